This design comes from an exercise in tuning for small area, a short achievable clock period and few clock cycles on the open sky130 flow, not from production work.
Where RTL was checked, it was by simulation tests only, not by an equivalence proof against the original.
The runs stand in the order in which they began. Some may have run side by side, so a run need not build on the results above it, and the first need not be the original design.
Some runs may be left out. An edit can pass the tests and still lose a function that they never use.
Only the layout flow was run in runs 2 to 4; the RTL was not checked for function there.
Power is estimated from default activity; no workload was simulated.

File: flow/design.v
package mcg_pkg;
  localparam int COORD_BITS_DEF  = 16;
  localparam int RADIUS_BITS_DEF = 14;
  localparam int JOB_QUEUE_DEPTH = 2;
  localparam logic ACT_START = 1'b0;
  localparam logic ACT_STEP  = 1'b1;
  typedef struct packed {
    logic start;
    logic fill;
    logic done;
  } job_ctl_t;
  localparam int JOB_CTL_BITS = 3;
  typedef struct packed {
    logic swap;
    logic xs_neg;
    logic ys_neg;
    logic xe_neg;
    logic ye_neg;
  } pat_t;
  localparam logic [2:0] LAST_START_FILL = 3'd1;
  localparam logic [2:0] LAST_START_LINE = 3'd3;
  localparam logic [2:0] LAST_STEP_FILL  = 3'd3;
  localparam logic [2:0] LAST_STEP_LINE  = 3'd7;
  function automatic logic [2:0] last_index(input logic start, input logic fill);
    logic [2:0] idx;
    if (start) begin
      idx = fill ? LAST_START_FILL : LAST_START_LINE;
    end else begin
      idx = fill ? LAST_STEP_FILL : LAST_STEP_LINE;
    end
    last_index = idx;
  endfunction
  function automatic logic [4:0] pattern(input logic start, input logic fill, input logic [2:0] k);
    logic [4:0] p;
    p = 5'b00000;
    if (start && fill) begin
      case (k)
        3'd0:    p = 5'b00010;
        default: p = 5'b10001;
      endcase
    end else if (start) begin
      case (k)
        3'd0:    p = 5'b00000;
        3'd1:    p = 5'b01010;
        3'd2:    p = 5'b10000;
        default: p = 5'b10101;
      endcase
    end else if (fill) begin
      case (k)
        3'd0:    p = 5'b00010;
        3'd1:    p = 5'b00111;
        3'd2:    p = 5'b11101;
        default: p = 5'b11000;
      endcase
    end else begin
      case (k)
        3'd0:    p = 5'b00000;
        3'd1:    p = 5'b01010;
        3'd2:    p = 5'b00101;
        3'd3:    p = 5'b01111;
        3'd4:    p = 5'b11111;
        3'd5:    p = 5'b10101;
        3'd6:    p = 5'b11010;
        default: p = 5'b10000;
      endcase
    end
    pattern = p;
  endfunction
endpackage
module mcg_queue #(
  parameter int WIDTH = 8,
  parameter int DEPTH = 2
) (
  input  logic             clk,
  input  logic             rst,
  input  logic             push,
  input  logic [WIDTH-1:0] push_data,
  input  logic             pop,
  output logic [WIDTH-1:0] head,
  output logic             empty,
  output logic             full
);
  localparam int PTR_BITS = (DEPTH > 1) ? $clog2(DEPTH) : 1;
  localparam int CNT_BITS = $clog2(DEPTH + 1);
  logic [WIDTH-1:0]    entries [DEPTH];
  logic [PTR_BITS-1:0] wr_ptr;
  logic [PTR_BITS-1:0] rd_ptr;
  logic [CNT_BITS-1:0] count;
  assign empty = (count == '0);
  assign full  = (count == CNT_BITS'(DEPTH));
  assign head  = entries[rd_ptr];
  function automatic logic [PTR_BITS-1:0] ptr_inc(input logic [PTR_BITS-1:0] p);
    logic [PTR_BITS-1:0] n;
    n = (p == PTR_BITS'(DEPTH - 1)) ? '0 : p + 1'b1;
    ptr_inc = n;
  endfunction
  always_ff @(posedge clk) begin
    if (push && !full) begin
      entries[wr_ptr] <= push_data;
    end
  end
  always_ff @(posedge clk) begin
    if (rst) begin
      wr_ptr <= '0;
      rd_ptr <= '0;
      count  <= '0;
    end else begin
      if (push && !full) begin
        wr_ptr <= ptr_inc(wr_ptr);
      end
      if (pop && !empty) begin
        rd_ptr <= ptr_inc(rd_ptr);
      end
      case ({push && !full, pop && !empty})
        2'b10:   count <= count + 1'b1;
        2'b01:   count <= count - 1'b1;
        default: count <= count;
      endcase
    end
  end
endmodule
module mcg_front #(
  parameter int COORD_BITS  = 16,
  parameter int RADIUS_BITS = 14
) (
  input  logic                   clk,
  input  logic                   rst,
  input  logic                   cmd_valid,
  output logic                   cmd_ready,
  input  logic                   cmd_action,
  input  logic [COORD_BITS-1:0]  cmd_center_x,
  input  logic [COORD_BITS-1:0]  cmd_center_y,
  input  logic [RADIUS_BITS-1:0] cmd_radius,
  input  logic                   cmd_fill,
  input  logic                   queue_full,
  output logic                   push,
  output mcg_pkg::job_ctl_t      job_ctl,
  output logic [COORD_BITS-1:0]  job_cx,
  output logic [COORD_BITS-1:0]  job_cy,
  output logic [RADIUS_BITS-1:0] job_a,
  output logic [RADIUS_BITS-1:0] job_b
);
  localparam int DEC_BITS   = RADIUS_BITS + 4;
  localparam int DELTA_BITS = RADIUS_BITS + 3;
  logic                         active;
  logic                         fill_mode;
  logic [COORD_BITS-1:0]        center_x_reg;
  logic [COORD_BITS-1:0]        center_y_reg;
  logic [RADIUS_BITS-1:0]       step_x;
  logic [RADIUS_BITS-1:0]       step_y;
  logic signed [DEC_BITS-1:0]   decision;
  logic signed [DELTA_BITS-1:0] delta_x;
  logic signed [DELTA_BITS-1:0] delta_y;
  logic                         accept;
  logic                         is_start;
  logic                         dec_pos;
  logic [RADIUS_BITS-1:0]       step_x_next;
  logic [RADIUS_BITS-1:0]       step_y_next;
  logic signed [DELTA_BITS-1:0] delta_x_next;
  logic signed [DELTA_BITS-1:0] delta_y_next;
  logic signed [DEC_BITS-1:0]   decision_next;
  logic signed [DEC_BITS-1:0]   dy_term;
  logic signed [DEC_BITS-1:0]   r_ext;
  logic                         step_done;
  logic                         radius_zero;
  assign cmd_ready = !queue_full;
  assign accept    = cmd_valid && cmd_ready;
  assign is_start  = (cmd_action == mcg_pkg::ACT_START);
  assign dec_pos      = (decision > 0);
  assign step_x_next  = step_x + 1'b1;
  assign step_y_next  = dec_pos ? step_y - 1'b1 : step_y;
  assign delta_x_next = delta_x + DELTA_BITS'(2);
  assign delta_y_next = dec_pos ? delta_y + DELTA_BITS'(2) : delta_y;
  assign dy_term      = dec_pos ? DEC_BITS'(delta_y_next) : '0;
  assign decision_next = decision + dy_term + DEC_BITS'(delta_x_next) + DEC_BITS'(1);
  assign step_done    = (step_x_next >= step_y_next);
  assign r_ext       = DEC_BITS'({1'b0, cmd_radius});
  assign radius_zero = (cmd_radius == '0);
  assign push = accept && (is_start || active);
  always_comb begin
    job_ctl.start = is_start;
    job_ctl.fill  = is_start ? cmd_fill : fill_mode;
    job_ctl.done  = is_start ? radius_zero : step_done;
    job_cx        = is_start ? cmd_center_x : center_x_reg;
    job_cy        = is_start ? cmd_center_y : center_y_reg;
    job_a         = is_start ? cmd_radius : step_x_next;
    job_b         = is_start ? '0 : step_y_next;
  end
  always_ff @(posedge clk) begin
    if (rst) begin
      active       <= 1'b0;
      fill_mode    <= 1'b0;
      center_x_reg <= '0;
      center_y_reg <= '0;
      step_x       <= '0;
      step_y       <= '0;
      decision     <= '0;
      delta_x      <= '0;
      delta_y      <= '0;
    end else if (accept) begin
      if (is_start) begin
        active       <= !radius_zero;
        fill_mode    <= cmd_fill;
        center_x_reg <= cmd_center_x;
        center_y_reg <= cmd_center_y;
        step_x       <= '0;
        step_y       <= cmd_radius;
        decision     <= DEC_BITS'(1) - r_ext;
        delta_x      <= '0;
        delta_y      <= -(DELTA_BITS'({1'b0, cmd_radius, 1'b0}));
      end else if (active) begin
        active   <= !step_done;
        step_x   <= step_x_next;
        step_y   <= step_y_next;
        decision <= decision_next;
        delta_x  <= delta_x_next;
        delta_y  <= delta_y_next;
      end
    end
  end
endmodule
module mcg_back #(
  parameter int COORD_BITS  = 16,
  parameter int RADIUS_BITS = 14
) (
  input  logic                   clk,
  input  logic                   rst,
  input  logic                   job_valid,
  input  mcg_pkg::job_ctl_t      job_ctl,
  input  logic [COORD_BITS-1:0]  job_cx,
  input  logic [COORD_BITS-1:0]  job_cy,
  input  logic [RADIUS_BITS-1:0] job_a,
  input  logic [RADIUS_BITS-1:0] job_b,
  output logic                   pop,
  input  logic                   pix_ready,
  output logic                   pix_valid,
  output logic [COORD_BITS:0]    pix_x_start,
  output logic [COORD_BITS:0]    pix_y_start,
  output logic [COORD_BITS:0]    pix_x_end,
  output logic [COORD_BITS:0]    pix_y_end,
  output logic                   pix_last_of_item,
  output logic                   pix_circle_done
);
  localparam int SUM_BITS = ((COORD_BITS > RADIUS_BITS) ? COORD_BITS : RADIUS_BITS) + 2;
  logic [2:0]            k;
  logic                  load;
  logic                  is_last;
  mcg_pkg::pat_t                pat;
  logic [SUM_BITS-1:0]   cx_ext;
  logic [SUM_BITS-1:0]   cy_ext;
  logic [SUM_BITS-1:0]   off_x;
  logic [SUM_BITS-1:0]   off_y;
  logic [SUM_BITS-1:0]   xs_sum;
  logic [SUM_BITS-1:0]   ys_sum;
  logic [SUM_BITS-1:0]   xe_sum;
  logic [SUM_BITS-1:0]   ye_sum;
  assign load    = job_valid && (!pix_valid || pix_ready);
  assign is_last = (k == mcg_pkg::last_index(job_ctl.start, job_ctl.fill));
  assign pop     = load && is_last;
  assign pat     = mcg_pkg::pattern(job_ctl.start, job_ctl.fill, k);
  assign cx_ext = {{(SUM_BITS-COORD_BITS){job_cx[COORD_BITS-1]}}, job_cx};
  assign cy_ext = {{(SUM_BITS-COORD_BITS){job_cy[COORD_BITS-1]}}, job_cy};
  assign off_x  = {{(SUM_BITS-RADIUS_BITS){1'b0}}, (pat.swap ? job_b : job_a)};
  assign off_y  = {{(SUM_BITS-RADIUS_BITS){1'b0}}, (pat.swap ? job_a : job_b)};
  assign xs_sum = pat.xs_neg ? cx_ext - off_x : cx_ext + off_x;
  assign ys_sum = pat.ys_neg ? cy_ext - off_y : cy_ext + off_y;
  assign xe_sum = pat.xe_neg ? cx_ext - off_x : cx_ext + off_x;
  assign ye_sum = pat.ye_neg ? cy_ext - off_y : cy_ext + off_y;
  always_ff @(posedge clk) begin
    if (rst) begin
      k           <= '0;
      pix_valid <= 1'b0;
    end else begin
      if (load) begin
        k           <= is_last ? '0 : k + 1'b1;
        pix_valid <= 1'b1;
      end else if (pix_ready) begin
        pix_valid <= 1'b0;
      end
    end
  end
  always_ff @(posedge clk) begin
    if (load) begin
      pix_x_start      <= xs_sum[COORD_BITS:0];
      pix_y_start      <= ys_sum[COORD_BITS:0];
      pix_x_end        <= xe_sum[COORD_BITS:0];
      pix_y_end        <= ye_sum[COORD_BITS:0];
      pix_last_of_item <= is_last;
      pix_circle_done  <= job_ctl.done;
    end
  end
endmodule
module midpoint_circle_generator #(
  parameter int COORD_BITS  = mcg_pkg::COORD_BITS_DEF,
  parameter int RADIUS_BITS = mcg_pkg::RADIUS_BITS_DEF
) (
  input  logic                   clk,
  input  logic                   rst,
  input  logic                   cmd_valid,
  output logic                   cmd_ready,
  input  logic                   cmd_action,
  input  logic [COORD_BITS-1:0]  cmd_center_x,
  input  logic [COORD_BITS-1:0]  cmd_center_y,
  input  logic [RADIUS_BITS-1:0] cmd_radius,
  input  logic                   cmd_fill,
  input  logic                   pix_ready,
  output logic                   pix_valid,
  output logic [COORD_BITS:0]    pix_x_start,
  output logic [COORD_BITS:0]    pix_y_start,
  output logic [COORD_BITS:0]    pix_x_end,
  output logic [COORD_BITS:0]    pix_y_end,
  output logic                   pix_last_of_item,
  output logic                   pix_circle_done
);
  localparam int JOB_BITS = mcg_pkg::JOB_CTL_BITS + 2 * COORD_BITS + 2 * RADIUS_BITS;
  logic                   push;
  logic                   pop;
  logic                   q_full;
  logic                   q_empty;
  mcg_pkg::job_ctl_t      f_ctl;
  logic [COORD_BITS-1:0]  f_cx;
  logic [COORD_BITS-1:0]  f_cy;
  logic [RADIUS_BITS-1:0] f_a;
  logic [RADIUS_BITS-1:0] f_b;
  logic [JOB_BITS-1:0]    q_head;
  mcg_pkg::job_ctl_t      b_ctl;
  logic [COORD_BITS-1:0]  b_cx;
  logic [COORD_BITS-1:0]  b_cy;
  logic [RADIUS_BITS-1:0] b_a;
  logic [RADIUS_BITS-1:0] b_b;
  mcg_front #(
    .COORD_BITS (COORD_BITS),
    .RADIUS_BITS(RADIUS_BITS)
  ) u_front (
    .clk         (clk),
    .rst         (rst),
    .cmd_valid   (cmd_valid),
    .cmd_ready   (cmd_ready),
    .cmd_action  (cmd_action),
    .cmd_center_x(cmd_center_x),
    .cmd_center_y(cmd_center_y),
    .cmd_radius  (cmd_radius),
    .cmd_fill    (cmd_fill),
    .queue_full  (q_full),
    .push        (push),
    .job_ctl     (f_ctl),
    .job_cx      (f_cx),
    .job_cy      (f_cy),
    .job_a       (f_a),
    .job_b       (f_b)
  );
  mcg_queue #(
    .WIDTH(JOB_BITS),
    .DEPTH(mcg_pkg::JOB_QUEUE_DEPTH)
  ) u_queue (
    .clk      (clk),
    .rst      (rst),
    .push     (push),
    .push_data({f_ctl, f_cx, f_cy, f_a, f_b}),
    .pop      (pop),
    .head     (q_head),
    .empty    (q_empty),
    .full     (q_full)
  );
  assign {b_ctl, b_cx, b_cy, b_a, b_b} = q_head;
  mcg_back #(
    .COORD_BITS (COORD_BITS),
    .RADIUS_BITS(RADIUS_BITS)
  ) u_back (
    .clk             (clk),
    .rst             (rst),
    .job_valid       (!q_empty),
    .job_ctl         (b_ctl),
    .job_cx          (b_cx),
    .job_cy          (b_cy),
    .job_a           (b_a),
    .job_b           (b_b),
    .pop             (pop),
    .pix_ready       (pix_ready),
    .pix_valid       (pix_valid),
    .pix_x_start     (pix_x_start),
    .pix_y_start     (pix_y_start),
    .pix_x_end       (pix_x_end),
    .pix_y_end       (pix_y_end),
    .pix_last_of_item(pix_last_of_item),
    .pix_circle_done (pix_circle_done)
  );
endmodule
File: flow/run.sh
#!/bin/bash
# synth_recipe.tcl (not shown) runs the flow's synth.tcl, then flattens the netlist and writes it again
# the make line also repeats each setting of config.mk as NAME=value (left out here)
make -C /OpenROAD-flow-scripts/flow DESIGN_CONFIG=/design/flow/config.mk WORK_HOME=/design/flow/orfs CLKGATE_MAP_FILE= SYNTH_SCRIPT=/design/flow/synth_recipe.tcl finish
File: flow/config.mk
export PLATFORM = sky130hd
export DESIGN_NAME = midpoint_circle_generator
export DESIGN_NICKNAME = midpoint_circle_generator
export VERILOG_FILES = /design/flow/design.v
export SDC_FILE = /design/flow/constraint.sdc
export NUM_CORES = 4
export LEC_CHECK = 0
export CAP_MARGIN = 20
export CORE_MARGIN = 2
export CORE_UTILIZATION = 40
export SLEW_MARGIN = 20
File: flow/constraint.sdc
create_clock -name core_clock -period 5.0 [get_ports {clk}]
set_input_delay 1.0000 -clock core_clock [delete_from_list [all_inputs] [get_ports {clk}]]
set_output_delay 1.0000 -clock core_clock [all_outputs]
set_load 0.01 [all_outputs]
==> results of run 1 <==
==> cell type report <==
class / count / area, um2 / share of cell area [%]
Inverter: 134 / 503 / 2.24
Timing Repair Buffer: 157 / 1520 / 6.76
Multi-Input combinational cell: 1399 / 10100 / 45.2
Sequential cell: 315 / 8250 / 36.7
Clock inverter: 18 / 251 / 1.12
Clock buffer: 48 / 1020 / 4.54
Tap cell: 615 / 769 / 3.43
==> worst register-to-register path: cells and delay by family, from the launching register on <==
kind | cells | cell delay (ns)
AND/OR/NAND/NOR | 2 | 0.38
flip-flops | 1 | 0.43
buffers and inverters | 2 | 0.42
XOR/XNOR | 1 | 0.09
multiplexers | 2 | 0.59
adder cells (fa/ha/maj) | 3 | 0.94
AO/OA/AOI/OAI | 6 | 1.53
==> placed cells by master (no fill, tap or decap), drive strengths merged, types with 44 or more instances in the layout <==
cell type / count
edfxtp: 194
xor2: 53
nor2: 197
dfxtp: 121
a21oi: 158
o21ai: 68
nand2: 170
ha: 101
clkdlybuf4s50: 121
inv: 138
xnor2: 100
clkbuf: 48
mux2i: 44
mux2: 65
nor3: 46
==> synthesized netlist by cell type (all sizes together) (4+ instances only) <==
library cell	instances
nor2	197
edfxtp	194
nand2	170
a21oi	158
inv	134
dfxtp	121
ha	101
xnor2	100
clkbuf	82
o21ai	68
mux2	65
xor2	53
nor3	46
mux2i	44
nand3	40
buf	29
mux4	28
a21o	27
a22oi	26
a211oi	25
fa	20
nor4	20
and3	17
a221oi	15
nand2b	14
nor2b	13
o22ai	12
o21a	11
o21bai	10
or3	10
and2	8
nand4	8
o211ai	8
o31ai	8
a31oi	7
nand3b	7
or2	6
a31o	4
==> layer usage <==
layer | global-route usage (%) | vias to the layer above
met5 | 0 | -
met4 | 7.10 | 0
met3 | 2.49 | 89
met2 | 35.1 | 398
met1 | 26.4 | 7212
li1 | - | 7158
==> worst min-delay path by stage <==
stage                             startpoint                       end  slack, ns
floorplan            u_front.center_x_reg[0]   u_front.center_x_reg[0]       0.43
global route        u_front.center_x_reg[10]  u_front.center_x_reg[10]       0.47
CTS                 u_front.center_x_reg[12]  u_front.center_x_reg[12]       0.45
global placement     u_front.center_y_reg[8]   u_front.center_y_reg[8]       0.44
detailed placement  u_front.center_y_reg[14]  u_front.center_y_reg[14]       0.45
finish              u_front.center_y_reg[14]  u_front.center_y_reg[14]       0.45
==> where the power goes <==
group          switching [mW]  internal [mW]  leakage, nW  total [mW]
Combinational            1.70           1.25         5.12        2.95
Sequential              0.109           3.17         2.80        3.28
Clock                    1.12           1.71        0.623        2.83
==> cell families after synthesis <==
| family | after synthesis | synth area share (%) |
|---|---|---|
| AND/OR/NAND/NOR | 564 | 13.1 |
| buffers and inverters | 245 | 4.99 |
| multiplexers | 137 | 9.46 |
| other | 1 | 0.0194 |
| flip-flops | 315 | 42.7 |
| adder cells (fa/ha/maj) | 121 | 8.61 |
| XOR/XNOR | 153 | 6.94 |
| AO/OA/AOI/OAI | 423 | 14.1 |
==> results by group, run 1 <==
Final layout
  – Area grow syn2layout: 16.2%
  – Layout Nets: between 2000 and 2500
  – Final Non-Filler Cells: 2686
  – Design area: 22500 um2
  – Number of diodes: 0
  – Layout cell share with drive strength beyond 1: a little over a tenth
  – Fin util: 47.0%
  – Biggest register: u_queue.entries
  – Largest regs: u_queue.entries (126), u_front.decision (18)
  – Largest register FFs: 126
  – Fillers: ~4400

Synthesis
  – Post-synth ARST share: 0%
  – Avg Inst Size Synth: about 10 um2
  – Mapped Cells: between 1500 and 2000
  – Seq/Total Area, Yosys: 42.7%
  – Ys Warns: 3
  – Synth top area share: 30.1%
  – Yosys reg bits: between 300 and 400
  – Post-synth top area cell: edfxtp_1
  – Yosys cell types: 88
  – Most used DFF post-synth: edfxtp_1
  – Synth Net Count: ~2100
  – Synth top area cells: edfxtp_1, dfxtp_1, ha_1, xnor2_1, a21oi_1
  – Post-synth EDFFs: 194
  – Synthesized area: 19300 um2

Clocking
  – H-tree Lvls: 2
  – CTS tree: done
  – CTS Hold Bufs: 0
  – Clock latency on the worst-skew pair: approximately 0.56 ns
  – Post-cts sizing count: 0
  – Cts bufs inserted: 37
  – Clock slew at reported path FFs: about 0.060 ns
  – Post-CTS Setup Bufs: 0
  – Root buf cell: clkbuf_16
  – Clock sink count: 315
  – Clock buffer depth: 3

Placed design
  – DP Worst Slack: 0.449 ns
  – Post-placement cell count: ~2600
  – Placed inst area: between 20000 and 25000 um2
  – Port-buffer cells: between 100 and 150
  – Routability congestion estimate: roughly 0.92
  – Post-DP HPWL: ~37000 um

Pwr
  – PwrDens: slightly above 400 nW/um2
  – Worst VDD drop: between 0.2 and 0.25 mV
  – Lkg Pwr: around 8.5 nW
  – PnR Total Power: a little over 9 mW

Routing
  – Drt via density: around 5.5
  – DRC violations left: 0
  – Final antenna-violating net count: 0
  – WL met3: between 2000 and 2500 um
  – DRT iter0 DRCs: ~1100
  – Top Layer Used: met4
  – M1 wire length: 22500 um
  – TritonRoute pass-1 iters: 5
  – Routed wl met2: about 25000 um
  – Routed len/inst: 19.0 um
  – Via count: roughly 15000
  – WL final: ~51000 um

Timing
  – Clk_skew: approximately 0.023 ns
  – Final period util: between 90 and 100%
  – Worst slew margin: 36.6%
  – Final Max Tran Viols: 0
  – Minimum clock period: around 4.6 ns
  – Setup TNS: 0 ns
  – Final setup vio count: 0
  – Fmax: approximately 0.22 GHz
  – Final setup margin: 0.377 ns
  – Tightest Pin Transition: 0.951 ns
  – Final Hold Fails: 0
  – Hold WS: roughly 0.45 ns

Global route
  – First-pass GRT wire length: about 80000 um
  – Grt ovf: 0
  – GRT Total Usage: between 20% and 30%
  – Vias in the first global route: ~14000
  – Maximum number of pins on one net before global-route repair: 68
  – Initial antenna violation count: 0

Setup path
  – Arr. time, crit path: between 4 and 5 ns
  – Capturing point of the worst reg2reg path: u_back.pix_x_start[14]
  – Crit Path Max Fanout: 20
  – Crit path capture: u_back.pix_x_start[14]
  – Worst r2r path cells: 16
  – CP required: between 5 and 6 ns
  – Critical path's top delay family: compound AO/OA/AOI/OAI gates
  – CP startpoint kind: flip-flop
  – Reg2Reg Setup Slack: around 0.38 ns
  – Crit path launch: u_back.k[0]
  – RR Startpoint: u_back.k[0]
  – CP endpoint kind: flip-flop
  – Crit path largest cell delay: approximately 0.45 ns
  – WS Path Type: flip-flop to flip-flop
  – Worst path depth: 16
  – Buf/Inv on CP: 2
  – Worst path slowest cell: o21ai_0
  – Crit path cell chain: inv_1 -> ha_1 -> o41ai_1 -> a21oi_1 -> a21oi_2 -> buf_4 -> mux4_2 -> ha_1 -> fa_1 -> nor3_1 -> nor3_1 -> o21ai_0 -> o41ai_2 -> o31a_1 -> mux2i_1 -> xnor2_1

Floorplanning
  – Die W: 224 um
  – Total core area: 47700 um2
  – Die area: 50100 um2
  – Die Ht: approximately 220 um
  – Initial Utilization: 40.5%
  – Row Count: 80
  – # IOs: 124

Outcome
  – Status: no timing/DRC/antenna violations

Job
  – Max-Cap Viols: 0

Min path
  – Hold WC Path Type: flip-flop to flip-flop
  – Hold Crit Depth: 2
Testbench counts, summed over its fixed seeds: cycles 38,852.
==> run 2, diff against run 1 <==
==> flow/design.v (replaced) <==
module midpoint_circle_generator #(
  parameter int COORD_BITS  = 16,
  parameter int RADIUS_BITS = 14
) (
  input  logic                   clk,
  input  logic                   rst,
  input  logic                   cmd_valid,
  output logic                   cmd_ready,
  input  logic                   cmd_action,
  input  logic [COORD_BITS-1:0]  cmd_center_x,
  input  logic [COORD_BITS-1:0]  cmd_center_y,
  input  logic [RADIUS_BITS-1:0] cmd_radius,
  input  logic                   cmd_fill,
  input  logic                   pix_ready,
  output logic                   pix_valid,
  output logic [COORD_BITS:0]    pix_x_start,
  output logic [COORD_BITS:0]    pix_y_start,
  output logic [COORD_BITS:0]    pix_x_end,
  output logic [COORD_BITS:0]    pix_y_end,
  output logic                   pix_last_of_item,
  output logic                   pix_circle_done
);
  localparam int EB = 16;   
  localparam int SB = COORD_BITS + 1;
  logic                   valid;
  logic                   start;
  logic                   fill;
  logic [2:0]             k;
  logic [COORD_BITS-1:0]  cx;
  logic [COORD_BITS-1:0]  cy;
  logic [RADIUS_BITS-1:0] x;
  logic [RADIUS_BITS-1:0] y;
  logic signed [EB-1:0]   e;
  logic                   running;
  logic                   last;
  logic                   free;
  logic                   accept;
  logic                   take_start;
  logic                   take_step;
  logic                   p;
  logic [RADIUS_BITS-1:0] x_nx;
  logic [RADIUS_BITS-1:0] y_nx;
  logic [EB-1:0]          e_nx;
  assign running = (x < y);
  always_comb begin
    if (start) last = fill ? (k == 3'd1) : (k == 3'd3);
    else       last = fill ? (k == 3'd3) : (k == 3'd7);
  end
  assign free       = !valid || (last && pix_ready);
  assign cmd_ready  = free;
  assign accept     = cmd_valid && free;
  assign take_start = accept && !cmd_action;
  assign take_step  = accept && cmd_action && running;
  assign p    = !e[EB-1];
  assign x_nx = x + 1'b1;
  assign y_nx = y - p;
  assign e_nx = e + {1'b0, x_nx, 1'b1} - (p ? {1'b0, y_nx, 1'b0} : 16'd0);
  always_ff @(posedge clk) begin
    if (rst) begin
      valid <= 1'b0;
      k     <= 3'd0;
      y     <= '0;
    end else if (take_start) begin
      valid <= 1'b1;
      k     <= 3'd0;
      y     <= cmd_radius;
    end else if (take_step) begin
      valid <= 1'b1;
      k     <= 3'd0;
      y     <= y_nx;
    end else if (valid && pix_ready) begin
      valid <= !last;
      k     <= k + 1'b1;
    end
  end
  always_ff @(posedge clk) begin
    if (take_start) begin
      start <= 1'b1;
      fill  <= cmd_fill;
      cx    <= cmd_center_x;
      cy    <= cmd_center_y;
      x     <= '0;
      e     <= -({2'b00, cmd_radius});
    end else if (take_step) begin
      start <= 1'b0;
      x     <= x_nx;
      e     <= e_nx;
    end
  end
  logic swap, xs_neg, ys_neg, xe_neg, ye_neg;
  always_comb begin
    swap = 1'b0; xs_neg = 1'b0; ys_neg = 1'b0; xe_neg = 1'b0; ye_neg = 1'b0;
    if (start && fill) begin
      if (k[0]) begin
        swap = 1'b0; xs_neg = 1'b0; ys_neg = 1'b0; xe_neg = 1'b0; ye_neg = 1'b1;
      end else begin
        swap = 1'b1; xs_neg = 1'b0; ys_neg = 1'b0; xe_neg = 1'b1; ye_neg = 1'b0;
      end
    end else if (start) begin
      case (k[1:0])
        2'd0:    begin swap = 1'b1; xs_neg = 1'b0; ys_neg = 1'b0; end
        2'd1:    begin swap = 1'b1; xs_neg = 1'b1; ys_neg = 1'b0; end
        2'd2:    begin swap = 1'b0; xs_neg = 1'b0; ys_neg = 1'b0; end
        default: begin swap = 1'b0; xs_neg = 1'b0; ys_neg = 1'b1; end
      endcase
      xe_neg = xs_neg; ye_neg = ys_neg;
    end else if (fill) begin
      swap   = k[1];
      xs_neg = k[1];
      xe_neg = !k[1];
      ys_neg = k[0] ^ k[1];
      ye_neg = k[0] ^ k[1];
    end else begin
      swap   = k[2];
      xs_neg = k[0] ^ k[2];
      ys_neg = k[1] ^ k[2];
      xe_neg = xs_neg;
      ye_neg = ys_neg;
    end
  end
  logic [SB-1:0] cx_e, cy_e, ox, oy, x_add, x_sub, y_add, y_sub;
  assign cx_e  = {cx[COORD_BITS-1], cx};
  assign cy_e  = {cy[COORD_BITS-1], cy};
  assign ox    = {3'b000, (swap ? y : x)};
  assign oy    = {3'b000, (swap ? x : y)};
  assign x_add = cx_e + ox;
  assign x_sub = cx_e - ox;
  assign y_add = cy_e + oy;
  assign y_sub = cy_e - oy;
  assign pix_valid        = valid;
  assign pix_x_start      = xs_neg ? x_sub : x_add;
  assign pix_y_start      = ys_neg ? y_sub : y_add;
  assign pix_x_end        = xe_neg ? x_sub : x_add;
  assign pix_y_end        = ye_neg ? y_sub : y_add;
  assign pix_last_of_item = last;
  assign pix_circle_done  = !running;
endmodule
==> run 2 against run 1 <==
Against the previous run:
- register-to-register slack improved by 0.15 ns
- final cell count down 38%
- critical path depth is 1 higher
- count of clock-buffer cells in the layout down 36
- hold slack improved by 0.051 ns
- die area decreased by 50%
- largest cell class unchanged
==> results by group, run 2 <==
Final layout
  – Most common cell after layout, fill and taps aside: inv_1
  – Design area: 12300 um2 (-45%)
  – Largest regs: cx (16), cy (16), e (16)
  – Layout Nets: 1516 (-32%)
  – Multi-input logic area: 7080 um2 (-30%)
  – Number of diodes: 0 (unchanged)
  – Layout cell share with drive strength beyond 1: 19.4% (+8.7 points)
  – Area grow syn2layout: 28.8%
  – Most frequent cells in the layout: inv_1, nor2_1, buf_4
  – Fillers: 2234 (-50%)
  – Fin util: 52.5% (+5.5 points)
  – Register area: 2130 um2 (-74%)

Global route
  – GRT Total Usage: 21.8% (+1.5 points)
  – Initial antenna violation count: 0 (unchanged)
  – Vias in the first global route: 8524 (-41%)
  – Maximum number of pins on one net before global-route repair: 65 (-4.4%)
  – First-pass GRT wire length: 43600 um (-46%)
  – Grt ovf: 0 (unchanged)

Pwr
  – Worst VDD drop: 0.268 mV (+30%)
  – Psw: 3.29 mW (+13%)
  – PwrDens: 583 nW/um2 (+44%)
  – Lkg Pwr: 5.18 nW (-39%)
  – Seq pwr share: 15.2% (-21 points)
  – Combinational share of power: 74.8% (+42 points)
  – Clk pwr share: 10.0% (-21 points)
  – Switching share of power: 45.8% (+14 points)
  – Pint: 3.89 mW (-37%)

Synthesis
  – Most common cell in the synthesized netlist: inv_1
  – Seq/Total Area, Yosys: 22.3% (-20 points)
  – Post-synth EDFFs: 49 (-75%)
  – Post-synth top area cell: edfxtp_1
  – Yosys reg bits: 82 (-74%)
  – Post-synth ARST share: 0% (unchanged)
  – Synthesized area: 9560 um2 (-51%)
  – Yosys cell types: 85 (-3.4%)
  – Synth top cells by count: inv_1, nor2_1, ha_1
  – Mapped Cells: 1180 (-40%)
  – Synth Net Count: 1348 (-37%)
  – Avg Inst Size Synth: 8.11 um2 (-18%)
  – Synth top area share: 15.4% (-15 points)
  – Most used DFF post-synth: edfxtp_1
  – Synth top area cells: edfxtp_1, ha_1, xnor2_1, dfxtp_1, inv_1
  – Ys Warns: 1 (-2)

Floorplanning
  – # IOs: 124 (unchanged)
  – Die W: 159 um (-29%)
  – Initial Utilization: 40.7% (+0.28 points)
  – Die area: 25200 um2 (-50%)
  – Row Count: 56 (-30%)
  – Total core area: 23500 um2 (-51%)
  – Die Ht: 159 um (-29%)

Setup path
  – Crit Path Max Fanout: 8 (-60%)
  – Crit path launch: fill
  – Worst r2r path cells: 20 (+4)
  – CP required: 4.00 ns (-1.29 ns)
  – Worst path depth: 17 (+1)
  – Worst path slowest cell: edfxtp_1
  – CP startpoint kind: flip-flop
  – Crit path largest cell delay: 0.45 ns (about the same)
  – Most frequent CP cell: buf_4
  – CP endpoint kind: output port
  – RR Startpoint: y[0]
  – Reg2Reg Setup Slack: 0.53 ns (+0.15 ns)
  – Arr. time, crit path: 3.93 ns (-0.98 ns)
  – Critical path's top delay family: compound AO/OA/AOI/OAI gates
  – Capturing point of the worst reg2reg path: e[15]
  – Buf/Inv on CP: 6 (+4)
  – Crit path capture: pix_x_end[15]
  – Crit path cell chain: buf_6 -> o31ai_2 -> buf_4 -> a21oi_4 -> buf_12 -> buf_8 -> mux2_4 -> ha_4 -> nor2b_2 -> or4_4 -> o211ai_2 -> buf_4 -> o221ai_4 -> a221oi_4 -> mux2i_1 -> xnor2_1 -> buf_2
  – WS Path Type: flip-flop to output port

Routing
  – DRT iter0 DRCs: 449 (-59%)
  – DRC violations left: 0 (unchanged)
  – WL final: 27600 um (-46%)
  – TritonRoute pass-1 iters: 5 (unchanged)
  – Drt via density: 5.34 (-3.4%)
  – Via count: 8936 (-40%)
  – Final antenna-violating net count: 0 (unchanged)
  – Routed len/inst: 16.5 um (-13%)

Clocking
  – Clock sink count: 82 (-74%)
  – Cts bufs inserted: 9 (-76%)
  – Root buf cell: clkbuf_16
  – Clock latency on the worst-skew pair: 0.35 ns (-0.21 ns)
  – Clock slew at reported path FFs: 0.07 ns (about the same)
  – CTS tree: done
  – CTS Hold Bufs: 0 (unchanged)
  – Clock buffer depth: 2 (-1)
  – H-tree Lvls: 3 (+1)

Timing
  – Final Hold Fails: 0 (unchanged)
  – Final period util: 98.5% (+6.1 points)
  – Fmax: 0.203 GHz (-6.2%)
  – RSZ-0062 raised after global routing: yes
  – Final setup vio count: 0 (unchanged)
  – Tightest Pin Transition: 1.06 ns (+0.111 ns)
  – Minimum clock period: 4.93 ns (+0.303 ns)
  – Final Max Tran Viols: 0 (unchanged)
  – Hold WS: 0.504 ns (+0.0511 ns)
  – Clk_skew: 0.00743 ns (-0.0159 ns)
  – Worst slew margin: 29.2% (-7.4 points)

Placed design
  – Routability congestion estimate: 0.915 (-0.72%)
  – Post-DP HPWL: 21100 um (-43%)
  – Port-buffer cells: 123 (unchanged)
  – Placed inst area: 11500 um2 (-46%)

Min path
  – Hold Crit Start: y[12]
  – Hold WC Path Type: flip-flop to flip-flop

Job
  – Max-Cap Viols: 0 (unchanged)

Outcome
  – Status: no timing/DRC/antenna violations
[run 2: cell count changes after synthesis, sizes merged, moves of 51 or more]
cell	change
a21oi	-69
dfxtp	-88
edfxtp	-145
mux2	-51
nand2	-89
nor2	-84
[run 2: cell families after synthesis]
family                   Yosys count  synth area share (%)
flip-flops                        82                  22.3
buffers and inverters            198                  8.35
adder cells (fa/ha/maj)          116                  16.6
multiplexers                      49                  5.44
AND/OR/NAND/NOR                  319                  15.5
XOR/XNOR                         109                  9.98
AO/OA/AOI/OAI                    307                  21.8
[run 2: what timing repair did]
item / CTS / global route
pin swaps: 19 / 31
setup endpoints to repair: 42 / 45
resized for setup: 111 / 112
gates cloned: 0 / 1
setup buffers: 8 / 11
[run 2: worst register-to-register path, stage by stage, from the launching register on]
cell,delay (ns)
dfxtp_1,0.36
inv_1,0.23
ha_1,0.21
ha_1,0.24
nor3b_1,0.20
buf_4,0.17
nand2_1,0.09
nor3_1,0.51
and3_1,0.30
xnor2_1,0.17
nor2_1,0.08
fa_1,0.49
inv_1,0.04
ha_1,0.23
a21oi_1,0.23
nand2_1,0.08
a21oi_1,0.14
nor2b_1,0.06
o22ai_1,0.16
xnor2_1,0.14
o21ai_1,0.07
[run 2: metrics by stage]
stage / instances / power [mW] / setup slack (ns) / setup TNS (ns)
detailed placement: 1636 / 6.27 / -0.195 / -1.52
global placement: 1636 / 6.23 / -0.0791 / -0.413
CTS: 1660 / 7.04 / 0.000852 / 0
global route: 1672 / 7.85 / -0.147 / -0.808
floorplan: 1180 / 4.61 / 0.441 / 0
finish: 1672 / 7.18 / 0.0739 / 0
[run 2: final cells by class]
type | count | share of cell area, %
multi-input cells | 900 | 57.5
flip-flops and latches | 82 | 17.3
repair buffers | 218 | 15.3
inverters | 137 | 4.17
well taps | 319 | 3.24
clock buffers | 12 | 2.08
clock inverters | 4 | 0.396
[run 2: how the worst min path moves through the flow]
stage	end	depth (start not counted)
finish	y[12]	2
global route	y[12]	2
CTS	y[12]	2
detailed placement	y[12]	2
global placement	y[12]	2
floorplan	y[12]	2
[run 2: metal layers]
| layer | part of all wire, % | track usage [%] | wire, um |
|---|---|---|---|
| met4 | 2.6 | 7.51 | 716 |
| met5 | 0 | 0 | 0 |
| met3 | 4.3 | 1.61 | 1170 |
| met2 | 46 | 35.7 | 12800 |
| met1 | 47 | 30.4 | 12900 |
[run 2: power by group through the flow]
stage | Sequential, mW | Combinational [mW] | Clock (mW)
floorplan | 1.05 | 3.56 | 0
CTS | 1.09 | 5.22 | 0.735
finish | 1.09 | 5.37 | 0.715
global placement | 1.10 | 5.13 | 0
detailed placement | 1.10 | 5.17 | 0
global route | 1.11 | 5.99 | 0.757
==> run 3, diff against run 2 <==
--- a/flow/design.v
+++ b/flow/design.v
@@ -22,17 +22,19 @@
 );
   localparam int EB = 16;   
   localparam int SB = COORD_BITS + 1;
-  logic                   valid;
+  logic                   jv;       
   logic                   start;
   logic                   fill;
-  logic [2:0]             k;
+  logic [2:0]             k;        
   logic [COORD_BITS-1:0]  cx;
   logic [COORD_BITS-1:0]  cy;
   logic [RADIUS_BITS-1:0] x;
   logic [RADIUS_BITS-1:0] y;
-  logic signed [EB-1:0]   e;
+  logic [EB-1:0]          e;
   logic                   running;
   logic                   last;
+  logic                   load;
+  logic                   give;
   logic                   free;
   logic                   accept;
   logic                   take_start;
@@ -46,7 +48,9 @@
     if (start) last = fill ? (k == 3'd1) : (k == 3'd3);
     else       last = fill ? (k == 3'd3) : (k == 3'd7);
   end
-  assign free       = !valid || (last && pix_ready);
+  assign load       = !pix_valid || pix_ready;
+  assign give       = jv && load;
+  assign free       = !jv || (last && load);
   assign cmd_ready  = free;
   assign accept     = cmd_valid && free;
   assign take_start = accept && !cmd_action;
@@ -57,20 +61,23 @@
   assign e_nx = e + {1'b0, x_nx, 1'b1} - (p ? {1'b0, y_nx, 1'b0} : 16'd0);
   always_ff @(posedge clk) begin
     if (rst) begin
-      valid <= 1'b0;
-      k     <= 3'd0;
-      y     <= '0;
+      jv <= 1'b0;
+      y  <= '0;
     end else if (take_start) begin
-      valid <= 1'b1;
-      k     <= 3'd0;
-      y     <= cmd_radius;
+      jv <= 1'b1;
+      y  <= cmd_radius;
     end else if (take_step) begin
-      valid <= 1'b1;
-      k     <= 3'd0;
-      y     <= y_nx;
-    end else if (valid && pix_ready) begin
-      valid <= !last;
-      k     <= k + 1'b1;
+      jv <= 1'b1;
+      y  <= y_nx;
+    end else if (give && last) begin
+      jv <= 1'b0;
+    end
+  end
+  always_ff @(posedge clk) begin
+    if (take_start || take_step) begin
+      k <= 3'd0;
+    end else if (give) begin
+      k <= k + 1'b1;
     end
   end
   always_ff @(posedge clk) begin
@@ -127,11 +134,21 @@
   assign x_sub = cx_e - ox;
   assign y_add = cy_e + oy;
   assign y_sub = cy_e - oy;
-  assign pix_valid        = valid;
-  assign pix_x_start      = xs_neg ? x_sub : x_add;
-  assign pix_y_start      = ys_neg ? y_sub : y_add;
-  assign pix_x_end        = xe_neg ? x_sub : x_add;
-  assign pix_y_end        = ye_neg ? y_sub : y_add;
-  assign pix_last_of_item = last;
-  assign pix_circle_done  = !running;
+  always_ff @(posedge clk) begin
+    if (rst) begin
+      pix_valid <= 1'b0;
+    end else if (load) begin
+      pix_valid <= jv;
+    end
+  end
+  always_ff @(posedge clk) begin
+    if (give) begin
+      pix_x_start      <= xs_neg ? x_sub : x_add;
+      pix_y_start      <= ys_neg ? y_sub : y_add;
+      pix_x_end        <= xe_neg ? x_sub : x_add;
+      pix_y_end        <= ye_neg ? y_sub : y_add;
+      pix_last_of_item <= last;
+      pix_circle_done  <= !running;
+    end
+  end
 endmodule
--- a/flow/config.mk
+++ b/flow/config.mk
@@ -8,4 +8,5 @@
 export CAP_MARGIN = 20
 export CORE_MARGIN = 2
 export CORE_UTILIZATION = 40
+export SETUP_SLACK_MARGIN = 2.4
 export SLEW_MARGIN = 20
==> run 3 against run 2 <==
Against the previous run:
- still clean on timing, DRC and antenna
- area after synthesis increased by 19%
- sequential cell count rose by 69
- die area rose by 18%
- critical path depth up 8
- combinational power increased by 74%
- global-route usage increased by 1.5 points
- clock skew grew 0.0083 ns
- first-iteration DRC count increased by 84%
- worst setup slack better by 0.91 ns
- hold slack better by 0.023 ns
- power increased by 79%
- sequential power grew 110%
- critical endpoint is now y[6]
- largest cell class unchanged
==> results by group, run 3 <==
Final layout
  – Largest regs: pix_x_start (17), pix_y_start (17)
  – Register area: 4220 um2 (+98%)
  – Fillers: 2136 (-4.4%)
  – Layout Nets: 1722 (+14%)
  – Final Non-Filler Cells: 1944 (+16%)
  – Most frequent cells in the layout: buf_4, clkdlybuf4s50_1, edfxtp_1
  – Area grow syn2layout: 57.1%
  – Most common cell after layout, fill and taps aside: buf_4
  – Number of diodes: 0 (unchanged)
  – Layout cell share with drive strength beyond 1: 37.3% (+18 points)
  – Multi-input logic area: 8460 um2 (+19%)

Synthesis
  – Synthesized area: 11400 um2 (+19%)
  – Post-synth EDFFs: 117 (+140%)
  – Most common cell in the synthesized netlist: inv_1
  – Synth top area cells: edfxtp_1, ha_1, dfxtp_1, xnor2_1, a21oi_1
  – Yosys cell types: 70 (-18%)
  – Post-synth top area cell: edfxtp_1
  – Yosys reg bits: 151 (+84%)
  – Avg Inst Size Synth: 9.20 um2 (+14%)
  – Post-synth ARST share: 0% (unchanged)
  – Ys Warns: 1 (unchanged)
  – Seq/Total Area, Yosys: 36.9% (+15 points)
  – Most used DFF post-synth: edfxtp_1
  – Synth top area share: 30.9% (+15 points)
  – Synth top cells by count: inv_1, edfxtp_1, nor2_1
  – Synth Net Count: 1406 (+4.3%)
  – Mapped Cells: 1237 (+4.8%)

Clocking
  – Clock slew at reported path FFs: 0.07 ns (about the same)
  – CTS Hold Bufs: 0 (unchanged)
  – Clock buffer depth: 2 (unchanged)
  – CTS tree: done
  – Clock sink count: 151 (+84%)
  – Cts bufs inserted: 17 (+8)
  – H-tree Lvls: 4 (+1)
  – Clock latency on the worst-skew pair: 0.45 ns (+0.10 ns)
  – Root buf cell: clkbuf_16

Timing
  – Final setup margin: 0.979 ns (+0.905 ns)
  – Minimum clock period: 4.02 ns (-0.905 ns)
  – Clk_skew: 0.0157 ns (+0.00825 ns)
  – Fmax: 0.249 GHz (+23%)
  – Final setup vio count: 0 (unchanged)
  – Final Max Tran Viols: 0 (unchanged)
  – Worst slew margin: 36.5% (+7.4 points)
  – RSZ-0062 raised after global routing: yes
  – Setup TNS: 0 ns (unchanged)
  – Final period util: 80.4% (-18 points)
  – Tightest Pin Transition: 0.949 ns (-0.114 ns)
  – Final Hold Fails: 0 (unchanged)

Placed design
  – Post-DP HPWL: 22000 um (+4.5%)
  – Port-buffer cells: 123 (unchanged)
  – Post-placement cell count: 1695 (+3.6%)
  – Routability congestion estimate: 0.890 (-2.7%)
  – DP Worst Slack: 0.905 ns (+1.10 ns)

Routing
  – Drt via density: 5.51 (+3.1%)
  – Routed len/inst: 19.3 um (+17%)
  – WL final: 37600 um (+36%)
  – DRC violations left: 0 (unchanged)
  – DRT iter0 DRCs: 828 (+84%)
  – Final antenna-violating net count: 0 (unchanged)
  – TritonRoute pass-1 iters: 5 (unchanged)
  – Via count: 10714 (+20%)

Pwr
  – Worst VDD drop: 0.384 mV (+43%)
  – Clk pwr share: 9.7% (-0.3 points)
  – Switching share of power: 42.6% (-3.2 points)
  – Psw: 5.47 mW (+66%)
  – PnR Total Power: 12.8 mW (+79%)
  – PwrDens: 718 nW/um2 (+23%)
  – Seq pwr share: 17.7% (+2.5 points)
  – Combinational share of power: 72.6% (-2.2 points)
  – Pint: 7.37 mW (+90%)
  – Lkg Pwr: 6.90 nW (+33%)

Setup path
  – CP endpoint kind: flip-flop
  – Crit Path Max Fanout: 3 (-5)
  – Arr. time, crit path: 4.30 ns (+0.37 ns)
  – WS Path Type: flip-flop to flip-flop
  – CP startpoint kind: flip-flop
  – Worst r2r path cells: 25 (+25%)
  – CP required: 5.28 ns (+1.28 ns)

Floorplanning
  – Row Count: 61 (+8.9%)
  – Die Ht: 173 um (+8.9%)
  – Total core area: 27900 um2 (+19%)
  – Die W: 173 um (+8.9%)
  – Die area: 29800 um2 (+18%)
  – Initial Utilization: 40.7% (about the same)
  – # IOs: 124 (unchanged)

Global route
  – First-pass GRT wire length: 55200 um (+27%)
  – Grt ovf: 0 (unchanged)
  – Maximum number of pins on one net before global-route repair: 35 (-46%)
  – GRT Total Usage: 23.3% (+1.5 points)
  – Initial antenna violation count: 0 (unchanged)
  – Vias in the first global route: 10244 (+20%)

Job
  – Max-Cap Viols: 0 (unchanged)

Min path
  – Hold Crit Depth: 2 (unchanged)
  – Hold WC Path Type: flip-flop to flip-flop

Outcome
  – Status: no timing/DRC/antenna violations
==> run 3: cell count changes after synthesis, sizes merged, moves of 6 or more <==
cell / previous run / this run
nand2: 81 / 90
xor2: 23 / 29
o21ai: 68 / 77
clkbuf: 33 / 41
nor2: 113 / 105
a21oi: 89 / 98
inv: 137 / 126
xnor2: 86 / 77
edfxtp: 49 / 117
a21o: 17 / 10
buf: 28 / 14
and2: 6 / 0
==> run 3: power groups by stage <==
stage	sequential [mW]	clock, mW	combinational, mW
floorplan	2.29	0	4.72
global placement	2.26	0	6.11
detailed placement	2.26	0	6.18
CTS	2.24	1.27	8.15
global route	2.30	1.32	10.0
finish	2.27	1.25	9.32
==> run 3: kinds of logic after synthesis <==
family,count (synthesis),share of synthesized area [%]
flip-flops,151,36.9
XOR/XNOR,106,8.16
AO/OA/AOI/OAI,301,16.5
multiplexers,51,4.65
AND/OR/NAND/NOR,328,13.6
adder cells (fa/ha/maj),117,14.1
buffers and inverters,183,6.19
==> run 3: final cells by class <==
| class | instances | share of cell area (%) |
|---|---|---|
| multi-input combinational | 903 | 47.3 |
| tap | 378 | 2.64 |
| clock buffer | 17 | 2.38 |
| clock inverter | 15 | 0.658 |
| inverter | 128 | 2.94 |
| timing repair buffer | 350 | 20.3 |
| sequential | 151 | 23.6 |
| timing repair inverter | 2 | 0.140 |
==> run 3: through the flow <==
stage | utilization (%) | hold slack (ns) | cell area (um2)
6_report | 64.0 | 0.527 | 17900
3_3_place_gp | 48.4 | 0.496 | 13500
4_1_cts | 59.2 | 0.514 | 16500
2_1_floorplan | - | 0.455 | 12100
5_1_grt | 64.0 | 0.546 | 17900
3_5_place_dp | 48.4 | 0.494 | 13500
==> run 3: final timing paths <==
path | slack, ns | end | start
worst max register to register | 0.98 | y[6] | e[15]
worst max-delay path | 0.98 | y[6] | e[15]
worst min register to register | 0.53 | pix_valid | jv
worst min-delay path | 0.53 | pix_valid | jv
==> run 3: repair_timing <==
| action | CTS | global route |
|---|---|---|
| gates cloned | 12 | 2 |
| pin swaps | 92 | 89 |
| resized for setup | 245 | 187 |
| setup buffers | 144 | 59 |
| endpoints found under the setup margin | 163 | 163 |
==> run 3: critical path, stage by stage, from the launching register on <==
cell and delay [ns]:
edfxtp_1 0.47, clkinv_4 0.08, ha_4 0.13, ha_4 0.12, or3b_4 0.39, nor2_4 0.14
nand2_2 0.10, buf_4 0.14, buf_4 0.12, buf_4 0.12, buf_4 0.13, buf_4 0.12
buf_4 0.12, buf_4 0.12, buf_4 0.12, buf_4 0.13, buf_4 0.12, buf_4 0.12
buf_4 0.13, buf_4 0.12, buf_4 0.12, buf_4 0.12, buf_4 0.12, buf_4 0.13
o211ai_1 0.21, a21oi_1 0.11
==> run 3: routing by layer <==
layer | vias to the layer above | global-route usage (%) | share of wire [%]
met4 | 0 | 8.93 | 3.0
met1 | 5210 | 30.4 | 42
li1 | 5006 | - | -
met3 | 70 | 3.12 | 5.7
met2 | 428 | 39.4 | 49
met5 | - | 0 | 0
==> run 4, diff against run 3 <==
--- a/flow/config.mk
+++ b/flow/config.mk
@@ -8,5 +8,4 @@
 export CAP_MARGIN = 20
 export CORE_MARGIN = 2
 export CORE_UTILIZATION = 40
-export SETUP_SLACK_MARGIN = 2.4
 export SLEW_MARGIN = 20
==> run 4 against run 3 <==
Against the previous run:
- final cell count shrank 11%
- sequential cell count unchanged
- critical path depth shrank 8
- critical path type unchanged
- highest routed layer unchanged
==> results by group, run 4 <==
Outcome
  – Status: no timing/DRC/antenna violations

Setup path
  – Arr. time, crit path: 4.84 ns (+0.54 ns)
  – CP required: 5.18 ns (-0.10 ns)
  – Buf/Inv on CP: 2 (-16)
  – WS Path Type: flip-flop to flip-flop
  – Crit path cell chain: inv_1 -> ha_1 -> or3_1 -> a21oi_1 -> a31o_2 -> nand2_1 -> o21ai_0 -> ha_1 -> inv_1 -> fa_1 -> nor2b_1 -> o21ai_0 -> a31oi_1 -> a2bb2oi_1 -> a211oi_1 -> mux2i_1 -> xnor2_1
  – Crit path launch: k[0]
  – RR Startpoint: k[0]
  – Worst path slowest cell: dfxtp_1
  – Crit Path Max Fanout: 19 (+16)
  – Crit path largest cell delay: 0.50 ns (+0.03 ns)
  – CP endpoint kind: flip-flop
  – CP startpoint kind: flip-flop
  – Critical path's top delay family: compound AO/OA/AOI/OAI gates

Clocking
  – Post-CTS Setup Bufs: 0 (-100%)
  – Clock sink count: 151 (unchanged)
  – Cts bufs inserted: 17 (unchanged)
  – CTS tree: done
  – Post-cts sizing count: 0 (-100%)
  – Root buf cell: clkbuf_16
  – Clock buffer depth: 2 (unchanged)
  – CTS Hold Bufs: 0 (unchanged)
  – H-tree Lvls: 4 (unchanged)
  – Clock slew at reported path FFs: 0.07 ns (about the same)
  – Clock latency on the worst-skew pair: 0.44 ns (about the same)

Synthesis
  – Yosys cell types: 70 (unchanged)
  – Seq/Total Area, Yosys: 36.9% (unchanged)
  – Avg Inst Size Synth: 9.20 um2 (unchanged)
  – Mapped Cells: 1237 (unchanged)
  – Post-synth top area cell: edfxtp_1
  – Most common cell in the synthesized netlist: inv_1
  – Post-synth ARST share: 0% (unchanged)
  – Synth top area cells: edfxtp_1, ha_1, dfxtp_1, xnor2_1, a21oi_1
  – Yosys reg bits: 151 (unchanged)
  – Most used DFF post-synth: edfxtp_1
  – Synth top cells by count: inv_1, edfxtp_1, nor2_1
  – Synth Net Count: 1406 (unchanged)
  – Synth top area share: 30.9% (unchanged)
  – Synthesized area: 11400 um2 (unchanged)
  – Ys Warns: 1 (unchanged)
  – Post-synth EDFFs: 117 (unchanged)

Routing
  – DRT iter0 DRCs: 701 (-15%)
  – WL final: 28700 um (-24%)
  – TritonRoute pass-1 iters: 5 (unchanged)
  – Via count: 9184 (-14%)
  – DRC violations left: 0 (unchanged)
  – Drt via density: 5.31 (-3.7%)
  – Final antenna-violating net count: 0 (unchanged)
  – Routed len/inst: 16.6 um (-14%)

Floorplanning
  – Die W: 173 um (unchanged)
  – Die area: 29800 um2 (unchanged)
  – # IOs: 124 (unchanged)
  – Total core area: 27900 um2 (unchanged)
  – Row Count: 61 (unchanged)
  – Initial Utilization: 40.7% (unchanged)
  – Die Ht: 173 um (unchanged)

Final layout
  – Layout Nets: 1508 (-12%)
  – Largest regs: pix_x_start (17), pix_y_start (17)
  – Layout cell share with drive strength beyond 1: 5.92% (-31 points)
  – Final Non-Filler Cells: 1730 (-11%)
  – Most frequent cells in the layout: inv_1, clkdlybuf4s50_1, edfxtp_1
  – Number of diodes: 0 (unchanged)
  – Area grow syn2layout: 19.5%

Pwr
  – Clk pwr share: 14.8% (+5.1 points)
  – Seq pwr share: 24.3% (+6.6 points)
  – Psw: 3.93 mW (-28%)
  – PwrDens: 676 nW/um2 (-5.9%)
  – Combinational share of power: 60.8% (-12 points)
  – Lkg Pwr: 5.33 nW (-23%)
  – Switching share of power: 42.7% (+0.14 points)
  – Pint: 5.26 mW (-29%)
  – Worst VDD drop: 0.291 mV (-24%)
  – PnR Total Power: 9.19 mW (-28%)

Global route
  – Maximum number of pins on one net before global-route repair: 41 (+17%)
  – First-pass GRT wire length: 46500 um (-16%)
  – Initial antenna violation count: 0 (unchanged)
  – GRT Total Usage: 19.4% (-3.9 points)
  – Vias in the first global route: 8847 (-14%)
  – Grt ovf: 0 (unchanged)

Timing
  – Minimum clock period: 4.66 ns (+0.637 ns)
  – RSZ-0062 raised after global routing: no
  – Fmax: 0.215 GHz (-14%)
  – Final Max Tran Viols: 0 (unchanged)
  – Hold WS: 0.520 ns (-0.00709 ns)
  – Final Hold Fails: 0 (unchanged)
  – Final period util: 93.2% (+13 points)
  – Worst slew margin: 33.4% (-3.2 points)
  – Tightest Pin Transition: 0.997 ns (+0.0482 ns)
  – Clk_skew: 0.0116 ns (-0.00406 ns)
  – Final setup vio count: 0 (unchanged)
  – Setup TNS: 0 ns (unchanged)

Min path
  – Hold Crit Start: jv
  – Hold WC Path Type: flip-flop to flip-flop

Placed design
  – Post-placement cell count: 1698 (+0.18%)
  – Post-DP HPWL: 21700 um (-1.6%)
  – Routability congestion estimate: 0.856 (-3.8%)
  – Port-buffer cells: 123 (unchanged)

Job
  – Max-Cap Viols: 0 (unchanged)
[run 4: cell counts after synthesis]
Identical to the previous run, type by type.
[run 4: logic make-up (layout without fill, tap and decap cells)]
group	Yosys count	count (layout)	share of synthesized area, %
AND/OR/NAND/NOR	328	328	13.6
AO/OA/AOI/OAI	301	301	16.5
buffers and inverters	183	298	6.19
flip-flops	151	151	36.9
adder cells (fa/ha/maj)	117	117	14.1
XOR/XNOR	106	106	8.16
multiplexers	51	51	4.65
[run 4: final cells by class]
cell class	count	area (um2)
tap	378	473
clock inverter	14	173
fill	2648	14300
inverter	128	480
multi-input combinational	903	6490
sequential	151	4190
timing repair buffer	138	1360
clock buffer	18	429
[run 4: power by group through the flow]
stage                     registers [mW]  logic, mW  clock network [mW]
after floorplan                     2.28       4.01                   0
after global placement              2.26       5.48                   0
after detailed placement            2.26       5.55                   0
after CTS                           2.24       5.59                1.38
after global routing                2.28       6.27                1.43
final                               2.23       5.59                1.36
[run 4: worst register-to-register path, stage by stage (launching register included)]
cell,delay [ns]
dfxtp_1,0.50
inv_1,0.11
ha_1,0.20
or3_1,0.34
a21oi_1,0.16
a31o_2,0.39
nand2_1,0.20
o21ai_0,0.23
ha_1,0.26
inv_1,0.06
fa_1,0.39
nor2b_1,0.16
o21ai_0,0.25
a31oi_1,0.13
a2bb2oi_1,0.19
a211oi_1,0.50
mux2i_1,0.18
xnor2_1,0.16
[run 4: path summary, 6_finish.rpt]
| path | endpoint | slack (ns) | cells past startpoint |
|---|---|---|---|
| worst max-delay path | pix_y_end[14] | 0.34 | 17 |
| worst max register to register | pix_y_end[14] | 0.34 | 17 |
| worst min register to register | pix_valid | 0.52 | 2 |
| worst min-delay path | pix_valid | 0.52 | 2 |
[run 4: per-layer routing]
layer / wire length (um) / vias to the layer above / global-route usage (%) / share of wire [%]
met4: 703 / 0 / 6.85 / 2.4
li1: - / 4558 / - / -
met2: 13000 / 269 / 30.8 / 45
met1: 13500 / 4316 / 26.9 / 47
met5: 0 / - / 0 / 0
met3: 1530 / 41 / 2.86 / 5.3
[run 4: through the flow]
step | worst slack, ns | cell area, um2 | util, %
after floorplan | 0.593 | 11400 | -
after global placement | 0.487 | 13000 | 46.5
after detailed placement | 0.419 | 13000 | 46.5
after CTS | 0.409 | 13600 | 48.7
after global routing | 0.0531 | 13600 | 48.7
final | 0.342 | 13600 | 48.7
==> run 5, diff against run 4 <==
==> flow/design.v (replaced) <==
module midpoint_circle_generator #(
  parameter int COORD_BITS  = 16,
  parameter int RADIUS_BITS = 14
) (
  input  logic                   clk,
  input  logic                   rst,
  input  logic                   cmd_valid,
  output logic                   cmd_ready,
  input  logic                   cmd_action,
  input  logic [COORD_BITS-1:0]  cmd_center_x,
  input  logic [COORD_BITS-1:0]  cmd_center_y,
  input  logic [RADIUS_BITS-1:0] cmd_radius,
  input  logic                   cmd_fill,
  input  logic                   pix_ready,
  output logic                   pix_valid,
  output logic [COORD_BITS:0]    pix_x_start,
  output logic [COORD_BITS:0]    pix_y_start,
  output logic [COORD_BITS:0]    pix_x_end,
  output logic [COORD_BITS:0]    pix_y_end,
  output logic                   pix_last_of_item,
  output logic                   pix_circle_done
);
  localparam int EB = 16;   
  localparam int SB = COORD_BITS + 1;
  localparam int RB = RADIUS_BITS;
  function automatic logic [SB-1:0] add_ks(input logic [SB-1:0] a, input logic [SB-1:0] b,
                                           input logic cin);
    logic [SB-1:0] g, pp, gn, pn, c;
    g  = a & b;
    pp = a ^ b;
    g[0] = g[0] | (pp[0] & cin);
    pn = pp;
    for (int d = 1; d < SB; d = d * 2) begin
      gn = g;
      for (int i = d; i < SB; i++) begin
        gn[i] = g[i] | (pn[i] & g[i-d]);
      end
      for (int i = SB - 1; i >= d; i--) begin
        pn[i] = pn[i] & pn[i-d];
      end
      g = gn;
    end
    c = {g[SB-2:0], cin};
    add_ks = pp ^ c;
  endfunction
  logic          jv;       
  logic          start;
  logic          fill;
  logic [2:0]    k;        
  logic          run;      
  logic [15:0]   cx;
  logic [15:0]   cy;
  logic [RB-1:0] x;
  logic [RB-1:0] y;
  logic [EB-1:0] e;
  logic          e_ph1;    
  logic          e_ph2;    
  logic          sw, xsn, ysn, xen, yen, lst;
  logic [RB-1:0] oxr, oyr;   
  logic [RB-1:0] xn, yn;
  logic          load, give, free, accept, take_start, take_step, adv;
  logic          p;
  logic          p1;       
  logic [RB-1:0] x_nx, y_nx;
  logic [EB-1:0] e_nx;
  logic [RB:0]   ymx;      
  logic          run_nx;
  logic          start_n, fill_n;
  logic [2:0]    k_n;
  logic          sw_n, xsn_n, ysn_n, xen_n, yen_n, lst_n;
  assign load       = !pix_valid || pix_ready;
  assign give       = jv && load;
  assign free       = !jv || (lst && load);
  assign cmd_ready  = free;
  assign accept     = cmd_valid && free;
  assign take_start = accept && !cmd_action;
  assign take_step  = accept && cmd_action && run;
  assign p      = !e[EB-1];
  assign x_nx   = x + 1'b1;
  assign y_nx   = y - p;
  assign e_nx   = e + (e_ph1 ? {1'b0, x, 1'b1} : ~{1'b0, y, 1'b0}) + {15'd0, !e_ph1};
  assign ymx    = {1'b0, y} - {1'b0, x};
  assign run_nx = !ymx[RB] && (ymx[RB-1:0] >= (p ? 14'd3 : 14'd2));
  always_ff @(posedge clk) begin
    if (rst) begin
      jv  <= 1'b0;
      run <= 1'b0;
    end else if (take_start) begin
      jv  <= 1'b1;
      run <= (cmd_radius != '0);
    end else if (take_step) begin
      jv  <= 1'b1;
      run <= run_nx;
    end else if (give && lst) begin
      jv  <= 1'b0;
    end
  end
  always_ff @(posedge clk) begin
    if (take_start) begin
      start <= 1'b1;
      fill  <= cmd_fill;
      cx    <= cmd_center_x;
      cy    <= cmd_center_y;
      x     <= '0;
      y     <= cmd_radius;
      e     <= -({2'b00, cmd_radius});
    end else if (take_step) begin
      start <= 1'b0;
      x     <= x_nx;
      y     <= y_nx;
    end else if (e_ph1 || e_ph2) begin
      e     <= e_nx;
    end
  end
  always_ff @(posedge clk) begin
    if (rst) begin
      e_ph1 <= 1'b0;
      e_ph2 <= 1'b0;
    end else begin
      e_ph1 <= take_step;
      e_ph2 <= e_ph1 && p1;
    end
  end
  always_ff @(posedge clk) begin
    if (take_step) begin
      p1 <= p;
    end
  end
  assign adv     = take_start || take_step;
  assign start_n = take_start ? 1'b1 : (take_step ? 1'b0 : start);
  assign fill_n  = take_start ? cmd_fill : fill;
  assign k_n     = adv ? 3'd0 : k + 1'b1;
  always_comb begin
    sw_n = 1'b0; xsn_n = 1'b0; ysn_n = 1'b0; xen_n = 1'b0; yen_n = 1'b0; lst_n = 1'b0;
    if (start_n && fill_n) begin
      lst_n = (k_n == 3'd1);
      if (k_n[0]) begin
        sw_n = 1'b0; xsn_n = 1'b0; ysn_n = 1'b0; xen_n = 1'b0; yen_n = 1'b1;
      end else begin
        sw_n = 1'b1; xsn_n = 1'b0; ysn_n = 1'b0; xen_n = 1'b1; yen_n = 1'b0;
      end
    end else if (start_n) begin
      lst_n = (k_n == 3'd3);
      case (k_n[1:0])
        2'd0:    begin sw_n = 1'b1; xsn_n = 1'b0; ysn_n = 1'b0; end
        2'd1:    begin sw_n = 1'b1; xsn_n = 1'b1; ysn_n = 1'b0; end
        2'd2:    begin sw_n = 1'b0; xsn_n = 1'b0; ysn_n = 1'b0; end
        default: begin sw_n = 1'b0; xsn_n = 1'b0; ysn_n = 1'b1; end
      endcase
      xen_n = xsn_n; yen_n = ysn_n;
    end else if (fill_n) begin
      lst_n = (k_n == 3'd3);
      sw_n  = k_n[1];
      xsn_n = k_n[1];
      xen_n = !k_n[1];
      ysn_n = k_n[0] ^ k_n[1];
      yen_n = k_n[0] ^ k_n[1];
    end else begin
      lst_n = (k_n == 3'd7);
      sw_n  = k_n[2];
      xsn_n = k_n[0] ^ k_n[2];
      ysn_n = k_n[1] ^ k_n[2];
      xen_n = xsn_n;
      yen_n = ysn_n;
    end
  end
  always_comb begin
    xn = x;
    yn = y;
    if (take_start) begin
      xn = '0;
      yn = cmd_radius;
    end else if (take_step) begin
      xn = x_nx;
      yn = y_nx;
    end
  end
  always_ff @(posedge clk) begin
    if (adv || give) begin
      oxr <= sw_n ? yn : xn;
      oyr <= sw_n ? xn : yn;
    end
  end
  always_ff @(posedge clk) begin
    if (adv || give) begin
      k   <= k_n;
      sw  <= sw_n;
      xsn <= xsn_n;
      ysn <= ysn_n;
      xen <= xen_n;
      yen <= yen_n;
      lst <= lst_n;
    end
  end
  logic [SB-1:0] cx_e, cy_e, ox, oy;
  assign cx_e = {cx[15], cx};
  assign cy_e = {cy[15], cy};
  assign ox   = {3'b000, oxr};
  assign oy   = {3'b000, oyr};
  always_ff @(posedge clk) begin
    if (rst) begin
      pix_valid <= 1'b0;
    end else if (load) begin
      pix_valid <= jv;
    end
  end
  always_ff @(posedge clk) begin
    if (give) begin
      pix_x_start      <= add_ks(cx_e, ox ^ {SB{xsn}}, xsn);
      pix_y_start      <= add_ks(cy_e, oy ^ {SB{ysn}}, ysn);
      pix_x_end        <= add_ks(cx_e, ox ^ {SB{xen}}, xen);
      pix_y_end        <= add_ks(cy_e, oy ^ {SB{yen}}, yen);
      pix_last_of_item <= lst;
      pix_circle_done  <= !run;
    end
  end
endmodule
--- a/flow/config.mk
+++ b/flow/config.mk
@@ -5,7 +5,9 @@
 export SDC_FILE = /design/flow/constraint.sdc
 export NUM_CORES = 4
 export LEC_CHECK = 0
+export ABC_AREA = 1
 export CAP_MARGIN = 20
 export CORE_MARGIN = 2
 export CORE_UTILIZATION = 40
+export SETUP_SLACK_MARGIN = 2.5
 export SLEW_MARGIN = 20
==> run 5 against run 4 <==
Against the previous run:
- clock skew is 0.0020 ns lower
- die area is 7.1% higher
- worst setup slack improved by 2.1 ns
- sequential share of layout area increased by 1.9 points
- sequential cell count increased by 39
- sequential power rose by 4%
- critical path depth did not move
- non-clock buffer count increased by 107
- clock power is 9.6% higher
- count of clock-buffer cells in the layout stayed put
- core utilization up 6.3 points
- critical path type is now input pin to flip-flop
- largest cell class unchanged
==> results by group, run 5 <==
Floorplanning
  – Die area: 31900 um2 (+7.1%)
  – # IOs: 124 (unchanged)
  – Die W: 179 um (+3.5%)
  – Total core area: 29900 um2 (+6.9%)
  – Die Ht: 179 um (+3.5%)
  – Row Count: 63 (+3.3%)
  – Initial Utilization: 40.9% (+0.13 points)

Final layout
  – Design area: 16400 um2 (+21%)
  – Layout Nets: 1770 (+17%)
  – Final Non-Filler Cells: 2020 (+17%)
  – Layout cell share with drive strength beyond 1: 22.4% (+16 points)
  – Most frequent cells in the layout: nand2_1, edfxtp_1, inv_1
  – Most common cell after layout, fill and taps aside: nand2_1
  – Number of diodes: 0 (unchanged)
  – Area grow syn2layout: 34.5%

Global route
  – Vias in the first global route: 9694 (+9.6%)
  – Maximum number of pins on one net before global-route repair: 71 (+73%)
  – Initial antenna violation count: 0 (unchanged)
  – First-pass GRT wire length: 49900 um (+7.1%)
  – Grt ovf: 0 (unchanged)
  – GRT Total Usage: 20.2% (+0.84 points)

Timing
  – RSZ-0062 raised after global routing: yes
  – Final period util: 51.5% (-42 points)
  – Clk_skew: 0.00968 ns (-0.00195 ns)
  – Fmax: 0.388 GHz (+81%)
  – Final setup vio count: 0 (unchanged)
  – Tightest Pin Transition: 0.891 ns (-0.106 ns)
  – Final Max Tran Viols: 0 (unchanged)
  – Setup TNS: 0 ns (unchanged)
  – Final Hold Fails: 0 (unchanged)
  – Worst slew margin: 40.6% (+7.2 points)
  – Minimum clock period: 2.58 ns (-2.08 ns)

Outcome
  – Status: no timing/DRC/antenna violations

Clocking
  – CTS tree: done
  – Root buf cell: clkbuf_16
  – Cts bufs inserted: 17 (unchanged)
  – Clock sink count: 190 (+26%)
  – Clock latency on the worst-skew pair: 0.43 ns (about the same)
  – Clock slew at reported path FFs: 0.07 ns (about the same)
  – H-tree Lvls: 4 (unchanged)
  – Clock buffer depth: 2 (unchanged)

Routing
  – Final antenna-violating net count: 0 (unchanged)
  – TritonRoute pass-1 iters: 5 (unchanged)
  – DRC violations left: 0 (unchanged)
  – DRT iter0 DRCs: 688 (-1.9%)
  – Drt via density: 5.10 (-4.0%)
  – Via count: 10297 (+12%)
  – WL final: 32700 um (+14%)
  – Routed len/inst: 16.2 um (-2.4%)

Setup path
  – Arr. time, crit path: 2.75 ns (-2.09 ns)
  – CP endpoint kind: flip-flop
  – Crit path cell chain: buf_8 -> inv_12 -> nand2_8 -> nand2_8 -> nand2_4 -> nand2_4 -> nor2_4 -> buf_6 -> or2_4 -> o21ai_4 -> inv_2 -> nand2_4 -> o211ai_4 -> buf_12 -> nand2_8 -> buf_6 -> o21ai_2
  – Worst path slowest cell: or2_4
  – Crit path largest cell delay: 0.23 ns (-0.27 ns)
  – Critical path's top delay family: simple AND/OR/NAND/NOR gates
  – Worst path depth: 17 (unchanged)
  – Crit Path Max Fanout: 8 (-11)
  – Buf/Inv on CP: 6 (+4)
  – WS Path Type: input pin to flip-flop
  – CP startpoint kind: input pin
  – Reg2Reg Setup Slack: 2.53 ns (+2.19 ns)
  – Worst r2r path cells: 19 (+2)
  – CP required: 5.17 ns (about the same)

Synthesis
  – Post-synth ARST share: 0% (unchanged)
  – Mapped Cells: 1374 (+11%)
  – Synth Net Count: 1527 (+8.6%)
  – Post-synth top area cell: edfxtp_1
  – Synth top cells by count: nand2_1, edfxtp_1, inv_1
  – Post-synth EDFFs: 155 (+32%)
  – Synth top area share: 38.1% (+7.2 points)
  – Seq/Total Area, Yosys: 43.9% (+7.0 points)
  – Ys Warns: 1 (unchanged)
  – Synthesized area: 12200 um2 (+7.3%)
  – Most common cell in the synthesized netlist: nand2_1
  – Synth top area cells: edfxtp_1, nand2_1, ha_1, xor2_1, dfxtp_1
  – Yosys cell types: 48 (-31%)
  – Avg Inst Size Synth: 8.89 um2 (-3.4%)
  – Most used DFF post-synth: edfxtp_1
  – Yosys reg bits: 190 (+26%)

Pwr
  – PwrDens: 457 nW/um2 (-32%)
  – Worst VDD drop: 0.232 mV (-20%)
  – Lkg Pwr: 7.02 nW (+32%)

Placed design
  – Routability congestion estimate: 0.957 (+12%)
  – Post-DP HPWL: 23100 um (+6.8%)
  – Placed inst area: 13900 um2 (+7.0%)
  – Port-buffer cells: 123 (unchanged)
  – Post-placement cell count: 1866 (+9.9%)

Min path
  – Hold Crit Depth: 2 (unchanged)
  – Hold WC Path Type: flip-flop to flip-flop

Job
  – Max-Cap Viols: 0 (unchanged)
## run 5: cell types whose count changed in the layout (fill, tap and decap cells not counted), moves of 23 or more
cell      before  now
o21ai_0       74   48
nand2_2        1   40
edfxtp_1     117  155
inv_1        123  146
mux2i_1       36    0
a21oi_1       98   62
nor2_1       105   65
xor2_1        29  106
buf_4         14   98
xnor2_1       77   27
nand2_1       89  280
o21ai_2        0   37
## run 5: through the flow
stage	total power, mW	util (%)	hold slack [ns]	setup WS (ns)
2_1_floorplan	4.40	-	0.440	2.32
3_3_place_gp	5.11	46.6	0.461	1.10
3_5_place_dp	5.15	46.6	0.466	0.986
4_1_cts	7.00	51.5	0.486	2.42
5_1_grt	8.01	55.0	0.530	2.37
6_report	7.51	55.0	0.483	2.42
## run 5: path summary, 6_finish.rpt
kind              from      to
max          pix_ready  oyr[4]
min                 p1   e_ph2
min reg2reg         p1   e_ph2
max reg2reg      e_ph1   e[12]
## run 5: layout make-up
class                           instances  area [um2]
Clock buffer                           18         429
Clock inverter                         14         204
Fill cell                            2653       13500
Inverter                              158         633
Multi-Input combinational cell       1001        6940
Sequential cell                       190        5370
Tap cell                              390         488
Timing Repair Buffer                  245        2310
Timing Repair inverter                  4        45.0
## run 5: kinds of logic (layout without fill, tap and decap cells)
family,after synthesis,count (layout),synth area share (%)
buf+inv,185,439,6.23
simple gates,514,516,17.7
flops,190,190,43.9
fa+ha+maj,101,101,10.7
compound gates,243,243,11.4
xor+xnor,141,141,10.1
## run 5: routing by layer
layer	track usage, %	wire length [um]	vias up	share of wire (%)
met5	0	0	-	0
met4	6.33	604	0	1.8
met3	2.84	1510	44	4.6
met2	34.8	16300	283	50
met1	26.3	14300	4828	44
li1	-	-	5142	-
## run 5: power by group
group          internal (mW)  leakage (nW)  switching [mW]  total (mW)
Combinational           1.70          4.97            1.99        3.69
Sequential              2.14          1.75           0.184        2.33
Clock                  0.850         0.299           0.636        1.49
## run 5: repair_timing
action	4_1_cts	5_1_grt
pin swaps	34	100
setup endpoints to repair	250	83
cloned	6	1
setup buffers	58	57
resized for setup	132	156
hold buffers	0	0
## run 5: worst reg2reg max path, cell delays in order (launching register included)
cell	delay (ns)
dfxtp_4	0.36
buf_6	0.13
nand2_1	0.09
o21ai_4	0.10
inv_1	0.10
fa_2	0.36
inv_2	0.06
nand2_1	0.06
nand2_1	0.10
nand2_2	0.08
nand2_4	0.08
a21oi_4	0.07
o21ai_2	0.14
nand2_1	0.08
nand2_2	0.06
nand3_1	0.06
nand2_1	0.09
nand2_1	0.06
nand2_1	0.06
o21ai_1	0.07
Testbench counts for the RTL of run 5, summed over its fixed seeds: cycles 38,852.
==> run 6, diff against run 5 <==
==> flow/design.v (replaced) <==
module midpoint_circle_generator #(
  parameter int COORD_BITS  = 16,
  parameter int RADIUS_BITS = 14
) (
  input  logic                   clk,
  input  logic                   rst,
  input  logic                   cmd_valid,
  output logic                   cmd_ready,
  input  logic                   cmd_action,
  input  logic [COORD_BITS-1:0]  cmd_center_x,
  input  logic [COORD_BITS-1:0]  cmd_center_y,
  input  logic [RADIUS_BITS-1:0] cmd_radius,
  input  logic                   cmd_fill,
  input  logic                   pix_ready,
  output logic                   pix_valid,
  output logic [COORD_BITS:0]    pix_x_start,
  output logic [COORD_BITS:0]    pix_y_start,
  output logic [COORD_BITS:0]    pix_x_end,
  output logic [COORD_BITS:0]    pix_y_end,
  output logic                   pix_last_of_item,
  output logic                   pix_circle_done
);
  localparam int EB = 16;   
  localparam int SB = COORD_BITS + 1;
  localparam int RB = RADIUS_BITS;
  function automatic logic [SB-1:0] add_ks(input logic [SB-1:0] a, input logic [SB-1:0] b,
                                           input logic cin);
    logic [SB-1:0] g, pp, gn, pn, c;
    g  = a & b;
    pp = a ^ b;
    g[0] = g[0] | (pp[0] & cin);
    pn = pp;
    for (int d = 1; d < SB; d = d * 2) begin
      gn = g;
      for (int i = d; i < SB; i++) begin
        gn[i] = g[i] | (pn[i] & g[i-d]);
      end
      for (int i = SB - 1; i >= d; i--) begin
        pn[i] = pn[i] & pn[i-d];
      end
      g = gn;
    end
    c = {g[SB-2:0], cin};
    add_ks = pp ^ c;
  endfunction
  function automatic logic [5:0] form(input logic st, input logic fl, input logic [2:0] kk);
    logic [5:0] f;
    if (st && fl) begin
      case (kk[0])
        1'b0:    f = 6'b100100;
        default: f = 6'b000011;
      endcase
    end else if (st) begin
      case (kk[1:0])
        2'd0:    f = 6'b100000;
        2'd1:    f = 6'b110100;
        2'd2:    f = 6'b000000;
        default: f = 6'b001011;
      endcase
    end else if (fl) begin
      case (kk[1:0])
        2'd0:    f = 6'b000100;
        2'd1:    f = 6'b001110;
        2'd2:    f = 6'b111010;
        default: f = 6'b110001;
      endcase
    end else begin
      case (kk)
        3'd0:    f = 6'b000000;
        3'd1:    f = 6'b010100;
        3'd2:    f = 6'b001010;
        3'd3:    f = 6'b011110;
        3'd4:    f = 6'b111110;
        3'd5:    f = 6'b101010;
        3'd6:    f = 6'b110100;
        default: f = 6'b100001;
      endcase
    end
    form = f;
  endfunction
  logic          jv;       
  logic          start;
  logic          fill;
  logic [2:0]    k;        
  logic          run;      
  logic [15:0]   cx;
  logic [15:0]   cy;
  logic [RB-1:0] ox;
  logic [RB-1:0] oy;
  logic [EB-1:0] e;
  logic          e_ph1;    
  logic          e_ph2;    
  logic          p1;       
  logic          sw, xsn, ysn, xen, yen, lst;   
  logic          load, give, free, accept, take_start, take_step;
  logic          p;
  logic [RB-1:0] x, y, x_nx, y_nx;
  logic [EB-1:0] e_nx;
  logic [RB:0]   ymx;      
  logic          run_nx;
  logic [5:0]    f_give;
  assign load       = !pix_valid || pix_ready;
  assign give       = jv && load;
  assign free       = !jv || (lst && load);
  assign cmd_ready  = free;
  assign accept     = cmd_valid && free;
  assign take_start = accept && !cmd_action;
  assign take_step  = accept && cmd_action && run;
  assign x      = sw ? oy : ox;
  assign y      = sw ? ox : oy;
  assign p      = !e[EB-1];
  assign x_nx   = x + 1'b1;
  assign y_nx   = y - p;
  assign ymx    = {1'b0, y} - {1'b0, x};
  assign run_nx = !ymx[RB] && (ymx[RB-1:0] >= (p ? 14'd3 : 14'd2));
  assign e_nx   = e + (e_ph1 ? {1'b0, ox, 1'b1} : ~{1'b0, oy, 1'b0}) + {15'd0, !e_ph1};
  assign f_give = form(start, fill, k + 1'b1);
  always_ff @(posedge clk) begin
    if (rst) begin
      jv  <= 1'b0;
      run <= 1'b0;
    end else if (take_start) begin
      jv  <= 1'b1;
      run <= (cmd_radius != '0);
    end else if (take_step) begin
      jv  <= 1'b1;
      run <= run_nx;
    end else if (give && lst) begin
      jv  <= 1'b0;
    end
  end
  always_ff @(posedge clk) begin
    if (rst) begin
      e_ph1 <= 1'b0;
      e_ph2 <= 1'b0;
    end else begin
      e_ph1 <= take_step;
      e_ph2 <= e_ph1 && p1;
    end
  end
  always_ff @(posedge clk) begin
    if (take_start) begin
      cx <= cmd_center_x;
      cy <= cmd_center_y;
    end
  end
  always_ff @(posedge clk) begin
    if (take_start) begin
      e <= -({2'b00, cmd_radius});
    end else if (e_ph1 || e_ph2) begin
      e <= e_nx;
    end
  end
  always_ff @(posedge clk) begin
    if (take_step) begin
      p1 <= p;
    end
  end
  always_ff @(posedge clk) begin
    if (take_start) begin
      start <= 1'b1;
      fill  <= cmd_fill;
      k     <= 3'd0;
      {sw, xsn, ysn, xen, yen, lst} <= {3'b100, cmd_fill, 2'b00};
      ox    <= cmd_radius;
      oy    <= '0;
    end else if (take_step) begin
      start <= 1'b0;
      k     <= 3'd0;
      {sw, xsn, ysn, xen, yen, lst} <= {3'b000, fill, 2'b00};
      ox    <= x_nx;
      oy    <= y_nx;
    end else if (give) begin
      k     <= k + 1'b1;
      {sw, xsn, ysn, xen, yen, lst} <= f_give;
      if (f_give[5] != sw) begin
        ox <= oy;
        oy <= ox;
      end
    end
  end
  logic [SB-1:0] cx_e, cy_e, ox_e, oy_e;
  assign cx_e = {cx[15], cx};
  assign cy_e = {cy[15], cy};
  assign ox_e = {3'b000, ox};
  assign oy_e = {3'b000, oy};
  always_ff @(posedge clk) begin
    if (rst) begin
      pix_valid <= 1'b0;
    end else if (load) begin
      pix_valid <= jv;
    end
  end
  always_ff @(posedge clk) begin
    if (give) begin
      pix_x_start      <= add_ks(cx_e, ox_e ^ {SB{xsn}}, xsn);
      pix_y_start      <= add_ks(cy_e, oy_e ^ {SB{ysn}}, ysn);
      pix_x_end        <= add_ks(cx_e, ox_e ^ {SB{xen}}, xen);
      pix_y_end        <= add_ks(cy_e, oy_e ^ {SB{yen}}, yen);
      pix_last_of_item <= lst;
      pix_circle_done  <= !run;
    end
  end
endmodule
==> run 6 against run 5 <==
Against the previous run:
- clock skew increased by 0.010 ns
- final cell count increased by 4.3%
- via count up 5.6%
- synthesized cell count rose by 6.8%
- global-route usage grew 0.77 points
- fmax down 0.31%
- non-clock buffer count up 27
- first-iteration DRC count up 15%
- critical endpoint is now pix_x_end[16]
- largest cell class unchanged
- highest routed layer unchanged
==> results by group, run 6 <==
Placed design
  – Port-buffer cells: 123 (unchanged)
  – Routability congestion estimate: 0.874 (-8.7%)
  – Placed inst area: 13500 um2 (-3.3%)
  – Post-DP HPWL: 23100 um (-0.20%)

Global route
  – Grt ovf: 0 (unchanged)
  – First-pass GRT wire length: 51500 um (+3.4%)
  – Vias in the first global route: 10348 (+6.7%)
  – Initial antenna violation count: 0 (unchanged)
  – GRT Total Usage: 21.0% (+0.77 points)
  – Maximum number of pins on one net before global-route repair: 74 (+4.2%)

Clocking
  – Cts bufs inserted: 17 (unchanged)
  – CTS tree: done
  – H-tree Lvls: 4 (unchanged)
  – Clock latency on the worst-skew pair: 0.43 ns (about the same)
  – CTS Hold Bufs: 0 (unchanged)
  – Root buf cell: clkbuf_16
  – Clock slew at reported path FFs: 0.07 ns (about the same)
  – Clock sink count: 163 (-14%)
  – Clock buffer depth: 2 (unchanged)

Routing
  – TritonRoute pass-1 iters: 5 (unchanged)
  – Via count: 10873 (+5.6%)
  – DRC violations left: 0 (unchanged)
  – DRT iter0 DRCs: 794 (+15%)
  – Routed len/inst: 16.0 um (-1.1%)
  – Drt via density: 5.16 (+1.2%)
  – WL final: 33800 um (+3.2%)
  – Final antenna-violating net count: 0 (unchanged)

Synthesis
  – Post-synth EDFFs: 135 (-13%)
  – Yosys reg bits: 163 (-14%)
  – Synth top area share: 34.1% (-4.0 points)
  – Seq/Total Area, Yosys: 38.8% (-5.1 points)
  – Yosys cell types: 53 (+10%)
  – Ys Warns: 1 (unchanged)
  – Post-synth top area cell: edfxtp_1
  – Post-synth ARST share: 0% (unchanged)
  – Synth top cells by count: nand2_1, inv_1, edfxtp_1
  – Synth Net Count: 1613 (+5.6%)
  – Most used DFF post-synth: edfxtp_1
  – Avg Inst Size Synth: 8.11 um2 (-8.8%)
  – Most common cell in the synthesized netlist: nand2_1
  – Mapped Cells: 1467 (+6.8%)
  – Synth top area cells: edfxtp_1, nand2_1, ha_1, xor2_1, inv_1
  – Synthesized area: 11900 um2 (-2.6%)

Pwr
  – Worst VDD drop: 0.276 mV (+19%)
  – PwrDens: 594 nW/um2 (+30%)
  – Lkg Pwr: 7.13 nW (+1.5%)

Setup path
  – Worst r2r path cells: 14 (-5)
  – WS Path Type: flip-flop to flip-flop
  – CP endpoint kind: flip-flop
  – Crit path capture: pix_x_end[16]
  – Arr. time, crit path: 2.77 ns (+0.02 ns)
  – Crit path launch: ox[0]
  – Capturing point of the worst reg2reg path: pix_x_end[16]
  – RR Startpoint: ox[0]
  – CP startpoint kind: flip-flop
  – Reg2Reg Setup Slack: 2.42 ns (-0.11 ns)
  – Crit Path Max Fanout: 4 (-4)
  – CP required: 5.19 ns (+0.02 ns)

Final layout
  – Fin util: 54.7% (-0.25 points)
  – Layout Nets: 1850 (+4.5%)
  – Number of diodes: 0 (unchanged)
  – Design area: 16100 um2 (-1.8%)
  – Area grow syn2layout: 35.6%
  – Most common cell after layout, fill and taps aside: nand2_1
  – Layout cell share with drive strength beyond 1: 23.5% (+1.1 points)
  – Most frequent cells in the layout: nand2_1, inv_1, edfxtp_1

Floorplanning
  – Row Count: 63 (unchanged)
  – Initial Utilization: 40.3% (-0.53 points)
  – Die W: 176 um (-1.3%)
  – Total core area: 29500 um2 (-1.3%)
  – Die area: 31100 um2 (-2.5%)
  – # IOs: 124 (unchanged)
  – Die Ht: 176 um (-1.3%)

Timing
  – Final setup vio count: 0 (unchanged)
  – RSZ-0062 raised after global routing: yes
  – Fmax: 0.387 GHz (-0.31%)
  – Final Max Tran Viols: 0 (unchanged)
  – Final Hold Fails: 0 (unchanged)
  – Final period util: 51.7% (+0.16 points)
  – Tightest Pin Transition: 0.633 ns (-0.258 ns)
  – Clk_skew: 0.0199 ns (+0.0102 ns)
  – Setup TNS: 0 ns (unchanged)
  – Hold WS: 0.480 ns (-0.00324 ns)
  – Minimum clock period: 2.58 ns (+0.00813 ns)
  – Worst slew margin: 57.8% (+17 points)

Outcome
  – Status: no timing/DRC/antenna violations

Min path
  – Hold WC Path Type: flip-flop to flip-flop

Job
  – Max-Cap Viols: 0 (unchanged)
-- run 6: worst min-delay path by stage --
stage | startpoint | endpoint | slack [ns] | cells past startpoint
after floorplan | lst | pix_last_of_item | 0.43 | 0
after global placement | p1 | e_ph2 | 0.47 | 2
after detailed placement | p1 | e_ph2 | 0.47 | 2
after CTS | p1 | e_ph2 | 0.48 | 2
after global routing | run | pix_circle_done | 0.53 | 1
final | p1 | e_ph2 | 0.48 | 2
-- run 6: layer usage --
layer / vias up / routed length, um / track usage [%]
li1: 5395 / - / -
met1: 5115 / 14900 / 27.8
met2: 317 / 16300 / 36.0
met3: 46 / 1880 / 3.27
met4: 0 / 669 / 4.82
met5: - / 0 / 0
-- run 6: cell type report --
| cell class | count | area, um2 |
|---|---|---|
| fillers | 2586 | 13300 |
| multi-input cells | 1083 | 7220 |
| flip-flops and latches | 163 | 4660 |
| repair buffers | 272 | 2520 |
| inverters | 166 | 646 |
| clock buffers | 23 | 500 |
| well taps | 390 | 488 |
| clock inverters | 9 | 91.3 |
| repair inverters | 1 | 7.51 |
-- run 6: cells by family after synthesis --
kind of cell | Yosys count | synth area share [%]
xor gates and xnor gates | 134 | 9.87
AOI/OAI and AO/OA | 288 | 13.5
buffers and inverters | 221 | 7.60
and+or+nand+nor | 567 | 20.1
adders and majority gates | 94 | 10.2
DFF | 163 | 38.8
-- run 6: repair_timing --
| action | in CTS | in global routing |
|---|---|---|
| endpoints found under the setup margin | 158 | 70 |
| pin swaps | 58 | 97 |
| gates cloned | 4 | 0 |
| setup buffers | 77 | 62 |
| gates resized for setup | 141 | 164 |
-- run 6: critical path, stage by stage, from the launching register on --
cell	delay (ns)
edfxtp_1	0.42
buf_6	0.16
buf_6	0.11
nand2_4	0.06
o21ai_4	0.07
fa_2	0.43
o21ai_4	0.21
a21oi_4	0.09
o21ai_2	0.14
nand3_1	0.09
and2_4	0.16
o21ai_4	0.16
nand2_2	0.09
nor2_2	0.09
o31ai_1	0.07
-- run 6: power by group --
group / switching, mW / internal, mW / total [mW] / leakage [nW]
Clock: 0.575 / 0.765 / 1.34 / 0.289
Combinational: 3.28 / 2.61 / 5.89 / 5.34
Sequential: 0.329 / 2.02 / 2.35 / 1.50
-- run 6: per-stage QoR --
step	worst slack [ns]	power [mW]	std cells
after floorplan	2.49	5.62	1467
after global placement	1.43	6.75	1932
after detailed placement	1.44	6.81	1932
final	2.42	9.58	2107
after global routing	2.34	10.3	2107
after CTS	2.41	8.75	2045
Testbench counts for the RTL of run 6, summed over its fixed seeds: cycles 38,852.
==> run 7, diff against run 6 <==
--- a/flow/config.mk
+++ b/flow/config.mk
@@ -8,6 +8,6 @@
 export ABC_AREA = 1
 export CAP_MARGIN = 20
 export CORE_MARGIN = 2
-export CORE_UTILIZATION = 40
-export SETUP_SLACK_MARGIN = 2.5
+export CORE_UTILIZATION = 65
+export SETUP_SLACK_MARGIN = 2.3
 export SLEW_MARGIN = 20
==> run 7 against run 6 <==
Against the previous run:
- area after synthesis did not move
- fmax shrank 12%
- sequential share of layout area rose by 2.5 points
- sequential cell count unchanged
- critical path depth shrank 1
- via count rose by 4.0%
- register-to-register slack got worse by 0.36 ns
- final cell count is 11% lower
- core utilization up 28 points
- clock skew fell by 0.0057 ns
- sequential power about the same
==> results by group, run 7 <==
Outcome
  – Status: no timing/DRC/antenna violations

Synthesis
  – Mapped Cells: 1467 (unchanged)
  – Seq/Total Area, Yosys: 38.8% (unchanged)
  – Post-synth ARST share: 0% (unchanged)
  – Most common cell in the synthesized netlist: nand2_1
  – Yosys cell types: 53 (unchanged)
  – Avg Inst Size Synth: 8.11 um2 (unchanged)
  – Most used DFF post-synth: edfxtp_1
  – Synth Net Count: 1613 (unchanged)
  – Synthesized area: 11900 um2 (unchanged)
  – Synth top area cells: edfxtp_1, nand2_1, ha_1, xor2_1, inv_1
  – Synth top area share: 34.1% (unchanged)
  – Largest family of logic cells by synthesized area: simple AND/OR/NAND/NOR gates
  – Ys Warns: 1 (unchanged)
  – Compound-Gate Fraction of Synth Area: 13.5% (unchanged)
  – Synth top cells by count: nand2_1, inv_1, edfxtp_1
  – Mux cell area share after synthesis: 0% (unchanged)
  – Post-synthesis adder-cell area fraction: 10.2% (unchanged)
  – Post-synth top area cell: edfxtp_1
  – Yosys reg bits: 163 (unchanged)
  – Post-synthesis xor/xnor area fraction: 9.87% (unchanged)
  – Simple-Gate Fraction of Synth Area: 20.1% (unchanged)
  – Post-synth EDFFs: 135 (unchanged)

Routing
  – Routed len/inst: 18.7 um (+17%)
  – Via count: 11313 (+4.0%)
  – Drt via density: 6.01 (+16%)
  – Final antenna-violating net count: 0 (unchanged)
  – TritonRoute pass-1 iters: 5 (unchanged)
  – DRC violations left: 0 (unchanged)
  – DRT iter0 DRCs: 1303 (+64%)
  – WL final: 35200 um (+4.3%)

Timing
  – Minimum clock period: 2.95 ns (+0.363 ns)
  – Fmax: 0.339 GHz (-12%)
  – Setup TNS: 0 ns (unchanged)
  – Worst slew margin: 43.0% (-15 points)
  – Tightest Pin Transition: 0.855 ns (+0.222 ns)
  – Final setup vio count: 0 (unchanged)
  – Final Hold Fails: 0 (unchanged)
  – Clk_skew: 0.0142 ns (-0.00572 ns)
  – Final setup margin: 2.05 ns (-0.363 ns)
  – Final period util: 58.9% (+7.3 points)
  – RSZ-0062 raised after global routing: yes
  – Final Max Tran Viols: 0 (unchanged)
  – Hold WS: 0.473 ns (-0.00690 ns)

Clocking
  – Clock slew at reported path FFs: 0.07 ns (about the same)
  – CTS Hold Bufs: 0 (unchanged)
  – CTS tree: done
  – Clock latency on the worst-skew pair: 0.44 ns (about the same)
  – Root buf cell: clkbuf_16
  – H-tree Lvls: 4 (unchanged)
  – Clock sink count: 163 (unchanged)
  – Cts bufs inserted: 17 (unchanged)
  – Clock buffer depth: 2 (unchanged)

Pwr
  – PwrDens: 601 nW/um2 (+1.1%)
  – PnR Total Power: 8.89 mW (-7.3%)
  – Lkg Pwr: 6.68 nW (-6.4%)
  – Worst VDD drop: 0.339 mV (+23%)

Setup path
  – Buf/Inv on CP: 1 (-1)
  – Crit path cell chain: buf_4 -> xor2_2 -> ha_1 -> nand2_1 -> o21ai_2 -> a21oi_2 -> o21ai_2 -> nand3_1 -> and2_4 -> o21ai_4 -> nand2_2 -> nor2_2 -> o31ai_2
  – CP startpoint kind: flip-flop
  – Crit Path Max Fanout: 4 (unchanged)
  – Worst path slowest cell: edfxtp_1
  – Critical path's top delay family: compound AO/OA/AOI/OAI gates
  – Most frequent CP cell: o21ai_2
  – CP endpoint kind: flip-flop
  – Arr. time, crit path: 3.13 ns (+0.36 ns)
  – Crit path largest cell delay: 0.50 ns (+0.07 ns)
  – WS Path Type: flip-flop to flip-flop
  – CP required: 5.18 ns (about the same)

Floorplanning
  – Die W: 139 um (-21%)
  – # IOs: 124 (unchanged)
  – Initial Utilization: 66.2% (+26 points)
  – Total core area: 18000 um2 (-39%)
  – Die Ht: 139 um (-21%)
  – Die area: 19400 um2 (-38%)
  – Row Count: 49 (-22%)

Final layout
  – Fin util: 82.4% (+28 points)
  – Fillers: 1082 (-58%)
  – Register area: 4640 um2 (-0.35%)
  – Final Non-Filler Cells: 1882 (-11%)
  – Layout Nets: 1786 (-3.5%)
  – Design area: 14800 um2 (-8.3%)
  – Most frequent cells in the layout: nand2_1, inv_1, edfxtp_1
  – Most common cell after layout, fill and taps aside: nand2_1
  – Area grow syn2layout: 24.4%
  – Number of diodes: 0 (unchanged)
  – Layout cell share with drive strength beyond 1: 15.0% (-8.5 points)
  – Multi-input logic area: 6750 um2 (-6.4%)

Global route
  – Grt ovf: 0 (unchanged)
  – Vias in the first global route: 10540 (+1.9%)
  – Initial antenna violation count: 0 (unchanged)
  – GRT Total Usage: 33.5% (+13 points)
  – Maximum number of pins on one net before global-route repair: 82 (+11%)
  – First-pass GRT wire length: 52200 um (+1.2%)

Placed design
  – DP Worst Slack: 1.53 ns (+0.0868 ns)
  – Placed inst area: 13200 um2 (-1.7%)
  – Post-placement cell count: 1773 (-8.2%)
  – Routability congestion estimate: 0.916 (+4.8%)
  – Post-DP HPWL: 23100 um (about the same)
  – Port-buffer cells: 123 (unchanged)

Min path
  – Hold WC Path Type: flip-flop to flip-flop

Job
  – Max-Cap Viols: 0 (unchanged)
## run 7: final cells by class
| class | count | share of cell area, % |
|---|---|---|
| tap | 229 | 1.94 |
| multi-input combinational | 1083 | 45.6 |
| sequential | 163 | 31.4 |
| clock inverter | 14 | 1.02 |
| inverter | 166 | 4.25 |
| clock buffer | 18 | 2.90 |
| timing repair buffer | 209 | 12.9 |
## run 7: kinds of logic (layout without fill, tap and decap cells)
group                      count (synthesis)  after routing
AOI/OAI and AO/OA                        288            288
buffers and inverters                    221            407
DFF                                      163            163
adders and majority gates                 94             94
xor gates and xnor gates                 134            134
and+or+nand+nor                          567            567
## run 7: timing repair
action | CTS | global route
endpoints found under the setup margin | 93 | 60
setup buffers | 43 | 34
pin swaps | 14 | 42
gates resized for setup | 54 | 96
## run 7: final timing paths
kind	cells after the start	from	to	slack, ns
worst min register to register	1	run	pix_circle_done	0.47
worst max register to register	13	ox[2]	pix_x_end[16]	2.05
worst min-delay path	1	run	pix_circle_done	0.47
worst max-delay path	13	ox[2]	pix_x_end[16]	2.05
## run 7: layer usage
layer	vias up	global-route usage (%)	part of all wire [%]
li1	5269	-	-
met1	5207	42.0	38
met2	687	56.4	48
met3	150	6.68	9.5
met4	0	14.8	4.9
met5	-	0	0
## run 7: where the power goes
group	total [mW]	leakage, nW	switching [mW]	internal (mW)
logic	5.19	4.90	3.10	2.09
registers	2.38	1.50	0.361	2.01
clock network	1.32	0.277	0.580	0.742
==> run 8, diff against run 7 <==
--- a/flow/design.v
+++ b/flow/design.v
@@ -43,37 +43,38 @@
     c = {g[SB-2:0], cin};
     add_ks = pp ^ c;
   endfunction
-  function automatic logic [5:0] form(input logic st, input logic fl, input logic [2:0] kk);
-    logic [5:0] f;
+  function automatic logic [6:0] form(input logic st, input logic fl, input logic [2:0] kk);
+    logic [6:0] f;
     if (st && fl) begin
-      case (kk[0])
-        1'b0:    f = 6'b100100;
-        default: f = 6'b000011;
+      case (kk[1:0])
+        2'd0:    f = 7'b1001000;
+        2'd1:    f = 7'b0000010;
+        default: f = 7'b0010101;
       endcase
     end else if (st) begin
       case (kk[1:0])
-        2'd0:    f = 6'b100000;
-        2'd1:    f = 6'b110100;
-        2'd2:    f = 6'b000000;
-        default: f = 6'b001011;
+        2'd0:    f = 7'b1000000;
+        2'd1:    f = 7'b1101000;
+        2'd2:    f = 7'b0000000;
+        default: f = 7'b0010100;
       endcase
     end else if (fl) begin
       case (kk[1:0])
-        2'd0:    f = 6'b000100;
-        2'd1:    f = 6'b001110;
-        2'd2:    f = 6'b111010;
-        default: f = 6'b110001;
+        2'd0:    f = 7'b0001000;
+        2'd1:    f = 7'b0011000;
+        2'd2:    f = 7'b1110000;
+        default: f = 7'b1100100;
       endcase
     end else begin
       case (kk)
-        3'd0:    f = 6'b000000;
-        3'd1:    f = 6'b010100;
-        3'd2:    f = 6'b001010;
-        3'd3:    f = 6'b011110;
-        3'd4:    f = 6'b111110;
-        3'd5:    f = 6'b101010;
-        3'd6:    f = 6'b110100;
-        default: f = 6'b100001;
+        3'd0:    f = 7'b0000000;
+        3'd1:    f = 7'b0101000;
+        3'd2:    f = 7'b0010000;
+        3'd3:    f = 7'b0111000;
+        3'd4:    f = 7'b1111000;
+        3'd5:    f = 7'b1010000;
+        3'd6:    f = 7'b1101000;
+        default: f = 7'b1000100;
       endcase
     end
     form = f;
@@ -91,14 +92,14 @@
   logic          e_ph1;    
   logic          e_ph2;    
   logic          p1;       
-  logic          sw, xsn, ysn, xen, yen, lst;   
+  logic          sw, xsn, yn, xen, lst, part, yeo;   
   logic          load, give, free, accept, take_start, take_step;
   logic          p;
   logic [RB-1:0] x, y, x_nx, y_nx;
   logic [EB-1:0] e_nx;
   logic [RB:0]   ymx;      
   logic          run_nx;
-  logic [5:0]    f_give;
+  logic [6:0]    f_give;
   assign load       = !pix_valid || pix_ready;
   assign give       = jv && load;
   assign free       = !jv || (lst && load);
@@ -161,19 +162,19 @@
       start <= 1'b1;
       fill  <= cmd_fill;
       k     <= 3'd0;
-      {sw, xsn, ysn, xen, yen, lst} <= {3'b100, cmd_fill, 2'b00};
+      {sw, xsn, yn, xen, lst, part, yeo} <= {3'b100, cmd_fill, 3'b000};
       ox    <= cmd_radius;
       oy    <= '0;
     end else if (take_step) begin
       start <= 1'b0;
       k     <= 3'd0;
-      {sw, xsn, ysn, xen, yen, lst} <= {3'b000, fill, 2'b00};
+      {sw, xsn, yn, xen, lst, part, yeo} <= {3'b000, fill, 3'b000};
       ox    <= x_nx;
       oy    <= y_nx;
     end else if (give) begin
       k     <= k + 1'b1;
-      {sw, xsn, ysn, xen, yen, lst} <= f_give;
-      if (f_give[5] != sw) begin
+      {sw, xsn, yn, xen, lst, part, yeo} <= f_give;
+      if (f_give[6] != sw) begin
         ox <= oy;
         oy <= ox;
       end
@@ -188,17 +189,23 @@
     if (rst) begin
       pix_valid <= 1'b0;
     end else if (load) begin
-      pix_valid <= jv;
+      pix_valid <= jv && !part;
+    end
+  end
+  logic [SB-1:0] y_sum;
+  assign y_sum = add_ks(cy_e, oy_e ^ {SB{yn}}, yn);
+  always_ff @(posedge clk) begin
+    if (give && !yeo) begin
+      pix_x_start      <= add_ks(cx_e, ox_e ^ {SB{xsn}}, xsn);
+      pix_y_start      <= y_sum;
+      pix_x_end        <= add_ks(cx_e, ox_e ^ {SB{xen}}, xen);
+      pix_last_of_item <= lst || part;
+      pix_circle_done  <= !run;
     end
   end
   always_ff @(posedge clk) begin
     if (give) begin
-      pix_x_start      <= add_ks(cx_e, ox_e ^ {SB{xsn}}, xsn);
-      pix_y_start      <= add_ks(cy_e, oy_e ^ {SB{ysn}}, ysn);
-      pix_x_end        <= add_ks(cx_e, ox_e ^ {SB{xen}}, xen);
-      pix_y_end        <= add_ks(cy_e, oy_e ^ {SB{yen}}, yen);
-      pix_last_of_item <= lst;
-      pix_circle_done  <= !run;
+      pix_y_end <= y_sum;
     end
   end
 endmodule
==> flow/flow/run.sh (new file) <==
#!/bin/bash
# The standard layout (standard.sh, unchanged synthesis and steps), except that the port
# buffers it inserts are plain sky130_fd_sc_hd__buf_1 cells rather than the default delay
# cells; the timing repairs resize them where needed. Every port still gets its buffer.
set -euo pipefail
export BUFFER_PORTS_ARGS="-buffer_cell sky130_fd_sc_hd__buf_1"
bash standard.sh > standard.log 2>&1
==> flow/standard.sh (new file) <==
#!/bin/bash
# synth_recipe.tcl (not shown) runs the flow's synth.tcl, then flattens the netlist and writes it again
# the make line also repeats each setting of config.mk as NAME=value (left out here)
make -C /OpenROAD-flow-scripts/flow DESIGN_CONFIG=/design/flow/config.mk WORK_HOME=/design/flow/orfs CLKGATE_MAP_FILE= SYNTH_SCRIPT=/design/flow/synth_recipe.tcl "${@:-finish}"
--- a/flow/config.mk
+++ b/flow/config.mk
@@ -8,6 +8,7 @@
 export ABC_AREA = 1
 export CAP_MARGIN = 20
 export CORE_MARGIN = 2
-export CORE_UTILIZATION = 65
-export SETUP_SLACK_MARGIN = 2.3
+export CORE_UTILIZATION = 40
+export CTS_BUF_LIST = sky130_fd_sc_hd__clkbuf_8
+export SETUP_SLACK_MARGIN = 2.5
 export SLEW_MARGIN = 20
removed: flow/run.sh
==> run 8 against run 7 <==
Against the previous run:
- still clean
- critical path depth increased by 2
- wire length decreased by 8.3%
- count of clock-buffer cells in the layout decreased by 1
- global-route usage fell by 12 points
- sequential share of layout area up 1.3 points
- worst setup slack improved by 0.36 ns
- synthesized cell count decreased by 7.9%
- critical path type unchanged
- critical endpoint is now e[3]
- largest power group unchanged
==> results by group, run 8 <==
Final layout
  – Multi-input logic area: 6550 um2 (-3.0%)
  – Most frequent cells in the layout: nand2_1, edfxtp_1, inv_1
  – Most common cell after layout, fill and taps aside: nand2_1
  – Number of diodes: 0 (unchanged)
  – Fillers: 2573 (+140%)
  – Design area: 14300 um2 (-3.4%)
  – Area grow syn2layout: 27.3%
  – Final Non-Filler Cells: 1966 (+4.5%)
  – Layout Nets: 1707 (-4.4%)
  – Register area: 4670 um2 (+0.62%)
  – Layout cell share with drive strength beyond 1: 22.7% (+7.7 points)

Min path
  – Hold WC Path Type: flip-flop to flip-flop

Timing
  – Worst slew margin: 49.2% (+6.2 points)
  – Hold WS: 0.513 ns (+0.0401 ns)
  – Setup TNS: 0 ns (unchanged)
  – Final period util: 51.7% (-7.2 points)
  – Final Max Tran Viols: 0 (unchanged)
  – Final setup vio count: 0 (unchanged)
  – Final Hold Fails: 0 (unchanged)
  – Fmax: 0.387 GHz (+14%)
  – RSZ-0062 raised after global routing: yes
  – Minimum clock period: 2.59 ns (-0.361 ns)
  – Clk_skew: 0.0288 ns (+0.0146 ns)
  – Tightest Pin Transition: 0.763 ns (-0.0923 ns)

Synthesis
  – Yosys cell types: 55 (+3.8%)
  – Avg Inst Size Synth: 8.31 um2 (+2.5%)
  – Synthesized area: 11200 um2 (-5.6%)
  – Synth top area share: 36.1% (+2.0 points)
  – Yosys reg bits: 164 (+0.61%)
  – Mapped Cells: 1351 (-7.9%)
  – Synth top cells by count: nand2_1, inv_1, edfxtp_1
  – Most used DFF post-synth: edfxtp_1
  – Synth top area cells: edfxtp_1, nand2_1, ha_1, xor2_1, dfxtp_1
  – Post-synth top area cell: edfxtp_1
  – Ys Warns: 1 (unchanged)
  – Post-synth EDFFs: 135 (unchanged)
  – Post-synth ARST share: 0% (unchanged)
  – Synth Net Count: 1483 (-8.1%)
  – Seq/Total Area, Yosys: 41.3% (+2.5 points)
  – Most common cell in the synthesized netlist: nand2_1

Clocking
  – Cts bufs inserted: 17 (unchanged)
  – Clock sink count: 164 (+0.61%)
  – H-tree Lvls: 4 (unchanged)
  – Clock slew at reported path FFs: 0.11 ns (+0.04 ns)
  – Root buf cell: clkbuf_8
  – Clock latency on the worst-skew pair: 0.48 ns (+0.04 ns)
  – CTS tree: done
  – Clock buffer depth: 2 (unchanged)

Placed design
  – Post-DP HPWL: 22400 um (-3.2%)
  – Post-placement cell count: 1812 (+2.2%)
  – Port-buffer cells: 123 (unchanged)
  – Routability congestion estimate: 0.908 (-0.91%)
  – Placed inst area: 12000 um2 (-9.1%)

Pwr
  – PwrDens: 608 nW/um2 (+1.3%)
  – Pint: 4.74 mW (-2.2%)
  – Clk pwr share: 11.5% (-3.4 points)
  – Psw: 3.96 mW (-2.1%)
  – Combinational share of power: 61.7% (+3.3 points)
  – Lkg Pwr: 6.20 nW (-7.1%)
  – Seq pwr share: 26.8% (about the same)
  – Worst VDD drop: 0.189 mV (-44%)
  – Switching share of power: 45.5% (about the same)
  – PnR Total Power: 8.70 mW (-2.1%)

Floorplanning
  – Die area: 29400 um2 (+52%)
  – Die Ht: 172 um (+23%)
  – Row Count: 61 (+24%)
  – Initial Utilization: 40.5% (-26 points)
  – # IOs: 124 (unchanged)
  – Total core area: 27700 um2 (+54%)
  – Die W: 172 um (+23%)

Routing
  – Routed len/inst: 16.4 um (-12%)
  – WL final: 32300 um (-8.3%)
  – DRT iter0 DRCs: 694 (-47%)
  – Drt via density: 5.15 (-14%)
  – TritonRoute pass-1 iters: 5 (unchanged)
  – Via count: 10121 (-11%)
  – DRC violations left: 0 (unchanged)
  – Final antenna-violating net count: 0 (unchanged)

Setup path
  – CP required: 5.25 ns (+0.07 ns)
  – Crit Path Max Fanout: 4 (unchanged)
  – CP endpoint kind: flip-flop
  – CP startpoint kind: flip-flop
  – Arr. time, crit path: 2.84 ns (-0.29 ns)
  – WS Path Type: flip-flop to flip-flop

Global route
  – Maximum number of pins on one net before global-route repair: 53 (-35%)
  – Initial antenna violation count: 0 (unchanged)
  – Grt ovf: 0 (unchanged)
  – First-pass GRT wire length: 48600 um (-6.8%)
  – Vias in the first global route: 9248 (-12%)
  – GRT Total Usage: 21.5% (-12 points)

Outcome
  – Status: no timing/DRC/antenna violations

Job
  – Max-Cap Viols: 0 (unchanged)
run 8: layout make-up:
| cell class | instances | share of cell area, % |
|---|---|---|
| flip-flops and latches | 164 | 32.7 |
| repair buffers | 250 | 11.4 |
| multi-input cells | 993 | 45.8 |
| clock inverters | 15 | 1.07 |
| clock buffers | 17 | 1.64 |
| well taps | 378 | 3.31 |
| inverters | 149 | 4.12 |
run 8: metal layers:
metal / GRT usage, % / wire length (um)
met5: 0 / 0
met4: 6.04 / 500
met3: 2.83 / 1930
met2: 35.6 / 15500
met1: 29.3 / 14400
run 8: repair_timing:
item | 4_1_cts | 5_1_grt
hold buffers | 0 | 0
cloned | 4 | 0
gates resized for setup | 101 | 136
setup endpoints to repair | 116 | 76
pin swaps | 55 | 84
setup buffers | 60 | 58
run 8: worst paths after layout:
path	slack, ns	start	endpoint	depth (start not counted)
setup / recovery	2.41	ox[2]	e[3]	15
setup reg to reg	2.41	ox[2]	e[3]	15
hold / removal	0.51	p1	e_ph2	2
hold reg to reg	0.51	p1	e_ph2	2
run 8: metrics by stage:
stage	setup WS [ns]	utilization, %
finish	2.41	51.6
CTS	2.38	48.0
global placement	1.49	43.4
floorplan	2.46	-
detailed placement	1.42	43.4
global route	2.27	51.6
run 8: cell families (layout without fill, tap and decap cells):
family | after synthesis | after routing | share of synthesized area [%]
flops | 164 | 164 | 41.3
buf+inv | 195 | 431 | 7.16
mux | 2 | 2 | 0.178
compound gates | 251 | 251 | 12.8
xor+xnor | 103 | 103 | 8.10
simple gates | 556 | 557 | 21.3
fa+ha+maj | 80 | 80 | 9.18
run 8: worst max-delay path: stages (launching register included):
cell and delay (ns):
edfxtp_1 0.44, buf_4 0.16, nand2_1 0.06, o21ai_2 0.08, ha_1 0.41, nand2_2 0.10, buf_4 0.14, buf_4 0.13
buf_4 0.12, buf_4 0.12, buf_4 0.12, buf_4 0.12, buf_4 0.12, buf_4 0.12, nand2_2 0.05, o22ai_1 0.06
run 8: power by group through the flow:
| stage | clock, mW | sequential [mW] | combinational, mW |
|---|---|---|---|
| finish | 1.00 | 2.33 | 5.36 |
| global route | 1.06 | 2.36 | 5.95 |
| CTS | 1.02 | 2.34 | 4.58 |
| detailed placement | 0 | 2.40 | 3.92 |
| global placement | 0 | 2.39 | 3.85 |
| floorplan | 0 | 2.24 | 3.11 |
Testbench counts for the RTL of run 8, summed over its fixed seeds: cycles 39,002.
==> run 9, diff against run 8 <==
==> flow/run.sh (new file) <==
#!/bin/bash
# synth_recipe.tcl (not shown) runs the flow's synth.tcl, then flattens the netlist and writes it again
# the make line also repeats each setting of config.mk as NAME=value (left out here)
make -C /OpenROAD-flow-scripts/flow DESIGN_CONFIG=/design/flow/config.mk WORK_HOME=/design/flow/orfs CLKGATE_MAP_FILE= SYNTH_SCRIPT=/design/flow/synth_recipe.tcl finish
--- a/flow/config.mk
+++ b/flow/config.mk
@@ -9,6 +9,5 @@
 export CAP_MARGIN = 20
 export CORE_MARGIN = 2
 export CORE_UTILIZATION = 40
-export CTS_BUF_LIST = sky130_fd_sc_hd__clkbuf_8
 export SETUP_SLACK_MARGIN = 2.5
 export SLEW_MARGIN = 20
removed: flow/flow/run.sh
removed: flow/standard.sh
==> run 9 against run 8 <==
Against the previous run:
- still clean
- sequential cell count is the same
- synthesized cell count is the same
- core utilization grew 4.5 points
- die area is the same
- wire length grew 1.3%
- first-iteration DRC count shrank 7.5%
- global-route usage grew 0.14 points
- via count shrank 0.29%
- sequential power is essentially flat
- sequential share of layout area shrank 2.6 points
- largest cell class unchanged
==> results by group, run 9 <==
Placed design
  – Port-buffer cells: 123 (unchanged)
  – Post-DP HPWL: 22400 um (+0.27%)
  – Routability congestion estimate: 0.875 (-3.6%)
  – DP Worst Slack: 1.07 ns (-0.349 ns)

Synthesis
  – Synth Net Count: 1483 (unchanged)
  – Avg Inst Size Synth: 8.31 um2 (unchanged)
  – Simple-Gate Fraction of Synth Area: 21.3% (unchanged)
  – Synth top cells by count: nand2_1, inv_1, edfxtp_1
  – Synth top area share: 36.1% (unchanged)
  – Post-synth EDFFs: 135 (unchanged)
  – Synthesized area: 11200 um2 (unchanged)
  – Post-synth ARST share: 0% (unchanged)
  – Seq/Total Area, Yosys: 41.3% (unchanged)
  – Most used DFF post-synth: edfxtp_1
  – Post-synthesis adder-cell area fraction: 9.18% (unchanged)
  – Post-synth top area cell: edfxtp_1
  – Yosys cell types: 55 (unchanged)
  – Largest family of logic cells by synthesized area: simple AND/OR/NAND/NOR gates
  – Synth top area cells: edfxtp_1, nand2_1, ha_1, xor2_1, dfxtp_1
  – Most common cell in the synthesized netlist: nand2_1
  – Compound-Gate Fraction of Synth Area: 12.8% (unchanged)
  – Mapped Cells: 1351 (unchanged)
  – Yosys reg bits: 164 (unchanged)
  – Post-synthesis xor/xnor area fraction: 8.10% (unchanged)
  – Mux cell area share after synthesis: 0.178% (unchanged)
  – Ys Warns: 1 (unchanged)

Clocking
  – Clock latency on the worst-skew pair: 0.43 ns (-0.05 ns)
  – H-tree Lvls: 4 (unchanged)
  – CTS tree: done
  – Clock sink count: 164 (unchanged)
  – Clock buffer depth: 2 (unchanged)
  – Cts bufs inserted: 17 (unchanged)
  – Clock slew at reported path FFs: 0.07 ns (-0.04 ns)
  – Root buf cell: clkbuf_16

Min path
  – Hold Crit Start: jv
  – Hold WC Path Type: flip-flop to flip-flop

Setup path
  – Arr. time, crit path: 2.75 ns (-0.09 ns)
  – Capturing point of the worst reg2reg path: pix_x_start[14]
  – Most frequent CP cell: nand2_1
  – Reg2Reg Setup Slack: 2.42 ns (about the same)
  – RR Startpoint: ox[1]
  – Crit path launch: ox[1]
  – Crit Path Max Fanout: 5 (+1)
  – Crit path largest cell delay: 0.45 ns (about the same)
  – Crit path capture: pix_x_start[14]
  – Worst path depth: 13 (-2)
  – CP startpoint kind: flip-flop
  – Critical path's top delay family: compound AO/OA/AOI/OAI gates
  – CP endpoint kind: flip-flop
  – Crit path cell chain: buf_6 -> xor2_1 -> fa_2 -> nand3_1 -> nand2_1 -> a21o_1 -> a21oi_2 -> o21ai_2 -> a21boi_2 -> o21ai_2 -> nand2_1 -> nand2_1 -> xor2_1
  – Buf/Inv on CP: 1 (-8)
  – Worst path slowest cell: edfxtp_1
  – WS Path Type: flip-flop to flip-flop
  – Worst r2r path cells: 13 (-2)
  – CP required: 5.18 ns (-0.07 ns)

Floorplanning
  – Die W: 172 um (unchanged)
  – Total core area: 27700 um2 (unchanged)
  – Die area: 29400 um2 (unchanged)
  – Die Ht: 172 um (unchanged)
  – # IOs: 124 (unchanged)
  – Initial Utilization: 40.5% (unchanged)
  – Row Count: 61 (unchanged)

Final layout
  – Most common cell after layout, fill and taps aside: nand2_1
  – Area grow syn2layout: 38.3%
  – Layout Nets: 1705 (-0.12%)
  – Layout cell share with drive strength beyond 1: 24.7% (+2.0 points)
  – Number of diodes: 0 (unchanged)
  – Most frequent cells in the layout: nand2_1, edfxtp_1, inv_1

Routing
  – Final antenna-violating net count: 0 (unchanged)
  – Drt via density: 5.14 (-0.18%)
  – DRT iter0 DRCs: 642 (-7.5%)
  – DRC violations left: 0 (unchanged)
  – Routed len/inst: 16.6 um (+1.4%)
  – TritonRoute pass-1 iters: 5 (unchanged)
  – Via count: 10092 (-0.29%)
  – WL final: 32700 um (+1.3%)

Job
  – Max-Cap Viols: 0 (unchanged)

Timing
  – Clk_skew: 0.0144 ns (-0.0143 ns)
  – Worst slew margin: 52.6% (+3.4 points)
  – Final Max Tran Viols: 0 (unchanged)
  – Final Hold Fails: 0 (unchanged)
  – Final setup margin: 2.42 ns (+0.00980 ns)
  – Fmax: 0.388 GHz (+0.38%)
  – Setup TNS: 0 ns (unchanged)
  – Final period util: 51.5% (-0.20 points)
  – Tightest Pin Transition: 0.712 ns (-0.0512 ns)
  – RSZ-0062 raised after global routing: yes
  – Hold WS: 0.508 ns (-0.00516 ns)
  – Minimum clock period: 2.58 ns (-0.00980 ns)
  – Final setup vio count: 0 (unchanged)

Pwr
  – Clk pwr share: 14.3% (+2.8 points)
  – Pint: 5.35 mW (+13%)
  – Lkg Pwr: 6.70 nW (+8.1%)
  – Switching share of power: 43.3% (-2.2 points)
  – Combinational share of power: 60.7% (-1.0 points)
  – Psw: 4.08 mW (+3.1%)
  – PwrDens: 607 nW/um2 (-0.19%)
  – PnR Total Power: 9.43 mW (+8.5%)
  – Seq pwr share: 25.0% (-1.8 points)
  – Worst VDD drop: 0.239 mV (+27%)

Global route
  – First-pass GRT wire length: 48900 um (+0.54%)
  – Grt ovf: 0 (unchanged)
  – Initial antenna violation count: 0 (unchanged)
  – Maximum number of pins on one net before global-route repair: 68 (+28%)
  – Vias in the first global route: 9454 (+2.2%)
  – GRT Total Usage: 21.6% (+0.14 points)

Outcome
  – Status: no timing/DRC/antenna violations
run 9: cell counts after synthesis:
No cell type changed its count.
run 9: cells by family (layout without fill, tap and decap cells):
family                     after synthesis  after routing
and+or+nand+nor                        556            556
buffers and inverters                  195            430
xor gates and xnor gates               103            103
muxes                                    2              2
adders and majority gates               80             80
DFF                                    164            164
AOI/OAI and AO/OA                      251            251
run 9: per-stage QoR:
step | std cells | cell area, um2 | utilization, %
6_report | 1964 | 15500 | 56.1
5_1_grt | 1964 | 15500 | 56.1
4_1_cts | 1915 | 14400 | 52.1
3_5_place_dp | 1812 | 12800 | 46.2
3_3_place_gp | 1812 | 12800 | 46.2
2_1_floorplan | 1351 | 11300 | -
run 9: final cells by class:
type | count | area, um2
Inverter | 149 | 594
Multi-Input combinational cell | 992 | 6730
Timing Repair Buffer | 249 | 2460
Tap cell | 378 | 473
Clock inverter | 7 | 53.8
Sequential cell | 164 | 4670
Clock buffer | 25 | 551
Fill cell | 2431 | 12200
run 9: worst reg2reg max path, cell delays in order (launching register included):
cell	delay [ns]
edfxtp_1	0.45
buf_6	0.18
xor2_1	0.17
fa_2	0.36
nand3_1	0.09
nand2_1	0.07
a21o_1	0.18
a21oi_2	0.16
o21ai_2	0.10
a21boi_2	0.20
o21ai_2	0.09
nand2_1	0.08
nand2_1	0.06
xor2_1	0.13
run 9: worst min-delay path by stage:
stage          depth (start not counted)              end  slack [ns]
6_report                               2        pix_valid        0.51
5_1_grt                                1  pix_circle_done        0.53
3_5_place_dp                           1  pix_circle_done        0.46
4_1_cts                                2            e_ph2        0.50
2_1_floorplan                          2            e_ph2        0.44
3_3_place_gp                           1  pix_circle_done        0.45
run 9: what timing repair did:
item	4_1_cts	5_1_grt
resized for setup	135	177
pin swaps	62	108
hold buffers	0	0
gates cloned	3	0
setup endpoints to repair	220	73
setup buffers	68	49
run 9: per-layer routing:
layer  up-vias  global-route usage (%)  routed length (um)
met4         0                    8.29                 845
li1       4993                       -                   -
met3        59                    3.70                1830
met1      4716                    28.3               14400
met2       324                    35.7               15600
met5         -                       0                   0
run 9: power groups by stage:
stage	combinational [mW]	sequential, mW	clock [mW]
floorplan	3.11	2.24	0
global placement	4.05	2.40	0
detailed placement	4.11	2.40	0
CTS	4.78	2.36	1.36
global route	6.28	2.39	1.42
finish	5.72	2.36	1.35
==> run 10, diff against run 9 <==
==> flow/flow/run.sh (new file) <==
#!/bin/bash
# The standard layout (standard.sh, unchanged synthesis and steps), except that the port
# buffers it inserts are plain sky130_fd_sc_hd__buf_1 cells rather than the default delay
# cells; the timing repairs resize them where needed. Every port still gets its buffer.
set -euo pipefail
export BUFFER_PORTS_ARGS="-buffer_cell sky130_fd_sc_hd__buf_1"
bash standard.sh > standard.log 2>&1
==> flow/standard.sh (new file) <==
#!/bin/bash
# synth_recipe.tcl (not shown) runs the flow's synth.tcl, then flattens the netlist and writes it again
# the make line also repeats each setting of config.mk as NAME=value (left out here)
make -C /OpenROAD-flow-scripts/flow DESIGN_CONFIG=/design/flow/config.mk WORK_HOME=/design/flow/orfs CLKGATE_MAP_FILE= SYNTH_SCRIPT=/design/flow/synth_recipe.tcl "${@:-finish}"
--- a/flow/config.mk
+++ b/flow/config.mk
@@ -9,5 +9,6 @@
 export CAP_MARGIN = 20
 export CORE_MARGIN = 2
 export CORE_UTILIZATION = 40
-export SETUP_SLACK_MARGIN = 2.5
+export CTS_BUF_LIST = sky130_fd_sc_hd__clkbuf_8
+export SETUP_SLACK_MARGIN = 2.3
 export SLEW_MARGIN = 20
removed: flow/run.sh
==> run 10 against run 9 <==
Against the previous run:
- still clean on timing, DRC and antenna
- non-clock buffer count decreased by 58
- sequential share of layout area up 4.9 points
- combinational power shrank about 20%
- clock power is 32% lower
- die area is the same
- count of clock-buffer cells in the layout decreased by 8
- core utilization decreased by 8.0 points
- register-to-register slack lost 0.08 ns
- wire length fell by 6.2%
- largest cell class unchanged
==> results by group, run 10 <==
Timing
  – Final period util: 53.1% (+1.6 points)
  – Worst slew margin: 63.8% (+11 points)
  – Final Hold Fails: 0 (unchanged)
  – Final setup vio count: 0 (unchanged)
  – Fmax: 0.377 GHz (-3.0%)
  – Setup TNS: 0 ns (unchanged)
  – Hold WS: 0.485 ns (-0.0227 ns)
  – Minimum clock period: 2.66 ns (+0.0797 ns)
  – Clk_skew: 0.0233 ns (+0.00889 ns)
  – Tightest Pin Transition: 0.537 ns (-0.175 ns)
  – Final Max Tran Viols: 0 (unchanged)
  – RSZ-0062 raised after global routing: yes

Global route
  – Vias in the first global route: 8897 (-5.9%)
  – First-pass GRT wire length: 46700 um (-4.5%)
  – GRT Total Usage: 20.6% (-1.0 points)
  – Grt ovf: 0 (unchanged)
  – Initial antenna violation count: 0 (unchanged)
  – Maximum number of pins on one net before global-route repair: 49 (-28%)

Synthesis
  – Synth top cells by count: nand2_1, inv_1, edfxtp_1
  – Synthesized area: 11200 um2 (unchanged)
  – Post-synth top area cell: edfxtp_1
  – Post-synth EDFFs: 135 (unchanged)
  – Synth top area cells: edfxtp_1, nand2_1, ha_1, xor2_1, dfxtp_1
  – Synth Net Count: 1483 (unchanged)
  – Yosys reg bits: 164 (unchanged)
  – Most used DFF post-synth: edfxtp_1
  – Mapped Cells: 1351 (unchanged)
  – Synth top area share: 36.1% (unchanged)
  – Yosys cell types: 55 (unchanged)
  – Seq/Total Area, Yosys: 41.3% (unchanged)
  – Post-synth ARST share: 0% (unchanged)
  – Ys Warns: 1 (unchanged)
  – Most common cell in the synthesized netlist: nand2_1
  – Avg Inst Size Synth: 8.31 um2 (unchanged)

Setup path
  – Crit Path Max Fanout: 3 (-2)
  – CP startpoint kind: flip-flop
  – Critical path's top delay family: compound AO/OA/AOI/OAI gates
  – Arr. time, crit path: 2.87 ns (+0.12 ns)
  – Worst path slowest cell: edfxtp_1
  – WS Path Type: flip-flop to flip-flop
  – Buf/Inv on CP: 2 (+1)
  – Crit path cell chain: buf_4 -> o21ai_2 -> inv_1 -> fa_2 -> nand3_1 -> nand2_1 -> a21o_1 -> a21oi_2 -> o21ai_2 -> a21boi_2 -> o21ai_1 -> nand2_1 -> nand2_1 -> xor2_1
  – CP required: 5.21 ns (+0.03 ns)
  – Most frequent CP cell: nand2_1
  – CP endpoint kind: flip-flop
  – Crit path largest cell delay: 0.41 ns (-0.04 ns)

Clocking
  – Clock sink count: 164 (unchanged)
  – CTS Hold Bufs: 0 (unchanged)
  – Cts bufs inserted: 17 (unchanged)
  – CTS tree: done
  – Clock buffer depth: 2 (unchanged)
  – Clock slew at reported path FFs: 0.10 ns (+0.03 ns)
  – Clock latency on the worst-skew pair: 0.47 ns (+0.04 ns)
  – H-tree Lvls: 4 (unchanged)
  – Root buf cell: clkbuf_8

Floorplanning
  – Die area: 29400 um2 (unchanged)
  – Row Count: 61 (unchanged)
  – # IOs: 124 (unchanged)
  – Initial Utilization: 40.5% (unchanged)
  – Total core area: 27700 um2 (unchanged)
  – Die W: 172 um (unchanged)
  – Die Ht: 172 um (unchanged)

Routing
  – Routed len/inst: 16.1 um (-3.4%)
  – TritonRoute pass-1 iters: 6 (+1)
  – DRC violations left: 0 (unchanged)
  – DRT iter0 DRCs: 863 (+34%)
  – WL final: 30700 um (-6.2%)
  – Drt via density: 5.08 (-1.2%)
  – Via count: 9680 (-4.1%)
  – Final antenna-violating net count: 0 (unchanged)

Outcome
  – Status: no timing/DRC/antenna violations

Job
  – Max-Cap Viols: 0 (unchanged)

Final layout
  – Fillers: 2670 (+9.8%)
  – Number of diodes: 0 (unchanged)
  – Layout cell share with drive strength beyond 1: 15.0% (-9.6 points)
  – Layout Nets: 1648 (-3.3%)
  – Most frequent cells in the layout: nand2_1, inv_1, edfxtp_1
  – Design area: 13300 um2 (-14%)
  – Most common cell after layout, fill and taps aside: nand2_1
  – Area grow syn2layout: 18.6%
  – Fin util: 48.1% (-8.0 points)

Placed design
  – Placed inst area: 12000 um2 (-6.3%)
  – Port-buffer cells: 123 (unchanged)
  – Routability congestion estimate: 0.886 (+1.2%)
  – Post-DP HPWL: 22500 um (+0.20%)

Pwr
  – PnR Total Power: 7.84 mW (-17%)
  – Worst VDD drop: 0.243 mV (+1.7%)
  – Lkg Pwr: 5.77 nW (-14%)
  – PwrDens: 589 nW/um2 (-3.0%)

Min path
  – Hold WC Path Type: flip-flop to flip-flop
## run 10: power breakdown
group	switching [mW]	internal, mW
sequential	0.291	2.04
combinational	2.82	1.77
clock	0.533	0.388
## run 10: cells by family (layout without fill, tap and decap cells)
logic type / after synthesis / count (layout) / synth area share [%]
flip-flops: 164 / 164 / 41.3
AND/OR/NAND/NOR: 556 / 557 / 21.3
XOR/XNOR: 103 / 103 / 8.10
buffers and inverters: 195 / 372 / 7.16
multiplexers: 2 / 2 / 0.178
adder cells (fa/ha/maj): 80 / 80 / 9.18
AO/OA/AOI/OAI: 251 / 251 / 12.8
## run 10: stage by stage
stage                     instances  worst slack [ns]
final                          1907              2.34
after global routing           1907              2.16
after CTS                      1860              2.17
after detailed placement       1812              1.35
after global placement         1812              1.44
after floorplan                1351              2.33
## run 10: layer usage
| layer | track usage [%] | up-vias | wire length, um |
|---|---|---|---|
| li1 | - | 4878 | - |
| met1 | 28.7 | 4515 | 14100 |
| met2 | 34.1 | 267 | 14500 |
| met3 | 2.76 | 20 | 1680 |
| met4 | 4.57 | 0 | 401 |
| met5 | 0 | - | 0 |
## run 10: path summary, 6_finish.rpt
check	start	to	slack [ns]	cells past startpoint
worst max register to register	ox[0]	pix_x_start[14]	2.34	14
worst min-delay path	jv	pix_valid	0.48	2
worst min register to register	jv	pix_valid	0.48	2
worst max-delay path	ox[0]	pix_x_start[14]	2.34	14
## run 10: final cells by class
cell class | instances | area (um2) | share of cell area [%]
Sequential cell | 164 | 4650 | 34.9
Timing Repair Buffer | 191 | 1060 | 7.97
Multi-Input combinational cell | 993 | 6180 | 46.4
Clock buffer | 17 | 234 | 1.76
Inverter | 149 | 597 | 4.48
Clock inverter | 15 | 119 | 0.892
Tap cell | 378 | 473 | 3.55
## run 10: worst min-delay path, stage by stage (launching register included)
cell	delay [ns]
dfxtp_1	0.33
nand2_1	0.06
a21oi_1	0.05
## run 10: what timing repair did
item | in CTS | in global routing
cloned | 0 | 2
setup endpoints to repair | 97 | 121
pin swaps | 2 | 46
gates resized for setup | 40 | 101
hold endpoints to repair | 0 | 0
setup buffers | 16 | 45
==> run 11, diff against run 10 <==
--- a/flow/design.v
+++ b/flow/design.v
@@ -97,7 +97,6 @@
   logic          p;
   logic [RB-1:0] x, y, x_nx, y_nx;
   logic [EB-1:0] e_nx;
-  logic [RB:0]   ymx;      
   logic          run_nx;
   logic [6:0]    f_give;
   assign load       = !pix_valid || pix_ready;
@@ -112,8 +111,7 @@
   assign p      = !e[EB-1];
   assign x_nx   = x + 1'b1;
   assign y_nx   = y - p;
-  assign ymx    = {1'b0, y} - {1'b0, x};
-  assign run_nx = !ymx[RB] && (ymx[RB-1:0] >= (p ? 14'd3 : 14'd2));
+  assign run_nx = (ox < oy);
   assign e_nx   = e + (e_ph1 ? {1'b0, ox, 1'b1} : ~{1'b0, oy, 1'b0}) + {15'd0, !e_ph1};
   assign f_give = form(start, fill, k + 1'b1);
   always_ff @(posedge clk) begin
@@ -125,9 +123,13 @@
       run <= (cmd_radius != '0);
     end else if (take_step) begin
       jv  <= 1'b1;
-      run <= run_nx;
-    end else if (give && lst) begin
-      jv  <= 1'b0;
+    end else begin
+      if (give && lst) begin
+        jv  <= 1'b0;
+      end
+      if (e_ph1) begin
+        run <= run_nx;
+      end
     end
   end
   always_ff @(posedge clk) begin
@@ -200,7 +202,7 @@
       pix_y_start      <= y_sum;
       pix_x_end        <= add_ks(cx_e, ox_e ^ {SB{xen}}, xen);
       pix_last_of_item <= lst || part;
-      pix_circle_done  <= !run;
+      pix_circle_done  <= e_ph1 ? !run_nx : !run;
     end
   end
   always_ff @(posedge clk) begin
==> run 11 against run 10 <==
Against the previous run:
- synthesized cell count is 0.15% lower
- sequential cell count stayed put
- sequential share of layout area up 2.0 points
- die area rose by 0.31%
- non-clock buffer count decreased by 54
- critical path depth decreased by 8
- final area shrank 5.8%
- combinational power is 17% lower
- fmax grew 4.9%
- core utilization shrank 2.9 points
- clock skew is 0.0024 ns higher
- largest power group unchanged
==> results by group, run 11 <==
Outcome
  – Status: no timing/DRC/antenna violations

Synthesis
  – Compound-Gate Fraction of Synth Area: 12.4% (-0.40 points)
  – Post-synth ARST share: 0% (unchanged)
  – Most used DFF post-synth: edfxtp_1
  – Synth top area cells: edfxtp_1, nand2_1, ha_1, xor2_1, dfxtp_1
  – Synth top area share: 36.0% (-0.12 points)
  – Mapped Cells: 1349 (-0.15%)
  – Ys Warns: 1 (unchanged)
  – Simple-Gate Fraction of Synth Area: 22.1% (+0.75 points)
  – Seq/Total Area, Yosys: 41.1% (-0.13 points)
  – Mux cell area share after synthesis: 0% (-0.18 points)
  – Synth Net Count: 1493 (+0.67%)
  – Yosys cell types: 50 (-9.1%)
  – Post-synth top area cell: edfxtp_1
  – Avg Inst Size Synth: 8.35 um2 (+0.47%)
  – Post-synth EDFFs: 135 (unchanged)
  – Largest family of logic cells by synthesized area: simple AND/OR/NAND/NOR gates
  – Yosys reg bits: 164 (unchanged)
  – Post-synthesis xor/xnor area fraction: 7.00% (-1.1 points)
  – Most common cell in the synthesized netlist: nand2_1
  – Synth top cells by count: nand2_1, edfxtp_1, inv_1
  – Synthesized area: 11300 um2 (+0.32%)
  – Post-synthesis adder-cell area fraction: 10.5% (+1.3 points)

Min path
  – Hold Crit Start: jv
  – Hold Crit Depth: 2 (unchanged)
  – Hold WC Path Type: flip-flop to flip-flop
  – Hold EP: pix_valid

Global route
  – Grt ovf: 0 (unchanged)
  – Vias in the first global route: 9052 (+1.7%)
  – Initial antenna violation count: 0 (unchanged)
  – First-pass GRT wire length: 47000 um (+0.53%)
  – GRT Total Usage: 20.4% (-0.17 points)
  – Maximum number of pins on one net before global-route repair: 54 (+10%)

Routing
  – DRC violations left: 0 (unchanged)
  – WL final: 29500 um (-3.9%)
  – Final antenna-violating net count: 0 (unchanged)
  – Drt via density: 5.14 (+1.3%)
  – DRT iter0 DRCs: 817 (-5.3%)
  – Via count: 9553 (-1.3%)
  – Routed len/inst: 15.9 um (-1.3%)
  – TritonRoute pass-1 iters: 5 (-1)

Clocking
  – CTS tree: done
  – Clock sink count: 164 (unchanged)
  – Root buf cell: clkbuf_8
  – Cts bufs inserted: 17 (unchanged)
  – Clock buffer depth: 2 (unchanged)
  – Clock slew at reported path FFs: 0.09 ns (about the same)
  – H-tree Lvls: 4 (unchanged)
  – Clock latency on the worst-skew pair: 0.47 ns (about the same)

Setup path
  – CP endpoint kind: output port
  – Worst r2r path cells: 13 (-1)
  – RR Startpoint: k[0]
  – WS Path Type: input pin to output port
  – Reg2Reg Setup Slack: 2.47 ns (+0.12 ns)
  – Capturing point of the worst reg2reg path: ox[12]
  – Crit Path Max Fanout: 3 (unchanged)
  – Arr. time, crit path: 1.53 ns (-1.34 ns)
  – CP required: 4.00 ns (-1.21 ns)
  – CP startpoint kind: input pin

Pwr
  – PwrDens: 574 nW/um2 (-2.6%)
  – Worst VDD drop: 0.183 mV (-24%)
  – PnR Total Power: 7.20 mW (-8.2%)
  – Lkg Pwr: 5.40 nW (-6.4%)

Floorplanning
  – Die Ht: 172 um (+0.16%)
  – Row Count: 61 (unchanged)
  – Die W: 172 um (+0.16%)
  – # IOs: 124 (unchanged)
  – Total core area: 27800 um2 (+0.28%)
  – Die area: 29500 um2 (+0.31%)
  – Initial Utilization: 40.6% (about the same)

Final layout
  – Register area: 4640 um2 (-0.27%)
  – Most common cell after layout, fill and taps aside: nand2_1
  – Most frequent cells in the layout: nand2_1, edfxtp_1, inv_1
  – Number of diodes: 0 (unchanged)
  – Fillers: 2780 (+4.1%)
  – Final Non-Filler Cells: 1857 (-2.6%)
  – Multi-input logic area: 5900 um2 (-4.5%)
  – Layout cell share with drive strength beyond 1: 6.63% (-8.4 points)
  – Layout Nets: 1610 (-2.3%)
  – Area grow syn2layout: 11.4%

Timing
  – Final period util: 50.6% (-2.5 points)
  – Hold WS: 0.496 ns (+0.0111 ns)
  – Final Hold Fails: 0 (unchanged)
  – Final Max Tran Viols: 0 (unchanged)
  – Minimum clock period: 2.53 ns (-0.125 ns)
  – Setup TNS: 0 ns (unchanged)
  – Worst slew margin: 51.1% (-13 points)
  – Final setup vio count: 0 (unchanged)
  – RSZ-0062 raised after global routing: no
  – Fmax: 0.395 GHz (+4.9%)
  – Clk_skew: 0.0258 ns (+0.00242 ns)
  – Tightest Pin Transition: 0.734 ns (+0.197 ns)
  – Final setup margin: 2.47 ns (+0.125 ns)

Placed design
  – Post-placement cell count: 1820 (+0.44%)
  – DP Worst Slack: 1.86 ns (+0.508 ns)
  – Routability congestion estimate: 0.932 (+5.3%)
  – Post-DP HPWL: 22400 um (-0.31%)
  – Port-buffer cells: 123 (unchanged)

Job
  – Max-Cap Viols: 0 (unchanged)
==> run 11: changes by cell type after synthesis, sizes merged, moves of 7 or more <==
cell    before  now
nand3       57   99
nand2      369  348
ha          76   88
a21oi       91   80
inv        147  136
o21bai       2   12
a31oi       13    6
clkbuf      17   10
xor2        79   72
==> run 11: through the flow <==
| stage | util (%) | instance area [um2] |
|---|---|---|
| after detailed placement | 43.3 | 12000 |
| after global routing | 45.2 | 12600 |
| after CTS | 45.0 | 12500 |
| after global placement | 43.3 | 12000 |
| after floorplan | - | 11300 |
| final | 45.2 | 12600 |
==> run 11: timing repair <==
action,CTS,global route
pin swaps,1,0
setup buffers,4,1
hold buffers,0,0
setup endpoints to repair,27,60
resized for setup,3,17
==> run 11: metal layers <==
layer,track usage [%],vias up,share of wire (%)
met5,0,-,0
met4,6.21,0,2.2
met1,27.7,4419,46
met3,2.83,36,5.2
li1,-,4815,-
met2,33.8,283,47
==> run 11: cells by family (layout without fill, tap and decap cells) <==
group	count (synthesis)	in the layout
compound gates	243	243
simple gates	583	583
buf+inv	177	307
flops	164	164
fa+ha+maj	92	92
xor+xnor	90	90
==> run 11: cell type report <==
class	count	area share, %
Multi-Input combinational cell	1008	47.0
Sequential cell	164	37.0
Timing Repair Buffer	137	4.74
Inverter	138	4.19
Tap cell	378	3.77
Clock buffer	17	1.86
Clock inverter	15	1.44
==> run 11: report_power, final <==
group          switching, mW  internal (mW)
clock                  0.538          0.499
sequential             0.315           2.04
combinational           2.43           1.39
total                   3.28           3.92
==> run 11: critical path: stages <==
cell and delay, ns:
buf_1 0.07, inv_1 0.04, nand2_1 0.09, nand2_1 0.06, nand2_1 0.11, buf_1 0.17
==> run 11: how the worst max path moves through the flow <==
stage / from / end / slack (ns)
final: pix_ready / cmd_ready / 2.47
after global routing: k[0] / ox[12] / 2.30
after CTS: k[1] / ox[12] / 2.32
after detailed placement: pix_ready / ox[2] / 1.86
after global placement: pix_ready / ox[2] / 1.85
after floorplan: pix_ready / ox[0] / 2.36
Testbench counts for the RTL of run 11, summed over its fixed seeds: cycles 39,002.
==> run 12, diff against run 11 <==
==> flow/run.sh (new file) <==
#!/bin/bash
# synth_recipe.tcl (not shown) runs the flow's synth.tcl, then flattens the netlist and writes it again
# the make line also repeats each setting of config.mk as NAME=value (left out here)
make -C /OpenROAD-flow-scripts/flow DESIGN_CONFIG=/design/flow/config.mk WORK_HOME=/design/flow/orfs CLKGATE_MAP_FILE= SYNTH_SCRIPT=/design/flow/synth_recipe.tcl finish
removed: flow/flow/run.sh
removed: flow/standard.sh
==> run 12 against run 11 <==
Against the previous run:
- global-route usage shrank 0.20 points
- clock skew decreased by 0.014 ns
- via count is 0.37% lower
- sequential share of layout area down 2.1 points
- synthesized cell count unchanged
- non-clock buffer count shrank 2
- clock power fell by 9%
- register-to-register slack lost 0.02 ns
- count of clock-buffer cells in the layout did not move
- final cell count shrank 0.11%
- worst setup slack worse by 0.27 ns
- critical path depth did not move
- critical path type unchanged
- highest routed layer unchanged
==> results by group, run 12 <==
Synthesis
  – Yosys reg bits: 164 (unchanged)
  – Most used DFF post-synth: edfxtp_1
  – Synth Net Count: 1493 (unchanged)
  – Yosys cell types: 50 (unchanged)
  – Synth top area cells: edfxtp_1, nand2_1, ha_1, xor2_1, dfxtp_1
  – Avg Inst Size Synth: 8.35 um2 (unchanged)
  – Ys Warns: 1 (unchanged)
  – Most common cell in the synthesized netlist: nand2_1
  – Synth top cells by count: nand2_1, edfxtp_1, inv_1
  – Synth top area share: 36.0% (unchanged)
  – Mapped Cells: 1349 (unchanged)
  – Post-synth ARST share: 0% (unchanged)
  – Post-synth EDFFs: 135 (unchanged)
  – Synthesized area: 11300 um2 (unchanged)
  – Post-synth top area cell: edfxtp_1
  – Seq/Total Area, Yosys: 41.1% (unchanged)

Floorplanning
  – Die area: 29500 um2 (unchanged)
  – Row Count: 61 (unchanged)
  – Die Ht: 172 um (unchanged)
  – Die W: 172 um (unchanged)
  – Total core area: 27800 um2 (unchanged)
  – # IOs: 124 (unchanged)
  – Initial Utilization: 40.6% (unchanged)

Global route
  – Global route hottest layer: met2
  – Grt ovf: 0 (unchanged)
  – GR met1 Demand/Resource: 26.9% (-0.88 points)
  – Maximum number of pins on one net before global-route repair: 66 (+22%)
  – Met3 usage: 2.67% (-0.16 points)
  – GRT Total Usage: 20.2% (-0.20 points)
  – GR Util met2: 34.7% (+0.89 points)
  – Vias in the first global route: 8926 (-1.4%)
  – Initial antenna violation count: 0 (unchanged)
  – First-pass GRT wire length: 46200 um (-1.6%)

Timing
  – Setup TNS: 0 ns (unchanged)
  – RSZ-0062 raised after global routing: yes
  – Final period util: 56.1% (+5.4 points)
  – Minimum clock period: 2.80 ns (+0.272 ns)
  – Clk_skew: 0.0118 ns (-0.0140 ns)
  – Final Hold Fails: 0 (unchanged)
  – Tightest Pin Transition: 0.766 ns (+0.0324 ns)
  – Worst slew margin: 48.9% (-2.2 points)
  – Final Max Tran Viols: 0 (unchanged)
  – Final setup vio count: 0 (unchanged)
  – Fmax: 0.357 GHz (-9.7%)

Setup path
  – CP endpoint kind: output port
  – Crit path largest cell delay: 0.45 ns (+0.28 ns)
  – WS Path Type: input pin to output port
  – CP required: 4.00 ns (about the same)
  – Crit path cell chain: clkdlybuf4s50_1 -> inv_1 -> nand2_2 -> nand2_1 -> nand2_2 -> buf_6
  – Worst path slowest cell: clkdlybuf4s50_1
  – Crit Path Max Fanout: 3 (unchanged)
  – Arr. time, crit path: 1.80 ns (+0.27 ns)
  – CP startpoint kind: input pin
  – Most frequent CP cell: nand2_2

Final layout
  – Most frequent cells in the layout: nand2_1, edfxtp_1, inv_1
  – Layout cell share with drive strength beyond 1: 6.84% (+0.21 points)
  – Layout Nets: 1608 (-0.12%)
  – Fillers: 2717 (-2.3%)
  – Area grow syn2layout: 18.1%
  – Fin util: 47.9% (+2.7 points)
  – Most common cell after layout, fill and taps aside: nand2_1
  – Number of diodes: 0 (unchanged)

Clocking
  – Clock sink count: 164 (unchanged)
  – Root buf cell: clkbuf_8
  – Clock slew at reported path FFs: 0.10 ns (about the same)
  – Clock buffer depth: 2 (unchanged)
  – Cts bufs inserted: 17 (unchanged)
  – H-tree Lvls: 4 (unchanged)
  – Clock latency on the worst-skew pair: 0.46 ns (about the same)
  – CTS tree: done

Min path
  – Hold WC Path Type: flip-flop to flip-flop

Job
  – Max-Cap Viols: 0 (unchanged)

Outcome
  – Status: no timing/DRC/antenna violations

Placed design
  – Port-buffer cells: 123 (unchanged)
  – Routability congestion estimate: 0.872 (-6.5%)
  – Post-DP HPWL: 22300 um (-0.36%)

Pwr
  – PwrDens: 547 nW/um2 (-4.7%)
  – Lkg Pwr: 5.73 nW (+6.1%)
  – Worst VDD drop: 0.202 mV (+10%)

Routing
  – Routed len/inst: 16.0 um (+0.73%)
  – DRC violations left: 0 (unchanged)
  – WL final: 29600 um (+0.62%)
  – Drt via density: 5.13 (-0.26%)
  – TritonRoute pass-1 iters: 5 (unchanged)
  – Via count: 9518 (-0.37%)
  – Final antenna-violating net count: 0 (unchanged)
  – DRT iter0 DRCs: 725 (-11%)
==> run 12: cell families (layout without fill, tap and decap cells) <==
group,count (synthesis),after routing,share of synthesized area [%]
xor gates and xnor gates,90,90,7.00
adders and majority gates,92,92,10.5
buffers and inverters,177,305,6.92
AOI/OAI and AO/OA,243,243,12.4
and+or+nand+nor,583,583,22.1
DFF,164,164,41.1
==> run 12: per-stage QoR <==
stage	setup WS, ns	cells	power, mW	cell area [um2]	hold WS, ns
6_report	2.20	1855	7.28	13300	0.501
5_1_grt	2.15	1855	7.92	13300	0.525
4_1_cts	1.96	1853	7.26	13200	0.492
3_5_place_dp	1.32	1818	6.27	12800	0.479
3_3_place_gp	1.38	1818	6.22	12800	0.480
2_1_floorplan	2.36	1349	5.16	11300	0.440
==> run 12: timing repair <==
item / 4_1_cts / 5_1_grt
hold buffers: 0 / 0
pin swaps: 0 / 1
resized for setup: 13 / 23
setup buffers: 3 / 2
cloned: 0 / 0
endpoints found under the setup margin: 95 / 68
==> run 12: power breakdown <==
part / internal (mW) / total (mW) / switching, mW
clock network: 0.399 / 0.948 / 0.549
registers: 2.04 / 2.39 / 0.345
logic: 1.57 / 3.95 / 2.38
==> run 12: area by class of cell <==
cell class	instances	area (um2)	share of cell area (%)
flip-flops and latches	164	4650	34.9
well taps	378	473	3.55
inverters	138	527	3.96
clock inverters	15	134	1.01
repair buffers	135	1360	10.2
multi-input cells	1008	5930	44.6
clock buffers	17	234	1.76
==> run 12: critical path, delay by kind of cell <==
kind | cells | cell delay, ns
buf+inv | 3 | 0.59
simple gates | 3 | 0.21
==> run 12: routing by layer <==
layer  part of all wire (%)  up-vias  routed length (um)
met3                    5.7       25                1690
met2                     48      310               14300
met1                     45     4374               13200
met5                      0        -                   0
met4                    1.6        0                 479
li1                       -     4809                   -
==> run 12: final timing paths <==
kind / start / end / slack, ns / depth (start not counted)
setup / recovery: pix_ready / cmd_ready / 2.20 / 6
hold / removal: jv / pix_valid / 0.50 / 2
setup reg to reg: ox[0] / pix_x_start[10] / 2.45 / 8
hold reg to reg: jv / pix_valid / 0.50 / 2

-- afterwards: timing with drivers on the ports --
In the flow no input, the clock included, has a driving cell. The finished layouts below were timed again as built, in two steps. Step 1 assumes that a clkbuf_16 drives the clock port and a buf_2 every other input. Step 2 also shifts input and output timing later by t, the mid clock arrival at the registers, as if the neighbouring blocks saw the same clock. Three values: ideal ports, drivers, drivers and shift; two values: the first two.
run | shift t [ns] | setup slack, ns | worst setup path after step 2 | worst register clock-pin slew, ns | worst data-port slew with drivers (ns)
run 1 | 0.599 | 0.377 / 0.377 / 0.377 | register to register | 0.07 / 0.07 | 0.07
run 2 | 0.391 | 0.074 / 0.032 / 0.423 | register to output | 0.07 / 0.07 | 0.06
run 3 | 0.493 | 0.979 / 0.979 / 0.979 | register to register | 0.08 / 0.08 | 0.04
run 4 | 0.481 | 0.342 / 0.342 / 0.342 | register to register | 0.07 / 0.07 | 0.07
run 5 | 0.479 | 2.424 / 2.436 / 1.956 | input to register | 0.07 / 0.07 | 0.05
run 6 | 0.477 | 2.416 / 2.416 / 2.068 | input to register | 0.08 / 0.08 | 0.04
run 7 | 0.479 | 2.053 / 2.053 / 1.845 | input to register | 0.07 / 0.07 | 0.05
run 8 | 0.516 | 2.414 / 2.414 / 2.074 | input to register | 0.11 / 0.11 | 0.05
run 9 | 0.477 | 2.424 / 2.424 / 2.104 | input to register | 0.07 / 0.07 | 0.06
run 10 | 0.506 | 2.344 / 2.344 / 1.981 | input to register | 0.11 / 0.11 | 0.06
run 11 | 0.497 | 2.469 / 2.446 / 2.020 | input to register | 0.11 / 0.11 | 0.06
run 12 | 0.500 | 2.197 / 2.170 / 1.784 | input to register | 0.10 / 0.10 | 0.06
After both steps setup and hold are still met in every run listed. The setup slack of run 5, which loses most, moves by +0.012 ns with the drivers and by -0.468 ns with both steps.
